Context: an optimization exercise on an open-source flow, tuned for small area, a short achievable clock period and few clock cycles per item. The choices shown serve that exercise and are no tape-out recipe. Where RTL was checked, it was by simulation tests only, not by an equivalence proof against the original. Order is by start time. A run may have started before the one above it ended, and the first run may already hold edits. Some runs may be left out. An edit can pass the tests and still lose a function that they never use. The RTL of runs 3 to 6, 9 and 16 to 18 was laid out without a check of its function. Power figures rest on the tool's default switching activity, not on a simulated workload.

===== design/flow/config.mk =====
export PLATFORM = sky130hd
export DESIGN_NAME = tlb_top
export DESIGN_NICKNAME = tlb_top
export VERILOG_FILES = /design/flow/design.v
export SDC_FILE = /design/flow/constraint.sdc
export NUM_CORES = 4
export LEC_CHECK = 0
export CAP_MARGIN = 20
export CORE_MARGIN = 2
export CORE_UTILIZATION = 40
export PLACE_DENSITY = 0.6
export SLEW_MARGIN = 20

===== design/flow/constraint.sdc =====
create_clock -name core_clock -period 6.0 [get_ports {clk}]
set_input_delay 1.2000 -clock core_clock [delete_from_list [all_inputs] [get_ports {clk}]]
set_output_delay 1.2000 -clock core_clock [all_outputs]
set_load 0.01 [all_outputs]

===== design/flow/design.v =====
`default_nettype none
package tlb_pkg;
	typedef logic [19-1:0] vpn2_t;
	typedef logic [8-1:0] asid_t;
	typedef logic [20-1:0] pfn_t;
	typedef logic [2:0] cache_attr_t;
	typedef logic [$clog2(32)-1:0] tlb_index_t;
	typedef logic [32-1:0] hit_vec_t;
	typedef logic [32-1:0] vaddr_t;
	typedef logic [32-1:0] paddr_t;
	typedef logic [31:0] entry_word_t;
endpackage
`default_nettype wire
`default_nettype none
package tlb_cmd_pkg;
	typedef enum logic [1:0] {
		op_write = 2'd0,
		op_probe = 2'd1,
		op_translate = 2'd2
	} tlb_op_e;
	typedef enum logic {
		st_empty = 1'b0,
		st_full = 1'b1
	} stage_state_e;
endpackage
`default_nettype wire
`timescale 1ns/10ps
`default_nettype none
module tlb_decode (
	input wire logic clk,
	input wire logic rst,
	input wire logic cmd_valid,
	output logic cmd_ready,
	input tlb_cmd_pkg::tlb_op_e cmd_op,
	input tlb_pkg::tlb_index_t cmd_index,
	input tlb_pkg::entry_word_t cmd_entryhi,
	input tlb_pkg::entry_word_t cmd_entrylo0,
	input tlb_pkg::entry_word_t cmd_entrylo1,
	input tlb_pkg::vaddr_t cmd_vaddr,
	output logic req_valid,
	input wire logic req_ready,
	output tlb_cmd_pkg::tlb_op_e req_op,
	output tlb_pkg::tlb_index_t req_index,
	output tlb_pkg::vpn2_t req_vpn2,
	output tlb_pkg::asid_t req_asid,
	output logic req_odd,
	output tlb_pkg::vaddr_t req_vaddr,
	output tlb_pkg::pfn_t req_pfn0,
	output tlb_pkg::cache_attr_t req_attr0,
	output logic req_dirty0,
	output logic req_valid0,
	output tlb_pkg::pfn_t req_pfn1,
	output tlb_pkg::cache_attr_t req_attr1,
	output logic req_dirty1,
	output logic req_valid1,
	output logic req_is_global
);
	tlb_cmd_pkg::stage_state_e state;
	logic take;
	logic is_translate;
	assign cmd_ready = (state == tlb_cmd_pkg::st_empty) || req_ready;
	assign take = cmd_valid && cmd_ready;
	assign is_translate = (cmd_op == tlb_cmd_pkg::op_translate);
	assign req_valid = (state == tlb_cmd_pkg::st_full);
	always_ff @(posedge clk) begin
		if (rst) begin
			state <= tlb_cmd_pkg::st_empty;
		end else if (take) begin
			state <= tlb_cmd_pkg::st_full;
		end else if (req_ready) begin
			state <= tlb_cmd_pkg::st_empty;
		end
	end
	always_ff @(posedge clk) begin
		if (take) begin
			req_op <= cmd_op;
			req_index <= cmd_index;
			req_vaddr <= cmd_vaddr;
			req_vpn2 <= is_translate ? cmd_vaddr[32-1 -: 19]
				: cmd_entryhi[31 -: 19];
			req_odd <= is_translate && cmd_vaddr[12];
			req_asid <= cmd_entryhi[8-1:0];
			req_pfn0 <= cmd_entrylo0[20+5:6];
			req_attr0 <= cmd_entrylo0[5:3];
			req_dirty0 <= cmd_entrylo0[2];
			req_valid0 <= cmd_entrylo0[1];
			req_pfn1 <= cmd_entrylo1[20+5:6];
			req_attr1 <= cmd_entrylo1[5:3];
			req_dirty1 <= cmd_entrylo1[2];
			req_valid1 <= cmd_entrylo1[1];
			req_is_global <= cmd_entrylo0[0] & cmd_entrylo1[0];
		end
	end
endmodule
`default_nettype wire
`timescale 1ns/10ps
`default_nettype none
module tlb_entry_array (
	input wire logic clk,
	input wire logic rst,
	input wire logic req_valid,
	output logic req_ready,
	input tlb_cmd_pkg::tlb_op_e req_op,
	input tlb_pkg::tlb_index_t req_index,
	input tlb_pkg::vpn2_t req_vpn2,
	input tlb_pkg::asid_t req_asid,
	input wire logic req_odd,
	input tlb_pkg::vaddr_t req_vaddr,
	input tlb_pkg::pfn_t req_pfn0,
	input tlb_pkg::cache_attr_t req_attr0,
	input wire logic req_dirty0,
	input wire logic req_valid0,
	input tlb_pkg::pfn_t req_pfn1,
	input tlb_pkg::cache_attr_t req_attr1,
	input wire logic req_dirty1,
	input wire logic req_valid1,
	input wire logic req_is_global,
	output logic match_valid,
	input wire logic match_ready,
	output tlb_cmd_pkg::tlb_op_e match_op,
	output tlb_pkg::vaddr_t match_vaddr,
	output logic match_hit,
	output tlb_pkg::tlb_index_t match_hit_index,
	output tlb_pkg::pfn_t match_pfn,
	output logic match_dirty,
	output logic match_page_valid
);
	tlb_pkg::vpn2_t ent_vpn2 [32];
	tlb_pkg::asid_t ent_asid [32];
	logic ent_global [32];
	tlb_pkg::pfn_t ent_pfn0 [32];
	tlb_pkg::pfn_t ent_pfn1 [32];
	logic ent_dirty0 [32];
	logic ent_dirty1 [32];
	logic ent_pvalid0 [32];
	logic ent_pvalid1 [32];
	tlb_pkg::hit_vec_t ent_valid;
	tlb_pkg::hit_vec_t hit_vec;
	tlb_pkg::tlb_index_t hit_idx;
	tlb_cmd_pkg::stage_state_e state;
	logic take;
	logic write_en;
	assign req_ready = (state == tlb_cmd_pkg::st_empty) || match_ready;
	assign take = req_valid && req_ready;
	assign write_en = take && (req_op == tlb_cmd_pkg::op_write);
	assign match_valid = (state == tlb_cmd_pkg::st_full);
	always_comb begin
		for (int i = 0; i < 32; i++) begin
			hit_vec[i] = ent_valid[i] && (ent_vpn2[i] == req_vpn2)
				&& (ent_global[i] || (ent_asid[i] == req_asid));
		end
	end
	always_comb begin
		hit_idx = '0;
		for (int i = 32 - 1; i >= 0; i--) begin
			if (hit_vec[i]) begin
				hit_idx = tlb_pkg::tlb_index_t'(i);
			end
		end
	end
	always_ff @(posedge clk) begin
		if (write_en) begin
			ent_vpn2[req_index] <= req_vpn2;
			ent_asid[req_index] <= req_asid;
			ent_global[req_index] <= req_is_global;
			ent_pfn0[req_index] <= req_pfn0;
			ent_dirty0[req_index] <= req_dirty0;
			ent_pvalid0[req_index] <= req_valid0;
			ent_pfn1[req_index] <= req_pfn1;
			ent_dirty1[req_index] <= req_dirty1;
			ent_pvalid1[req_index] <= req_valid1;
		end
	end
	always_ff @(posedge clk) begin
		if (rst) begin
			ent_valid <= '0;
		end else if (write_en) begin
			ent_valid[req_index] <= 1'b1;
		end
	end
	always_ff @(posedge clk) begin
		if (rst) begin
			state <= tlb_cmd_pkg::st_empty;
		end else if (take) begin
			state <= tlb_cmd_pkg::st_full;
		end else if (match_ready) begin
			state <= tlb_cmd_pkg::st_empty;
		end
	end
	always_ff @(posedge clk) begin
		if (take) begin
			match_op <= req_op;
			match_vaddr <= req_vaddr;
			match_hit <= |hit_vec;
			match_hit_index <= hit_idx;
			match_pfn <= req_odd ? ent_pfn1[hit_idx] : ent_pfn0[hit_idx];
			match_dirty <= req_odd ? ent_dirty1[hit_idx] : ent_dirty0[hit_idx];
			match_page_valid <= req_odd ? ent_pvalid1[hit_idx] : ent_pvalid0[hit_idx];
		end
	end
endmodule
`default_nettype wire
`timescale 1ns/10ps
`default_nettype none
module tlb_result (
	input wire logic clk,
	input wire logic rst,
	input wire logic match_valid,
	output logic match_ready,
	input tlb_cmd_pkg::tlb_op_e match_op,
	input tlb_pkg::vaddr_t match_vaddr,
	input wire logic match_hit,
	input tlb_pkg::tlb_index_t match_hit_index,
	input tlb_pkg::pfn_t match_pfn,
	input wire logic match_dirty,
	input wire logic match_page_valid,
	output logic rsp_valid,
	input wire logic rsp_ready,
	output tlb_cmd_pkg::tlb_op_e rsp_op,
	output tlb_pkg::paddr_t rsp_paddr,
	output logic rsp_refill,
	output logic rsp_invalid,
	output logic rsp_modified,
	output logic rsp_found,
	output tlb_pkg::tlb_index_t rsp_index
);
	tlb_cmd_pkg::stage_state_e state;
	logic take;
	logic mapped;
	logic found;
	tlb_pkg::paddr_t paddr;
	assign match_ready = (state == tlb_cmd_pkg::st_empty) || rsp_ready;
	assign take = match_valid && match_ready;
	assign rsp_valid = (state == tlb_cmd_pkg::st_full);
	assign mapped = (match_op == tlb_cmd_pkg::op_translate) && !match_vaddr[31];
	assign found = (match_op == tlb_cmd_pkg::op_probe) && match_hit;
	always_comb begin
		paddr = '0;
		if (match_op == tlb_cmd_pkg::op_translate) begin
			if (!mapped) begin
				paddr = match_vaddr;
			end else if (match_hit) begin
				paddr = {match_pfn, match_vaddr[12-1:0]};
			end
		end
	end
	always_ff @(posedge clk) begin
		if (rst) begin
			state <= tlb_cmd_pkg::st_empty;
		end else if (take) begin
			state <= tlb_cmd_pkg::st_full;
		end else if (rsp_ready) begin
			state <= tlb_cmd_pkg::st_empty;
		end
	end
	always_ff @(posedge clk) begin
		if (take) begin
			rsp_op <= match_op;
			rsp_paddr <= paddr;
			rsp_refill <= mapped && !match_hit;
			rsp_invalid <= mapped && match_hit && !match_page_valid;
			rsp_modified <= mapped && match_hit && match_page_valid && !match_dirty;
			rsp_found <= found;
			rsp_index <= found ? match_hit_index : '0;
		end
	end
endmodule
`default_nettype wire
`timescale 1ns/10ps
`default_nettype none
module tlb_top (
	input wire logic clk,
	input wire logic rst,
	input wire logic cmd_valid,
	output logic cmd_ready,
	input tlb_cmd_pkg::tlb_op_e cmd_op,
	input tlb_pkg::tlb_index_t cmd_index,
	input tlb_pkg::entry_word_t cmd_entryhi,
	input tlb_pkg::entry_word_t cmd_entrylo0,
	input tlb_pkg::entry_word_t cmd_entrylo1,
	input tlb_pkg::vaddr_t cmd_vaddr,
	output logic rsp_valid,
	input wire logic rsp_ready,
	output tlb_cmd_pkg::tlb_op_e rsp_op,
	output tlb_pkg::paddr_t rsp_paddr,
	output logic rsp_refill,
	output logic rsp_invalid,
	output logic rsp_modified,
	output logic rsp_found,
	output tlb_pkg::tlb_index_t rsp_index
);
	logic req_valid;
	logic req_ready;
	tlb_cmd_pkg::tlb_op_e req_op;
	tlb_pkg::tlb_index_t req_index;
	tlb_pkg::vpn2_t req_vpn2;
	tlb_pkg::asid_t req_asid;
	logic req_odd;
	tlb_pkg::vaddr_t req_vaddr;
	tlb_pkg::pfn_t req_pfn0;
	tlb_pkg::cache_attr_t req_attr0;
	logic req_dirty0;
	logic req_valid0;
	tlb_pkg::pfn_t req_pfn1;
	tlb_pkg::cache_attr_t req_attr1;
	logic req_dirty1;
	logic req_valid1;
	logic req_is_global;
	logic match_valid;
	logic match_ready;
	tlb_cmd_pkg::tlb_op_e match_op;
	tlb_pkg::vaddr_t match_vaddr;
	logic match_hit;
	tlb_pkg::tlb_index_t match_hit_index;
	tlb_pkg::pfn_t match_pfn;
	logic match_dirty;
	logic match_page_valid;
	tlb_decode tlb_decode_i (
		.clk (clk),
		.rst (rst),
		.cmd_valid (cmd_valid),
		.cmd_ready (cmd_ready),
		.cmd_op (cmd_op),
		.cmd_index (cmd_index),
		.cmd_entryhi (cmd_entryhi),
		.cmd_entrylo0 (cmd_entrylo0),
		.cmd_entrylo1 (cmd_entrylo1),
		.cmd_vaddr (cmd_vaddr),
		.req_valid (req_valid),
		.req_ready (req_ready),
		.req_op (req_op),
		.req_index (req_index),
		.req_vpn2 (req_vpn2),
		.req_asid (req_asid),
		.req_odd (req_odd),
		.req_vaddr (req_vaddr),
		.req_pfn0 (req_pfn0),
		.req_attr0 (req_attr0),
		.req_dirty0 (req_dirty0),
		.req_valid0 (req_valid0),
		.req_pfn1 (req_pfn1),
		.req_attr1 (req_attr1),
		.req_dirty1 (req_dirty1),
		.req_valid1 (req_valid1),
		.req_is_global (req_is_global)
	);
	tlb_entry_array tlb_entry_array_i (
		.clk (clk),
		.rst (rst),
		.req_valid (req_valid),
		.req_ready (req_ready),
		.req_op (req_op),
		.req_index (req_index),
		.req_vpn2 (req_vpn2),
		.req_asid (req_asid),
		.req_odd (req_odd),
		.req_vaddr (req_vaddr),
		.req_pfn0 (req_pfn0),
		.req_attr0 (req_attr0),
		.req_dirty0 (req_dirty0),
		.req_valid0 (req_valid0),
		.req_pfn1 (req_pfn1),
		.req_attr1 (req_attr1),
		.req_dirty1 (req_dirty1),
		.req_valid1 (req_valid1),
		.req_is_global (req_is_global),
		.match_valid (match_valid),
		.match_ready (match_ready),
		.match_op (match_op),
		.match_vaddr (match_vaddr),
		.match_hit (match_hit),
		.match_hit_index (match_hit_index),
		.match_pfn (match_pfn),
		.match_dirty (match_dirty),
		.match_page_valid (match_page_valid)
	);
	tlb_result tlb_result_i (
		.clk (clk),
		.rst (rst),
		.match_valid (match_valid),
		.match_ready (match_ready),
		.match_op (match_op),
		.match_vaddr (match_vaddr),
		.match_hit (match_hit),
		.match_hit_index (match_hit_index),
		.match_pfn (match_pfn),
		.match_dirty (match_dirty),
		.match_page_valid (match_page_valid),
		.rsp_valid (rsp_valid),
		.rsp_ready (rsp_ready),
		.rsp_op (rsp_op),
		.rsp_paddr (rsp_paddr),
		.rsp_refill (rsp_refill),
		.rsp_invalid (rsp_invalid),
		.rsp_modified (rsp_modified),
		.rsp_found (rsp_found),
		.rsp_index (rsp_index)
	);
endmodule
`default_nettype wire

===== design/flow/run.sh =====
#!/bin/bash
# synth_recipe.tcl (not shown) runs the flow's synth.tcl, then flattens the netlist and writes it again
# the make line also repeats each setting of config.mk as NAME=value (left out here)
make -C /OpenROAD-flow-scripts/flow DESIGN_CONFIG=/design/flow/config.mk WORK_HOME=/design/flow/orfs CLKGATE_MAP_FILE= SYNTH_SCRIPT=/design/flow/synth_recipe.tcl finish

==> summary.md, run 1 <==
| Metric | Value |
|---|---|
| Status | `timing/DRC/antenna clean` |
| Gate Count Post-Synth | `roughly 6500` |
| Top_reg_cell synth | `edfxtp_1` |
| Vias in the first global route | `58170` |
| Syn Nets | `between 6000 and 7000` |
| Clock latency on the worst-skew pair | `between 0.9 and 1 ns` |
| Post-CTS Hold Fix Bufs | `0` |
| RSZ-0062 raised after global routing | `no` |
| Peak supply drop | `0.2426 mV` |
| CP max stage delay | `~0.7 ns` |
| CP Cell Sequence | `buf_12 > buf_12 > xor2_1 > nor4_1 > a21oi_1 > or4_1 > nand2_1 > a311oi_1 > o311a_2 > or3_4 > buf_12 > buf_4 > mux2i_1 > a222oi_1 > o21ai_1 > a211o_1 > o31ai_1` |
| Post-CTS Resized | `0` |
| I/O pin count | `184` |
| Yosys reg bits | `roughly 2600` |
| PwrDens | `312.9 nW/um^2` |
| Total stage count of the critical path | `17` |
| Fmax | `~180 MHz` |
| Total Wirelength | `slightly below 300000 um` |
| Max Fanout on Critical Path | `24` |
| TritonCTS clock tree | `done` |
| CP required | `roughly 6.8 ns` |
| Post-DP HPWL | `172100 um` |
| Clock Sinks | `around 2600` |
| Yosys warnings | `3` |
| Commonest non-fill, non-tap cell in the layout | `edfxtp_1` |
| Final worst slack | `0.3013 ns` |
| Via density | `roughly 5.6` |
| Vert. Die Dim | `slightly above 500 um` |
| Hold Startpoint | `tlb_decode_i.req_vaddr[6]$_DFFE_PP_` |
| Pins Over Slew Limit | `0` |
| Residual DRC | `0` |
| Family with the most delay on the worst path | `simple AND/OR/NAND/NOR gates` |
| Root buffer cell | `clkbuf_16` |
| Yosys cell types | `82` |
| Core area | `~260000 sq um` |
| Die ar. | `about 260000 sq um` |
| Async set-or-reset flop fraction in the synthesized netlist | `0%` |
| Nets | `roughly 7000` |
| Share of layout cells above drive strength 1 | `12.06%` |
| Final Critical Period | `around 5.7 ns` |
| Most frequent cells in the layout | `edfxtp_1 (2521), xor2_1 (642), mux2i_1 (433)` |
| Top-area cell type share of the netlist area | `between 70% and 80%` |
| Post-Syn Area | `between 100000 and 150000 sq um` |
| WS Path Type | `flip-flop to flip-flop` |
| Crit path DAT | `about 6.5 ns` |
| Crit path launch | `tlb_decode_i.req_asid[0]$_DFFE_PP_` |
| Hold depth | `0` |
| Critical Path Slowest Stage Cell | `or4_1` |
| Area leader, netlist | `edfxtp_1` |
| Register area share after synthesis | `73.46%` |
| Count of final setup violators | `0` |
| Post-CTS Setup Repair Bufs | `0` |
| CP startpoint kind | `flip-flop` |
| Mapped Avg Cell Area | `between 15 and 20 sq um` |
| Filler cells | `21840` |
| Most area-consuming cells after synthesis | `edfxtp_1 (73%), xor2_1 (5.4%), mux2i_1 (4.2%)` |
| GRT overflow | `0` |
| Gpl congestion | `slightly below 0.9` |
| Final Cell Area | `between 100000 and 150000 sq um` |
| Placed cell areas | `between 100000 and 150000 sq um` |
| Initial Util | `40.16%` |
| Die X | `513.9 um` |
| Core Util, Final | `between 40% and 50%` |
| FP Rows | `187` |
| Pre-CTS setup slack | `between 0.2 and 0.3 ns` |
| CP Capture Type | `flip-flop` |
| Initial antenna violation count | `7` |
| Vias | `between 50000 and 60000` |
| Clock Tree Buf Depth | `4` |
| CP most frequent cell | `buf_12` |
| Number of detailed-route iterations in the first pass | `8` |
| Port Buffers | `160` |
| Final Skew | `0.1271 ns` |
| First-pass GRT wire length | `~420000 um` |
| GRT Util Overall | `a little over a fifth` |
| Max_slew headroom | `25.84%` |
| Max cap viols | `0` |
| H-tree level count | `5` |
| Largest net degree at the start of global routing | `roughly 120` |
| Iteration-0 DRC Markers | `6471` |
| Syn-to-layout area delta | `16.77%` |
| Hold crit path type | `flip-flop to flip-flop` |
| CTS buffer count | `about 290` |
| Worst reg-to-reg path cell count | `17` |
| Worst-margin pin slew | `roughly 1.1 ns` |
| EDFF count, synth | `~2500` |
| Leakage power | `about 42 nW` |
| Tcrit/Tclk final | `between 90 and 100%` |
| Final Hold Vio Count | `0` |
| Antenna-violating nets left | `0` |
| Reg-to-Reg Start | `tlb_decode_i.req_asid[0]$_DFFE_PP_` |
| Clk pin slew, worst setup/hold paths | `roughly 0.060 ns` |
| Buf/Inv on CP | `4` |
| WL per Instance | `between 20 and 30 um` |
## stage by stage
step	hold WS, ns	instances	setup TNS, ns	power [W]
after floorplan	0.4003	6496	-765.25	0.02131
after global placement	0.4018	10080	0	0.02213
after detailed placement	0.4052	10080	0	0.02217
after CTS	0.4183	10560	0	0.03825
after global routing	0.4265	10570	0	0.03908
final	0.4182	10570	0	0.03800
## cell usage after synthesis (46+ instances only)
master	number
nand4_1	147
nor2_1	311
buf_2	114
nand2b_1	48
edfxtp_1	2521
clkbuf_1	153
nand2_1	251
mux2i_1	433
nand3_1	126
a32oi_1	46
xor2_1	642
buf_4	53
a22oi_1	50
or4_1	58
o21ai_0	73
xnor2_1	223
nor4_1	285
a21oi_1	242
## state kept, by name, indices dropped and copies added (netlist names), 5 cells and up
| name | cells |
|---|---|
| tlb_entry_array_i.ent_global | 32 |
| tlb_decode_i.req_pfn0 | 20 |
| tlb_decode_i.req_pfn1 | 20 |
| tlb_entry_array_i.ent_valid | 32 |
| tlb_entry_array_i.match_hit_index | 5 |
| tlb_decode_i.req_index | 5 |
| tlb_decode_i.req_vpn2 | 19 |
| tlb_entry_array_i.ent_asid | 256 |
| tlb_entry_array_i.match_pfn | 20 |
| tlb_decode_i.req_vaddr | 32 |
| tlb_entry_array_i.ent_vpn2 | 608 |
| tlb_result_i.rsp_index | 5 |
| tlb_decode_i.req_asid | 8 |
| tlb_entry_array_i.ent_pvalid0 | 32 |
| tlb_entry_array_i.ent_dirty1 | 32 |
| tlb_entry_array_i.match_vaddr | 32 |
| tlb_entry_array_i.ent_pfn0 | 640 |
| tlb_entry_array_i.ent_pvalid1 | 32 |
| tlb_result_i.rsp_paddr | 32 |
| tlb_entry_array_i.ent_pfn1 | 640 |
| tlb_entry_array_i.ent_dirty0 | 32 |
## metal layers
metal	wire [um]	track usage, %	part of all wire [%]	up-vias
met5	27	0	0.0092	-
met4	13290	9.208	4.5	4
met2	139900	35.64	48	2429
met1	118300	28.66	40	30350
li1	-	-	-	26220
met3	21210	3.497	7.2	589
## power by group
group,switching [W],internal (W)
combinational,0.00107,0.000587
sequential,0.000242,0.0199
clock,0.00678,0.00944
## final cells by class
cell class                      instances  area (sq um)  share of cell area, %
Clock inverter                        124         857.1                 0.7057
Sequential cell                      2556         76400                  62.91
Timing Repair Buffer                  546          6171                  5.081
Clock buffer                          358          7656                  6.304
Antenna cell                            5         12.51                0.01030
Tap cell                             3402          4257                  3.505
Multi-Input combinational cell       3560         26020                  21.42
Inverter                               19         75.07                0.06182
## logic make-up after synthesis
family | count (synthesis) | synth area share, %
AOI/OAI and AO/OA | 809 | 5.364
muxes | 478 | 4.654
buffers and inverters | 380 | 1.960
adders and majority gates | 4 | 0.04812
and+or+nand+nor | 1404 | 7.231
xor gates and xnor gates | 865 | 7.284
DFF | 2556 | 73.46
## final timing paths
kind,to,slack (ns)
hold / removal,tlb_entry_array_i.match_vaddr[6]$_DFFE_PP_,0.42
hold reg to reg,tlb_entry_array_i.match_vaddr[6]$_DFFE_PP_,0.42
setup / recovery,tlb_entry_array_i.match_pfn[16]$_DFFE_PP_,0.30
setup reg to reg,tlb_entry_array_i.match_pfn[16]$_DFFE_PP_,0.30
Testbench counts, summed over its fixed seeds: cycles 9,624, items 9,600.
==> run 2, diff against run 1 <==
==> design/flow/design.v (replaced) <==
`default_nettype none
package tlb_pkg;
	typedef logic [19-1:0] vpn2_t;
	typedef logic [8-1:0] asid_t;
	typedef logic [20-1:0] pfn_t;
	typedef logic [2:0] cache_attr_t;
	typedef logic [$clog2(32)-1:0] tlb_index_t;
	typedef logic [32-1:0] hit_vec_t;
	typedef logic [32-1:0] vaddr_t;
	typedef logic [32-1:0] paddr_t;
	typedef logic [31:0] entry_word_t;
endpackage
`default_nettype wire
`default_nettype none
package tlb_cmd_pkg;
	typedef enum logic [1:0] {
		op_write = 2'd0,
		op_probe = 2'd1,
		op_translate = 2'd2
	} tlb_op_e;
	typedef enum logic {
		st_empty = 1'b0,
		st_full = 1'b1
	} stage_state_e;
endpackage
`default_nettype wire
`timescale 1ns/10ps
`default_nettype none
module tlb_top (
	input wire logic clk,
	input wire logic rst,
	input wire logic cmd_valid,
	output logic cmd_ready,
	input tlb_cmd_pkg::tlb_op_e cmd_op,
	input tlb_pkg::tlb_index_t cmd_index,
	input tlb_pkg::entry_word_t cmd_entryhi,
	input tlb_pkg::entry_word_t cmd_entrylo0,
	input tlb_pkg::entry_word_t cmd_entrylo1,
	input tlb_pkg::vaddr_t cmd_vaddr,
	output logic rsp_valid,
	input wire logic rsp_ready,
	output tlb_cmd_pkg::tlb_op_e rsp_op,
	output tlb_pkg::paddr_t rsp_paddr,
	output logic rsp_refill,
	output logic rsp_invalid,
	output logic rsp_modified,
	output logic rsp_found,
	output tlb_pkg::tlb_index_t rsp_index
);
	localparam int N = 32;
	logic [18:0] t_vpn2 [N];
	logic [7:0] t_asid [N];
	logic [N-1:0] t_global;
	logic [N-1:0] t_valid;
	logic [21:0] d_lo0 [N];
	logic [21:0] d_lo1 [N];
	logic s0_v;
	logic [1:0] s0_op;
	logic [4:0] s0_idx;
	logic [18:0] s0_vpn2;
	logic [7:0] s0_asid;
	logic s0_g;
	logic [43:0] s0_pl;
	logic s1_v;
	logic [1:0] s1_op;
	logic s1_wr;
	logic s1_probe;
	logic s1_tr_map;
	logic s1_tr_unm;
	logic [4:0] s1_idx;
	logic [N-1:0] s1_hit;
	logic [43:0] s1_pl;
	logic out_v;
	logic skid_v;
	logic [42:0] out_q;
	logic [42:0] skid_q;
	logic rdy_q;
	logic s0_ld, s1_ld, s2_ld;
	logic out_ld;
	assign s2_ld = !skid_v;
	assign s1_ld = !s1_v || s2_ld;
	assign s0_ld = !s0_v || s1_ld;
	assign out_ld = !out_v || rsp_ready;
	assign cmd_ready = rdy_q;
	logic [43:0] lo_fields;
	assign lo_fields = {cmd_entrylo1[25:6], cmd_entrylo1[2], cmd_entrylo1[1],
		cmd_entrylo0[25:6], cmd_entrylo0[2], cmd_entrylo0[1]};
	logic take;
	assign take = cmd_valid && rdy_q;
	always_ff @(posedge clk) begin
		if (s0_ld) begin
			s0_op <= cmd_op;
			s0_idx <= cmd_index;
			s0_vpn2 <= cmd_op[1] ? cmd_vaddr[31:13] : cmd_entryhi[31:13];
			s0_asid <= cmd_entryhi[7:0];
			s0_g <= cmd_entrylo0[0] & cmd_entrylo1[0];
			s0_pl[43:13] <= lo_fields[43:13];
			s0_pl[12:0] <= cmd_op[1] ? cmd_vaddr[12:0] : lo_fields[12:0];
		end
	end
	logic [N-1:0] hit;
	always_comb begin
		for (int i = 0; i < N; i++) begin
			hit[i] = t_valid[i] && (t_vpn2[i] == s0_vpn2)
				&& (t_global[i] || (t_asid[i] == s0_asid));
		end
	end
	logic tag_we;
	assign tag_we = s0_v && s1_ld && (s0_op == 2'd0);
	always_ff @(posedge clk) begin
		for (int i = 0; i < N; i++) begin
			if (tag_we && s0_idx == 5'(i)) begin
				t_vpn2[i] <= s0_vpn2;
				t_asid[i] <= s0_asid;
				t_global[i] <= s0_g;
			end
		end
	end
	always_ff @(posedge clk) begin
		if (rst) begin
			t_valid <= '0;
		end else begin
			for (int i = 0; i < N; i++) begin
				if (tag_we && s0_idx == 5'(i)) t_valid[i] <= 1'b1;
			end
		end
	end
	always_ff @(posedge clk) begin
		if (s1_ld) begin
			s1_op <= s0_op;
			s1_wr <= (s0_op == 2'd0);
			s1_probe <= (s0_op == 2'd1);
			s1_tr_map <= (s0_op == 2'd2) && !s0_vpn2[18];
			s1_tr_unm <= (s0_op == 2'd2) && s0_vpn2[18];
			s1_idx <= s0_idx;
			s1_hit <= hit;
			s1_pl[43:32] <= s0_pl[43:32];
			s1_pl[31:13] <= s0_op[1] ? s0_vpn2 : s0_pl[31:13];
			s1_pl[12:0] <= s0_pl[12:0];
		end
	end
	logic [N-1:0] lower;
	logic [N-1:0] first;
	logic any_hit;
	logic odd;
	logic [21:0] sel;
	logic [4:0] enc;
	assign odd = s1_pl[12];
	assign any_hit = |s1_hit;
	always_comb begin
		lower[0] = 1'b0;
		for (int i = 1; i < N; i++) lower[i] = lower[i-1] | s1_hit[i-1];
		first = s1_hit & ~lower;
	end
	always_comb begin
		sel = '0;
		enc = '0;
		for (int i = 0; i < N; i++) begin
			sel = sel | ({22{first[i] & !odd}} & d_lo0[i])
				| ({22{first[i] & odd}} & d_lo1[i]);
			enc = enc | ({5{first[i]}} & 5'(i));
		end
	end
	logic [42:0] res;
	logic r_refill, r_invalid, r_modified, r_found;
	logic [31:0] r_paddr;
	always_comb begin
		r_paddr[31:12] = ({20{s1_tr_unm}} & s1_pl[31:12])
			| ({20{s1_tr_map && any_hit}} & sel[21:2]);
		r_paddr[11:0] = {12{s1_tr_unm || (s1_tr_map && any_hit)}} & s1_pl[11:0];
		r_refill = s1_tr_map && !any_hit;
		r_invalid = s1_tr_map && any_hit && !sel[0];
		r_modified = s1_tr_map && any_hit && sel[0] && !sel[1];
		r_found = s1_probe && any_hit;
		res = {s1_op, r_paddr, r_refill, r_invalid, r_modified, r_found,
			{5{s1_probe}} & enc};
	end
	logic data_we;
	assign data_we = s1_v && s2_ld && s1_wr;
	always_ff @(posedge clk) begin
		for (int i = 0; i < N; i++) begin
			if (data_we && s1_idx == 5'(i)) begin
				d_lo0[i] <= s1_pl[21:0];
				d_lo1[i] <= s1_pl[43:22];
			end
		end
	end
	always_ff @(posedge clk) begin
		if (!skid_v) skid_q <= res;
		if (out_ld) out_q <= skid_v ? skid_q : res;
	end
	logic s0_v_n, s1_v_n, out_v_n, skid_v_n;
	always_comb begin
		s0_v_n = s0_ld ? take : s0_v;
		s1_v_n = s1_ld ? s0_v : s1_v;
		if (out_ld) begin
			out_v_n = skid_v || (s1_v && s2_ld);
			skid_v_n = 1'b0;
		end else begin
			out_v_n = out_v;
			skid_v_n = skid_v || (s1_v && s2_ld);
		end
	end
	always_ff @(posedge clk) begin
		if (rst) begin
			s0_v <= 1'b0;
			s1_v <= 1'b0;
			out_v <= 1'b0;
			skid_v <= 1'b0;
			rdy_q <= 1'b1;
		end else begin
			s0_v <= s0_v_n;
			s1_v <= s1_v_n;
			out_v <= out_v_n;
			skid_v <= skid_v_n;
			rdy_q <= !(s0_v_n && s1_v_n && skid_v_n);
		end
	end
	assign rsp_valid = out_v;
	logic [1:0] rsp_op_w;
	assign rsp_op = tlb_cmd_pkg::tlb_op_e'(rsp_op_w);
	assign {rsp_op_w, rsp_paddr, rsp_refill, rsp_invalid, rsp_modified, rsp_found,
		rsp_index} = out_q;
endmodule
`default_nettype wire
==> summary.md, run 2 <==
| Metric | Value |
|---|---|
| Sw Pwr | `0.008218 W (+1.7%)` |
| Initial Util | `40.14% (about the same)` |
| Share of layout cells above drive strength 1 | `14.66% (+2.6 points)` |
| Post-CTS Hold Fix Bufs | `0 (unchanged)` |
| Final Hold Vio Count | `0 (unchanged)` |
| Post-Syn Area | `99630 sq um (-4.2%)` |
| Mapped Avg Cell Area | `17.31 sq um (+8.1%)` |
| FP Rows | `183 (-2.1%)` |
| Port Buffers | `160 (unchanged)` |
| Clock Sinks | `2593 (+1.4%)` |
| Most common library cells after synthesis | `edfxtp_1 (2513), xor2_1 (640), nor4_1 (227), xnor2_1 (224), a22oi_1 (197)` |
| Hold depth | `0 (unchanged)` |
| I/O pin count | `184 (unchanged)` |
| Max_slew headroom | `15.18% (-11 points)` |
| CP Capture Type | `flip-flop` |
| PwrDens | `330.3 nW/um^2 (+5.6%)` |
| CTS buffer count | `287 (+0.35%)` |
| Post-synthesis simple-gate area fraction | `5.511% (-1.7 points)` |
| Via density | `5.833 (+3.4%)` |
| Tcrit/Tclk final | `76.59% (-18 points)` |
| Nets | `6365 (-11%)` |
| Most area-consuming cells after synthesis | `edfxtp_1 (76%), xor2_1 (5.6%), xnor2_1 (2.0%)` |
| Yosys cell types | `81 (-1.2%)` |
| Post-DP HPWL | `186100 um (+8.1%)` |
| Reg-to-Reg Start | `s1_hit[16]$_DFFE_PP_` |
| H-tree level count | `5 (unchanged)` |
| Gate Count Post-Synth | `5755 (-11%)` |
| Fmax | `217.6 MHz (+24%)` |
| Main combinational cell family by area after synthesis | `XOR/XNOR gates` |
| Sequential Power Share | `52.6% (-0.4 points)` |
| Regs by FF count | `d_lo0 (704), d_lo1 (704), t_vpn2 (608)` |
| Cell with the most instances after synthesis | `edfxtp_1` |
| WL per Instance | `31.73 um (+15%)` |
| Switching Share | `21.41% (+0.13 points)` |
| Compound-Gate Fraction of Synth Area | `6.181% (+0.82 points)` |
| Crit path DAT | `5.31 ns (-1.16 ns)` |
| Antenna-violating nets left | `0 (unchanged)` |
| Hold Startpoint | `s0_pl[41]$_DFFE_PN_` |
| Root buffer cell | `clkbuf_16` |
| Yosys reg bits | `2593 (+1.4%)` |
| Area leader, netlist | `edfxtp_1` |
| Yosys warnings | `5 (+2)` |
| Core Util, Final | `46.83% (-0.063 points)` |
| Setup TNS | `0 ns (unchanged)` |
| EDFF count, synth | `2513 (-0.32%)` |
| CP max stage delay | `0.89 ns (+0.18 ns)` |
| Post-CTS Setup Repair Bufs | `0 (unchanged)` |
| Register area share after synthesis | `77.35% (+3.9 points)` |
| Max cap viols | `0 (unchanged)` |
| GRT Util Overall | `24.10% (+2.4 points)` |
| Vias in the first global route | `55110 (-5.3%)` |
| Total power | `0.03839 W (+1.0%)` |
| Cell-internal power | `0.03017 W (+0.87%)` |
| Critical Path Slowest Stage Cell | `or4_1` |
| Clock Tree Buf Depth | `4 (unchanged)` |
| R2r endpoint | `out_q[39]$_DFFE_PP_` |
| Vert. Die Dim | `503.1 um (-2.1%)` |
| Peak supply drop | `0.3436 mV (+42%)` |
| Max Fanout on Critical Path | `9 (-63%)` |
| Largest net degree at the start of global routing | `97 (-20%)` |
| CP startpoint kind | `flip-flop` |
| Clock latency on the worst-skew pair | `0.97 ns (about the same)` |
| CP Cell Sequence | `nor4_2 > nand2_1 > or4_1 > nor2_2 > buf_4 > a221oi_1 > nand4_1 > a2bb2oi_1` |
| Syn-to-layout area delta | `16.66% (about the same)` |
| Pins Over Slew Limit | `0 (unchanged)` |
| RSZ-0062 raised after global routing | `no` |
| Final worst slack | `1.405 ns (+1.103 ns)` |
| Worst-margin pin slew | `1.268 ns (+0.1552 ns)` |
| Worst reg-to-reg setup slack | `1.40 ns (+1.10 ns)` |
| Final Skew | `0.09106 ns (-0.03605 ns)` |
| Pre-CTS setup slack | `1.555 ns (+1.269 ns)` |
| Count of final setup violators | `0 (unchanged)` |
| TritonCTS clock tree | `done` |
| Clk pin slew, worst setup/hold paths | `0.06 ns (about the same)` |
| Number of detailed-route iterations in the first pass | `7 (-1)` |
| Initial antenna violation count | `9 (+2)` |
| Top_reg_cell synth | `edfxtp_1` |
| Commonest non-fill, non-tap cell in the layout | `edfxtp_1` |
| Hold crit path type | `flip-flop to flip-flop` |
| Gpl congestion | `0.9601 (+8.4%)` |
| Status | `timing/DRC/antenna clean` |
| Adder and majority gate portion of the synthesized area | `0% (-0.048 points)` |
| Top-area cell type share of the netlist area | `75.75% (+3.0 points)` |
| Iteration-0 DRC Markers | `8391 (+30%)` |
| Die X | `503.1 um (-2.1%)` |
| Hold path endpoint | `s1_pl[41]$_DFFE_PP_` |
| Worst reg-to-reg path cell count | `8 (-9)` |
| Combinational fraction of design power | `4.6% (+0.2 points)` |
| Total Wirelength | `310000 um (+5.9%)` |
| Residual DRC | `0 (unchanged)` |
| Die ar. | `253100 sq um (-4.2%)` |
| GRT overflow | `0 (unchanged)` |
| First-pass GRT wire length | `428800 um (+2.9%)` |
| WS Path Type | `flip-flop to flip-flop` |
| Mux cell area share after synthesis | `2.130% (-2.5 points)` |
| Most frequent cells in the layout | `edfxtp_1 (2513), xor2_1 (640), clkbuf_16 (294)` |
| Final Critical Period | `4.595 ns (-1.103 ns)` |
| Core area | `248200 sq um (-4.2%)` |
| Async set-or-reset flop fraction in the synthesized netlist | `0% (unchanged)` |
| Syn Nets | `5894 (-11%)` |
| Post-CTS Resized | `0 (unchanged)` |
| Leakage power | `37.51 nW (-9.8%)` |
| XOR/XNOR Fraction of Synth Area | `7.596% (+0.31 points)` |
| Clock share of power | `42.8% (about the same)` |
| Vias | `56980 (-4.4%)` |
| CP required | `6.72 ns (-0.05 ns)` |
## run 2: critical path, delay by kind of cell, from the launching register on
kind                   cells  cell delay [ns]
AO/OA/AOI/OAI              2             0.52
buffers and inverters      1             0.27
AND/OR/NAND/NOR            5             3.02
flip-flops                 1             0.53
## run 2: final cells by class
type / instances / area, sq um
Clock buffer: 385 / 7899
Tap cell: 3330 / 4167
Multi-Input combinational cell: 2866 / 21930
Timing Repair Buffer: 471 / 4369
Clock inverter: 109 / 744.5
Fill cell: 21020 / 132000
Antenna cell: 8 / 20.02
Inverter: 7 / 26.28
Sequential cell: 2593 / 77070
## run 2: power by group through the flow
stage,clock [W],combinational [W],sequential [W]
global route,0.0173,0.00186,0.0202
detailed placement,0,0.00177,0.0206
CTS,0.0166,0.00178,0.0202
floorplan,0,0.000738,0.0206
finish,0.0164,0.00178,0.0202
global placement,0,0.00174,0.0206
## run 2: layer usage
layer	wire, um	up-vias	track usage, %
met2	146400	3264	38.77
met4	14890	4	10.40
met3	31720	675	5.375
met5	16	-	0
met1	116900	29290	31.46
li1	-	23750	-
## run 2: worst max-delay path by stage
stage | end | slack (ns) | depth (start not counted) | start
floorplan | t_asid[24][0]$_DFFE_PP_ | 0.99 | 5 | skid_v$_SDFF_PP0_
global placement | out_q[39]$_DFFE_PP_ | 1.62 | 8 | s1_hit[17]$_DFFE_PP_
detailed placement | out_q[39]$_DFFE_PP_ | 1.55 | 8 | s1_hit[16]$_DFFE_PP_
CTS | out_q[39]$_DFFE_PP_ | 1.56 | 8 | s1_hit[16]$_DFFE_PP_
global route | out_q[39]$_DFFE_PP_ | 1.35 | 8 | s1_hit[16]$_DFFE_PP_
finish | out_q[39]$_DFFE_PP_ | 1.40 | 8 | s1_hit[16]$_DFFE_PP_
## run 2: through the flow
step / std cells / hold slack [ns] / cell area, sq um
detailed placement: 9265 / 0.4045 / 107500
global placement: 9262 / 0.4027 / 107400
floorplan: 5755 / 0.4003 / 99630
finish: 9769 / 0.4098 / 116200
CTS: 9759 / 0.4180 / 116100
global route: 9762 / 0.4265 / 116200
## run 2: kinds of logic (layout without fill, tap and decap cells)
| family | Yosys count | after routing |
|---|---|---|
| xor gates and xnor gates | 864 | 864 |
| DFF | 2593 | 2593 |
| AOI/OAI and AO/OA | 797 | 797 |
| muxes | 199 | 199 |
| other | 0 | 8 |
| and+or+nand+nor | 1006 | 1006 |
| buffers and inverters | 296 | 972 |
Testbench counts for the RTL of run 2, summed over its fixed seeds: cycles 9,624, items 9,600.
==> run 3, diff against run 2 <==
--- a/design/flow/design.v
+++ b/design/flow/design.v
@@ -55,11 +55,4 @@
 	logic [21:0] d_lo0 [N];
 	logic [21:0] d_lo1 [N];
-	logic s0_v;
-	logic [1:0] s0_op;
-	logic [4:0] s0_idx;
-	logic [18:0] s0_vpn2;
-	logic [7:0] s0_asid;
-	logic s0_g;
-	logic [43:0] s0_pl;
 	logic s1_v;
 	logic [1:0] s1_op;
@@ -76,42 +69,34 @@
 	logic [42:0] skid_q;
 	logic rdy_q;
-	logic s0_ld, s1_ld, s2_ld;
+	logic s1_ld, s2_ld;
 	logic out_ld;
 	assign s2_ld = !skid_v;
 	assign s1_ld = !s1_v || s2_ld;
-	assign s0_ld = !s0_v || s1_ld;
 	assign out_ld = !out_v || rsp_ready;
 	assign cmd_ready = rdy_q;
+	logic take;
+	assign take = cmd_valid && rdy_q;
+	logic [18:0] c_vpn2;
+	logic [7:0] c_asid;
 	logic [43:0] lo_fields;
+	assign c_vpn2 = cmd_op[1] ? cmd_vaddr[31:13] : cmd_entryhi[31:13];
+	assign c_asid = cmd_entryhi[7:0];
 	assign lo_fields = {cmd_entrylo1[25:6], cmd_entrylo1[2], cmd_entrylo1[1],
 		cmd_entrylo0[25:6], cmd_entrylo0[2], cmd_entrylo0[1]};
-	logic take;
-	assign take = cmd_valid && rdy_q;
-	always_ff @(posedge clk) begin
-		if (s0_ld) begin
-			s0_op <= cmd_op;
-			s0_idx <= cmd_index;
-			s0_vpn2 <= cmd_op[1] ? cmd_vaddr[31:13] : cmd_entryhi[31:13];
-			s0_asid <= cmd_entryhi[7:0];
-			s0_g <= cmd_entrylo0[0] & cmd_entrylo1[0];
-			s0_pl[43:13] <= lo_fields[43:13];
-			s0_pl[12:0] <= cmd_op[1] ? cmd_vaddr[12:0] : lo_fields[12:0];
-		end
-	end
 	logic [N-1:0] hit;
 	always_comb begin
 		for (int i = 0; i < N; i++) begin
-			hit[i] = t_valid[i] && (t_vpn2[i] == s0_vpn2)
-				&& (t_global[i] || (t_asid[i] == s0_asid));
+			hit[i] = t_valid[i] && (t_vpn2[i] == c_vpn2)
+				&& (t_global[i] || (t_asid[i] == c_asid));
 		end
 	end
 	logic tag_we;
-	assign tag_we = s0_v && s1_ld && (s0_op == 2'd0);
-	always_ff @(posedge clk) begin
-		for (int i = 0; i < N; i++) begin
-			if (tag_we && s0_idx == 5'(i)) begin
-				t_vpn2[i] <= s0_vpn2;
-				t_asid[i] <= s0_asid;
-				t_global[i] <= s0_g;
+	assign tag_we = take && (cmd_op == 2'd0);
+	always_ff @(posedge clk) begin
+		for (int i = 0; i < N; i++) begin
+			if (tag_we && cmd_index == 5'(i)) begin
+				t_vpn2[i] <= cmd_entryhi[31:13];
+				t_asid[i] <= c_asid;
+				t_global[i] <= cmd_entrylo0[0] & cmd_entrylo1[0];
 			end
 		end
@@ -122,20 +107,19 @@
 		end else begin
 			for (int i = 0; i < N; i++) begin
-				if (tag_we && s0_idx == 5'(i)) t_valid[i] <= 1'b1;
+				if (tag_we && cmd_index == 5'(i)) t_valid[i] <= 1'b1;
 			end
 		end
 	end
 	always_ff @(posedge clk) begin
-		if (s1_ld) begin
-			s1_op <= s0_op;
-			s1_wr <= (s0_op == 2'd0);
-			s1_probe <= (s0_op == 2'd1);
-			s1_tr_map <= (s0_op == 2'd2) && !s0_vpn2[18];
-			s1_tr_unm <= (s0_op == 2'd2) && s0_vpn2[18];
-			s1_idx <= s0_idx;
+		if (rdy_q) begin
+			s1_op <= cmd_op;
+			s1_wr <= (cmd_op == 2'd0);
+			s1_probe <= (cmd_op == 2'd1);
+			s1_tr_map <= (cmd_op == 2'd2) && !cmd_vaddr[31];
+			s1_tr_unm <= (cmd_op == 2'd2) && cmd_vaddr[31];
+			s1_idx <= cmd_index;
 			s1_hit <= hit;
-			s1_pl[43:32] <= s0_pl[43:32];
-			s1_pl[31:13] <= s0_op[1] ? s0_vpn2 : s0_pl[31:13];
-			s1_pl[12:0] <= s0_pl[12:0];
+			s1_pl[43:32] <= lo_fields[43:32];
+			s1_pl[31:0] <= cmd_op[1] ? cmd_vaddr : lo_fields[31:0];
 		end
 	end
@@ -190,8 +174,7 @@
 		if (out_ld) out_q <= skid_v ? skid_q : res;
 	end
-	logic s0_v_n, s1_v_n, out_v_n, skid_v_n;
-	always_comb begin
-		s0_v_n = s0_ld ? take : s0_v;
-		s1_v_n = s1_ld ? s0_v : s1_v;
+	logic s1_v_n, out_v_n, skid_v_n;
+	always_comb begin
+		s1_v_n = s1_ld ? take : s1_v;
 		if (out_ld) begin
 			out_v_n = skid_v || (s1_v && s2_ld);
@@ -204,5 +187,4 @@
 	always_ff @(posedge clk) begin
 		if (rst) begin
-			s0_v <= 1'b0;
 			s1_v <= 1'b0;
 			out_v <= 1'b0;
@@ -210,9 +192,8 @@
 			rdy_q <= 1'b1;
 		end else begin
-			s0_v <= s0_v_n;
 			s1_v <= s1_v_n;
 			out_v <= out_v_n;
 			skid_v <= skid_v_n;
-			rdy_q <= !(s0_v_n && s1_v_n && skid_v_n);
+			rdy_q <= !(s1_v_n && skid_v_n);
 		end
 	end
--- a/design/flow/config.mk
+++ b/design/flow/config.mk
@@ -6,7 +6,9 @@
 export NUM_CORES = 4
 export LEC_CHECK = 0
+export ABC_CLOCK_PERIOD_IN_PS = 2500
 export CAP_MARGIN = 20
 export CORE_MARGIN = 2
 export CORE_UTILIZATION = 40
 export PLACE_DENSITY = 0.6
+export SETUP_SLACK_MARGIN = 3.0
 export SLEW_MARGIN = 20
==> summary.md, run 3 <==
| Metric | Value |
|---|---|
| Worst-margin pin slew | `1.639 ns (+0.3709 ns)` |
| Post-CTS Hold Fix Bufs | `0 (unchanged)` |
| Most common library cells after synthesis | `edfxtp_1 (2434), xor2_1 (864), a22oi_1 (222), nand4_1 (213), nor2_1 (194)` |
| Total power | `0.03649 W (-5.0%)` |
| Hold crit path type | `flip-flop to flip-flop` |
| Worst reg-to-reg setup slack | `2.14 ns (+0.73 ns)` |
| Number of detailed-route iterations in the first pass | `9 (+2)` |
| RSZ-0062 raised after global routing | `yes` |
| Core Util, Final | `50.03% (+3.2 points)` |
| Clock Sinks | `2513 (-3.1%)` |
| Share of layout cells above drive strength 1 | `25.25% (+11 points)` |
| Clock Tree Buf Depth | `3 (-1)` |
| Adder and majority gate portion of the synthesized area | `0% (unchanged)` |
| Max cap viols | `0 (unchanged)` |
| GRT overflow | `0 (unchanged)` |
| Max Fanout on Critical Path | `12 (+3)` |
| Mux cell area share after synthesis | `2.117% (-0.013 points)` |
| Yosys warnings | `5 (unchanged)` |
| Die X | `497.3 um (-1.2%)` |
| R2r endpoint | `out_q[6]$_DFFE_PP_` |
| Core area | `242500 sq um (-2.3%)` |
| Regs by FF count | `d_lo0 (704), d_lo1 (704), t_vpn2 (608)` |
| Worst hold margin | `0.4465 ns (+0.03671 ns)` |
| Most frequent cells in the layout | `edfxtp_1 (2434), xor2_1 (864), buf_4 (497)` |
| Antenna-violating nets left | `0 (unchanged)` |
| Initial Util | `40.13% (about the same)` |
| Vias | `62400 (+9.5%)` |
| PwrDens | `300.7 nW/um^2 (-9.0%)` |
| Clock latency on the worst-skew pair | `0.90 ns (-0.07 ns)` |
| GRT Util Overall | `28.34% (+4.2 points)` |
| Max layer used | `met5` |
| Yosys reg bits | `2513 (-3.1%)` |
| Clock share of power | `40.3% (-2.5 points)` |
| Worst Setup EP | `out_q[6]$_DFFE_PP_` |
| Sw Pwr | `0.008272 W (+0.65%)` |
| Tcrit/Tclk final | `64.39% (-12 points)` |
| Register area share after synthesis | `76.72% (-0.63 points)` |
| Mapped Avg Cell Area | `17.23 sq um (-0.49%)` |
| Cell with the most instances after synthesis | `edfxtp_1` |
| Vert. Die Dim | `497.3 um (-1.2%)` |
| WL met3 | `50580 um (+59%)` |
| Switching Share | `22.67% (+1.3 points)` |
| Status | `failed layout checks` |
| Main combinational cell family by area after synthesis | `XOR/XNOR gates` |
| Root buffer cell | `clkbuf_16` |
| Final Hold Vio Count | `0 (unchanged)` |
| Post-DP HPWL | `202400 um (+8.8%)` |
| Residual DRC | `0 (unchanged)` |
| Pins Over Slew Limit | `1 (+1)` |
| XOR/XNOR Fraction of Synth Area | `7.775% (+0.18 points)` |
| FP Rows | `181 (-1.1%)` |
| Die ar. | `247300 sq um (-2.3%)` |
| WL met2 | `164900 um (+13%)` |
| Syn-to-layout area delta | `24.68%` |
| Iteration-0 DRC Markers | `10970 (+31%)` |
| Count of final setup violators | `0 (unchanged)` |
| TritonCTS clock tree | `done` |
| EDFF count, synth | `2434 (-3.1%)` |
| Peak supply drop | `0.2791 mV (-19%)` |
| First-pass GRT wire length | `485500 um (+13%)` |
| Clk pin slew, worst setup/hold paths | `0.07 ns (about the same)` |
| Syn Nets | `5789 (-1.8%)` |
| Cell-internal power | `0.02822 W (-6.5%)` |
| Via density | `6.222 (+6.7%)` |
| Combinational fraction of design power | `6.4% (+1.8 points)` |
| Yosys cell types | `88 (+8.6%)` |
| CTS buffer count | `233 (-19%)` |
| CP Capture Type | `flip-flop` |
| Fmax | `258.8 MHz (+19%)` |
| Leakage power | `40.70 nW (+8.5%)` |
| Pre-CTS setup slack | `0.8524 ns (-0.7023 ns)` |
| Final Critical Period | `3.863 ns (-0.7319 ns)` |
| Multi-input logic area | `24770 sq um (+13%)` |
| Async set-or-reset flop fraction in the synthesized netlist | `0% (unchanged)` |
| WS Path Type | `flip-flop to flip-flop` |
| CP startpoint kind | `flip-flop` |
| H-tree level count | `4 (-1)` |
| Sequential Power Share | `53.3% (+0.7 points)` |
| Filler cells | `19550 (-7.0%)` |
| Final worst slack | `2.137 ns (+0.7319 ns)` |
| Total Wirelength | `367700 um (+19%)` |
| Setup TNS | `0 ns (unchanged)` |
| Nets | `6752 (+6.1%)` |
| Reg-to-Reg Start | `s1_hit[12]$_DFFE_PP_` |
| Post-synthesis simple-gate area fraction | `5.928% (+0.42 points)` |
| Worst reg-to-reg path cell count | `11 (+3)` |
| Port Buffers | `160 (unchanged)` |
| CP required | `6.72 ns (about the same)` |
| Commonest non-fill, non-tap cell in the layout | `edfxtp_1` |
| Crit path DAT | `4.58 ns (-0.73 ns)` |
| Seq. cell area | `74680 sq um (-3.1%)` |
| WL met1 | `128700 um (+10%)` |
| Top_reg_cell synth | `edfxtp_1` |
| Max_slew headroom | `-9.234% (-24 points)` |
| Top-area cell type share of the netlist area | `75.10% (-0.65 points)` |
| Blocking Checks | `max-slew violations` |
| Post-Syn Area | `97330 sq um (-2.3%)` |
| Initial antenna violation count | `26 (+17)` |
| Most area-consuming cells after synthesis | `edfxtp_1 (75%), xor2_1 (7.8%), a22oi_1 (1.7%)` |
| Gate Count Post-Synth | `5650 (-1.8%)` |
| Area leader, netlist | `edfxtp_1` |
| I/O pin count | `184 (unchanged)` |
| WL per Instance | `36.66 um (+16%)` |
| Final Skew | `0.05122 ns (-0.03985 ns)` |
| Vias in the first global route | `58060 (+5.4%)` |
| Compound-Gate Fraction of Synth Area | `6.213% (+0.032 points)` |
| Largest net degree at the start of global routing | `47 (-52%)` |
| Crit path launch | `s1_hit[12]$_DFFE_PP_` |
| Gpl congestion | `0.9627 (+0.27%)` |
==> run 3: worst min-delay path by stage <==
stage / from / cells after the start / endpoint / slack (ns)
floorplan: skid_q[4]$_DFF_P_ / 2 / skid_q[4]$_DFF_P_ / 0.42
global placement: t_valid[5]$_SDFFE_PP0P_ / 2 / t_valid[5]$_SDFFE_PP0P_ / 0.45
detailed placement: skid_q[8]$_DFF_P_ / 2 / skid_q[8]$_DFF_P_ / 0.46
CTS: skid_q[8]$_DFF_P_ / 2 / skid_q[8]$_DFF_P_ / 0.47
global route: skid_q[2]$_DFF_P_ / 2 / skid_q[2]$_DFF_P_ / 0.46
finish: skid_q[2]$_DFF_P_ / 2 / skid_q[2]$_DFF_P_ / 0.45
==> run 3: what timing repair did <==
action                      CTS  global route
gates cloned                 34            15
setup endpoints to repair  1456          1090
setup buffers               341           112
resized for setup           566           200
pin swaps                   160           142
==> run 3: critical path, stage by stage (launching register included) <==
cell	delay, ns
edfxtp_1	0.57
nor4_2	0.08
buf_6	0.18
nand4_1	0.18
or2_4	0.17
buf_12	0.15
nor2_4	0.05
buf_12	0.16
buf_12	0.14
a222oi_1	1.28
nor4bb_4	0.39
a41o_4	0.35
==> run 3: cell families after synthesis <==
logic type,count (synthesis)
xor gates and xnor gates,864
and+or+nand+nor,1033
buffers and inverters,270
DFF,2513
muxes,193
AOI/OAI and AO/OA,777
==> run 3: metal layers <==
| metal | global-route usage [%] | vias to the layer above |
|---|---|---|
| li1 | - | 24450 |
| met1 | 35.85 | 31730 |
| met2 | 43.73 | 4959 |
| met3 | 9.644 | 1238 |
| met4 | 13.49 | 24 |
| met5 | 0.4438 | - |
==> run 3: layout make-up <==
cell class / instances / area share [%]
tap: 3202 / 3.302
antenna: 16 / 0.03300
clock inverter: 124 / 0.9157
timing repair buffer: 960 / 8.537
multi-input combinational: 2895 / 20.41
clock buffer: 310 / 5.218
inverter: 10 / 0.03712
sequential: 2513 / 61.55
==> run 3: power groups by stage <==
stage	Combinational, W	Clock [W]	Sequential (W)
floorplan	0.000802	0	0.0199
detailed placement	0.00189	0	0.0198
global route	0.00238	0.0154	0.0194
global placement	0.00187	0	0.0198
CTS	0.00218	0.0147	0.0194
finish	0.00235	0.0147	0.0194
==> run 3: metrics by stage <==
step                      std cells  area [sq um]
after floorplan                5650         98150
after global placement         9073        105300
after detailed placement       9076        105400
after CTS                      9885        119200
after global routing          10020        121300
final                         10030        121300
==> run 4, diff against run 3 <==
--- a/design/flow/config.mk
+++ b/design/flow/config.mk
@@ -11,4 +11,4 @@
 export CORE_UTILIZATION = 40
 export PLACE_DENSITY = 0.6
-export SETUP_SLACK_MARGIN = 3.0
+export SETUP_SLACK_MARGIN = 3.3
 export SLEW_MARGIN = 20
==> summary.md, run 4 <==
| Metric | Value |
|---|---|
| Post-Syn Area | `97330 sq um (unchanged)` |
| Hold depth | `2 (unchanged)` |
| Final Hold Vio Count | `0 (unchanged)` |
| Commonest non-fill, non-tap cell in the layout | `edfxtp_1` |
| H-tree level count | `4 (unchanged)` |
| Seq. cell area | `74680 sq um (about the same)` |
| Initial Util | `40.13% (unchanged)` |
| Status | `timing/DRC/antenna clean` |
| CP max stage delay | `0.67 ns (-0.61 ns)` |
| PwrDens | `298.9 nW/um^2 (-0.63%)` |
| Clk pin slew, worst setup/hold paths | `0.06 ns (about the same)` |
| Multi-input logic area | `24980 sq um (+0.87%)` |
| Filler cells | `19420 (-0.65%)` |
| Number of detailed-route iterations in the first pass | `10 (+1)` |
| Count of final setup violators | `0 (unchanged)` |
| CP most frequent cell | `buf_4` |
| Syn-to-layout area delta | `26.16%` |
| Total Wirelength | `374300 um (+1.8%)` |
| Critical Path Slowest Stage Cell | `nand3_1` |
| Residual DRC | `0 (unchanged)` |
| Syn Nets | `5789 (unchanged)` |
| Setup TNS | `0 ns (unchanged)` |
| Yosys reg bits | `2513 (unchanged)` |
| Hold Startpoint | `skid_q[1]$_DFF_P_` |
| Async set-or-reset flop fraction in the synthesized netlist | `0% (unchanged)` |
| Top-area cell type share of the netlist area | `75.10% (unchanged)` |
| Root buffer cell | `clkbuf_16` |
| Buf/Inv on CP | `3 (-1)` |
| Top_reg_cell synth | `edfxtp_1` |
| Vias | `63320 (+1.5%)` |
| Crit path DAT | `4.49 ns (-0.09 ns)` |
| I/O pin count | `184 (unchanged)` |
| Clock latency on the worst-skew pair | `0.89 ns (about the same)` |
| Family with the most delay on the worst path | `simple AND/OR/NAND/NOR gates` |
| Area leader, netlist | `edfxtp_1` |
| Hold path endpoint | `skid_q[1]$_DFF_P_` |
| Core area | `242500 sq um (unchanged)` |
| Core Util, Final | `50.62% (+0.59 points)` |
| Yosys warnings | `5 (unchanged)` |
| Clock Sinks | `2513 (unchanged)` |
| Combinational fraction of design power | `7.2% (+0.8 points)` |
| Die ar. | `247300 sq um (unchanged)` |
| Yosys cell types | `88 (unchanged)` |
| Mapped Avg Cell Area | `17.23 sq um (unchanged)` |
| Via density | `6.249 (+0.44%)` |
| Max cap viols | `0 (unchanged)` |
| Clock Tree Buf Depth | `3 (unchanged)` |
| CP Capture Type | `flip-flop` |
| Switching Share | `22.90% (+0.23 points)` |
| Sw Pwr | `0.008403 W (+1.6%)` |
| Placed instance count | `9071 (-0.055%)` |
| WL per Instance | `36.94 um (+0.75%)` |
| Worst-margin pin slew | `1.197 ns (-0.4419 ns)` |
| EDFF count, synth | `2434 (unchanged)` |
| Clock share of power | `39.8% (-0.5 points)` |
| Final Skew | `0.04342 ns (-0.007801 ns)` |
| Most common library cells after synthesis | `edfxtp_1 (2434), xor2_1 (864), a22oi_1 (222), nand4_1 (213), nor2_1 (194)` |
| First-pass GRT wire length | `497400 um (+2.4%)` |
| Gate Count Post-Synth | `5650 (unchanged)` |
| Worst reg-to-reg path cell count | `11 (unchanged)` |
| Post-DP HPWL | `200800 um (-0.80%)` |
| Initial antenna violation count | `37 (+42%)` |
| Regs by FF count | `d_lo0 (704), d_lo1 (704), t_vpn2 (608)` |
| Worst reg-to-reg setup slack | `2.13 ns (about the same)` |
| R2r endpoint | `out_q[6]$_DFFE_PP_` |
| Iteration-0 DRC Markers | `11540 (+5.2%)` |
| Hold crit path type | `flip-flop to flip-flop` |
| Max Fanout on Critical Path | `16 (+4)` |
| Final Critical Period | `3.872 ns (+0.008190 ns)` |
| Max_slew headroom | `20.22% (+29 points)` |
| Peak supply drop | `0.2668 mV (-4.4%)` |
| Antenna-violating nets left | `0 (unchanged)` |
| Reg-to-Reg Start | `s1_hit[7]$_DFFE_PP_` |
| Port Buffers | `160 (unchanged)` |
| CP required | `6.62 ns (-0.10 ns)` |
| FP Rows | `181 (unchanged)` |
| Cell with the most instances after synthesis | `edfxtp_1` |
| Post-Layout Cell Count | `10130 (+1.0%)` |
| CP startpoint kind | `flip-flop` |
| Share of layout cells above drive strength 1 | `27.57% (+2.3 points)` |
| GRT overflow | `0 (unchanged)` |
| Most area-consuming cells after synthesis | `edfxtp_1 (75%), xor2_1 (7.8%), a22oi_1 (1.7%)` |
| Cell-internal power | `0.02829 W (+0.25%)` |
| Fmax | `258.3 MHz (-0.21%)` |
| Leakage power | `41.67 nW (+2.4%)` |
| Die X | `497.3 um (unchanged)` |
| GRT Util Overall | `29.18% (+0.84 points)` |
| Pins Over Slew Limit | `0 (-1)` |
| Register area share after synthesis | `76.72% (unchanged)` |
| Pre-CTS setup slack | `0.8223 ns (-0.03008 ns)` |
| Gpl congestion | `0.9836 (+2.2%)` |
| CP Cell Sequence | `buf_4 > nor4_4 > buf_4 > buf_4 > and4_4 > and2_1 > a2111oi_0 > nand3_1 > nor2b_2 > nand3_4 > a41o_4` |
| Final worst slack | `2.128 ns (-0.008190 ns)` |
| Sequential Power Share | `52.9% (-0.4 points)` |
| Largest net degree at the start of global routing | `54 (+15%)` |
| Vias in the first global route | `58510 (+0.78%)` |
| WS Path Type | `flip-flop to flip-flop` |
| Vert. Die Dim | `497.3 um (unchanged)` |
| Nets | `6847 (+1.4%)` |
| CTS buffer count | `233 (unchanged)` |
| TritonCTS clock tree | `done` |
| RSZ-0062 raised after global routing | `yes` |
| Most frequent cells in the layout | `edfxtp_1 (2434), xor2_1 (854), buf_4 (558)` |
| Tcrit/Tclk final | `64.53% (+0.14 points)` |
==> run 4: cell counts after synthesis <==
Identical to the previous run, type by type.
==> run 4: worst register-to-register path, stage by stage (launching register included) <==
cell and delay, ns:
edfxtp_1 0.50, buf_4 0.19, nor4_4 0.04, buf_4 0.17, buf_4 0.17, and4_4 0.38, and2_1 0.27, a2111oi_0 0.38
nand3_1 0.68, nor2b_2 0.36, nand3_4 0.17, a41o_4 0.32
==> run 4: cell families after synthesis <==
logic type | synth area share [%]
flip-flops | 76.72
AND/OR/NAND/NOR | 5.928
XOR/XNOR | 7.775
AO/OA/AOI/OAI | 6.213
buffers and inverters | 1.243
multiplexers | 2.117
==> run 4: worst max-delay path by stage <==
stage          cells past startpoint  slack (ns)           startpoint                      end
2_1_floorplan                      6        2.61            cmd_op[1]  t_asid[16][0]$_DFFE_PP_
3_3_place_gp                       7        0.82            cmd_op[1]     s1_hit[20]$_DFFE_PP_
3_5_place_dp                       8        0.82            cmd_op[1]     s1_hit[20]$_DFFE_PP_
4_1_cts                           10        2.67  s1_pl[12]$_DFFE_PP_      out_q[32]$_DFFE_PP_
5_1_grt                           11        2.25  s1_hit[7]$_DFFE_PP_       out_q[6]$_DFFE_PP_
6_report                          11        2.13  s1_hit[7]$_DFFE_PP_       out_q[6]$_DFFE_PP_
==> run 4: area by class of cell <==
class                   count  share of cell area [%]
multi-input cells        2896                   20.35
inverters                  10                 0.03261
diodes                     18                 0.03668
repair buffers           1054                   9.458
well taps                3202                   3.263
flip-flops and latches   2513                   60.82
clock inverters           117                  0.7836
clock buffers             323                   5.254
==> run 4: power groups by stage <==
stage	sequential, W	combinational, W	clock, W
after CTS	0.0194	0.00242	0.0146
after floorplan	0.0199	0.000796	0
after global routing	0.0194	0.00268	0.0153
final	0.0194	0.00265	0.0146
after detailed placement	0.0198	0.00191	0
after global placement	0.0198	0.00189	0
==> run 4: stage by stage <==
step	total power [W]	cell area (sq um)	hold slack, ns
after floorplan	0.02068	98300	0.4225
after global placement	0.02170	105500	0.4497
after detailed placement	0.02173	105600	0.4543
after CTS	0.03647	120200	0.4521
after global routing	0.03743	122700	0.4791
final	0.03669	122800	0.4506
==> run 4: timing repair <==
action	4_1_cts	5_1_grt
setup buffers	379	156
pin swaps	175	171
hold buffers	0	0
resized for setup	713	276
gates cloned	63	5
setup endpoints to repair	2218	831
==> run 4: routing by layer <==
layer	share of wire (%)	wire length, um	vias to the layer above	track usage [%]
met4	6.8	25350	28	15.22
met3	14	52230	1233	9.610
met2	44	164300	5122	44.01
met1	35	132000	32300	37.50
met5	0.096	360	-	0.2122
li1	-	-	24640	-
==> run 5, diff against run 4 <==
--- a/design/flow/design.v
+++ b/design/flow/design.v
@@ -137,12 +137,15 @@
 		first = s1_hit & ~lower;
 	end
-	always_comb begin
-		sel = '0;
+	logic [21:0] sel0, sel1;
+	always_comb begin
+		sel0 = '0;
+		sel1 = '0;
 		enc = '0;
 		for (int i = 0; i < N; i++) begin
-			sel = sel | ({22{first[i] & !odd}} & d_lo0[i])
-				| ({22{first[i] & odd}} & d_lo1[i]);
+			sel0 = sel0 | ({22{first[i]}} & d_lo0[i]);
+			sel1 = sel1 | ({22{first[i]}} & d_lo1[i]);
 			enc = enc | ({5{first[i]}} & 5'(i));
 		end
+		sel = odd ? sel1 : sel0;
 	end
 	logic [42:0] res;
@@ -172,5 +175,5 @@
 	always_ff @(posedge clk) begin
 		if (!skid_v) skid_q <= res;
-		if (out_ld) out_q <= skid_v ? skid_q : res;
+		out_q <= ({43{out_ld}} & (skid_v ? skid_q : res)) | ({43{!out_ld}} & out_q);
 	end
 	logic s1_v_n, out_v_n, skid_v_n;
--- a/design/flow/config.mk
+++ b/design/flow/config.mk
@@ -9,6 +9,6 @@
 export CAP_MARGIN = 20
 export CORE_MARGIN = 2
-export CORE_UTILIZATION = 40
-export PLACE_DENSITY = 0.6
+export CORE_UTILIZATION = 60
+export PLACE_DENSITY = 0.7
 export SETUP_SLACK_MARGIN = 3.3
 export SLEW_MARGIN = 20
==> summary.md, run 5 <==
| Metric | Value |
|---|---|
| Status | `timing/DRC/antenna clean` |
| CP required | `6.70 ns (+0.08 ns)` |
| Max_slew headroom | `20.51% (+0.29 points)` |
| Critical Path Slowest Stage Cell | `edfxtp_1` |
| Multi-input logic area | `22580 sq um (-9.6%)` |
| Largest net degree at the start of global routing | `50 (-7.4%)` |
| Count of final setup violators | `0 (unchanged)` |
| Share of layout cells above drive strength 1 | `23.92% (-3.6 points)` |
| Worst reg-to-reg path cell count | `13 (+2)` |
| Cell with the most instances after synthesis | `edfxtp_1` |
| GRT Util Overall | `40.43% (+11 points)` |
| Cell-internal power | `0.02847 W (+0.63%)` |
| WS Path Type | `flip-flop to flip-flop` |
| CP max stage delay | `0.52 ns (-0.15 ns)` |
| GRT overflow | `0 (unchanged)` |
| Hold Startpoint | `skid_q[0]$_DFF_P_` |
| Family with the most delay on the worst path | `compound AO/OA/AOI/OAI gates` |
| Syn-to-layout area delta | `22.93%` |
| EDFF count, synth | `2434 (unchanged)` |
| CP Capture Type | `flip-flop` |
| Total Wirelength | `338300 um (-9.6%)` |
| M1 GR Usage | `50.14% (+13 points)` |
| Commonest non-fill, non-tap cell in the layout | `edfxtp_1` |
| Total stage count of the critical path | `13 (+2)` |
| Final Critical Period | `3.477 ns (-0.3949 ns)` |
| Antenna-violating nets left | `0 (unchanged)` |
| Die X | `403.6 um (-19%)` |
| Syn Nets | `5670 (-2.1%)` |
| Core area | `158400 sq um (-35%)` |
| Buf/Inv on CP | `5 (+2)` |
| Async set-or-reset flop fraction in the synthesized netlist | `0% (unchanged)` |
| Regs by FF count | `d_lo0 (704), d_lo1 (704), t_vpn2 (608)` |
| Sw Pwr | `0.007928 W (-5.7%)` |
| Gate Count Post-Synth | `5531 (-2.1%)` |
| Clock Tree Buf Depth | `3 (unchanged)` |
| Root buffer cell | `clkbuf_16` |
| Clock share of power | `40.8% (+1.0 points)` |
| Clk pin slew, worst setup/hold paths | `0.06 ns (about the same)` |
| Crit path DAT | `4.18 ns (-0.31 ns)` |
| Register area share after synthesis | `77.96% (+1.2 points)` |
| Residual DRC | `0 (unchanged)` |
| Number of detailed-route iterations in the first pass | `10 (unchanged)` |
| Final Hold Vio Count | `0 (unchanged)` |
| CTS buffer count | `236 (+1.3%)` |
| Core Util, Final | `74.34% (+24 points)` |
| Port Buffers | `160 (unchanged)` |
| CP startpoint kind | `flip-flop` |
| Initial antenna violation count | `19 (-49%)` |
| Filler cells | `8973 (-54%)` |
| Top-area cell type share of the netlist area | `76.31% (+1.2 points)` |
| Combinational fraction of design power | `5.6% (-1.6 points)` |
| Via density | `7.027 (+12%)` |
| Fmax | `287.6 MHz (+11%)` |
| Iteration-0 DRC Markers | `11540 (unchanged)` |
| Vert. Die Dim | `403.6 um (-19%)` |
| Worst reg-to-reg setup slack | `2.52 ns (+0.39 ns)` |
| Area leader, netlist | `edfxtp_1` |
| PwrDens | `309.1 nW/um^2 (+3.4%)` |
| Global route hottest layer | `met2` |
| Gpl congestion | `0.9032 (-8.2%)` |
| Die ar. | `162900 sq um (-34%)` |
| Global routing met3 resource utilization | `14.31% (+4.7 points)` |
| FP Rows | `146 (-19%)` |
| CP Cell Sequence | `buf_6 > buf_12 > buf_4 > nor2b_1 > buf_6 > a22oi_1 > o21ai_0 > a21oi_2 > o2111ai_2 > a221o_1 > o22ai_2 > o31ai_1 > buf_4` |
| Routing usage on met2 | `60.71% (+17 points)` |
| Yosys reg bits | `2513 (unchanged)` |
| Pins Over Slew Limit | `0 (unchanged)` |
| Leakage power | `39.72 nW (-4.7%)` |
| Max cap viols | `0 (unchanged)` |
| Most area-consuming cells after synthesis | `edfxtp_1 (76%), xor2_1 (7.9%), a22oi_1 (2.2%)` |
| Yosys warnings | `5 (unchanged)` |
| Crit path launch | `s1_hit[9]$_DFFE_PP_` |
| Post-Syn Area | `95780 sq um (-1.6%)` |
| Final Skew | `0.03939 ns (-0.004023 ns)` |
| Tcrit/Tclk final | `57.95% (-6.6 points)` |
| Worst-margin pin slew | `1.192 ns (-0.004325 ns)` |
| Nets | `6573 (-4.0%)` |
| Most frequent cells in the layout | `edfxtp_1 (2434), xor2_1 (862), buf_4 (456)` |
| Sequential Power Share | `53.5% (+0.6 points)` |
| Switching Share | `21.78% (-1.1 points)` |
| WL per Instance | `38.78 um (+5.0%)` |
| Post-CTS Hold Fix Bufs | `0 (unchanged)` |
| Hold crit path type | `flip-flop to flip-flop` |
| Max Fanout on Critical Path | `7 (-9)` |
| First-pass GRT wire length | `449600 um (-9.6%)` |
| I/O pin count | `184 (unchanged)` |
| Initial Util | `60.48% (+20 points)` |
| Top_reg_cell synth | `edfxtp_1` |
| Vias in the first global route | `57990 (-0.89%)` |
| Clock latency on the worst-skew pair | `0.88 ns (about the same)` |
| H-tree level count | `4 (unchanged)` |
| RSZ-0062 raised after global routing | `yes` |
| Reg-to-Reg Start | `s1_hit[9]$_DFFE_PP_` |
| Peak supply drop | `0.3327 mV (+25%)` |
| TritonCTS clock tree | `done` |
| Mapped Avg Cell Area | `17.32 sq um (+0.53%)` |
| Post-DP HPWL | `171900 um (-14%)` |
| Most common library cells after synthesis | `edfxtp_1 (2434), xor2_1 (864), a22oi_1 (283), nand4_1 (225), nand2_1 (204)` |
| Yosys cell types | `71 (-19%)` |
| Vias | `61300 (-3.2%)` |
| Clock Sinks | `2513 (unchanged)` |
| Setup TNS | `0 ns (unchanged)` |
| Seq. cell area | `74680 sq um (about the same)` |
run 5: layer usage:
metal	vias to the layer above	share of wire (%)
met5	-	0.072
met1	30140	31
li1	23840	-
met3	1541	16
met2	5759	44
met4	16	8.8
run 5: layout make-up:
| cell class | count | share of cell area [%] |
|---|---|---|
| Timing Repair Buffer | 910 | 8.617 |
| Clock buffer | 330 | 5.695 |
| Sequential cell | 2513 | 63.43 |
| Tap cell | 2072 | 2.202 |
| Clock inverter | 116 | 0.8363 |
| Multi-Input combinational cell | 2765 | 19.18 |
| Antenna cell | 9 | 0.01913 |
| Inverter | 8 | 0.02657 |
run 5: power by group through the flow:
stage | clock [W] | sequential, W | combinational (W)
after floorplan | 0 | 0.0199 | 0.000731
after detailed placement | 0 | 0.0199 | 0.00158
after global placement | 0 | 0.0199 | 0.00155
final | 0.0149 | 0.0195 | 0.00205
after global routing | 0.0155 | 0.0195 | 0.00208
after CTS | 0.0148 | 0.0195 | 0.00183
run 5: cells by family after synthesis:
kind of cell / count (synthesis) / share of synthesized area, %
compound gates: 820 / 6.670
xor+xnor: 864 / 7.900
buf+inv: 294 / 1.288
flops: 2513 / 77.96
mux: 53 / 0.5983
simple gates: 987 / 5.586
run 5: tightest hold or removal path, cell delays in order, from the launching register on:
cell     delay, ns
dfxtp_1       0.31
nand2_1       0.06
o21ai_2       0.07
run 5: worst min-delay path by stage:
stage          cells after the start  slack (ns)                       end
2_1_floorplan                      2        0.41         skid_q[3]$_DFF_P_
3_3_place_gp                       2        0.45  t_valid[31]$_SDFFE_PP0P_
3_5_place_dp                       2        0.46         skid_q[4]$_DFF_P_
4_1_cts                            2        0.47         skid_q[4]$_DFF_P_
5_1_grt                            2        0.47         skid_q[4]$_DFF_P_
6_report                           2        0.47         skid_q[0]$_DFF_P_
run 5: stage by stage:
| stage | power, W | instances | instance area (sq um) | setup WS, ns | hold WS, ns |
|---|---|---|---|---|---|
| after floorplan | 0.02062 | 5531 | 97070 | 2.853 | 0.4117 |
| after global placement | 0.02145 | 7739 | 101900 | 1.215 | 0.4491 |
| after detailed placement | 0.02148 | 7745 | 102100 | 1.210 | 0.4629 |
| after CTS | 0.03614 | 8610 | 115900 | 2.769 | 0.4676 |
| after global routing | 0.03707 | 8718 | 117700 | 2.569 | 0.4731 |
| final | 0.03640 | 8723 | 117700 | 2.523 | 0.4681 |
run 5: repair_timing:
item | CTS | global route
resized for setup | 534 | 156
hold endpoints to repair | 0 | 0
pin swaps | 157 | 80
endpoints found under the setup margin | 1749 | 1453
setup buffers | 360 | 85
cloned | 59 | 8
==> run 6, diff against run 5 <==
--- a/design/flow/config.mk
+++ b/design/flow/config.mk
@@ -9,6 +9,6 @@
 export CAP_MARGIN = 20
 export CORE_MARGIN = 2
-export CORE_UTILIZATION = 60
-export PLACE_DENSITY = 0.7
+export CORE_UTILIZATION = 40
+export PLACE_DENSITY = 0.6
 export SETUP_SLACK_MARGIN = 3.3
 export SLEW_MARGIN = 20
==> summary.md, run 6 <==
| Metric | Value |
|---|---|
| RSZ-0062 raised after global routing | `yes` |
| Clk pin slew, worst setup/hold paths | `0.07 ns (about the same)` |
| Worst reg-to-reg setup slack | `2.60 ns (+0.08 ns)` |
| PwrDens | `306.1 nW/um^2 (-0.97%)` |
| Most area-consuming cells after synthesis | `edfxtp_1 (76%), xor2_1 (7.9%), a22oi_1 (2.2%)` |
| FP Rows | `179 (+23%)` |
| Count of final setup violators | `0 (unchanged)` |
| Worst-margin pin slew | `1.245 ns (+0.05279 ns)` |
| WS Path Type | `flip-flop to flip-flop` |
| Nets | `6624 (+0.78%)` |
| Gate Count Post-Synth | `5531 (unchanged)` |
| Crit path DAT | `4.04 ns (-0.14 ns)` |
| I/O pin count | `184 (unchanged)` |
| Status | `timing/DRC/antenna clean` |
| Root buffer cell | `clkbuf_16` |
| Top_reg_cell synth | `edfxtp_1` |
| Pins Over Slew Limit | `0 (unchanged)` |
| Top-area cell type share of the netlist area | `76.31% (unchanged)` |
| Hold crit path type | `flip-flop to flip-flop` |
| Gpl congestion | `0.8584 (-5.0%)` |
| EDFF count, synth | `2434 (unchanged)` |
| First-pass GRT wire length | `466400 um (+3.7%)` |
| Total Wirelength | `349100 um (+3.2%)` |
| Syn-to-layout area delta | `24.23%` |
| Vert. Die Dim | `493.3 um (+22%)` |
| Antenna-violating nets left | `0 (unchanged)` |
| Post-CTS Hold Fix Bufs | `0 (unchanged)` |
| Main combinational cell family by area after synthesis | `XOR/XNOR gates` |
| Most common library cells after synthesis | `edfxtp_1 (2434), xor2_1 (864), a22oi_1 (283), nand4_1 (225), nand2_1 (204)` |
| Clock Sinks | `2513 (unchanged)` |
| Max Fanout on Critical Path | `6 (-1)` |
| Iteration-0 DRC Markers | `10020 (-13%)` |
| Port Buffers | `160 (unchanged)` |
| Adder and majority gate portion of the synthesized area | `0% (unchanged)` |
| Tcrit/Tclk final | `56.63% (-1.3 points)` |
| Vias | `60390 (-1.5%)` |
| Yosys reg bits | `2513 (unchanged)` |
| Mux cell area share after synthesis | `0.5983% (unchanged)` |
| Pre-CTS setup slack | `1.060 ns (-0.1493 ns)` |
| Final Cell Area | `119000 sq um (+1.1%)` |
| CP required | `6.64 ns (-0.06 ns)` |
| GRT Util Overall | `27.72% (-13 points)` |
| TritonCTS clock tree | `done` |
| CP Capture Type | `flip-flop` |
| Core area | `238100 sq um (+50%)` |
| WL per Instance | `35.36 um (-8.8%)` |
| Yosys warnings | `5 (unchanged)` |
| H-tree level count | `4 (unchanged)` |
| Residual DRC | `0 (unchanged)` |
| Crit path launch | `s1_hit[7]$_DFFE_PP_` |
| Largest net degree at the start of global routing | `50 (unchanged)` |
| Setup TNS | `0 ns (unchanged)` |
| XOR/XNOR Fraction of Synth Area | `7.900% (unchanged)` |
| Cell with the most instances after synthesis | `edfxtp_1` |
| Most frequent cells in the layout | `edfxtp_1 (2434), xor2_1 (851), buf_4 (527)` |
| Commonest non-fill, non-tap cell in the layout | `edfxtp_1` |
| Final Hold Vio Count | `0 (unchanged)` |
| Register area share after synthesis | `77.96% (unchanged)` |
| Core Util, Final | `49.98% (-24 points)` |
| Die X | `493.3 um (+22%)` |
| Leakage power | `39.83 nW (+0.27%)` |
| Clock Tree Buf Depth | `3 (unchanged)` |
| Mapped Avg Cell Area | `17.32 sq um (unchanged)` |
| Area leader, netlist | `edfxtp_1` |
| CTS buffer count | `234 (-0.85%)` |
| Syn Nets | `5670 (unchanged)` |
| Async set-or-reset flop fraction in the synthesized netlist | `0% (unchanged)` |
| Post-synthesis simple-gate area fraction | `5.586% (unchanged)` |
| Final worst slack | `2.602 ns (+0.07868 ns)` |
| Hold Startpoint | `skid_q[3]$_DFF_P_` |
| Initial Util | `40.23% (-20 points)` |
| Post-DP HPWL | `181600 um (+5.6%)` |
| Compound-Gate Fraction of Synth Area | `6.670% (unchanged)` |
| Initial antenna violation count | `26 (+7)` |
| Placed cell areas | `103600 sq um (+1.5%)` |
| Share of layout cells above drive strength 1 | `23.97% (+0.042 points)` |
| Clock latency on the worst-skew pair | `0.90 ns (+0.02 ns)` |
| Max cap viols | `0 (unchanged)` |
| Final Critical Period | `3.398 ns (-0.07868 ns)` |
| Final Skew | `0.05644 ns (+0.01704 ns)` |
| Peak supply drop | `0.2737 mV (-18%)` |
| Via density | `6.116 (-13%)` |
| Die ar. | `243400 sq um (+49%)` |
| Reg-to-Reg Start | `s1_hit[7]$_DFFE_PP_` |
| Yosys cell types | `71 (unchanged)` |
| Max_slew headroom | `16.99% (-3.5 points)` |
| Regs by FF count | `d_lo0 (704), d_lo1 (704), t_vpn2 (608)` |
| Fmax | `294.3 MHz (+2.3%)` |
| Vias in the first global route | `57030 (-1.7%)` |
| Post-Syn Area | `95780 sq um (unchanged)` |
| CP startpoint kind | `flip-flop` |
| Number of detailed-route iterations in the first pass | `9 (-1)` |
| GRT overflow | `0 (unchanged)` |
-- run 6: path summary, 6_finish.rpt --
kind,endpoint,depth (start not counted)
hold / removal,skid_q[3]$_DFF_P_,2
hold reg to reg,skid_q[3]$_DFF_P_,2
setup / recovery,flip-flop,11
setup reg to reg,flip-flop,11
-- run 6: layout make-up --
class	count	area, sq um
Timing Repair Buffer	964	10310
Antenna cell	13	32.53
Clock inverter	134	1232
Multi-Input combinational cell	2764	22430
Sequential cell	2513	74680
Inverter	8	35.03
Fill cell	19410	119100
Clock buffer	310	6314
Tap cell	3167	3963
-- run 6: cells by family after synthesis --
kind of cell / Yosys count
flops: 2513
simple gates: 987
xor+xnor: 864
compound gates: 820
buf+inv: 294
mux: 53
-- run 6: what timing repair did --
item                                    in CTS  in global routing
cloned                                      56                 11
resized for setup                          516                181
endpoints found under the setup margin    1851                499
setup buffers                              365                112
pin swaps                                  126                 65
-- run 6: critical path: stages (launching register included) --
cell and delay (ns):
edfxtp_1 0.49, buf_12 0.19, nor4_4 0.41, nand2_4 0.12
or3_4 0.41, buf_12 0.17, or4_4 0.53, nand3b_1 0.18
buf_12 0.16, buf_16 0.18, a221oi_2 0.08, buf_4 0.21
-- run 6: metal layers --
layer / wire, um / GRT usage, % / vias to the layer above
met5: 182 / 0.1566 / -
met4: 20120 / 13.45 / 20
met3: 46930 / 7.366 / 934
met2: 157000 / 42.38 / 4481
met1: 124900 / 36.74 / 31000
li1: - / - / 23950
-- run 6: per-stage QoR --
| stage | total power (W) | hold WS (ns) | std cells |
|---|---|---|---|
| after floorplan | 0.02062 | 0.4117 | 5531 |
| after global placement | 0.02152 | 0.4280 | 8866 |
| after detailed placement | 0.02155 | 0.4300 | 8867 |
| after CTS | 0.03631 | 0.4445 | 9732 |
| after global routing | 0.03719 | 0.4762 | 9868 |
| final | 0.03643 | 0.4447 | 9873 |
-- run 6: power by group --
part	internal [W]	total, W	switching [W]
Sequential	0.0194	0.0195	0.000102
Clock	0.00821	0.0148	0.00662
Combinational	0.000721	0.00212	0.00139
==> run 7, diff against run 6 <==
--- a/design/flow/design.v
+++ b/design/flow/design.v
@@ -64,4 +64,13 @@
 	logic [N-1:0] s1_hit;
 	logic [43:0] s1_pl;
+	logic s2_v;
+	logic [1:0] s2_op;
+	logic [N-1:0] s2_first;
+	logic s2_odd;
+	logic s2_use_pfn;
+	logic s2_refill;
+	logic s2_found;
+	logic s2_probe;
+	logic [31:0] s2_base;
 	logic out_v;
 	logic skid_v;
@@ -69,7 +78,8 @@
 	logic [42:0] skid_q;
 	logic rdy_q;
-	logic s1_ld, s2_ld;
+	logic s1_ld, s2_ld, s3_ld;
 	logic out_ld;
-	assign s2_ld = !skid_v;
+	assign s3_ld = !skid_v;
+	assign s2_ld = !s2_v || s3_ld;
 	assign s1_ld = !s1_v || s2_ld;
 	assign out_ld = !out_v || rsp_ready;
@@ -127,8 +137,4 @@
 	logic [N-1:0] first;
 	logic any_hit;
-	logic odd;
-	logic [21:0] sel;
-	logic [4:0] enc;
-	assign odd = s1_pl[12];
 	assign any_hit = |s1_hit;
 	always_comb begin
@@ -137,29 +143,16 @@
 		first = s1_hit & ~lower;
 	end
-	logic [21:0] sel0, sel1;
-	always_comb begin
-		sel0 = '0;
-		sel1 = '0;
-		enc = '0;
-		for (int i = 0; i < N; i++) begin
-			sel0 = sel0 | ({22{first[i]}} & d_lo0[i]);
-			sel1 = sel1 | ({22{first[i]}} & d_lo1[i]);
-			enc = enc | ({5{first[i]}} & 5'(i));
-		end
-		sel = odd ? sel1 : sel0;
-	end
-	logic [42:0] res;
-	logic r_refill, r_invalid, r_modified, r_found;
-	logic [31:0] r_paddr;
-	always_comb begin
-		r_paddr[31:12] = ({20{s1_tr_unm}} & s1_pl[31:12])
-			| ({20{s1_tr_map && any_hit}} & sel[21:2]);
-		r_paddr[11:0] = {12{s1_tr_unm || (s1_tr_map && any_hit)}} & s1_pl[11:0];
-		r_refill = s1_tr_map && !any_hit;
-		r_invalid = s1_tr_map && any_hit && !sel[0];
-		r_modified = s1_tr_map && any_hit && sel[0] && !sel[1];
-		r_found = s1_probe && any_hit;
-		res = {s1_op, r_paddr, r_refill, r_invalid, r_modified, r_found,
-			{5{s1_probe}} & enc};
+	always_ff @(posedge clk) begin
+		if (s2_ld) begin
+			s2_op <= s1_op;
+			s2_first <= first;
+			s2_odd <= s1_pl[12];
+			s2_use_pfn <= s1_tr_map && any_hit;
+			s2_refill <= s1_tr_map && !any_hit;
+			s2_found <= s1_probe && any_hit;
+			s2_probe <= s1_probe;
+			s2_base[31:12] <= {20{s1_tr_unm}} & s1_pl[31:12];
+			s2_base[11:0] <= {12{s1_tr_unm || (s1_tr_map && any_hit)}} & s1_pl[11:0];
+		end
 	end
 	logic data_we;
@@ -173,17 +166,39 @@
 		end
 	end
+	logic [21:0] sel0, sel1, sel;
+	logic [4:0] enc;
+	always_comb begin
+		sel0 = '0;
+		sel1 = '0;
+		enc = '0;
+		for (int i = 0; i < N; i++) begin
+			sel0 = sel0 | ({22{s2_first[i]}} & d_lo0[i]);
+			sel1 = sel1 | ({22{s2_first[i]}} & d_lo1[i]);
+			enc = enc | ({5{s2_first[i]}} & 5'(i));
+		end
+		sel = s2_odd ? sel1 : sel0;
+	end
+	logic [42:0] res;
+	logic [31:0] r_paddr;
+	always_comb begin
+		r_paddr[31:12] = s2_base[31:12] | ({20{s2_use_pfn}} & sel[21:2]);
+		r_paddr[11:0] = s2_base[11:0];
+		res = {s2_op, r_paddr, s2_refill, s2_use_pfn && !sel[0],
+			s2_use_pfn && sel[0] && !sel[1], s2_found, {5{s2_probe}} & enc};
+	end
 	always_ff @(posedge clk) begin
 		if (!skid_v) skid_q <= res;
 		out_q <= ({43{out_ld}} & (skid_v ? skid_q : res)) | ({43{!out_ld}} & out_q);
 	end
-	logic s1_v_n, out_v_n, skid_v_n;
+	logic s1_v_n, s2_v_n, out_v_n, skid_v_n;
 	always_comb begin
 		s1_v_n = s1_ld ? take : s1_v;
+		s2_v_n = s2_ld ? s1_v : s2_v;
 		if (out_ld) begin
-			out_v_n = skid_v || (s1_v && s2_ld);
+			out_v_n = skid_v || (s2_v && s3_ld);
 			skid_v_n = 1'b0;
 		end else begin
 			out_v_n = out_v;
-			skid_v_n = skid_v || (s1_v && s2_ld);
+			skid_v_n = skid_v || (s2_v && s3_ld);
 		end
 	end
@@ -191,4 +206,5 @@
 		if (rst) begin
 			s1_v <= 1'b0;
+			s2_v <= 1'b0;
 			out_v <= 1'b0;
 			skid_v <= 1'b0;
@@ -196,7 +212,8 @@
 		end else begin
 			s1_v <= s1_v_n;
+			s2_v <= s2_v_n;
 			out_v <= out_v_n;
 			skid_v <= skid_v_n;
-			rdy_q <= !(s1_v_n && skid_v_n);
+			rdy_q <= !(s1_v_n && s2_v_n && skid_v_n);
 		end
 	end
--- a/design/flow/config.mk
+++ b/design/flow/config.mk
@@ -6,9 +6,8 @@
 export NUM_CORES = 4
 export LEC_CHECK = 0
-export ABC_CLOCK_PERIOD_IN_PS = 2500
 export CAP_MARGIN = 20
 export CORE_MARGIN = 2
-export CORE_UTILIZATION = 40
-export PLACE_DENSITY = 0.6
+export CORE_UTILIZATION = 60
+export PLACE_DENSITY = 0.7
 export SETUP_SLACK_MARGIN = 3.3
 export SLEW_MARGIN = 20
==> summary.md, run 7 <==
| Metric | Value |
|---|---|
| Most frequent cells in the layout | `edfxtp_1 (2505), xor2_1 (864), a22oi_1 (352)` |
| Gate Count Post-Synth | `5398 (-2.4%)` |
| Tcrit/Tclk final | `45.66% (-11 points)` |
| Die ar. | `165800 sq um (-32%)` |
| Root buffer cell | `clkbuf_16` |
| Compound-Gate Fraction of Synth Area | `6.315% (-0.36 points)` |
| WL met1 | `104400 um (-16%)` |
| PwrDens | `320.2 nW/um^2 (+4.6%)` |
| Antenna-violating nets left | `0 (unchanged)` |
| Clock Sinks | `2585 (+2.9%)` |
| Final Critical Period | `2.740 ns (-0.6583 ns)` |
| CTS buffer count | `240 (+2.6%)` |
| Setup TNS | `0 ns (unchanged)` |
| EDFF count, synth | `2505 (+2.9%)` |
| Gpl congestion | `0.8355 (-2.7%)` |
| Final worst slack | `3.260 ns (+0.6583 ns)` |
| TritonCTS clock tree | `done` |
| Yosys warnings | `5 (unchanged)` |
| Cell with the most instances after synthesis | `edfxtp_1` |
| WL per Instance | `37.17 um (+5.1%)` |
| H-tree level count | `4 (unchanged)` |
| Residual DRC | `0 (unchanged)` |
| Nets | `6107 (-7.8%)` |
| FP Rows | `147 (-18%)` |
| Max_slew headroom | `21.47% (+4.5 points)` |
| Top_reg_cell synth | `edfxtp_1` |
| CP Capture Type | `flip-flop` |
| Fmax | `365.0 MHz (+24%)` |
| Async set-or-reset flop fraction in the synthesized netlist | `0% (unchanged)` |
| Largest net degree at the start of global routing | `74 (+48%)` |
| Post-Syn Area | `97530 sq um (+1.8%)` |
| WS Path Type | `flip-flop to flip-flop` |
| Mapped Avg Cell Area | `18.07 sq um (+4.3%)` |
| Vert. Die Dim | `407.2 um (-17%)` |
| WL met3 | `43130 um (-8.1%)` |
| Yosys cell types | `51 (-28%)` |
| Share of layout cells above drive strength 1 | `17.56% (-6.4 points)` |
| Area leader, netlist | `edfxtp_1` |
| Main combinational cell family by area after synthesis | `XOR/XNOR gates` |
| Final Skew | `0.03865 ns (-0.01779 ns)` |
| Commonest non-fill, non-tap cell in the layout | `edfxtp_1` |
| Adder and majority gate portion of the synthesized area | `0% (unchanged)` |
| Syn Nets | `5537 (-2.3%)` |
| RSZ-0062 raised after global routing | `yes` |
| GRT overflow | `0 (unchanged)` |
| Crit path DAT | `3.32 ns (-0.72 ns)` |
| Total power | `0.03657 W (+0.40%)` |
| Initial antenna violation count | `16 (-38%)` |
| Pins Over Slew Limit | `0 (unchanged)` |
| Count of final setup violators | `0 (unchanged)` |
| CP startpoint kind | `flip-flop` |
| Top-area cell type share of the netlist area | `77.13% (+0.82 points)` |
| Core Util, Final | `70.98% (+21 points)` |
| Mux cell area share after synthesis | `1.007% (+0.41 points)` |
| Max layer used | `met5` |
| Clk pin slew, worst setup/hold paths | `0.06 ns (about the same)` |
| Initial Util | `60.60% (+20 points)` |
| Filler cells | `9778 (-50%)` |
| Max cap viols | `0 (unchanged)` |
| Max Fanout on Critical Path | `11 (+5)` |
| Status | `timing/DRC/antenna clean` |
| Die X | `407.2 um (-17%)` |
| XOR/XNOR Fraction of Synth Area | `7.759% (-0.14 points)` |
| Number of detailed-route iterations in the first pass | `7 (-2)` |
| Vias in the first global route | `54690 (-4.1%)` |
| Pre-CTS setup slack | `1.216 ns (+0.1555 ns)` |
| Core area | `160900 sq um (-32%)` |
| Most area-consuming cells after synthesis | `edfxtp_1 (77%), xor2_1 (7.8%), a22oi_1 (2.7%)` |
| Most common library cells after synthesis | `edfxtp_1 (2505), xor2_1 (864), a22oi_1 (352), nand4_1 (274), clkbuf_1 (160)` |
| Peak supply drop | `0.3711 mV (+36%)` |
| CP required | `6.58 ns (-0.06 ns)` |
| GRT Util Overall | `36.43% (+8.7 points)` |
| Port Buffers | `160 (unchanged)` |
| Total Wirelength | `310200 um (-11%)` |
| Leakage power | `37.83 nW (-5.0%)` |
| Iteration-0 DRC Markers | `10370 (+3.5%)` |
| Clock Tree Buf Depth | `3 (unchanged)` |
| Via density | `6.912 (+13%)` |
| Vias | `57680 (-4.5%)` |
| Hold crit path type | `flip-flop to flip-flop` |
| Syn-to-layout area delta | `17.14%` |
| First-pass GRT wire length | `418700 um (-10%)` |
| Register area share after synthesis | `78.77% (+0.81 points)` |
| Post-synthesis simple-gate area fraction | `4.717% (-0.87 points)` |
| Post-DP HPWL | `153000 um (-16%)` |
| Worst-margin pin slew | `1.178 ns (-0.06712 ns)` |
| Clock latency on the worst-skew pair | `0.88 ns (-0.02 ns)` |
| Final Hold Vio Count | `0 (unchanged)` |
| I/O pin count | `184 (unchanged)` |
| Yosys reg bits | `2585 (+2.9%)` |
| WL met2 | `143900 um (-8.3%)` |
| Regs by FF count | `d_lo0 (704), d_lo1 (704), t_vpn2 (608)` |
run 7: cell count changes after synthesis, moves of 42 or more:
cell      before   now
o21ai_0       57     2
nand4_1      225   274
a22oi_1      283   352
a222oi_1      99    44
nand2_1      204    42
a221oi_1      90   132
buf_2         89    10
edfxtp_1    2434  2505
a22o_1        73   137
run 7: stage by stage:
step,instance area (sq um),hold slack (ns),instances
3_5_place_dp,103000,0.4114,7645
6_report,114200,0.4222,8344
2_1_floorplan,98110,0.4003,5398
3_3_place_gp,102900,0.4044,7638
4_1_cts,112800,0.4254,8242
5_1_grt,114200,0.4273,8339
run 7: path summary, 6_finish.rpt:
| kind | start | end | depth (start not counted) | slack (ns) |
|---|---|---|---|---|
| hold reg to reg | s1_op[1]$_DFFE_PP_ | s2_op[1]$_DFFE_PP_ | 0 | 0.42 |
| setup reg to reg | s2_first[11]$_DFFE_PP_ | flip-flop | 7 | 3.26 |
| hold / removal | s1_op[1]$_DFFE_PP_ | s2_op[1]$_DFFE_PP_ | 0 | 0.42 |
| setup / recovery | s2_first[11]$_DFFE_PP_ | flip-flop | 7 | 3.26 |
run 7: worst max-delay path, stage by stage (launching register included):
cell	delay [ns]
edfxtp_1	0.54
buf_6	0.25
buf_4	0.24
a22oi_1	0.20
nand4_1	0.20
nor4_1	0.54
a211oi_1	0.15
o31a_1	0.34
run 7: power breakdown:
group          internal (W)  switching [W]
Sequential           0.0199       0.000164
Clock               0.00837        0.00651
Combinational      0.000543        0.00107
run 7: per-layer routing:
layer	GRT usage, %	vias up
met5	0	-
met4	17.34	8
met3	9.024	1004
met2	57.90	4851
met1	47.62	29080
li1	-	22740
run 7: final cells by class:
class	instances	area [sq um]	share of cell area, %
multi-input combinational	2543	20620	18.05
antenna	5	12.51	0.01095
sequential	2585	76830	67.26
timing repair buffer	591	6391	5.594
clock buffer	335	6728	5.889
tap	2160	2703	2.366
clock inverter	118	930.9	0.8149
inverter	7	26.28	0.02300
run 7: logic make-up (layout without fill, tap and decap cells):
kind of cell,Yosys count,in the layout
DFF,2585,2585
AOI/OAI and AO/OA,782,782
muxes,69,69
and+or+nand+nor,807,828
buffers and inverters,291,1051
xor gates and xnor gates,864,864
other,0,5
run 7: what timing repair did:
item | 4_1_cts | 5_1_grt
gates cloned | 22 | 14
setup buffers | 122 | 79
hold buffers | 0 | 0
pin swaps | 46 | 39
resized for setup | 274 | 138
setup endpoints to repair | 2408 | 902
Testbench counts for the RTL of run 7, summed over its fixed seeds: cycles 9,624, items 9,600.
==> run 8, diff against run 7 <==
--- a/design/flow/design.v
+++ b/design/flow/design.v
@@ -55,4 +55,12 @@
 	logic [21:0] d_lo0 [N];
 	logic [21:0] d_lo1 [N];
+	logic s0_v;
+	logic [1:0] s0_op;
+	logic s0_wr;
+	logic [4:0] s0_idx;
+	logic [18:0] s0_vpn2;
+	logic [7:0] s0_asid;
+	logic s0_g;
+	logic [43:0] s0_pl;
 	logic s1_v;
 	logic [1:0] s1_op;
@@ -78,35 +86,44 @@
 	logic [42:0] skid_q;
 	logic rdy_q;
-	logic s1_ld, s2_ld, s3_ld;
+	logic s0_ld, s1_ld, s2_ld, s3_ld;
 	logic out_ld;
 	assign s3_ld = !skid_v;
 	assign s2_ld = !s2_v || s3_ld;
 	assign s1_ld = !s1_v || s2_ld;
+	assign s0_ld = !s0_v || s1_ld;
 	assign out_ld = !out_v || rsp_ready;
 	assign cmd_ready = rdy_q;
 	logic take;
 	assign take = cmd_valid && rdy_q;
-	logic [18:0] c_vpn2;
-	logic [7:0] c_asid;
 	logic [43:0] lo_fields;
-	assign c_vpn2 = cmd_op[1] ? cmd_vaddr[31:13] : cmd_entryhi[31:13];
-	assign c_asid = cmd_entryhi[7:0];
 	assign lo_fields = {cmd_entrylo1[25:6], cmd_entrylo1[2], cmd_entrylo1[1],
 		cmd_entrylo0[25:6], cmd_entrylo0[2], cmd_entrylo0[1]};
+	always_ff @(posedge clk) begin
+		if (s0_ld) begin
+			s0_op <= cmd_op;
+			s0_wr <= (cmd_op == 2'd0);
+			s0_idx <= cmd_index;
+			s0_vpn2 <= cmd_op[1] ? cmd_vaddr[31:13] : cmd_entryhi[31:13];
+			s0_asid <= cmd_entryhi[7:0];
+			s0_g <= cmd_entrylo0[0] & cmd_entrylo1[0];
+			s0_pl[43:13] <= lo_fields[43:13];
+			s0_pl[12:0] <= cmd_op[1] ? cmd_vaddr[12:0] : lo_fields[12:0];
+		end
+	end
 	logic [N-1:0] hit;
 	always_comb begin
 		for (int i = 0; i < N; i++) begin
-			hit[i] = t_valid[i] && (t_vpn2[i] == c_vpn2)
-				&& (t_global[i] || (t_asid[i] == c_asid));
+			hit[i] = t_valid[i] && (t_vpn2[i] == s0_vpn2)
+				&& (t_global[i] || (t_asid[i] == s0_asid));
 		end
 	end
 	logic tag_we;
-	assign tag_we = take && (cmd_op == 2'd0);
-	always_ff @(posedge clk) begin
-		for (int i = 0; i < N; i++) begin
-			if (tag_we && cmd_index == 5'(i)) begin
-				t_vpn2[i] <= cmd_entryhi[31:13];
-				t_asid[i] <= c_asid;
-				t_global[i] <= cmd_entrylo0[0] & cmd_entrylo1[0];
+	assign tag_we = s0_v && s1_ld && s0_wr;
+	always_ff @(posedge clk) begin
+		for (int i = 0; i < N; i++) begin
+			if (tag_we && s0_idx == 5'(i)) begin
+				t_vpn2[i] <= s0_vpn2;
+				t_asid[i] <= s0_asid;
+				t_global[i] <= s0_g;
 			end
 		end
@@ -117,19 +134,20 @@
 		end else begin
 			for (int i = 0; i < N; i++) begin
-				if (tag_we && cmd_index == 5'(i)) t_valid[i] <= 1'b1;
+				if (tag_we && s0_idx == 5'(i)) t_valid[i] <= 1'b1;
 			end
 		end
 	end
 	always_ff @(posedge clk) begin
-		if (rdy_q) begin
-			s1_op <= cmd_op;
-			s1_wr <= (cmd_op == 2'd0);
-			s1_probe <= (cmd_op == 2'd1);
-			s1_tr_map <= (cmd_op == 2'd2) && !cmd_vaddr[31];
-			s1_tr_unm <= (cmd_op == 2'd2) && cmd_vaddr[31];
-			s1_idx <= cmd_index;
+		if (s1_ld) begin
+			s1_op <= s0_op;
+			s1_wr <= s0_wr;
+			s1_probe <= (s0_op == 2'd1);
+			s1_tr_map <= (s0_op == 2'd2) && !s0_vpn2[18];
+			s1_tr_unm <= (s0_op == 2'd2) && s0_vpn2[18];
+			s1_idx <= s0_idx;
 			s1_hit <= hit;
-			s1_pl[43:32] <= lo_fields[43:32];
-			s1_pl[31:0] <= cmd_op[1] ? cmd_vaddr : lo_fields[31:0];
+			s1_pl[43:32] <= s0_pl[43:32];
+			s1_pl[31:13] <= s0_op[1] ? s0_vpn2 : s0_pl[31:13];
+			s1_pl[12:0] <= s0_pl[12:0];
 		end
 	end
@@ -191,7 +209,8 @@
 		out_q <= ({43{out_ld}} & (skid_v ? skid_q : res)) | ({43{!out_ld}} & out_q);
 	end
-	logic s1_v_n, s2_v_n, out_v_n, skid_v_n;
-	always_comb begin
-		s1_v_n = s1_ld ? take : s1_v;
+	logic s0_v_n, s1_v_n, s2_v_n, out_v_n, skid_v_n;
+	always_comb begin
+		s0_v_n = s0_ld ? take : s0_v;
+		s1_v_n = s1_ld ? s0_v : s1_v;
 		s2_v_n = s2_ld ? s1_v : s2_v;
 		if (out_ld) begin
@@ -205,4 +224,5 @@
 	always_ff @(posedge clk) begin
 		if (rst) begin
+			s0_v <= 1'b0;
 			s1_v <= 1'b0;
 			s2_v <= 1'b0;
@@ -211,9 +231,10 @@
 			rdy_q <= 1'b1;
 		end else begin
+			s0_v <= s0_v_n;
 			s1_v <= s1_v_n;
 			s2_v <= s2_v_n;
 			out_v <= out_v_n;
 			skid_v <= skid_v_n;
-			rdy_q <= !(s1_v_n && s2_v_n && skid_v_n);
+			rdy_q <= !(s0_v_n && s1_v_n && s2_v_n && skid_v_n);
 		end
 	end
--- a/design/flow/config.mk
+++ b/design/flow/config.mk
@@ -10,4 +10,4 @@
 export CORE_UTILIZATION = 60
 export PLACE_DENSITY = 0.7
-export SETUP_SLACK_MARGIN = 3.3
+export SETUP_SLACK_MARGIN = 3.5
 export SLEW_MARGIN = 20
==> summary.md, run 8 <==
| Metric | Value |
|---|---|
| Buf/Inv on CP | `1 (-1)` |
| Largest net degree at the start of global routing | `66 (-11%)` |
| Via density | `6.793 (-1.7%)` |
| Share of layout cells above drive strength 1 | `18.63% (+1.1 points)` |
| GRT Util Overall | `34.34% (-2.1 points)` |
| Root buffer cell | `clkbuf_16` |
| Vert. Die Dim | `411.4 um (+1.0%)` |
| Initial antenna violation count | `14 (-2)` |
| Pre-CTS setup slack | `1.814 ns (+0.5982 ns)` |
| Number of detailed-route iterations in the first pass | `20 (+13)` |
| First-pass GRT wire length | `406500 um (-2.9%)` |
| CP max stage delay | `0.43 ns (-0.11 ns)` |
| Top_reg_cell synth | `edfxtp_1` |
| Vias in the first global route | `55490 (+1.5%)` |
| Cell with the most instances after synthesis | `edfxtp_1` |
| Max cap viols | `0 (unchanged)` |
| Core area | `165000 sq um (+2.5%)` |
| Total power | `0.03835 W (+4.9%)` |
| Peak supply drop | `0.3409 mV (-8.2%)` |
| Yosys reg bits | `2666 (+3.1%)` |
| Most frequent cells in the layout | `edfxtp_1 (2585), xor2_1 (640), a22oi_1 (346)` |
| Mapped Avg Cell Area | `18.09 sq um (+0.14%)` |
| RSZ-0062 raised after global routing | `yes` |
| Post-Syn Area | `99600 sq um (+2.1%)` |
| Final Critical Period | `2.743 ns (+0.002910 ns)` |
| Status | `timing/DRC/antenna clean` |
| Worst-margin pin slew | `1.293 ns (+0.1148 ns)` |
| Hold crit path type | `flip-flop to flip-flop` |
| Filler cells | `9654 (-1.3%)` |
| Crit path DAT | `1.54 ns (-1.78 ns)` |
| Final Skew | `0.06243 ns (+0.02378 ns)` |
| CP startpoint kind | `flip-flop` |
| Most common library cells after synthesis | `edfxtp_1 (2585), xor2_1 (640), a22oi_1 (367), nor4_1 (228), xnor2_1 (224)` |
| CP Capture Type | `output pin` |
| TritonCTS clock tree | `done` |
| Count of final setup violators | `0 (unchanged)` |
| CP required | `4.80 ns (-1.78 ns)` |
| Die X | `411.4 um (+1.0%)` |
| Final Cell Area | `118300 sq um (+3.5%)` |
| Clock Sinks | `2666 (+3.1%)` |
| Regs by FF count | `d_lo0 (704), d_lo1 (704), t_vpn2 (608)` |
| Iteration-0 DRC Markers | `10270 (-0.97%)` |
| FP Rows | `149 (+1.4%)` |
| WL per Instance | `35.27 um (-5.1%)` |
| WS Path Type | `flip-flop to output pin` |
| Gpl congestion | `0.8285 (-0.84%)` |
| PwrDens | `324.2 nW/um^2 (+1.3%)` |
| Clock Tree Buf Depth | `4 (+1)` |
| Most area-consuming cells after synthesis | `edfxtp_1 (78%), xor2_1 (5.6%), a22oi_1 (2.8%)` |
| Clk pin slew, worst setup/hold paths | `0.06 ns (about the same)` |
| Syn Nets | `5644 (+1.9%)` |
| Port Buffers | `160 (unchanged)` |
| Placed cell areas | `105300 sq um (+2.2%)` |
| Residual DRC | `0 (unchanged)` |
| Critical Path Slowest Stage Cell | `edfxtp_1` |
| Final Hold Vio Count | `0 (unchanged)` |
| Worst reg-to-reg setup slack | `3.28 ns (+0.02 ns)` |
| Max Fanout on Critical Path | `1 (-10)` |
| Vias | `57490 (-0.33%)` |
| Antenna-violating nets left | `0 (unchanged)` |
| Family with the most delay on the worst path | `flip-flops` |
| Area leader, netlist | `edfxtp_1` |
| EDFF count, synth | `2585 (+3.2%)` |
| GRT overflow | `0 (unchanged)` |
| Post-DP HPWL | `140500 um (-8.2%)` |
| H-tree level count | `5 (+1)` |
| Clock latency on the worst-skew pair | `0.95 ns (+0.07 ns)` |
| Gate Count Post-Synth | `5505 (+2.0%)` |
| CP Cell Sequence | `buf_2` |
| Syn-to-layout area delta | `18.77%` |
| CTS buffer count | `282 (+18%)` |
| Pins Over Slew Limit | `0 (unchanged)` |
| Setup TNS | `0 ns (unchanged)` |
| I/O pin count | `184 (unchanged)` |
| Fmax | `364.6 MHz (-0.11%)` |
| Total Wirelength | `298500 um (-3.8%)` |
| Tcrit/Tclk final | `45.71% (+0.049 points)` |
| Initial Util | `60.37% (-0.23 points)` |
| Register area share after synthesis | `79.57% (+0.79 points)` |
| Top-area cell type share of the netlist area | `77.94% (+0.81 points)` |
| Die ar. | `169300 sq um (+2.1%)` |
| Nets | `6217 (+1.8%)` |
| Leakage power | `38.86 nW (+2.7%)` |
| Yosys cell types | `49 (-3.9%)` |
| Final worst slack | `3.257 ns (-0.002910 ns)` |
| Max_slew headroom | `13.81% (-7.7 points)` |
| Yosys warnings | `5 (unchanged)` |
| Commonest non-fill, non-tap cell in the layout | `edfxtp_1` |
| Async set-or-reset flop fraction in the synthesized netlist | `0% (unchanged)` |
-- run 8: cells by family (layout without fill, tap and decap cells) --
| logic type | after synthesis | in the layout | share of synthesized area, % |
|---|---|---|---|
| compound gates | 777 | 778 | 6.168 |
| xor+xnor | 864 | 864 | 7.598 |
| buf+inv | 316 | 1070 | 1.221 |
| flops | 2666 | 2666 | 79.57 |
| mux | 67 | 67 | 0.7575 |
| other cells | 0 | 9 | 0 |
| simple gates | 815 | 820 | 4.688 |
-- run 8: power breakdown --
group,switching [W],leakage [nW],internal (W),total [W]
Sequential,0.000188,24.6,0.0206,0.0208
Clock,0.00688,4.12,0.00935,0.0162
Combinational,0.000865,10.2,0.000456,0.00132
-- run 8: layout make-up --
class	instances	area [sq um]	area share, %
Antenna cell	9	22.52	0.01904
Clock buffer	373	7695	6.505
Clock inverter	98	696.9	0.5892
Inverter	13	51.30	0.04337
Multi-Input combinational cell	2529	20910	17.68
Sequential cell	2666	79250	67.00
Tap cell	2189	2739	2.315
Timing Repair Buffer	586	6922	5.852
-- run 8: stage by stage --
stage,hold slack (ns),cells,util (%)
after CTS,0.3691,8381,70.63
after detailed placement,0.4045,7749,63.81
after floorplan,0.4003,5505,-
final,0.3617,8463,71.69
after global placement,0.4033,7746,63.76
after global routing,0.3654,8454,71.68
-- run 8: what timing repair did --
action	in CTS	in global routing
endpoints found under the setup margin	2602	813
setup buffers	140	46
pin swaps	77	107
gates resized for setup	435	171
hold buffers	0	0
cloned	21	8
-- run 8: metal layers --
layer,GRT usage [%],share of wire (%),up-vias
met1,45.09,35,28790
met2,53.21,45,4484
li1,-,-,23080
met5,0,0.020,-
met3,7.996,13,1129
met4,19.71,7.1,10
-- run 8: worst register-to-register path, stage by stage, from the launching register on --
cell      delay (ns)
edfxtp_1        0.39
buf_12          0.27
nand4_1         0.51
nor4_4          0.67
a211oi_4        0.20
buf_4           0.21
o31a_1          0.24
-- run 8: path summary, 6_finish.rpt --
kind	start	end	cells past startpoint
worst max-delay path	flip-flop	rsp_paddr[24]	1
worst min-delay path	s0_pl[10]$_DFFE_PN_	s1_pl[10]$_DFFE_PP_	0
worst max register to register	s2_odd$_DFFE_PP_	flip-flop	6
worst min register to register	s0_pl[10]$_DFFE_PN_	s1_pl[10]$_DFFE_PP_	0
Testbench counts for the RTL of run 8, summed over its fixed seeds: cycles 9,632, items 9,600.
==> run 9, diff against run 8 <==
--- a/design/flow/design.v
+++ b/design/flow/design.v
@@ -74,10 +74,10 @@
 	logic s2_v;
 	logic [1:0] s2_op;
-	logic [N-1:0] s2_first;
-	logic s2_odd;
+	logic [N-1:0] s2_first0;
+	logic [N-1:0] s2_first1;
 	logic s2_use_pfn;
 	logic s2_refill;
 	logic s2_found;
-	logic s2_probe;
+	logic [4:0] s2_index;
 	logic [31:0] s2_base;
 	logic out_v;
@@ -156,18 +156,21 @@
 	logic any_hit;
 	assign any_hit = |s1_hit;
+	logic [4:0] enc;
 	always_comb begin
 		lower[0] = 1'b0;
 		for (int i = 1; i < N; i++) lower[i] = lower[i-1] | s1_hit[i-1];
 		first = s1_hit & ~lower;
+		enc = '0;
+		for (int i = 0; i < N; i++) enc = enc | ({5{first[i]}} & 5'(i));
 	end
 	always_ff @(posedge clk) begin
 		if (s2_ld) begin
 			s2_op <= s1_op;
-			s2_first <= first;
-			s2_odd <= s1_pl[12];
+			s2_first0 <= first & {N{s1_tr_map && !s1_pl[12]}};
+			s2_first1 <= first & {N{s1_tr_map && s1_pl[12]}};
 			s2_use_pfn <= s1_tr_map && any_hit;
 			s2_refill <= s1_tr_map && !any_hit;
 			s2_found <= s1_probe && any_hit;
-			s2_probe <= s1_probe;
+			s2_index <= {5{s1_probe}} & enc;
 			s2_base[31:12] <= {20{s1_tr_unm}} & s1_pl[31:12];
 			s2_base[11:0] <= {12{s1_tr_unm || (s1_tr_map && any_hit)}} & s1_pl[11:0];
@@ -184,28 +187,30 @@
 		end
 	end
-	logic [21:0] sel0, sel1, sel;
-	logic [4:0] enc;
-	always_comb begin
-		sel0 = '0;
-		sel1 = '0;
-		enc = '0;
-		for (int i = 0; i < N; i++) begin
-			sel0 = sel0 | ({22{s2_first[i]}} & d_lo0[i]);
-			sel1 = sel1 | ({22{s2_first[i]}} & d_lo1[i]);
-			enc = enc | ({5{s2_first[i]}} & 5'(i));
-		end
-		sel = s2_odd ? sel1 : sel0;
+	logic [21:0] sel;
+	always_comb begin
+		sel = '0;
+		for (int i = 0; i < N; i++) begin
+			sel = sel | ({22{s2_first0[i]}} & d_lo0[i])
+				| ({22{s2_first1[i]}} & d_lo1[i]);
+		end
 	end
 	logic [42:0] res;
 	logic [31:0] r_paddr;
 	always_comb begin
-		r_paddr[31:12] = s2_base[31:12] | ({20{s2_use_pfn}} & sel[21:2]);
+		r_paddr[31:12] = s2_base[31:12] | sel[21:2];
 		r_paddr[11:0] = s2_base[11:0];
 		res = {s2_op, r_paddr, s2_refill, s2_use_pfn && !sel[0],
-			s2_use_pfn && sel[0] && !sel[1], s2_found, {5{s2_probe}} & enc};
-	end
+			sel[0] && !sel[1], s2_found, s2_index};
+	end
+	logic [42:0] out_n;
+	logic [42:0] rsp_q;
+	assign out_n = out_ld ? (skid_v ? skid_q : res) : out_q;
 	always_ff @(posedge clk) begin
 		if (!skid_v) skid_q <= res;
-		out_q <= ({43{out_ld}} & (skid_v ? skid_q : res)) | ({43{!out_ld}} & out_q);
+		out_q <= out_n;
+	end
+	always_ff @(posedge clk) begin
+		if (rst) rsp_q <= '0;
+		else rsp_q <= out_n;
 	end
 	logic s0_v_n, s1_v_n, s2_v_n, out_v_n, skid_v_n;
@@ -243,5 +248,5 @@
 	assign rsp_op = tlb_cmd_pkg::tlb_op_e'(rsp_op_w);
 	assign {rsp_op_w, rsp_paddr, rsp_refill, rsp_invalid, rsp_modified, rsp_found,
-		rsp_index} = out_q;
+		rsp_index} = rsp_q;
 endmodule
 `default_nettype wire
==> design/flow/flow/run.sh (new file) <==
#!/bin/bash
# The standard layout, with the clock tree built from larger sink
# clusters and without dummy loads.  ORFS logs stay under orfs/logs.
export CTS_ARGS="-sink_clustering_enable -repair_clock_nets -dont_use_dummy_load -sink_clustering_size 30 -sink_clustering_max_diameter 80"
bash standard.sh > standard.log 2>&1
==> design/flow/standard.sh (new file) <==
#!/bin/bash
# synth_recipe.tcl (not shown) runs the flow's synth.tcl, then flattens the netlist and writes it again
# the make line also repeats each setting of config.mk as NAME=value (left out here)
make -C /OpenROAD-flow-scripts/flow DESIGN_CONFIG=/design/flow/config.mk WORK_HOME=/design/flow/orfs CLKGATE_MAP_FILE= SYNTH_SCRIPT=/design/flow/synth_recipe.tcl "${@:-finish}"
--- a/design/flow/config.mk
+++ b/design/flow/config.mk
@@ -10,4 +10,4 @@
 export CORE_UTILIZATION = 60
 export PLACE_DENSITY = 0.7
-export SETUP_SLACK_MARGIN = 3.5
+export SETUP_SLACK_MARGIN = 3.6
 export SLEW_MARGIN = 20
removed: design/flow/run.sh
==> summary.md, run 9 <==
| Metric | Value |
|---|---|
| Most frequent cells in the layout | `edfxtp_1 (2577), xor2_1 (640), a22oi_1 (305)` |
| Post-Syn Area | `102500 sq um (+3.0%)` |
| CP Capture Type | `flip-flop` |
| Initial Util | `60.44% (+0.075 points)` |
| Clock latency on the worst-skew pair | `0.85 ns (-0.10 ns)` |
| Setup TNS | `0 ns (unchanged)` |
| Worst hold margin | `0.3872 ns (+0.02554 ns)` |
| GRT Util Overall | `36.39% (+2.0 points)` |
| Initial antenna violation count | `30 (+16)` |
| H-tree level count | `3 (-2)` |
| Leakage power | `38.14 nW (-1.8%)` |
| CP max stage delay | `0.67 ns (+0.24 ns)` |
| PwrDens | `269.5 nW/um^2 (-17%)` |
| Filler cells | `10530 (+9.1%)` |
| Critical Path Slowest Stage Cell | `a2111oi_0` |
| Final Hold Vio Count | `0 (unchanged)` |
| Syn-to-layout area delta | `14.40%` |
| Gpl congestion | `0.8893 (+7.3%)` |
| Status | `timing/DRC/antenna clean` |
| Clk pin slew, worst setup/hold paths | `0.11 ns (+0.05 ns)` |
| Post-CTS Hold Fix Bufs | `0 (unchanged)` |
| Family with the most delay on the worst path | `compound AO/OA/AOI/OAI gates` |
| Post-DP HPWL | `155900 um (+11%)` |
| Count of final setup violators | `0 (unchanged)` |
| Vias in the first global route | `56200 (+1.3%)` |
| Die ar. | `174200 sq um (+2.9%)` |
| Clock Sinks | `2744 (+2.9%)` |
| Regs by FF count | `d_lo0 (704), d_lo1 (704), t_vpn2 (608)` |
| Max_slew headroom | `17.86% (+4.1 points)` |
| WL per Instance | `39.31 um (+11%)` |
| Pins Over Slew Limit | `0 (unchanged)` |
| Root buffer cell | `clkbuf_16` |
| Top-area cell type share of the netlist area | `75.46% (-2.5 points)` |
| Peak supply drop | `0.2893 mV (-15%)` |
| Share of layout cells above drive strength 1 | `17.50% (-1.1 points)` |
| WL met3 | `49730 um (+28%)` |
| CP Cell Sequence | `buf_6 > a22o_1 > a2111oi_0 > nand4_1 > or4_4 > nand3_4 > a21oi_1` |
| Gate Count Post-Synth | `5788 (+5.1%)` |
| Iteration-0 DRC Markers | `11790 (+15%)` |
| GRT overflow | `0 (unchanged)` |
| Cell with the most instances after synthesis | `edfxtp_1` |
| Port Buffers | `160 (unchanged)` |
| RSZ-0062 raised after global routing | `yes` |
| Fmax | `362.5 MHz (-0.57%)` |
| Buf/Inv on CP | `1 (unchanged)` |
| TritonCTS clock tree | `done` |
| FP Rows | `151 (+1.3%)` |
| Total Wirelength | `335700 um (+12%)` |
| CTS buffer count | `117 (-59%)` |
| Max cap viols | `0 (unchanged)` |
| Register area share after synthesis | `78.73% (-0.84 points)` |
| Via density | `7.145 (+5.2%)` |
| Vias | `61020 (+6.1%)` |
| Async set-or-reset flop fraction in the synthesized netlist | `0% (unchanged)` |
| Worst-margin pin slew | `1.232 ns (-0.06080 ns)` |
| Crit path DAT | `3.48 ns (+1.94 ns)` |
| Yosys reg bits | `2744 (+2.9%)` |
| CP required | `6.72 ns (+1.92 ns)` |
| Mapped Avg Cell Area | `17.72 sq um (-2.1%)` |
| WL met2 | `147300 um (+8.8%)` |
| Largest net degree at the start of global routing | `66 (unchanged)` |
| Core area | `169700 sq um (+2.8%)` |
| Final Critical Period | `2.758 ns (+0.01577 ns)` |
| Most common library cells after synthesis | `edfxtp_1 (2577), xor2_1 (640), a22oi_1 (370), nor2_1 (255), xnor2_1 (224)` |
| CP startpoint kind | `flip-flop` |
| Antenna-violating nets left | `0 (unchanged)` |
| Most area-consuming cells after synthesis | `edfxtp_1 (75%), xor2_1 (5.5%), dfxtp_1 (3.3%)` |
| Clock Tree Buf Depth | `3 (-1)` |
| Vert. Die Dim | `417.4 um (+1.5%)` |
| Max Fanout on Critical Path | `22 (+21)` |
| Area leader, netlist | `edfxtp_1` |
| Die X | `417.4 um (+1.5%)` |
| Residual DRC | `0 (unchanged)` |
| WS Path Type | `flip-flop to flip-flop` |
| Final Skew | `0.09404 ns (+0.03161 ns)` |
| First-pass GRT wire length | `436200 um (+7.3%)` |
| Number of detailed-route iterations in the first pass | `8 (-60%)` |
| EDFF count, synth | `2577 (-0.31%)` |
| WL met1 | `109100 um (+5.8%)` |
| Nets | `6428 (+3.4%)` |
| Max layer used | `met5` |
| Tcrit/Tclk final | `45.97% (+0.26 points)` |
| Top_reg_cell synth | `edfxtp_1` |
| Hold crit path type | `flip-flop to flip-flop` |
| Syn Nets | `5927 (+5.0%)` |
| Yosys cell types | `56 (+14%)` |
| Commonest non-fill, non-tap cell in the layout | `edfxtp_1` |
| Yosys warnings | `5 (unchanged)` |
| I/O pin count | `184 (unchanged)` |
[run 9: repair_timing]
item,CTS,global route
gates resized for setup,633,205
cloned,32,26
setup buffers,121,84
endpoints found under the setup margin,2614,1144
pin swaps,65,86
[run 9: logic make-up after synthesis]
group	count (synthesis)	synth area share (%)
flip-flops	2744	78.73
AND/OR/NAND/NOR	1019	5.493
XOR/XNOR	864	7.380
AO/OA/AOI/OAI	790	6.151
buffers and inverters	298	1.451
multiplexers	72	0.7907
adder cells (fa/ha/maj)	1	0.009762
[run 9: per-stage QoR]
step / std cells / total power, W / instance area, sq um / utilization, % / setup WS, ns
6_report: 8540 / 0.03161 / 117300 / 69.15 / 3.242
5_1_grt: 8508 / 0.03223 / 117200 / 69.10 / 3.277
4_1_cts: 8387 / 0.03150 / 114800 / 67.68 / 3.440
3_5_place_dp: 8117 / 0.02299 / 108200 / 63.77 / 2.241
3_3_place_gp: 8112 / 0.02296 / 108100 / 63.70 / 2.257
2_1_floorplan: 5788 / 0.02232 / 102900 / - / 2.756
[run 9: per-layer routing]
layer	vias up	track usage (%)
met4	30	21.60
met5	-	0
met3	1526	12.01
li1	23620	-
met2	5474	55.34
met1	30370	45.93
[run 9: worst reg2reg max path, delay by kind of cell, from the launching register on]
kind	cells	cell delay [ns]
compound gates	3	1.08
simple gates	3	0.93
buf+inv	1	0.27
flops	1	0.42
[run 9: worst paths after layout]
kind,from,end,slack (ns),cells past startpoint
max,s2_first1[8]$_DFFE_PP_,rsp_q[22]$_SDFF_PP0_,3.24,7
min,s1_op[0]$_DFFE_PP_,s2_op[0]$_DFFE_PP_,0.39,0
max reg2reg,s2_first1[8]$_DFFE_PP_,rsp_q[22]$_SDFF_PP0_,3.24,7
min reg2reg,s1_op[0]$_DFFE_PP_,s2_op[0]$_DFFE_PP_,0.39,0
[run 9: area by class of cell]
type,count,area [sq um],share of cell area [%]
flip-flops and latches,2744,80790,68.86
multi-input cells,2752,22210,18.93
repair buffers,657,8461,7.212
clock buffers,117,2928,2.496
well taps,2218,2775,2.366
diodes,35,87.58,0.07466
inverters,17,66.31,0.05653
[run 9: power by group]
group | leakage, nW | internal [W] | total (W) | switching [W]
clock | 1.44 | 0.00348 | 0.00893 | 0.00545
combinational | 11.5 | 0.000490 | 0.00145 | 0.000958
sequential | 25.2 | 0.0211 | 0.0212 | 0.000137
total | 38.1 | 0.0251 | 0.0316 | 0.00655
==> run 10, diff against run 9 <==
==> design/flow/design.v: back to that of run 8 <==
--- a/design/flow/config.mk
+++ b/design/flow/config.mk
@@ -10,4 +10,4 @@
 export CORE_UTILIZATION = 60
 export PLACE_DENSITY = 0.7
-export SETUP_SLACK_MARGIN = 3.6
+export SETUP_SLACK_MARGIN = 3.5
 export SLEW_MARGIN = 20
==> summary.md, run 10 <==
| Metric | Value |
|---|---|
| Register area share after synthesis | `79.57% (+0.84 points)` |
| Leakage power | `36.12 nW (-5.3%)` |
| WS Path Type | `flip-flop to flip-flop` |
| Top-area cell type share of the netlist area | `77.94% (+2.5 points)` |
| Hold path endpoint | `s1_pl[43]$_DFFE_PP_` |
| Initial antenna violation count | `7 (-77%)` |
| Commonest non-fill, non-tap cell in the layout | `edfxtp_1` |
| Nets | `6061 (-5.7%)` |
| Final Hold Vio Count | `0 (unchanged)` |
| CTS buffer count | `117 (unchanged)` |
| Antenna-violating nets left | `0 (unchanged)` |
| Via density | `6.879 (-3.7%)` |
| Number of detailed-route iterations in the first pass | `20 (+12)` |
| Clock Tree Buf Depth | `3 (unchanged)` |
| Fmax | `374.8 MHz (+3.4%)` |
| Initial Util | `60.37% (-0.075 points)` |
| Worst reg-to-reg path cell count | `8 (+1)` |
| Most common library cells after synthesis | `edfxtp_1 (2585), xor2_1 (640), a22oi_1 (367), nor4_1 (228), xnor2_1 (224)` |
| Core area | `165000 sq um (-2.8%)` |
| Share of layout cells above drive strength 1 | `15.56% (-1.9 points)` |
| WL per Instance | `35.47 um (-9.8%)` |
| Root buffer cell | `clkbuf_16` |
| EDFF count, synth | `2585 (+0.31%)` |
| Syn-to-layout area delta | `13.00%` |
| Hold Startpoint | `s0_pl[43]$_DFFE_PN_` |
| Reg-to-Reg Start | `s2_first[11]$_DFFE_PP_` |
| Worst reg-to-reg setup slack | `3.33 ns (+0.09 ns)` |
| GRT overflow | `0 (unchanged)` |
| Post-DP HPWL | `140500 um (-9.9%)` |
| Placed cell areas | `105300 sq um (-2.7%)` |
| Clk pin slew, worst setup/hold paths | `0.11 ns (about the same)` |
| H-tree level count | `3 (unchanged)` |
| Peak supply drop | `0.3103 mV (+7.2%)` |
| CP Capture Type | `flip-flop` |
| I/O pin count | `184 (unchanged)` |
| Syn Nets | `5644 (-4.8%)` |
| Mapped Avg Cell Area | `18.09 sq um (+2.1%)` |
| Status | `timing/DRC/antenna clean` |
| TritonCTS clock tree | `done` |
| Vias | `55790 (-8.6%)` |
| Top_reg_cell synth | `edfxtp_1` |
| GRT Util Overall | `32.96% (-3.4 points)` |
| Largest net degree at the start of global routing | `66 (unchanged)` |
| Final Critical Period | `2.668 ns (-0.09042 ns)` |
| Worst-margin pin slew | `1.206 ns (-0.02612 ns)` |
| Gate Count Post-Synth | `5505 (-4.9%)` |
| FP Rows | `149 (-1.3%)` |
| Max_slew headroom | `19.60% (+1.7 points)` |
| PwrDens | `274.0 nW/um^2 (+1.7%)` |
| Async set-or-reset flop fraction in the synthesized netlist | `0% (unchanged)` |
| Final Skew | `0.08983 ns (-0.004210 ns)` |
| Crit path DAT | `3.22 ns (-0.26 ns)` |
| Tcrit/Tclk final | `44.47% (-1.5 points)` |
| Post-Syn Area | `99600 sq um (-2.9%)` |
| Residual DRC | `0 (unchanged)` |
| Filler cells | `10420 (-1.1%)` |
| CP required | `6.55 ns (-0.17 ns)` |
| Total Wirelength | `287700 um (-14%)` |
| Iteration-0 DRC Markers | `10050 (-15%)` |
| Setup TNS | `0 ns (unchanged)` |
| Hold crit path type | `flip-flop to flip-flop` |
| Cell with the most instances after synthesis | `edfxtp_1` |
| Vias in the first global route | `53110 (-5.5%)` |
| Yosys reg bits | `2666 (-2.8%)` |
| Post-CTS Hold Fix Bufs | `0 (unchanged)` |
| Yosys cell types | `49 (-13%)` |
| Gpl congestion | `0.8285 (-6.8%)` |
| Most area-consuming cells after synthesis | `edfxtp_1 (78%), xor2_1 (5.6%), a22oi_1 (2.8%)` |
| Total power | `0.03083 W (-2.5%)` |
| Hold depth | `0 (unchanged)` |
| RSZ-0062 raised after global routing | `yes` |
| Pins Over Slew Limit | `0 (unchanged)` |
| Yosys warnings | `5 (unchanged)` |
| Final Cell Area | `112500 sq um (-4.1%)` |
| Vert. Die Dim | `411.4 um (-1.4%)` |
| Clock latency on the worst-skew pair | `0.81 ns (-0.04 ns)` |
| Die X | `411.4 um (-1.4%)` |
| Max cap viols | `0 (unchanged)` |
| Area leader, netlist | `edfxtp_1` |
| Max Fanout on Critical Path | `23 (+4.5%)` |
| Port Buffers | `160 (unchanged)` |
| Most frequent cells in the layout | `edfxtp_1 (2585), xor2_1 (640), a22oi_1 (355)` |
| CP startpoint kind | `flip-flop` |
| Regs by FF count | `d_lo0 (704), d_lo1 (704), t_vpn2 (608)` |
| Count of final setup violators | `0 (unchanged)` |
| Clock Sinks | `2666 (-2.8%)` |
| Die ar. | `169300 sq um (-2.8%)` |
| First-pass GRT wire length | `391200 um (-10%)` |
run 10: cell count changes in the layout (fill, tap and decap cells not counted), moves of 35 or more:
cell | before | now
dfxtp_1 | 127 | 77
nor2_1 | 206 | 74
buf_12 | 129 | 83
a22oi_2 | 75 | 12
buf_2 | 8 | 43
nor4_1 | 170 | 205
a22oi_1 | 305 | 355
run 10: worst max-delay path, stage by stage, from the launching register on:
cell	delay, ns
edfxtp_1	0.44
clkbuf_16	0.29
a22o_1	0.24
a221oi_1	0.27
nand4_1	0.24
nor3_4	0.33
a211oi_2	0.06
buf_4	0.21
o31a_1	0.36
run 10: cell type report:
| class | instances | area, sq um | share of cell area (%) |
|---|---|---|---|
| repair buffers | 595 | 6824 | 6.063 |
| multi-input cells | 2529 | 20750 | 18.44 |
| flip-flops and latches | 2666 | 79250 | 70.42 |
| inverters | 13 | 51.30 | 0.04558 |
| diodes | 1 | 2.502 | 0.002223 |
| clock buffers | 117 | 2928 | 2.601 |
| well taps | 2189 | 2739 | 2.434 |
run 10: metrics by stage:
stage / setup WS (ns) / util (%) / hold slack (ns) / cells
3_3_place_gp: 1.942 / 63.76 / 0.4033 / 7746
6_report: 3.332 / 68.21 / 0.3948 / 8110
5_1_grt: 3.293 / 68.21 / 0.4279 / 8109
2_1_floorplan: 2.990 / - / 0.4003 / 5505
3_5_place_dp: 1.814 / 63.81 / 0.4045 / 7749
4_1_cts: 3.352 / 67.25 / 0.4202 / 8030
run 10: timing repair:
action / CTS / global route
hold endpoints to repair: 0 / 0
cloned: 17 / 12
resized for setup: 437 / 137
endpoints found under the setup margin: 2602 / 305
setup buffers: 147 / 46
pin swaps: 97 / 92
run 10: per-layer routing:
| layer | share of wire [%] | routed length, um | vias up | global-route usage, % |
|---|---|---|---|---|
| li1 | - | - | 22510 | - |
| met5 | 0.015 | 44 | - | 0 |
| met1 | 35 | 100900 | 28280 | 44.47 |
| met4 | 6.2 | 17800 | 8 | 14.82 |
| met3 | 13 | 36710 | 841 | 6.828 |
| met2 | 46 | 132200 | 4146 | 52.33 |
run 10: logic make-up (layout without fill, tap and decap cells):
logic type | count (synthesis) | count (layout) | synth area share, %
other | 0 | 1 | 0
buffers and inverters | 316 | 725 | 1.221
xor gates and xnor gates | 864 | 864 | 7.598
DFF | 2666 | 2666 | 79.57
AOI/OAI and AO/OA | 777 | 778 | 6.168
and+or+nand+nor | 815 | 820 | 4.688
muxes | 67 | 67 | 0.7575
run 10: worst max path at each step:
stage,start,endpoint,slack (ns)
final,s2_first[11]$_DFFE_PP_,flip-flop,3.33
after global placement,skid_v$_SDFF_PP0_,t_asid[19][0]$_DFFE_PP_,1.94
after global routing,s2_first[25]$_DFFE_PP_,flip-flop,3.29
after floorplan,skid_v$_SDFF_PP0_,t_asid[12][0]$_DFFE_PP_,2.99
after CTS,s2_first[25]$_DFFE_PP_,flip-flop,3.35
after detailed placement,skid_v$_SDFF_PP0_,t_asid[19][6]$_DFFE_PP_,1.81
run 10: power breakdown:
part / internal, W / leakage [nW] / total, W / switching (W)
clock: 0.00347 / 1.44 / 0.00874 / 0.00527
combinational: 0.000461 / 10.1 / 0.00133 / 0.000872
sequential: 0.0206 / 24.6 / 0.0208 / 0.000177
Testbench counts for the RTL of run 10, summed over its fixed seeds: cycles 9,632, items 9,600.
==> run 11, diff against run 10 <==
--- a/design/flow/config.mk
+++ b/design/flow/config.mk
@@ -6,4 +6,5 @@
 export NUM_CORES = 4
 export LEC_CHECK = 0
+export ABC_AREA = 1
 export CAP_MARGIN = 20
 export CORE_MARGIN = 2
==> summary.md, run 11 <==
| Metric | Value |
|---|---|
| Port Buffers | `160 (unchanged)` |
| Top-area cell type share of the netlist area | `73.93% (-4.0 points)` |
| Final Hold Vio Count | `0 (unchanged)` |
| Antenna-violating nets left | `0 (unchanged)` |
| WS Path Type | `flip-flop to output pin` |
| Critical Path Slowest Stage Cell | `edfxtp_1` |
| CP startpoint kind | `flip-flop` |
| Yosys cell types | `47 (-4.1%)` |
| FP Rows | `153 (+2.7%)` |
| Vias in the first global route | `61670 (+16%)` |
| Initial antenna violation count | `9 (+2)` |
| Number of detailed-route iterations in the first pass | `8 (-60%)` |
| Worst-margin pin slew | `1.171 ns (-0.03528 ns)` |
| Family with the most delay on the worst path | `flip-flops` |
| Area leader, netlist | `edfxtp_1` |
| Via density | `6.006 (-13%)` |
| CP Capture Type | `output pin` |
| Cell with the most instances after synthesis | `nand2_1` |
| Clk pin slew, worst setup/hold paths | `0.09 ns (-0.02 ns)` |
| Gpl congestion | `0.8533 (+3.0%)` |
| Clock Sinks | `2666 (unchanged)` |
| Post-CTS Hold Fix Bufs | `0 (unchanged)` |
| Total Wirelength | `298600 um (+3.8%)` |
| Root buffer cell | `clkbuf_16` |
| Die X | `422.3 um (+2.6%)` |
| CP Cell Sequence | `buf_2` |
| Mapped Avg Cell Area | `12.78 sq um (-29%)` |
| Most common library cells after synthesis | `nand2_1 (2591), edfxtp_1 (2585), nor2_1 (895), inv_1 (275), buf_2 (246)` |
| Max_slew headroom | `21.96% (+2.4 points)` |
| Syn-to-layout area delta | `9.580%` |
| Leakage power | `41.34 nW (+14%)` |
| WL per Instance | `27.57 um (-22%)` |
| Regs by FF count | `d_lo0 (704), d_lo1 (704), t_vpn2 (608)` |
| Setup TNS | `0 ns (unchanged)` |
| H-tree level count | `4 (+1)` |
| Tcrit/Tclk final | `46.72% (+2.3 points)` |
| Core Util, Final | `66.19% (-2.0 points)` |
| Most frequent cells in the layout | `edfxtp_1 (2585), nand2_1 (2569), nor2_1 (846)` |
| Core area | `173800 sq um (+5.4%)` |
| Pins Over Slew Limit | `0 (unchanged)` |
| CTS buffer count | `131 (+12%)` |
| Vert. Die Dim | `422.3 um (+2.6%)` |
| Max Fanout on Critical Path | `1 (-96%)` |
| GRT overflow | `0 (unchanged)` |
| Commonest non-fill, non-tap cell in the layout | `edfxtp_1` |
| Clock latency on the worst-skew pair | `0.86 ns (+0.05 ns)` |
| Count of final setup violators | `0 (unchanged)` |
| Status | `timing/DRC/antenna clean` |
| Post-DP HPWL | `161600 um (+15%)` |
| Max cap viols | `0 (unchanged)` |
| Iteration-0 DRC Markers | `8968 (-11%)` |
| CP max stage delay | `0.56 ns (+0.12 ns)` |
| Most area-consuming cells after synthesis | `edfxtp_1 (74%), nand2_1 (9.3%), nor2_1 (3.2%)` |
| Yosys reg bits | `2666 (unchanged)` |
| Crit path DAT | `1.60 ns (-1.62 ns)` |
| Async set-or-reset flop fraction in the synthesized netlist | `0% (unchanged)` |
| TritonCTS clock tree | `done` |
| Final Skew | `0.09616 ns (+0.006328 ns)` |
| EDFF count, synth | `2585 (unchanged)` |
| Clock Tree Buf Depth | `3 (unchanged)` |
| I/O pin count | `184 (unchanged)` |
| Largest net degree at the start of global routing | `58 (-12%)` |
| GRT Util Overall | `33.33% (+0.38 points)` |
| Final Critical Period | `2.803 ns (+0.1352 ns)` |
| Buf/Inv on CP | `1 (-1)` |
| Nets | `8642 (+43%)` |
| Share of layout cells above drive strength 1 | `8.446% (-7.1 points)` |
| Yosys warnings | `5 (unchanged)` |
| Gate Count Post-Synth | `8216 (+49%)` |
| Initial Util | `60.40% (about the same)` |
| Fmax | `356.7 MHz (-4.8%)` |
| Die ar. | `178400 sq um (+5.4%)` |
| Peak supply drop | `0.3538 mV (+14%)` |
| Register area share after synthesis | `75.48% (-4.1 points)` |
| First-pass GRT wire length | `422900 um (+8.1%)` |
| PwrDens | `273.4 nW/um^2 (-0.20%)` |
| Top_reg_cell synth | `edfxtp_1` |
| Hold crit path type | `flip-flop to flip-flop` |
| Post-Syn Area | `105000 sq um (+5.4%)` |
| Residual DRC | `0 (unchanged)` |
| Syn Nets | `8355 (+48%)` |
| Vias | `65030 (+17%)` |
| RSZ-0062 raised after global routing | `yes` |
| CP required | `4.80 ns (-1.75 ns)` |
## run 11: layout make-up
class                           instances  area [sq um]
Timing Repair inverter                 29         215.2
Multi-Input combinational cell       4924         23340
Clock buffer                          131          3278
Sequential cell                      2666         79260
Timing Repair Buffer                  455          4682
Inverter                              296          1356
Tap cell                             2325          2909
Fill cell                           12500         58770
Antenna cell                            2         5.005
## run 11: metrics by stage
stage	instances	hold WS, ns	area (sq um)	total power [W]	worst slack (ns)
floorplan	8216	0.4003	105600	0.02187	3.035
global placement	10540	0.4036	109600	0.02247	2.215
detailed placement	10550	0.4066	109800	0.02252	2.156
CTS	10800	0.3428	114400	0.03144	3.174
global route	10830	0.3487	115000	0.03216	3.218
finish	10830	0.3297	115100	0.03145	3.197
## run 11: cell families (layout without fill, tap and decap cells)
group | after synthesis | after routing | synth area share, %
buffers and inverters | 635 | 911 | 2.913
XOR/XNOR | 395 | 395 | 3.295
multiplexers | 32 | 32 | 0.3432
flip-flops | 2666 | 2666 | 75.48
other | 0 | 2 | 0
AO/OA/AOI/OAI | 538 | 538 | 2.929
AND/OR/NAND/NOR | 3950 | 3959 | 15.04
## run 11: path summary, 6_finish.rpt
path | startpoint | endpoint | slack [ns] | cells after the start
worst min-delay path | s0_pl[38]$_DFFE_PN_ | s1_pl[38]$_DFFE_PP_ | 0.33 | 0
worst max-delay path | flip-flop | rsp_paddr[22] | 3.20 | 1
worst min register to register | s0_pl[38]$_DFFE_PN_ | s1_pl[38]$_DFFE_PP_ | 0.33 | 0
worst max register to register | s2_first[23]$_DFFE_PP_ | flip-flop | 3.48 | 10
## run 11: power breakdown
part           switching, W  total [W]  internal, W
Sequential         0.000142     0.0207       0.0206
Clock               0.00536    0.00927      0.00391
Combinational       0.00103    0.00146     0.000426
## run 11: metal layers
metal  wire length (um)  up-vias  GRT usage [%]
met5                 57        -              0
met2             143500     3794          55.29
li1                   -    28700              -
met4              18920        8          17.52
met1             105700    31720          42.81
met3              30430      819          5.122
## run 11: repair_timing
item	4_1_cts	5_1_grt
pin swaps	27	3
hold endpoints to repair	0	0
resized for setup	336	63
gates cloned	38	0
setup buffers	79	7
setup endpoints to repair	2506	164
==> run 12, diff against run 11 <==
--- a/design/flow/config.mk
+++ b/design/flow/config.mk
@@ -6,9 +6,8 @@
 export NUM_CORES = 4
 export LEC_CHECK = 0
-export ABC_AREA = 1
 export CAP_MARGIN = 20
 export CORE_MARGIN = 2
 export CORE_UTILIZATION = 60
 export PLACE_DENSITY = 0.7
-export SETUP_SLACK_MARGIN = 3.5
+export SETUP_SLACK_MARGIN = 3.0
 export SLEW_MARGIN = 20
==> summary.md, run 12 <==
| Metric | Value |
|---|---|
| Status | `timing/DRC/antenna clean` |
| Gate Count Post-Synth | `5505 (-33%)` |
| Placed cell areas | `105200 sq um (-4.2%)` |
| WL per Instance | `34.57 um (+25%)` |
| Initial Util | `60.37% (about the same)` |
| Most common library cells after synthesis | `edfxtp_1 (2585), xor2_1 (640), a22oi_1 (367), nor4_1 (228), xnor2_1 (224)` |
| Hold path endpoint | `s1_pl[12]$_DFFE_PP_` |
| Max cap viols | `0 (unchanged)` |
| Fmax | `328.7 MHz (-7.9%)` |
| Clock latency on the worst-skew pair | `0.80 ns (-0.06 ns)` |
| Yosys warnings | `5 (unchanged)` |
| Vias | `54190 (-17%)` |
| First-pass GRT wire length | `383800 um (-9.3%)` |
| Hold depth | `0 (unchanged)` |
| Crit path DAT | `3.67 ns (+2.07 ns)` |
| Share of layout cells above drive strength 1 | `9.898% (+1.5 points)` |
| Post-Syn Area | `99600 sq um (-5.1%)` |
| Total Wirelength | `274800 um (-8.0%)` |
| Leakage power | `34.42 nW (-17%)` |
| FP Rows | `149 (-2.6%)` |
| Async set-or-reset flop fraction in the synthesized netlist | `0% (unchanged)` |
| Regs by FF count | `d_lo0 (704), d_lo1 (704), t_vpn2 (608)` |
| Final Skew | `0.1034 ns (+0.007256 ns)` |
| Vert. Die Dim | `411.4 um (-2.6%)` |
| GRT Util Overall | `32.32% (-1.0 points)` |
| CTS buffer count | `117 (-11%)` |
| Iteration-0 DRC Markers | `9061 (+1.0%)` |
| Syn-to-layout area delta | `9.530% (about the same)` |
| Max Fanout on Critical Path | `24 (+23)` |
| Most frequent cells in the layout | `edfxtp_1 (2585), xor2_1 (640), a22oi_1 (367)` |
| Worst-margin pin slew | `1.261 ns (+0.08994 ns)` |
| Count of final setup violators | `0 (unchanged)` |
| Clock Tree Buf Depth | `3 (unchanged)` |
| Via density | `6.815 (+13%)` |
| Largest net degree at the start of global routing | `66 (+14%)` |
| Worst reg-to-reg setup slack | `2.96 ns (-0.52 ns)` |
| Tcrit/Tclk final | `50.71% (+4.0 points)` |
| WS Path Type | `flip-flop to flip-flop` |
| Die X | `411.4 um (-2.6%)` |
| Initial antenna violation count | `5 (-4)` |
| TritonCTS clock tree | `done` |
| Post-DP HPWL | `146700 um (-9.2%)` |
| Commonest non-fill, non-tap cell in the layout | `edfxtp_1` |
| Yosys cell types | `49 (+4.3%)` |
| Clock Sinks | `2666 (unchanged)` |
| Die ar. | `169300 sq um (-5.1%)` |
| Top_reg_cell synth | `edfxtp_1` |
| Mapped Avg Cell Area | `18.09 sq um (+42%)` |
| Vias in the first global route | `51840 (-16%)` |
| CP Capture Type | `flip-flop` |
| PwrDens | `281.9 nW/um^2 (+3.1%)` |
| Pins Over Slew Limit | `0 (unchanged)` |
| Setup TNS | `0 ns (unchanged)` |
| CP startpoint kind | `flip-flop` |
| Clk pin slew, worst setup/hold paths | `0.11 ns (+0.02 ns)` |
| Max_slew headroom | `15.96% (-6.0 points)` |
| Gpl congestion | `0.8281 (-3.0%)` |
| Top-area cell type share of the netlist area | `77.94% (+4.0 points)` |
| Syn Nets | `5644 (-32%)` |
| Hold Startpoint | `s0_pl[12]$_DFFE_PN_` |
| Nets | `5900 (-32%)` |
| CP required | `6.63 ns (+1.83 ns)` |
| Post-CTS Hold Fix Bufs | `0 (unchanged)` |
| H-tree level count | `3 (-1)` |
| Core area | `165000 sq um (-5.1%)` |
| Final Hold Vio Count | `0 (unchanged)` |
| Port Buffers | `160 (unchanged)` |
| Final Critical Period | `3.043 ns (+0.2394 ns)` |
| I/O pin count | `184 (unchanged)` |
| Antenna-violating nets left | `0 (unchanged)` |
| Peak supply drop | `0.2789 mV (-21%)` |
| RSZ-0062 raised after global routing | `yes` |
| Hold crit path type | `flip-flop to flip-flop` |
| Yosys reg bits | `2666 (unchanged)` |
| Total power | `0.03075 W (-2.2%)` |
| EDFF count, synth | `2585 (unchanged)` |
| Number of detailed-route iterations in the first pass | `20 (+12)` |
| GRT overflow | `0 (unchanged)` |
| Register area share after synthesis | `79.57% (+4.1 points)` |
| Residual DRC | `0 (unchanged)` |
| Root buffer cell | `clkbuf_16` |
| Final Cell Area | `109100 sq um (-5.2%)` |
| Cell with the most instances after synthesis | `edfxtp_1` |
| Worst reg-to-reg path cell count | `8 (-2)` |
| Most area-consuming cells after synthesis | `edfxtp_1 (78%), xor2_1 (5.6%), a22oi_1 (2.8%)` |
| Area leader, netlist | `edfxtp_1` |
| Reg-to-Reg Start | `s2_first[0]$_DFFE_PP_` |
[run 12: changes by cell type in the layout (fill, tap and decap cells not counted), moves of 187 or more]
| cell | previous run | this run |
|---|---|---|
| a22oi_1 | 0 | 367 |
| inv_1 | 243 | 12 |
| nand2_1 | 2569 | 36 |
| nor2_1 | 846 | 77 |
| nor4_1 | 33 | 220 |
| o21ai_0 | 223 | 2 |
| xor2_1 | 158 | 640 |
[run 12: cells by family (layout without fill, tap and decap cells)]
kind of cell,after synthesis,after routing,share of synthesized area (%)
simple gates,815,817,4.688
compound gates,777,777,6.168
flops,2666,2666,79.57
buf+inv,316,568,1.221
mux,67,67,0.7575
other cells,0,3,0
xor+xnor,864,864,7.598
[run 12: worst max path at each step]
stage	from	to	cells after the start
after detailed placement	skid_v$_SDFF_PP0_	d_lo1[9][7]$_DFFE_PP_	5
after global routing	s1_idx[3]$_DFFE_PP_	d_lo1[24][18]$_DFFE_PP_	5
final	s2_first[0]$_DFFE_PP_	flip-flop	8
after global placement	skid_v$_SDFF_PP0_	d_lo0[9][7]$_DFFE_PP_	5
after CTS	skid_v$_SDFF_PP0_	d_lo1[24][18]$_DFFE_PP_	6
after floorplan	skid_v$_SDFF_PP0_	t_asid[4][0]$_DFFE_PP_	6
[run 12: repair_timing]
action / CTS / global route
resized for setup: 59 / 14
gates cloned: 2 / 0
pin swaps: 14 / 0
hold endpoints to repair: 0 / 0
setup endpoints to repair: 1371 / 234
setup buffers: 45 / 3
[run 12: metrics by stage]
stage	utilization (%)	instances	setup slack (ns)	hold WS, ns
after floorplan	-	5505	2.119	0.4003
after global placement	63.73	7768	2.229	0.4029
after detailed placement	63.75	7770	2.195	0.4045
after CTS	65.95	7934	2.755	0.3904
after global routing	66.11	7948	2.929	0.3936
final	66.12	7951	2.957	0.3794
[run 12: metal layers]
| layer | vias to the layer above | GRT usage, % | share of wire [%] | wire [um] |
|---|---|---|---|---|
| met5 | - | 0 | 0.0029 | 8 |
| met4 | 2 | 13.72 | 5.0 | 13820 |
| met3 | 651 | 4.720 | 12 | 31660 |
| met2 | 3666 | 51.69 | 47 | 129200 |
| li1 | 22160 | - | - | - |
| met1 | 27710 | 45.01 | 36 | 100200 |
[run 12: final cells by class]
class                      instances  area [sq um]
sequential                      2666         79250
timing repair buffer             438          4419
inverter                          13         53.80
fill                           10940         55900
clock buffer                     117          2928
antenna                            3         7.507
multi-input combinational       2525         19690
tap                             2189          2739
[run 12: worst max-delay path: stages (launching register included)]
cell and delay, ns:
edfxtp_1 0.33, buf_4 0.47, buf_4 0.61, a22o_1 0.25
a221oi_1 0.05, nand3_1 0.11, nor4_1 0.07, a211oi_1 0.73
o31a_1 0.25
[run 12: power breakdown]
part           leakage, nW  switching (W)  total (W)  internal (W)
logic                 8.42       0.000801    0.00124      0.000438
clock network         1.44        0.00522    0.00869       0.00347
registers             24.6       0.000236     0.0208        0.0206
==> run 13, diff against run 12 <==
--- a/design/flow/config.mk
+++ b/design/flow/config.mk
@@ -10,4 +10,4 @@
 export CORE_UTILIZATION = 60
 export PLACE_DENSITY = 0.7
-export SETUP_SLACK_MARGIN = 3.0
+export SETUP_SLACK_MARGIN = 3.8
 export SLEW_MARGIN = 20
==> summary.md, run 13 <==
| Metric | Value |
|---|---|
| Fmax | `357.6 MHz (+8.8%)` |
| Pre-CTS setup slack | `2.075 ns (-0.1197 ns)` |
| TritonCTS clock tree | `done` |
| Sequential Power Share | `66.3% (-1.4 points)` |
| Buf/Inv on CP | `2 (unchanged)` |
| Port Buffers | `160 (unchanged)` |
| Pins Over Slew Limit | `0 (unchanged)` |
| Seq. cell area | `79260 sq um (about the same)` |
| CTS buffer count | `117 (unchanged)` |
| Gpl congestion | `0.8270 (-0.13%)` |
| Nets | `6375 (+8.1%)` |
| GRT Util Overall | `37.27% (+5.0 points)` |
| Worst reg-to-reg path cell count | `8 (unchanged)` |
| Clock share of power | `28.5% (+0.2 points)` |
| Syn Nets | `5644 (unchanged)` |
| Total power | `0.03133 W (+1.9%)` |
| Number of detailed-route iterations in the first pass | `23 (+15%)` |
| Cell with the most instances after synthesis | `edfxtp_1` |
| WL per Instance | `40.82 um (+18%)` |
| Yosys cell types | `49 (unchanged)` |
| Async set-or-reset flop fraction in the synthesized netlist | `0% (unchanged)` |
| Clk pin slew, worst setup/hold paths | `0.11 ns (about the same)` |
| Register area share after synthesis | `79.57% (unchanged)` |
| Tcrit/Tclk final | `46.61% (-4.1 points)` |
| Commonest non-fill, non-tap cell in the layout | `edfxtp_1` |
| WS Path Type | `flip-flop to flip-flop` |
| Yosys reg bits | `2666 (unchanged)` |
| CP Capture Type | `flip-flop` |
| Most area-consuming cells after synthesis | `edfxtp_1 (78%), xor2_1 (5.6%), a22oi_1 (2.8%)` |
| Antenna-violating nets left | `0 (unchanged)` |
| Residual DRC | `0 (unchanged)` |
| Yosys warnings | `5 (unchanged)` |
| Cell-internal power | `0.02464 W (+0.57%)` |
| First-pass GRT wire length | `433200 um (+13%)` |
| Post-synthesis simple-gate area fraction | `4.688% (unchanged)` |
| PwrDens | `262.1 nW/um^2 (-7.0%)` |
| Max Fanout on Critical Path | `26 (+8.3%)` |
| Most frequent cells in the layout | `edfxtp_1 (2585), xor2_1 (639), a22oi_1 (340)` |
| Status | `timing/DRC/antenna clean` |
| Post-CTS Hold Fix Bufs | `0 (unchanged)` |
| Worst reg-to-reg setup slack | `3.20 ns (+0.25 ns)` |
| Core area | `165000 sq um (unchanged)` |
| Top-area cell type share of the netlist area | `77.94% (unchanged)` |
| Post-DP HPWL | `143500 um (-2.2%)` |
| Syn-to-layout area delta | `20.00%` |
| Switching Share | `21.36% (+1.0 points)` |
| RSZ-0062 raised after global routing | `yes` |
| Via density | `7.215 (+5.9%)` |
| Critical Path Slowest Stage Cell | `edfxtp_1` |
| Clock Sinks | `2666 (unchanged)` |
| Leakage power | `39.11 nW (+14%)` |
| EDFF count, synth | `2585 (unchanged)` |
| Max cap viols | `0 (unchanged)` |
| Area leader, netlist | `edfxtp_1` |
| Clock Tree Buf Depth | `3 (unchanged)` |
| Total Wirelength | `344700 um (+25%)` |
| Setup TNS | `0 ns (unchanged)` |
| Combinational fraction of design power | `5.2% (+1.2 points)` |
| Mapped Avg Cell Area | `18.09 sq um (unchanged)` |
| Count of final setup violators | `0 (unchanged)` |
| Peak supply drop | `0.3291 mV (+18%)` |
| Filler cells | `9402 (-14%)` |
| XOR/XNOR Fraction of Synth Area | `7.598% (unchanged)` |
| Iteration-0 DRC Markers | `12040 (+33%)` |
| Reg-to-Reg Start | `s2_first[2]$_DFFE_PP_` |
| Multi-input logic area | `21810 sq um (+11%)` |
| Largest net degree at the start of global routing | `66 (unchanged)` |
| I/O pin count | `184 (unchanged)` |
| Die ar. | `169300 sq um (unchanged)` |
| Hold Startpoint | `s0_pl[34]$_DFFE_PN_` |
| Root buffer cell | `clkbuf_16` |
| GRT overflow | `0 (unchanged)` |
| Main combinational cell family by area after synthesis | `XOR/XNOR gates` |
| FP Rows | `149 (unchanged)` |
| Initial Util | `60.37% (unchanged)` |
| Compound-Gate Fraction of Synth Area | `6.168% (unchanged)` |
| CP required | `6.57 ns (-0.06 ns)` |
| Crit path launch | `s2_first[2]$_DFFE_PP_` |
| Vert. Die Dim | `411.4 um (unchanged)` |
| Vias in the first global route | `55220 (+6.5%)` |
| Sw Pwr | `0.006691 W (+7.0%)` |
| Adder and majority gate portion of the synthesized area | `0% (unchanged)` |
| Hold crit path type | `flip-flop to flip-flop` |
| Initial antenna violation count | `18 (+13)` |
| Total stage count of the critical path | `8 (unchanged)` |
| Final worst slack | `3.203 ns (+0.2457 ns)` |
| Regs by FF count | `d_lo0 (704), d_lo1 (704), t_vpn2 (608)` |
| Final Skew | `0.1092 ns (+0.005785 ns)` |
| CP Cell Sequence | `buf_12 > a22o_1 > a221oi_1 > nand4_1 > nor3_4 > a211oi_2 > buf_6 > o31a_1` |
| Most common library cells after synthesis | `edfxtp_1 (2585), xor2_1 (640), a22oi_1 (367), nor4_1 (228), xnor2_1 (224)` |
| Crit path DAT | `3.37 ns (-0.30 ns)` |
| H-tree level count | `3 (unchanged)` |
| Final Hold Vio Count | `0 (unchanged)` |
| Gate Count Post-Synth | `5505 (unchanged)` |
| CP max stage delay | `0.46 ns (-0.27 ns)` |
| Post-Syn Area | `99600 sq um (unchanged)` |
| Top_reg_cell synth | `edfxtp_1` |
| Mux cell area share after synthesis | `0.7575% (unchanged)` |
| Die X | `411.4 um (unchanged)` |
| Worst-margin pin slew | `1.218 ns (-0.04245 ns)` |
| Vias | `60920 (+12%)` |
| Final Critical Period | `2.797 ns (-0.2457 ns)` |
| Max_slew headroom | `18.79% (+2.8 points)` |
| Share of layout cells above drive strength 1 | `21.69% (+12 points)` |
| Family with the most delay on the worst path | `compound AO/OA/AOI/OAI gates` |
| Clock latency on the worst-skew pair | `0.83 ns (+0.03 ns)` |
| CP startpoint kind | `flip-flop` |
-- run 13: cell counts after synthesis --
No cell type changed its count.
-- run 13: cell type report --
cell class | instances | area share [%]
Sequential cell | 2666 | 66.31
Antenna cell | 20 | 0.04187
Multi-Input combinational cell | 2532 | 18.25
Timing Repair Buffer | 906 | 10.61
Tap cell | 2189 | 2.292
Clock buffer | 117 | 2.450
Inverter | 13 | 0.04711
-- run 13: kinds of logic (layout without fill, tap and decap cells) --
group,after synthesis,count (layout)
DFF,2666,2666
buffers and inverters,316,1036
and+or+nand+nor,815,823
xor gates and xnor gates,864,864
muxes,67,67
other,0,20
AOI/OAI and AO/OA,777,778
-- run 13: how the worst min path moves through the flow --
stage	to	slack (ns)	cells after the start
CTS	s1_pl[10]$_DFFE_PP_	0.40	0
global route	s1_pl[33]$_DFFE_PP_	0.41	0
floorplan	s1_pl[0]$_DFFE_PP_	0.40	0
detailed placement	s1_pl[10]$_DFFE_PP_	0.41	0
global placement	s1_pl[12]$_DFFE_PP_	0.40	0
finish	s1_pl[34]$_DFFE_PP_	0.38	0
-- run 13: per-stage QoR --
step                utilization, %  cells  hold WS, ns  instance area [sq um]
finish                       72.44   8443       0.3768                 119500
global route                 72.41   8424       0.4054                 119500
CTS                          69.77   8220       0.4033                 115100
detailed placement           63.95   7769       0.4054                 105500
global placement             63.85   7762       0.4045                 105300
floorplan                        -   5505       0.4003                 100000
-- run 13: metal layers --
layer / wire (um) / vias up / global-route usage, %
li1: - / 23220 / -
met1: 109400 / 30270 / 48.29
met2: 151100 / 5849 / 56.42
met3: 52920 / 1572 / 9.909
met4: 31190 / 10 / 23.76
met5: 59 / - / 0
-- run 13: power by group through the flow --
stage	Sequential, W	Combinational [W]	Clock [W]
2_1_floorplan	0.0212	0.000590	0
3_3_place_gp	0.0213	0.00113	0
3_5_place_dp	0.0213	0.00116	0
4_1_cts	0.0208	0.00143	0.00879
5_1_grt	0.0208	0.00167	0.00941
6_report	0.0208	0.00162	0.00892
-- run 13: what timing repair did --
| action | 4_1_cts | 5_1_grt |
|---|---|---|
| setup endpoints to repair | 2593 | 1928 |
| hold endpoints to repair | 0 | 0 |
| setup buffers | 262 | 120 |
| pin swaps | 171 | 141 |
| gates cloned | 72 | 69 |
| resized for setup | 720 | 355 |
-- run 13: worst reg2reg max path, cell delays in order (launching register included) --
cell and delay, ns:
edfxtp_1 0.46, buf_12 0.21, a22o_1 0.38, a221oi_1 0.29, nand4_1 0.24, nor3_4 0.41
a211oi_2 0.10, buf_6 0.22, o31a_1 0.26
==> run 14, diff against run 13 <==
==> design/flow/design.v: back to that of run 7 <==
==> design/flow/flow/run.sh (replaced) <==
#!/bin/bash
# The standard layout, with the clock tree built from larger sink
# clusters and without dummy loads, and small port buffers.  ORFS logs stay
# under orfs/logs.
export CTS_ARGS="-sink_clustering_enable -repair_clock_nets -dont_use_dummy_load -sink_clustering_size 30 -sink_clustering_max_diameter 80"
export BUFFER_PORTS_ARGS="-buffer_cell sky130_fd_sc_hd__buf_2"
bash standard.sh > standard.log 2>&1
--- a/design/flow/config.mk
+++ b/design/flow/config.mk
@@ -10,4 +10,4 @@
 export CORE_UTILIZATION = 60
 export PLACE_DENSITY = 0.7
-export SETUP_SLACK_MARGIN = 3.8
+export SETUP_SLACK_MARGIN = 3.5
 export SLEW_MARGIN = 20
==> summary.md, run 14 <==
| Metric | Value |
|---|---|
| Status | `timing/DRC/antenna clean` |
| Root buffer cell | `clkbuf_16` |
| Top_reg_cell synth | `edfxtp_1` |
| Sequential Power Share | `65.9% (-0.4 points)` |
| Syn-to-layout area delta | `17.01%` |
| Mapped Avg Cell Area | `18.07 sq um (-0.14%)` |
| Hold crit path type | `flip-flop to flip-flop` |
| Nets | `6240 (-2.1%)` |
| Buf/Inv on CP | `4 (+2)` |
| Area leader, netlist | `edfxtp_1` |
| Yosys reg bits | `2585 (-3.0%)` |
| Sw Pwr | `0.006537 W (-2.3%)` |
| CP required | `6.50 ns (-0.07 ns)` |
| PwrDens | `266.6 nW/um^2 (+1.7%)` |
| Number of detailed-route iterations in the first pass | `9 (-61%)` |
| Placed cell areas | `102400 sq um (-3.0%)` |
| Max Fanout on Critical Path | `4 (-85%)` |
| Count of final setup violators | `0 (unchanged)` |
| Most area-consuming cells after synthesis | `edfxtp_1 (77%), xor2_1 (7.8%), a22oi_1 (2.7%)` |
| First-pass GRT wire length | `437700 um (+1.0%)` |
| Final Hold Vio Count | `0 (unchanged)` |
| Clock Tree Buf Depth | `3 (unchanged)` |
| Cell-internal power | `0.02389 W (-3.0%)` |
| Initial antenna violation count | `13 (-5)` |
| Top-area cell type share of the netlist area | `77.13% (-0.81 points)` |
| Die X | `407.2 um (-1.0%)` |
| H-tree level count | `3 (unchanged)` |
| EDFF count, synth | `2505 (-3.1%)` |
| Leakage power | `37.78 nW (-3.4%)` |
| WL per Instance | `39.61 um (-3.0%)` |
| CP max stage delay | `0.52 ns (+0.06 ns)` |
| GRT overflow | `0 (unchanged)` |
| Family with the most delay on the worst path | `compound AO/OA/AOI/OAI gates` |
| Vert. Die Dim | `407.2 um (-1.0%)` |
| Yosys warnings | `5 (unchanged)` |
| I/O pin count | `184 (unchanged)` |
| Total Wirelength | `327400 um (-5.0%)` |
| TritonCTS clock tree | `done` |
| Most common library cells after synthesis | `edfxtp_1 (2505), xor2_1 (864), a22oi_1 (352), nand4_1 (274), clkbuf_1 (160)` |
| Switching Share | `21.48% (+0.13 points)` |
| Die ar. | `165800 sq um (-2.1%)` |
| GRT Util Overall | `38.42% (+1.2 points)` |
| Filler cells | `9697 (+3.1%)` |
| Peak supply drop | `0.2461 mV (-25%)` |
| Pins Over Slew Limit | `0 (unchanged)` |
| Commonest non-fill, non-tap cell in the layout | `edfxtp_1` |
| Routing usage on met2 | `59.27% (+2.9 points)` |
| Gate Count Post-Synth | `5398 (-1.9%)` |
| Core Util, Final | `70.91% (-1.5 points)` |
| Max cap viols | `0 (unchanged)` |
| Clock latency on the worst-skew pair | `0.79 ns (-0.04 ns)` |
| Clk pin slew, worst setup/hold paths | `0.11 ns (about the same)` |
| Core area | `160900 sq um (-2.5%)` |
| Async set-or-reset flop fraction in the synthesized netlist | `0% (unchanged)` |
| Global routing met3 resource utilization | `9.036% (-0.87 points)` |
| WS Path Type | `flip-flop to flip-flop` |
| Setup TNS | `0 ns (unchanged)` |
| Antenna-violating nets left | `0 (unchanged)` |
| Initial Util | `60.60% (+0.23 points)` |
| Global route hottest layer | `met2` |
| FP Rows | `147 (-1.3%)` |
| RSZ-0062 raised after global routing | `yes` |
| Syn Nets | `5537 (-1.9%)` |
| Clock Sinks | `2585 (-3.0%)` |
| Largest net degree at the start of global routing | `62 (-6.1%)` |
| CP Cell Sequence | `buf_6 > buf_6 > buf_16 > buf_4 > a221oi_2 > nand4_1 > or3_4 > a211oi_4 > a21oi_2` |
| Yosys cell types | `51 (+4.1%)` |
| Post-Syn Area | `97530 sq um (-2.1%)` |
| CTS buffer count | `110 (-6.0%)` |
| Combinational fraction of design power | `6.2% (+1.0 points)` |
| Vias in the first global route | `55010 (-0.38%)` |
| CP Capture Type | `flip-flop` |
| CP most frequent cell | `buf_6` |
| Final Skew | `0.08684 ns (-0.02236 ns)` |
| Register area share after synthesis | `78.77% (-0.79 points)` |
| Gpl congestion | `0.8238 (-0.39%)` |
| Crit path DAT | `3.24 ns (-0.13 ns)` |
| Vias | `58550 (-3.9%)` |
| Fmax | `364.7 MHz (+2.0%)` |
| Via density | `7.083 (-1.8%)` |
| Total power | `0.03043 W (-2.9%)` |
| Most frequent cells in the layout | `edfxtp_1 (2505), xor2_1 (828), buf_4 (357)` |
| Final worst slack | `3.258 ns (+0.05504 ns)` |
| Port Buffers | `160 (unchanged)` |
| Post-DP HPWL | `156200 um (+8.9%)` |
| Share of layout cells above drive strength 1 | `22.79% (+1.1 points)` |
| M1 GR Usage | `50.03% (+1.7 points)` |
| Pre-CTS setup slack | `1.374 ns (-0.7014 ns)` |
| Final Critical Period | `2.742 ns (-0.05504 ns)` |
| Worst-margin pin slew | `1.208 ns (-0.01016 ns)` |
| Final Cell Area | `114100 sq um (-4.5%)` |
| CP startpoint kind | `flip-flop` |
| Residual DRC | `0 (unchanged)` |
| Tcrit/Tclk final | `45.70% (-0.92 points)` |
| Iteration-0 DRC Markers | `11030 (-8.4%)` |
| Clock share of power | `27.8% (-0.7 points)` |
| Cell with the most instances after synthesis | `edfxtp_1` |
| Max_slew headroom | `19.47% (+0.68 points)` |
| Regs by FF count | `d_lo0 (704), d_lo1 (704), t_vpn2 (608)` |
| Critical Path Slowest Stage Cell | `edfxtp_1` |
[run 14: cell type report]
class	count	area, sq um	area share (%)
flip-flops and latches	2585	76830	67.33
multi-input cells	2547	21960	19.25
repair buffers	850	9819	8.605
clock buffers	110	2753	2.412
well taps	2160	2703	2.368
inverters	7	26.28	0.02302
diodes	7	17.52	0.01535
[run 14: cell families after synthesis]
group                  count (synthesis)  synth area share [%]
XOR/XNOR                             864                 7.759
buffers and inverters                291                 1.429
multiplexers                          69                 1.007
AND/OR/NAND/NOR                      807                 4.717
flip-flops                          2585                 78.77
AO/OA/AOI/OAI                        782                 6.315
[run 14: routing by layer]
layer | routed length [um] | vias up | share of wire, %
li1 | - | 22740 | -
met1 | 104800 | 29110 | 32
met2 | 147200 | 5379 | 45
met3 | 49030 | 1307 | 15
met4 | 26380 | 12 | 8.1
met5 | 68 | - | 0.021
[run 14: worst paths after layout]
check                          from                 end  slack, ns  depth (start not counted)
max reg2reg  s2_first[30]$_DFFE_PP_           flip-flop       3.26                          9
min              s1_op[0]$_DFFE_PP_  s2_op[0]$_DFFE_PP_       0.42                          0
min reg2reg      s1_op[0]$_DFFE_PP_  s2_op[0]$_DFFE_PP_       0.42                          0
max          s2_first[30]$_DFFE_PP_           flip-flop       3.26                          9
[run 14: worst reg2reg max path: stages, from the launching register on]
cell	delay (ns)
edfxtp_1	0.52
buf_6	0.18
buf_6	0.12
buf_16	0.13
buf_4	0.15
a221oi_2	0.26
nand4_1	0.20
or3_4	0.43
a211oi_4	0.44
a21oi_2	0.06
[run 14: stage by stage]
step	cells	hold WS (ns)
final	8266	0.4241
after global routing	8260	0.4388
after CTS	8106	0.4244
after detailed placement	7643	0.4045
after global placement	7635	0.4016
after floorplan	5398	0.4003
[run 14: timing repair]
item | in CTS | in global routing
pin swaps | 216 | 161
hold buffers | 0 | 0
setup buffers | 290 | 137
gates cloned | 63 | 9
endpoints found under the hold margin | 0 | 0
gates resized for setup | 478 | 211
endpoints found under the setup margin | 2487 | 797
[run 14: power groups by stage]
stage                     Clock [W]  Sequential (W)  Combinational [W]
final                       0.00847          0.0201            0.00190
after global routing        0.00894          0.0201            0.00193
after CTS                   0.00840          0.0201            0.00168
after detailed placement          0          0.0205            0.00126
after global placement            0          0.0205            0.00122
after floorplan                   0          0.0204           0.000619
Testbench counts for the RTL of run 14, summed over its fixed seeds: cycles 9,624, items 9,600.
==> run 15, diff against run 14 <==
==> design/flow/design.v: back to that of run 8 <==
==> summary.md, run 15 <==
| Metric | Value |
|---|---|
| EDFF count, synth | `2585 (+3.2%)` |
| FP Rows | `149 (+1.4%)` |
| CP Cell Sequence | `buf_2` |
| Tcrit/Tclk final | `43.55% (-2.1 points)` |
| GRT Util Overall | `32.82% (-5.6 points)` |
| Async set-or-reset flop fraction in the synthesized netlist | `0% (unchanged)` |
| Setup TNS | `0 ns (unchanged)` |
| Core Util, Final | `67.55% (-3.4 points)` |
| Largest net degree at the start of global routing | `66 (+6.5%)` |
| Critical Path Slowest Stage Cell | `edfxtp_1` |
| CP max stage delay | `0.45 ns (-0.07 ns)` |
| Top_reg_cell synth | `edfxtp_1` |
| Sw Pwr | `0.006364 W (-2.7%)` |
| Main combinational cell family by area after synthesis | `XOR/XNOR gates` |
| Max cap viols | `0 (unchanged)` |
| Pre-CTS setup slack | `2.177 ns (+0.8031 ns)` |
| Register area share after synthesis | `79.57% (+0.79 points)` |
| Clock share of power | `28.4% (+0.6 points)` |
| Peak supply drop | `0.2676 mV (+8.8%)` |
| Max Fanout on Critical Path | `1 (-3)` |
| Final worst slack | `3.387 ns (+0.1287 ns)` |
| Vias | `55300 (-5.6%)` |
| I/O pin count | `184 (unchanged)` |
| Post-CTS Hold Fix Bufs | `0 (unchanged)` |
| Clk pin slew, worst setup/hold paths | `0.11 ns (about the same)` |
| CP required | `4.80 ns (-1.70 ns)` |
| Port Buffers | `160 (unchanged)` |
| Leakage power | `35.86 nW (-5.1%)` |
| PwrDens | `276.9 nW/um^2 (+3.8%)` |
| Crit path DAT | `1.41 ns (-1.83 ns)` |
| Clock latency on the worst-skew pair | `0.81 ns (+0.02 ns)` |
| Adder and majority gate portion of the synthesized area | `0% (unchanged)` |
| Syn-to-layout area delta | `11.91%` |
| CP startpoint kind | `flip-flop` |
| XOR/XNOR Fraction of Synth Area | `7.598% (-0.16 points)` |
| Die X | `411.4 um (+1.0%)` |
| Post-DP HPWL | `146000 um (-6.6%)` |
| Fmax | `382.7 MHz (+4.9%)` |
| Number of detailed-route iterations in the first pass | `18 (+9)` |
| Pins Over Slew Limit | `0 (unchanged)` |
| Yosys warnings | `5 (unchanged)` |
| Clock Tree Buf Depth | `3 (unchanged)` |
| Gpl congestion | `0.8427 (+2.3%)` |
| WS Path Type | `flip-flop to output pin` |
| Total power | `0.03086 W (+1.4%)` |
| Worst-margin pin slew | `1.165 ns (-0.04283 ns)` |
| Vert. Die Dim | `411.4 um (+1.0%)` |
| Most area-consuming cells after synthesis | `edfxtp_1 (78%), xor2_1 (5.6%), a22oi_1 (2.8%)` |
| WL per Instance | `35.28 um (-11%)` |
| Mux cell area share after synthesis | `0.7575% (-0.25 points)` |
| First-pass GRT wire length | `388300 um (-11%)` |
| Count of final setup violators | `0 (unchanged)` |
| Regs by FF count | `d_lo0 (704), d_lo1 (704), t_vpn2 (608)` |
| Top-area cell type share of the netlist area | `77.94% (+0.81 points)` |
| CTS buffer count | `117 (+6.4%)` |
| GRT overflow | `0 (unchanged)` |
| Final Critical Period | `2.613 ns (-0.1287 ns)` |
| Root buffer cell | `clkbuf_16` |
| Total Wirelength | `285600 um (-13%)` |
| Compound-Gate Fraction of Synth Area | `6.168% (-0.15 points)` |
| Core area | `165000 sq um (+2.5%)` |
| Mapped Avg Cell Area | `18.09 sq um (+0.14%)` |
| Die ar. | `169300 sq um (+2.1%)` |
| Share of layout cells above drive strength 1 | `16.67% (-6.1 points)` |
| Sequential Power Share | `67.3% (+1.4 points)` |
| Initial antenna violation count | `8 (-5)` |
| Most frequent cells in the layout | `edfxtp_1 (2585), xor2_1 (640), a22oi_1 (362)` |
| CP Capture Type | `output pin` |
| Cell with the most instances after synthesis | `edfxtp_1` |
| Via density | `6.831 (-3.6%)` |
| Final Hold Vio Count | `0 (unchanged)` |
| Hold crit path type | `flip-flop to flip-flop` |
| Max_slew headroom | `22.32% (+2.9 points)` |
| Family with the most delay on the worst path | `flip-flops` |
| Nets | `6043 (-3.2%)` |
| Switching Share | `20.62% (-0.86 points)` |
| Vias in the first global route | `52030 (-5.4%)` |
| RSZ-0062 raised after global routing | `yes` |
| Clock Sinks | `2666 (+3.1%)` |
| Initial Util | `60.37% (-0.23 points)` |
| Buf/Inv on CP | `1 (-3)` |
| Post-Syn Area | `99600 sq um (+2.1%)` |
| Commonest non-fill, non-tap cell in the layout | `edfxtp_1` |
| Cell-internal power | `0.02449 W (+2.5%)` |
| Gate Count Post-Synth | `5505 (+2.0%)` |
| Yosys cell types | `49 (-3.9%)` |
| Most common library cells after synthesis | `edfxtp_1 (2585), xor2_1 (640), a22oi_1 (367), nor4_1 (228), xnor2_1 (224)` |
| Combinational fraction of design power | `4.3% (-1.9 points)` |
| H-tree level count | `3 (unchanged)` |
| Area leader, netlist | `edfxtp_1` |
| Iteration-0 DRC Markers | `9430 (-15%)` |
| Yosys reg bits | `2666 (+3.1%)` |
| Residual DRC | `0 (unchanged)` |
| Final Skew | `0.07719 ns (-0.009641 ns)` |
| Filler cells | `10530 (+8.6%)` |
| Status | `timing/DRC/antenna clean` |
| Post-synthesis simple-gate area fraction | `4.688% (-0.029 points)` |
| Antenna-violating nets left | `0 (unchanged)` |
| TritonCTS clock tree | `done` |
| Syn Nets | `5644 (+1.9%)` |
[run 15: cell types whose count changed after synthesis, moves of 30 or more]
cell and delta:
xnor2_1 +224, xor2_1 -224, nor4_1 +129, nand4_1 -96, edfxtp_1 +80, clkbuf_1 +37
or4_1 -31, nand3_1 +30
[run 15: timing repair]
action | in CTS | in global routing
pin swaps | 55 | 52
setup buffers | 117 | 36
cloned | 13 | 11
endpoints found under the hold margin | 0 | 0
resized for setup | 234 | 123
endpoints found under the setup margin | 2567 | 618
[run 15: worst paths after layout]
| check | endpoint | slack [ns] | cells after the start | startpoint |
|---|---|---|---|---|
| max reg2reg | flip-flop | 3.39 | 8 | s2_first[19]$_DFFE_PP_ |
| min | s1_pl[41]$_DFFE_PP_ | 0.38 | 0 | s0_pl[41]$_DFFE_PN_ |
| max | rsp_paddr[24] | 3.39 | 1 | flip-flop |
| min reg2reg | s1_pl[41]$_DFFE_PP_ | 0.38 | 0 | s0_pl[41]$_DFFE_PN_ |
[run 15: final cells by class]
class                   instances  area (sq um)  share of cell area (%)
repair buffers                576          5857                   5.255
clock buffers                 117          2928                   2.627
well taps                    2189          2739                   2.457
diodes                          4         10.01                0.008981
multi-input cells            2530         20610                   18.50
flip-flops and latches       2666         79250                   71.11
inverters                      13         53.80                 0.04827
[run 15: routing by layer]
layer / track usage, % / up-vias / routed length (um) / share of wire [%]
met3: 6.217 / 797 / 35390 / 12
met4: 14.85 / 2 / 16420 / 5.8
met1: 45.04 / 28080 / 100900 / 35
met2: 51.72 / 3938 / 132900 / 47
li1: - / 22480 / - / -
met5: 0 / - / 7 / 0.0025
[run 15: power by group through the flow]
stage	Sequential (W)	Clock, W	Combinational (W)
after floorplan	0.0212	0	0.000590
after global placement	0.0213	0	0.00109
after detailed placement	0.0213	0	0.00112
after CTS	0.0208	0.00879	0.00123
after global routing	0.0208	0.00936	0.00141
final	0.0208	0.00877	0.00133
[run 15: cell families after synthesis]
family,after synthesis
buffers and inverters,316
and+or+nand+nor,815
muxes,67
AOI/OAI and AO/OA,777
DFF,2666
xor gates and xnor gates,864
[run 15: per-stage QoR]
stage	instances	cell area [sq um]	hold WS (ns)
after global placement	7778	104500	0.4014
after floorplan	5505	100000	0.4003
after CTS	8028	110000	0.4019
after detailed placement	7781	104600	0.4045
after global routing	8091	111400	0.4017
final	8095	111500	0.3810
Testbench counts for the RTL of run 15, summed over its fixed seeds: cycles 9,632, items 9,600.
==> run 16, diff against run 15 <==
--- a/design/flow/design.v
+++ b/design/flow/design.v
@@ -74,10 +74,10 @@
 	logic s2_v;
 	logic [1:0] s2_op;
-	logic [N-1:0] s2_first;
-	logic s2_odd;
+	logic [N-1:0] s2_first0;
+	logic [N-1:0] s2_first1;
 	logic s2_use_pfn;
 	logic s2_refill;
 	logic s2_found;
-	logic s2_probe;
+	logic [4:0] s2_index;
 	logic [31:0] s2_base;
 	logic out_v;
@@ -156,18 +156,21 @@
 	logic any_hit;
 	assign any_hit = |s1_hit;
+	logic [4:0] enc;
 	always_comb begin
 		lower[0] = 1'b0;
 		for (int i = 1; i < N; i++) lower[i] = lower[i-1] | s1_hit[i-1];
 		first = s1_hit & ~lower;
+		enc = '0;
+		for (int i = 0; i < N; i++) enc = enc | ({5{first[i]}} & 5'(i));
 	end
 	always_ff @(posedge clk) begin
 		if (s2_ld) begin
 			s2_op <= s1_op;
-			s2_first <= first;
-			s2_odd <= s1_pl[12];
+			s2_first0 <= first & {N{s1_tr_map && !s1_pl[12]}};
+			s2_first1 <= first & {N{s1_tr_map && s1_pl[12]}};
 			s2_use_pfn <= s1_tr_map && any_hit;
 			s2_refill <= s1_tr_map && !any_hit;
 			s2_found <= s1_probe && any_hit;
-			s2_probe <= s1_probe;
+			s2_index <= {5{s1_probe}} & enc;
 			s2_base[31:12] <= {20{s1_tr_unm}} & s1_pl[31:12];
 			s2_base[11:0] <= {12{s1_tr_unm || (s1_tr_map && any_hit)}} & s1_pl[11:0];
@@ -184,28 +187,23 @@
 		end
 	end
-	logic [21:0] sel0, sel1, sel;
-	logic [4:0] enc;
-	always_comb begin
-		sel0 = '0;
-		sel1 = '0;
-		enc = '0;
-		for (int i = 0; i < N; i++) begin
-			sel0 = sel0 | ({22{s2_first[i]}} & d_lo0[i]);
-			sel1 = sel1 | ({22{s2_first[i]}} & d_lo1[i]);
-			enc = enc | ({5{s2_first[i]}} & 5'(i));
-		end
-		sel = s2_odd ? sel1 : sel0;
+	logic [21:0] sel;
+	always_comb begin
+		sel = '0;
+		for (int i = 0; i < N; i++) begin
+			sel = sel | ({22{s2_first0[i]}} & d_lo0[i])
+				| ({22{s2_first1[i]}} & d_lo1[i]);
+		end
 	end
 	logic [42:0] res;
 	logic [31:0] r_paddr;
 	always_comb begin
-		r_paddr[31:12] = s2_base[31:12] | ({20{s2_use_pfn}} & sel[21:2]);
+		r_paddr[31:12] = s2_base[31:12] | sel[21:2];
 		r_paddr[11:0] = s2_base[11:0];
 		res = {s2_op, r_paddr, s2_refill, s2_use_pfn && !sel[0],
-			s2_use_pfn && sel[0] && !sel[1], s2_found, {5{s2_probe}} & enc};
+			sel[0] && !sel[1], s2_found, s2_index};
 	end
 	always_ff @(posedge clk) begin
 		if (!skid_v) skid_q <= res;
-		out_q <= ({43{out_ld}} & (skid_v ? skid_q : res)) | ({43{!out_ld}} & out_q);
+		if (out_ld) out_q <= skid_v ? skid_q : res;
 	end
 	logic s0_v_n, s1_v_n, s2_v_n, out_v_n, skid_v_n;
==> summary.md, run 16 <==
| Metric | Value |
|---|---|
| Die X | `413.5 um (+0.51%)` |
| Cell with the most instances after synthesis | `edfxtp_1` |
| Family with the most delay on the worst path | `flip-flops` |
| Hold crit path type | `flip-flop to flip-flop` |
| Largest net degree at the start of global routing | `66 (unchanged)` |
| Vert. Die Dim | `413.5 um (+0.51%)` |
| Placed instance count | `7905 (+1.6%)` |
| Worst Setup EP | `rsp_invalid` |
| Top_reg_cell synth | `edfxtp_1` |
| Clock latency on the worst-skew pair | `0.82 ns (about the same)` |
| Buf/Inv on CP | `1 (unchanged)` |
| H-tree level count | `3 (unchanged)` |
| Hold depth | `0 (unchanged)` |
| Gate Count Post-Synth | `5576 (+1.3%)` |
| Total stage count of the critical path | `1 (unchanged)` |
| Clk pin slew, worst setup/hold paths | `0.09 ns (-0.02 ns)` |
| Nets | `6132 (+1.5%)` |
| Max Fanout on Critical Path | `1 (unchanged)` |
| Tcrit/Tclk final | `45.28% (+1.7 points)` |
| Commonest non-fill, non-tap cell in the layout | `edfxtp_1` |
| CP Capture Type | `output pin` |
| Max cap viols | `0 (unchanged)` |
| Area leader, netlist | `edfxtp_1` |
| Post-Layout Cell Count | `8212 (+1.4%)` |
| Final Critical Period | `2.717 ns (+0.1039 ns)` |
| First-pass GRT wire length | `413800 um (+6.6%)` |
| Core Util, Final | `66.80% (-0.76 points)` |
| Worst hold margin | `0.3842 ns (+0.003126 ns)` |
| Sequential Power Share | `67.2% (about the same)` |
| WS Path Type | `flip-flop to output pin` |
| CTS buffer count | `119 (+1.7%)` |
| Worst reg-to-reg setup slack | `3.36 ns (-0.03 ns)` |
| Clock Sinks | `2701 (+1.3%)` |
| Mapped Avg Cell Area | `18.05 sq um (-0.25%)` |
| GRT Util Overall | `35.16% (+2.3 points)` |
| Clock share of power | `28.4% (about the same)` |
| Die ar. | `171000 sq um (+1.0%)` |
| Crit path DAT | `1.52 ns (+0.11 ns)` |
| Critical Path Slowest Stage Cell | `edfxtp_1` |
| Yosys reg bits | `2701 (+1.3%)` |
| Antenna-violating nets left | `0 (unchanged)` |
| Filler cells | `10890 (+3.5%)` |
| FP Rows | `150 (+0.67%)` |
| Crit path launch | `out_q[7]$_DFFE_PP_` |
| Leakage power | `35.92 nW (+0.15%)` |
| Register area share after synthesis | `79.80% (+0.23 points)` |
| Core area | `166800 sq um (+1.1%)` |
| Via density | `6.976 (+2.1%)` |
| Gpl congestion | `0.8648 (+2.6%)` |
| PwrDens | `280.2 nW/um^2 (+1.2%)` |
| Initial Util | `60.31% (about the same)` |
| Vias | `57290 (+3.6%)` |
| Total Wirelength | `304700 um (+6.7%)` |
| EDFF count, synth | `2620 (+1.4%)` |
| Number of detailed-route iterations in the first pass | `6 (-12)` |
| Vias in the first global route | `54350 (+4.5%)` |
| Yosys cell types | `46 (-6.1%)` |
| TritonCTS clock tree | `done` |
| CP required | `4.80 ns (about the same)` |
| Most area-consuming cells after synthesis | `edfxtp_1 (78%), xor2_1 (5.6%), a22oi_1 (3.4%)` |
| GRT overflow | `0 (unchanged)` |
| Fmax | `368.1 MHz (-3.8%)` |
| Clock Tree Buf Depth | `3 (unchanged)` |
| Cell-internal power | `0.02481 W (+1.3%)` |
| Regs by FF count | `d_lo0 (704), d_lo1 (704), t_vpn2 (608)` |
| Top-area cell type share of the netlist area | `78.18% (+0.25 points)` |
| Iteration-0 DRC Markers | `9900 (+5.0%)` |
| Combinational fraction of design power | `4.4% (about the same)` |
| RSZ-0062 raised after global routing | `yes` |
| CP Cell Sequence | `buf_6` |
| Post-DP HPWL | `155800 um (+6.8%)` |
| Most common library cells after synthesis | `edfxtp_1 (2620), xor2_1 (640), a22oi_1 (459), xnor2_1 (224), nor4_1 (220)` |
| Share of layout cells above drive strength 1 | `15.56% (-1.1 points)` |
| WL per Instance | `37.11 um (+5.2%)` |
| Status | `timing/DRC/antenna clean` |
| Async set-or-reset flop fraction in the synthesized netlist | `0% (unchanged)` |
| CP startpoint kind | `flip-flop` |
| I/O pin count | `184 (unchanged)` |
| Switching Share | `20.54% (-0.079 points)` |
| Max_slew headroom | `23.79% (+1.5 points)` |
| Worst reg-to-reg path cell count | `7 (-1)` |
| Peak supply drop | `0.3114 mV (+16%)` |
| Syn-to-layout area delta | `10.75%` |
| Reg-to-Reg Start | `s1_hit[17]$_DFFE_PP_` |
| Sw Pwr | `0.006416 W (+0.82%)` |
| Worst-margin pin slew | `1.143 ns (-0.02205 ns)` |
| Final Skew | `0.1053 ns (+0.02813 ns)` |
| Final Hold Vio Count | `0 (unchanged)` |
| Pins Over Slew Limit | `0 (unchanged)` |
| Root buffer cell | `clkbuf_16` |
| Post-Syn Area | `100600 sq um (+1.0%)` |
| Count of final setup violators | `0 (unchanged)` |
| Port Buffers | `160 (unchanged)` |
| Syn Nets | `5715 (+1.3%)` |
| Yosys warnings | `5 (unchanged)` |
| Most frequent cells in the layout | `edfxtp_1 (2620), xor2_1 (640), a22oi_1 (459)` |
| Residual DRC | `0 (unchanged)` |
| CP max stage delay | `0.55 ns (+0.10 ns)` |
| R2r endpoint | `s2_base[0]$_DFFE_PP_` |
| Setup TNS | `0 ns (unchanged)` |
| Initial antenna violation count | `15 (+7)` |
-- run 16: cell count changes after synthesis, moves of 24 or more --
cell,before,now
edfxtp_1,2585,2620
nand4_1,178,203
nor2_1,125,193
a22oi_1,367,459
buf_2,24,0
a22o_1,130,102
-- run 16: per-layer routing --
metal  track usage [%]  wire length (um)  vias up
met2             54.85            140000     4597
met3             8.795             42060     1124
li1                  -                 -    22770
met4             19.28             21610        2
met5                 0                13        -
met1             45.72            101000    28790
-- run 16: power by group through the flow --
stage                     registers, W  logic [W]  clock network (W)
final                           0.0210    0.00137            0.00888
after global routing            0.0210    0.00144            0.00946
after CTS                       0.0210    0.00127            0.00888
after detailed placement        0.0215    0.00118                  0
after global placement          0.0215    0.00114                  0
after floorplan                 0.0215   0.000565                  0
-- run 16: cells by family (layout without fill, tap and decap cells) --
logic type	count (synthesis)	after routing	synth area share, %
AO/OA/AOI/OAI	795	795	6.100
XOR/XNOR	864	864	7.520
buffers and inverters	279	687	1.048
flip-flops	2701	2701	79.80
multiplexers	72	72	0.8057
other	0	17	0
AND/OR/NAND/NOR	865	872	4.730
-- run 16: how the worst min path moves through the flow --
stage / startpoint / endpoint / slack [ns]
after floorplan: s0_pl[0]$_DFFE_PN_ / s1_pl[0]$_DFFE_PP_ / 0.40
after global placement: s0_pl[3]$_DFFE_PN_ / s1_pl[3]$_DFFE_PP_ / 0.40
after detailed placement: s0_pl[34]$_DFFE_PN_ / s1_pl[34]$_DFFE_PP_ / 0.41
after CTS: s0_pl[43]$_DFFE_PN_ / s1_pl[43]$_DFFE_PP_ / 0.41
after global routing: s0_pl[43]$_DFFE_PN_ / s1_pl[43]$_DFFE_PP_ / 0.42
final: s0_pl[43]$_DFFE_PN_ / s1_pl[43]$_DFFE_PP_ / 0.38
-- run 16: final cells by class --
class	instances	area [sq um]	share of cell area (%)
Timing Repair Buffer	558	4984	4.472
Clock buffer	119	2978	2.672
Sequential cell	2701	80310	72.06
Inverter	10	40.04	0.03593
Multi-Input combinational cell	2603	20340	18.25
Tap cell	2204	2758	2.474
Antenna cell	17	42.54	0.03817
-- run 16: repair_timing --
item                                    in CTS  in global routing
gates resized for setup                    128                 82
gates cloned                                 8                  7
setup buffers                              117                 21
endpoints found under the hold margin        0                  0
hold buffers                                 0                  0
endpoints found under the setup margin    2525                869
pin swaps                                   24                 15
-- run 16: through the flow --
step           setup slack, ns  total power (W)  area (sq um)
2_1_floorplan            2.913          0.02205        100900
3_3_place_gp             2.103          0.02264        105600
3_5_place_dp             2.160          0.02268        105700
4_1_cts                  3.254          0.03118        110400
5_1_grt                  3.250          0.03189        111400
6_report                 3.283          0.03123        111400
==> run 17, diff against run 16 <==
--- a/design/flow/design.v
+++ b/design/flow/design.v
@@ -74,10 +74,10 @@
 	logic s2_v;
 	logic [1:0] s2_op;
-	logic [N-1:0] s2_first0;
-	logic [N-1:0] s2_first1;
+	logic [N-1:0] s2_first;
+	logic s2_odd;
 	logic s2_use_pfn;
 	logic s2_refill;
 	logic s2_found;
-	logic [4:0] s2_index;
+	logic s2_probe;
 	logic [31:0] s2_base;
 	logic out_v;
@@ -156,21 +156,18 @@
 	logic any_hit;
 	assign any_hit = |s1_hit;
-	logic [4:0] enc;
 	always_comb begin
 		lower[0] = 1'b0;
 		for (int i = 1; i < N; i++) lower[i] = lower[i-1] | s1_hit[i-1];
 		first = s1_hit & ~lower;
-		enc = '0;
-		for (int i = 0; i < N; i++) enc = enc | ({5{first[i]}} & 5'(i));
 	end
 	always_ff @(posedge clk) begin
 		if (s2_ld) begin
 			s2_op <= s1_op;
-			s2_first0 <= first & {N{s1_tr_map && !s1_pl[12]}};
-			s2_first1 <= first & {N{s1_tr_map && s1_pl[12]}};
+			s2_first <= first;
+			s2_odd <= s1_pl[12];
 			s2_use_pfn <= s1_tr_map && any_hit;
 			s2_refill <= s1_tr_map && !any_hit;
 			s2_found <= s1_probe && any_hit;
-			s2_index <= {5{s1_probe}} & enc;
+			s2_probe <= s1_probe;
 			s2_base[31:12] <= {20{s1_tr_unm}} & s1_pl[31:12];
 			s2_base[11:0] <= {12{s1_tr_unm || (s1_tr_map && any_hit)}} & s1_pl[11:0];
@@ -187,23 +184,35 @@
 		end
 	end
-	logic [21:0] sel;
-	always_comb begin
-		sel = '0;
-		for (int i = 0; i < N; i++) begin
-			sel = sel | ({22{s2_first0[i]}} & d_lo0[i])
-				| ({22{s2_first1[i]}} & d_lo1[i]);
-		end
+	logic [21:0] sel0, sel1, sel;
+	logic [4:0] enc;
+	always_comb begin
+		sel0 = '0;
+		sel1 = '0;
+		enc = '0;
+		for (int i = 0; i < N; i++) begin
+			sel0 = sel0 | ({22{s2_first[i]}} & d_lo0[i]);
+			sel1 = sel1 | ({22{s2_first[i]}} & d_lo1[i]);
+			enc = enc | ({5{s2_first[i]}} & 5'(i));
+		end
+		sel = s2_odd ? sel1 : sel0;
 	end
 	logic [42:0] res;
 	logic [31:0] r_paddr;
 	always_comb begin
-		r_paddr[31:12] = s2_base[31:12] | sel[21:2];
+		r_paddr[31:12] = s2_base[31:12] | ({20{s2_use_pfn}} & sel[21:2]);
 		r_paddr[11:0] = s2_base[11:0];
 		res = {s2_op, r_paddr, s2_refill, s2_use_pfn && !sel[0],
-			sel[0] && !sel[1], s2_found, s2_index};
-	end
+			s2_use_pfn && sel[0] && !sel[1], s2_found, {5{s2_probe}} & enc};
+	end
+	logic [42:0] out_n;
+	logic [42:0] rsp_q;
+	assign out_n = out_ld ? (skid_v ? skid_q : res) : out_q;
 	always_ff @(posedge clk) begin
 		if (!skid_v) skid_q <= res;
-		if (out_ld) out_q <= skid_v ? skid_q : res;
+		out_q <= out_n;
+	end
+	always_ff @(posedge clk) begin
+		if (rst) rsp_q <= '0;
+		else rsp_q <= out_n;
 	end
 	logic s0_v_n, s1_v_n, s2_v_n, out_v_n, skid_v_n;
@@ -241,5 +250,5 @@
 	assign rsp_op = tlb_cmd_pkg::tlb_op_e'(rsp_op_w);
 	assign {rsp_op_w, rsp_paddr, rsp_refill, rsp_invalid, rsp_modified, rsp_found,
-		rsp_index} = out_q;
+		rsp_index} = rsp_q;
 endmodule
 `default_nettype wire
==> summary.md, run 17 <==
| Metric | Value |
|---|---|
| Buf/Inv on CP | `1 (unchanged)` |
| Area leader, netlist | `edfxtp_1` |
| PwrDens | `274.6 nW/um^2 (-2.0%)` |
| EDFF count, synth | `2542 (-3.0%)` |
| Vert. Die Dim | `414.4 um (+0.22%)` |
| Regs by FF count | `d_lo0 (704), d_lo1 (704), t_vpn2 (608)` |
| Count of final setup violators | `0 (unchanged)` |
| GRT Util Overall | `33.26% (-1.9 points)` |
| Syn Nets | `5890 (+3.1%)` |
| Tcrit/Tclk final | `45.75% (+0.47 points)` |
| Critical Path Slowest Stage Cell | `or4_4` |
| Hold Startpoint | `s0_pl[12]$_DFFE_PN_` |
| H-tree level count | `3 (unchanged)` |
| Worst reg-to-reg path cell count | `8 (+1)` |
| Final Critical Period | `2.745 ns (+0.02824 ns)` |
| Port Buffers | `160 (unchanged)` |
| Max_slew headroom | `11.22% (-13 points)` |
| Total Wirelength | `291800 um (-4.2%)` |
| GRT overflow | `0 (unchanged)` |
| FP Rows | `150 (unchanged)` |
| Clock Sinks | `2709 (+0.30%)` |
| Status | `timing/DRC/antenna clean` |
| Die X | `414.4 um (+0.22%)` |
| Worst-margin pin slew | `1.332 ns (+0.1886 ns)` |
| CP required | `6.55 ns (+1.75 ns)` |
| Setup TNS | `0 ns (unchanged)` |
| CP Cell Sequence | `or4_4 > nor4_4 > and4b_4 > nand2_4 > or4_4 > a21oi_4 > buf_12 > nor2b_1` |
| WS Path Type | `flip-flop to flip-flop` |
| Most common library cells after synthesis | `edfxtp_1 (2542), xor2_1 (640), a22o_1 (236), clkbuf_1 (225), xnor2_1 (224)` |
| Top_reg_cell synth | `edfxtp_1` |
| WL per Instance | `34.76 um (-6.3%)` |
| CP Capture Type | `flip-flop` |
| Leakage power | `37.00 nW (+3.0%)` |
| CP max stage delay | `0.59 ns (+0.04 ns)` |
| Pre-CTS setup slack | `2.095 ns (-0.06472 ns)` |
| Share of layout cells above drive strength 1 | `17.47% (+1.9 points)` |
| Final Hold Vio Count | `0 (unchanged)` |
| Final worst slack | `3.255 ns (-0.02824 ns)` |
| Register area share after synthesis | `78.83% (-0.97 points)` |
| Yosys reg bits | `2709 (+0.30%)` |
| Peak supply drop | `0.2963 mV (-4.8%)` |
| Clk pin slew, worst setup/hold paths | `0.10 ns (about the same)` |
| CP most frequent cell | `or4_4` |
| Gate Count Post-Synth | `5751 (+3.1%)` |
| I/O pin count | `184 (unchanged)` |
| Commonest non-fill, non-tap cell in the layout | `edfxtp_1` |
| Residual DRC | `0 (unchanged)` |
| Final Skew | `0.07275 ns (-0.03257 ns)` |
| Die ar. | `171800 sq um (+0.44%)` |
| Sequential Power Share | `67.2% (about the same)` |
| Antenna-violating nets left | `0 (unchanged)` |
| Final Cell Area | `114100 sq um (+2.4%)` |
| TritonCTS clock tree | `done` |
| Post-DP HPWL | `145800 um (-6.4%)` |
| R2r endpoint | `s2_base[0]$_DFFE_PP_` |
| Largest net degree at the start of global routing | `83 (+26%)` |
| Syn-to-layout area delta | `12.90%` |
| Hold path endpoint | `s1_pl[12]$_DFFE_PP_` |
| Pins Over Slew Limit | `0 (unchanged)` |
| Cell-internal power | `0.02484 W (about the same)` |
| Hold crit path type | `flip-flop to flip-flop` |
| Crit path DAT | `3.30 ns (+1.78 ns)` |
| Nets | `6327 (+3.2%)` |
| Sw Pwr | `0.006496 W (+1.2%)` |
| CP startpoint kind | `flip-flop` |
| Vias in the first global route | `55140 (+1.4%)` |
| Yosys cell types | `49 (+6.5%)` |
| Via density | `6.805 (-2.4%)` |
| Most area-consuming cells after synthesis | `edfxtp_1 (76%), xor2_1 (5.5%), dfxtp_1 (3.3%)` |
| Core area | `167200 sq um (+0.22%)` |
| Post-Syn Area | `101100 sq um (+0.45%)` |
| First-pass GRT wire length | `405800 um (-1.9%)` |
| Clock share of power | `28.5% (about the same)` |
| Number of detailed-route iterations in the first pass | `7 (+1)` |
| Clock Tree Buf Depth | `3 (unchanged)` |
| Async set-or-reset flop fraction in the synthesized netlist | `0% (unchanged)` |
| Most frequent cells in the layout | `edfxtp_1 (2542), xor2_1 (640), buf_4 (245)` |
| Yosys warnings | `5 (unchanged)` |
| Clock latency on the worst-skew pair | `0.81 ns (about the same)` |
| Fmax | `364.3 MHz (-1.0%)` |
| Initial antenna violation count | `7 (-8)` |
| RSZ-0062 raised after global routing | `yes` |
| Gpl congestion | `0.8208 (-5.1%)` |
| Initial Util | `60.44% (+0.13 points)` |
| Cell with the most instances after synthesis | `edfxtp_1` |
| Mapped Avg Cell Area | `17.58 sq um (-2.6%)` |
| Max Fanout on Critical Path | `12 (+11)` |
| Iteration-0 DRC Markers | `9860 (-0.40%)` |
| Placed cell areas | `105900 sq um (+0.21%)` |
| Switching Share | `20.73% (+0.19 points)` |
| Max cap viols | `0 (unchanged)` |
| Reg-to-Reg Start | `s1_hit[1]$_DFFE_PP_` |
| Family with the most delay on the worst path | `simple AND/OR/NAND/NOR gates` |
| Hold depth | `0 (unchanged)` |
| Top-area cell type share of the netlist area | `75.52% (-2.7 points)` |
| Vias | `57130 (-0.28%)` |
| Combinational fraction of design power | `4.3% (about the same)` |
| Root buffer cell | `clkbuf_16` |
| CTS buffer count | `119 (unchanged)` |
| Worst reg-to-reg setup slack | `3.25 ns (-0.11 ns)` |
==> run 17: cell count changes after synthesis, sizes merged, moves of 26 or more <==
cell,change
a22oi,-252
a22o,+134
a221oi,+113
dfxtp,+86
edfxtp,-78
nand4,-46
clkbuf,+43
o21ai,+35
nand2,+26
nor3,+26
==> run 17: repair_timing <==
| action | CTS | global route |
|---|---|---|
| setup endpoints to repair | 2565 | 615 |
| pin swaps | 107 | 49 |
| gates resized for setup | 250 | 155 |
| hold buffers | 0 | 0 |
| cloned | 43 | 10 |
| setup buffers | 199 | 35 |
==> run 17: power by group through the flow <==
stage          registers, W  clock network [W]  logic (W)
2_1_floorplan        0.0215                  0   0.000624
3_3_place_gp         0.0215                  0    0.00112
3_5_place_dp         0.0216                  0    0.00114
4_1_cts              0.0211            0.00895    0.00127
5_1_grt              0.0211            0.00953    0.00143
6_report             0.0211            0.00892    0.00135
==> run 17: through the flow <==
stage          hold slack, ns  utilization (%)  total power (W)  std cells
6_report               0.4108            68.24          0.03133       8395
3_3_place_gp           0.4024            63.32          0.02266       7972
4_1_cts                0.4145            67.40          0.03131       8336
3_5_place_dp           0.4072            63.35          0.02269       7975
5_1_grt                0.4203            68.24          0.03204       8391
2_1_floorplan          0.4003                -          0.02208       5751
==> run 17: area by class of cell <==
cell class	count	area, sq um
antenna	5	12.51
clock buffer	119	2978
fill	10630	53110
inverter	28	108.9
multi-input combinational	2732	22180
sequential	2709	79710
tap	2204	2758
timing repair buffer	598	6371
==> run 17: cell families (layout without fill, tap and decap cells) <==
| logic type | count (synthesis) | count (layout) | share of synthesized area [%] |
|---|---|---|---|
| buffers and inverters | 349 | 745 | 1.307 |
| AOI/OAI and AO/OA | 862 | 862 | 6.729 |
| DFF | 2709 | 2709 | 78.83 |
| muxes | 67 | 67 | 0.7464 |
| other | 0 | 5 | 0 |
| xor gates and xnor gates | 864 | 864 | 7.487 |
| and+or+nand+nor | 899 | 938 | 4.892 |
| adders and majority gates | 1 | 1 | 0.009903 |
==> run 17: worst max path at each step <==
stage / from / endpoint / slack, ns / depth (start not counted)
floorplan: skid_v$_SDFF_PP0_ / d_lo0[1][0]$_DFFE_PP_ / 2.90 / 6
global placement: skid_v$_SDFF_PP0_ / d_lo1[21][5]$_DFFE_PP_ / 2.10 / 5
detailed placement: skid_v$_SDFF_PP0_ / d_lo0[1][9]$_DFFE_PP_ / 2.09 / 5
CTS: s1_hit[1]$_DFFE_PP_ / s2_base[0]$_DFFE_PP_ / 3.25 / 8
global route: s1_hit[0]$_DFFE_PP_ / s2_base[0]$_DFFE_PP_ / 3.20 / 8
finish: s1_hit[1]$_DFFE_PP_ / s2_base[0]$_DFFE_PP_ / 3.25 / 8
==> run 17: layer usage <==
layer / routed length, um / global-route usage, %
met1: 104000 / 45.27
met2: 138300 / 53.59
met3: 34430 / 5.983
met4: 15040 / 13.75
met5: 0 / 0
==> run 18, diff against run 17 <==
--- a/design/flow/design.v
+++ b/design/flow/design.v
@@ -74,10 +74,10 @@
 	logic s2_v;
 	logic [1:0] s2_op;
-	logic [N-1:0] s2_first;
-	logic s2_odd;
+	logic [N-1:0] s2_first0;
+	logic [N-1:0] s2_first1;
 	logic s2_use_pfn;
 	logic s2_refill;
 	logic s2_found;
-	logic s2_probe;
+	logic [4:0] s2_index;
 	logic [31:0] s2_base;
 	logic out_v;
@@ -156,18 +156,21 @@
 	logic any_hit;
 	assign any_hit = |s1_hit;
+	logic [4:0] enc;
 	always_comb begin
 		lower[0] = 1'b0;
 		for (int i = 1; i < N; i++) lower[i] = lower[i-1] | s1_hit[i-1];
 		first = s1_hit & ~lower;
+		enc = '0;
+		for (int i = 0; i < N; i++) enc = enc | ({5{first[i]}} & 5'(i));
 	end
 	always_ff @(posedge clk) begin
 		if (s2_ld) begin
 			s2_op <= s1_op;
-			s2_first <= first;
-			s2_odd <= s1_pl[12];
+			s2_first0 <= first & {N{s1_tr_map && !s1_pl[12]}};
+			s2_first1 <= first & {N{s1_tr_map && s1_pl[12]}};
 			s2_use_pfn <= s1_tr_map && any_hit;
 			s2_refill <= s1_tr_map && !any_hit;
 			s2_found <= s1_probe && any_hit;
-			s2_probe <= s1_probe;
+			s2_index <= {5{s1_probe}} & enc;
 			s2_base[31:12] <= {20{s1_tr_unm}} & s1_pl[31:12];
 			s2_base[11:0] <= {12{s1_tr_unm || (s1_tr_map && any_hit)}} & s1_pl[11:0];
@@ -184,24 +187,19 @@
 		end
 	end
-	logic [21:0] sel0, sel1, sel;
-	logic [4:0] enc;
-	always_comb begin
-		sel0 = '0;
-		sel1 = '0;
-		enc = '0;
-		for (int i = 0; i < N; i++) begin
-			sel0 = sel0 | ({22{s2_first[i]}} & d_lo0[i]);
-			sel1 = sel1 | ({22{s2_first[i]}} & d_lo1[i]);
-			enc = enc | ({5{s2_first[i]}} & 5'(i));
-		end
-		sel = s2_odd ? sel1 : sel0;
+	logic [21:0] sel;
+	always_comb begin
+		sel = '0;
+		for (int i = 0; i < N; i++) begin
+			sel = sel | ({22{s2_first0[i]}} & d_lo0[i])
+				| ({22{s2_first1[i]}} & d_lo1[i]);
+		end
 	end
 	logic [42:0] res;
 	logic [31:0] r_paddr;
 	always_comb begin
-		r_paddr[31:12] = s2_base[31:12] | ({20{s2_use_pfn}} & sel[21:2]);
+		r_paddr[31:12] = s2_base[31:12] | sel[21:2];
 		r_paddr[11:0] = s2_base[11:0];
 		res = {s2_op, r_paddr, s2_refill, s2_use_pfn && !sel[0],
-			s2_use_pfn && sel[0] && !sel[1], s2_found, {5{s2_probe}} & enc};
+			sel[0] && !sel[1], s2_found, s2_index};
 	end
 	logic [42:0] out_n;
==> summary.md, run 18 <==
| Metric | Value |
|---|---|
| WS Path Type | `flip-flop to flip-flop` |
| Max cap viols | `0 (unchanged)` |
| Worst reg-to-reg path cell count | `7 (-1)` |
| Max Fanout on Critical Path | `22 (+10)` |
| Root buffer cell | `clkbuf_16` |
| Most common library cells after synthesis | `edfxtp_1 (2577), xor2_1 (640), a22oi_1 (370), nor2_1 (255), xnor2_1 (224)` |
| Setup TNS | `0 ns (unchanged)` |
| Vias | `58660 (+2.7%)` |
| Fmax | `372.2 MHz (+2.2%)` |
| Antenna-violating nets left | `0 (unchanged)` |
| Share of layout cells above drive strength 1 | `16.89% (-0.58 points)` |
| Adder and majority gate portion of the synthesized area | `0.009761% (-0.00014 points)` |
| Hold depth | `0 (unchanged)` |
| Buf/Inv on CP | `1 (unchanged)` |
| Post-Syn Area | `102500 sq um (+1.5%)` |
| Register area share after synthesis | `78.73% (-0.10 points)` |
| Hold crit path type | `flip-flop to flip-flop` |
| XOR/XNOR Fraction of Synth Area | `7.380% (-0.11 points)` |
| Worst-margin pin slew | `1.213 ns (-0.1189 ns)` |
| Core area | `169700 sq um (+1.5%)` |
| Number of detailed-route iterations in the first pass | `8 (+1)` |
| Mapped Avg Cell Area | `17.72 sq um (+0.80%)` |
| Max_slew headroom | `19.14% (+7.9 points)` |
| Filler cells | `10930 (+2.9%)` |
| Regs by FF count | `d_lo0 (704), d_lo1 (704), t_vpn2 (608)` |
| Most frequent cells in the layout | `edfxtp_1 (2577), xor2_1 (640), a22oi_1 (324)` |
| Worst reg-to-reg setup slack | `3.31 ns (+0.06 ns)` |
| GRT Util Overall | `35.75% (+2.5 points)` |
| WL per Instance | `37.60 um (+8.2%)` |
| CP max stage delay | `0.70 ns (+0.11 ns)` |
| Tcrit/Tclk final | `44.77% (-0.98 points)` |
| Vert. Die Dim | `417.4 um (+0.72%)` |
| CP required | `6.70 ns (+0.15 ns)` |
| Total Wirelength | `316500 um (+8.4%)` |
| CP Capture Type | `flip-flop` |
| Die X | `417.4 um (+0.72%)` |
| CP Cell Sequence | `buf_12 > a22oi_1 > nand4_1 > or4_4 > or4_4 > a31oi_4 > nor2_1` |
| Largest net degree at the start of global routing | `66 (-20%)` |
| Hold path endpoint | `s2_op[0]$_DFFE_PP_` |
| Main combinational cell family by area after synthesis | `XOR/XNOR gates` |
| Syn Nets | `5927 (+0.63%)` |
| Yosys reg bits | `2744 (+1.3%)` |
| CP startpoint kind | `flip-flop` |
| Most area-consuming cells after synthesis | `edfxtp_1 (75%), xor2_1 (5.5%), dfxtp_1 (3.3%)` |
| Yosys cell types | `56 (+14%)` |
| FP Rows | `151 (+0.67%)` |
| Top-area cell type share of the netlist area | `75.46% (about the same)` |
| EDFF count, synth | `2577 (+1.4%)` |
| Vias in the first global route | `55920 (+1.4%)` |
| Pins Over Slew Limit | `0 (unchanged)` |
| Async set-or-reset flop fraction in the synthesized netlist | `0% (unchanged)` |
| Leakage power | `37.17 nW (+0.46%)` |
| Clk pin slew, worst setup/hold paths | `0.11 ns (about the same)` |
| Port Buffers | `160 (unchanged)` |
| Final Critical Period | `2.686 ns (-0.05882 ns)` |
| TritonCTS clock tree | `done` |
| Via density | `6.970 (+2.4%)` |
| Compound-Gate Fraction of Synth Area | `6.151% (-0.58 points)` |
| Clock Tree Buf Depth | `3 (unchanged)` |
| Syn-to-layout area delta | `11.72%` |
| Die ar. | `174200 sq um (+1.4%)` |
| RSZ-0062 raised after global routing | `yes` |
| PwrDens | `275.0 nW/um^2 (+0.15%)` |
| R2r endpoint | `rsp_q[31]$_SDFF_PP0_` |
| GRT overflow | `0 (unchanged)` |
| Final Skew | `0.1232 ns (+0.05047 ns)` |
| Gate Count Post-Synth | `5788 (+0.64%)` |
| Clock Sinks | `2744 (+1.3%)` |
| Initial antenna violation count | `12 (+5)` |
| CTS buffer count | `116 (-2.5%)` |
| First-pass GRT wire length | `429500 um (+5.8%)` |
| Total power | `0.03150 W (+0.54%)` |
| H-tree level count | `3 (unchanged)` |
| Critical Path Slowest Stage Cell | `or4_4` |
| Iteration-0 DRC Markers | `10110 (+2.6%)` |
| Reg-to-Reg Start | `s2_first0[24]$_DFFE_PP_` |
| I/O pin count | `184 (unchanged)` |
| Crit path DAT | `3.39 ns (+0.09 ns)` |
| Residual DRC | `0 (unchanged)` |
| Clock latency on the worst-skew pair | `0.84 ns (+0.03 ns)` |
| Post-synthesis simple-gate area fraction | `5.493% (+0.60 points)` |
| Area leader, netlist | `edfxtp_1` |
| Yosys warnings | `5 (unchanged)` |
| Hold Startpoint | `s1_op[0]$_DFFE_PP_` |
| Status | `timing/DRC/antenna clean` |
| Nets | `6321 (-0.095%)` |
| Final Hold Vio Count | `0 (unchanged)` |
| Multi-input logic area | `21840 sq um (-1.5%)` |
| Seq. cell area | `80780 sq um (+1.3%)` |
| Gpl congestion | `0.8307 (+1.2%)` |
| Count of final setup violators | `0 (unchanged)` |
| Commonest non-fill, non-tap cell in the layout | `edfxtp_1` |
| CP most frequent cell | `or4_4` |
| Post-DP HPWL | `153100 um (+5.0%)` |
| Mux cell area share after synthesis | `0.7907% (+0.044 points)` |
| Cell with the most instances after synthesis | `edfxtp_1` |
| Family with the most delay on the worst path | `simple AND/OR/NAND/NOR gates` |
| Peak supply drop | `0.2447 mV (-17%)` |
| Top_reg_cell synth | `edfxtp_1` |
| Initial Util | `60.44% (about the same)` |
[run 18: worst max-delay path by stage]
stage | start | slack, ns | to | depth (start not counted)
after detailed placement | skid_v$_SDFF_PP0_ | 2.02 | d_lo0[15][10]$_DFFE_PP_ | 6
after global placement | skid_v$_SDFF_PP0_ | 2.07 | d_lo0[15][10]$_DFFE_PP_ | 6
final | s2_first0[24]$_DFFE_PP_ | 3.31 | rsp_q[31]$_SDFF_PP0_ | 7
after CTS | s2_first1[25]$_DFFE_PP_ | 3.37 | rsp_q[31]$_SDFF_PP0_ | 8
after global routing | s2_first1[26]$_DFFE_PP_ | 3.31 | rsp_q[31]$_SDFF_PP0_ | 7
after floorplan | skid_v$_SDFF_PP0_ | 2.76 | d_lo0[1][0]$_DFFE_PP_ | 6
[run 18: stage by stage]
stage / cells / utilization (%) / setup slack (ns) / hold WS (ns) / instance area (sq um)
6_report: 8416 / 67.52 / 3.314 / 0.3478 / 114600
2_1_floorplan: 5788 / - / 2.756 / 0.4003 / 102900
3_3_place_gp: 8094 / 63.05 / 2.070 / 0.4022 / 107000
4_1_cts: 8345 / 66.72 / 3.367 / 0.3624 / 113200
3_5_place_dp: 8101 / 63.14 / 2.023 / 0.4045 / 107100
5_1_grt: 8402 / 67.50 / 3.309 / 0.3803 / 114500
[run 18: layout make-up]
cell class / count / area share [%]
clock buffers: 116 / 2.534
repair buffers: 549 / 5.365
well taps: 2218 / 2.423
multi-input cells: 2754 / 19.06
inverters: 17 / 0.06007
flip-flops and latches: 2744 / 70.52
diodes: 18 / 0.03932
[run 18: repair_timing]
action | 4_1_cts | 5_1_grt
setup buffers | 100 | 31
pin swaps | 59 | 87
hold buffers | 0 | 0
cloned | 28 | 6
endpoints found under the setup margin | 2558 | 764
gates resized for setup | 370 | 151
hold endpoints to repair | 0 | 0
[run 18: power breakdown]
group,total (W),internal [W],leakage (nW),switching [W]
Combinational,0.00138,0.000430,10.5,0.000949
Clock,0.00890,0.00345,1.43,0.00545
Sequential,0.0212,0.0211,25.2,0.000124
Total,0.0315,0.0250,37.2,0.00652
[run 18: cells by family (layout without fill, tap and decap cells)]
kind of cell	count (synthesis)	after routing
XOR/XNOR	864	864
adder cells (fa/ha/maj)	1	1
AND/OR/NAND/NOR	1019	1027
flip-flops	2744	2744
AO/OA/AOI/OAI	790	790
other	0	18
multiplexers	72	72
buffers and inverters	298	682
[run 18: per-layer routing]
metal | vias to the layer above | wire length, um | GRT usage, %
met2 | 4726 | 140500 | 54.32
met5 | - | 74 | 0.02779
met1 | 29350 | 106100 | 45.89
li1 | 23400 | - | -
met4 | 8 | 24700 | 20.49
met3 | 1185 | 45060 | 11.24
==> run 19, diff against run 18 <==
==> design/flow/design.v: back to that of run 8 <==
--- a/design/flow/config.mk
+++ b/design/flow/config.mk
@@ -12,2 +12,3 @@
 export SETUP_SLACK_MARGIN = 3.5
 export SLEW_MARGIN = 20
+export TNS_END_PERCENT = 10
==> summary.md, run 19 <==
| Metric | Value |
|---|---|
| Status | `timing/DRC/antenna clean` |
| Reg-to-Reg Start | `s2_first[23]$_DFFE_PP_` |
| TritonCTS clock tree | `done` |
| Largest net degree at the start of global routing | `66 (unchanged)` |
| CP Capture Type | `flip-flop` |
| FP Rows | `149 (-1.3%)` |
| Gate Count Post-Synth | `5505 (-4.9%)` |
| Antenna-violating nets left | `0 (unchanged)` |
| Worst hold margin | `0.3716 ns (+0.02377 ns)` |
| Syn-to-layout area delta | `11.35%` |
| Top-area cell type share of the netlist area | `77.94% (+2.5 points)` |
| Final Critical Period | `2.780 ns (+0.09357 ns)` |
| Async set-or-reset flop fraction in the synthesized netlist | `0% (unchanged)` |
| Post-Syn Area | `99600 sq um (-2.9%)` |
| Yosys cell types | `49 (-13%)` |
| Die ar. | `169300 sq um (-2.8%)` |
| CTS buffer count | `117 (+0.86%)` |
| Register area share after synthesis | `79.57% (+0.84 points)` |
| Vias in the first global route | `52440 (-6.2%)` |
| Most area-consuming cells after synthesis | `edfxtp_1 (78%), xor2_1 (5.6%), a22oi_1 (2.8%)` |
| Post-DP HPWL | `143800 um (-6.1%)` |
| Max_slew headroom | `20.38% (+1.2 points)` |
| Yosys warnings | `5 (unchanged)` |
| Total Wirelength | `284700 um (-10%)` |
| Top_reg_cell synth | `edfxtp_1` |
| Hold depth | `0 (unchanged)` |
| WL per Instance | `35.16 um (-6.5%)` |
| Nets | `6038 (-4.5%)` |
| Initial Util | `60.37% (-0.075 points)` |
| Regs by FF count | `d_lo0 (704), d_lo1 (704), t_vpn2 (608)` |
| Final Hold Vio Count | `0 (unchanged)` |
| Mux cell area share after synthesis | `0.7575% (-0.033 points)` |
| Yosys reg bits | `2666 (-2.8%)` |
| Clock Sinks | `2666 (-2.8%)` |
| Cell with the most instances after synthesis | `edfxtp_1` |
| Final worst slack | `3.220 ns (-0.09357 ns)` |
| Family with the most delay on the worst path | `simple AND/OR/NAND/NOR gates` |
| Gpl congestion | `0.8136 (-2.1%)` |
| Post-CTS Hold Fix Bufs | `0 (unchanged)` |
| Core area | `165000 sq um (-2.8%)` |
| WS Path Type | `flip-flop to flip-flop` |
| GRT Util Overall | `32.29% (-3.5 points)` |
| Tcrit/Tclk final | `46.33% (+1.6 points)` |
| Switching Share | `20.56% (-0.15 points)` |
| Worst reg-to-reg setup slack | `3.22 ns (-0.09 ns)` |
| Combinational fraction of design power | `4.3% (about the same)` |
| Die X | `411.4 um (-1.4%)` |
| Critical Path Slowest Stage Cell | `nor4_4` |
| RSZ-0062 raised after global routing | `yes` |
| Residual DRC | `0 (unchanged)` |
| Clk pin slew, worst setup/hold paths | `0.11 ns (about the same)` |
| First-pass GRT wire length | `384400 um (-11%)` |
| GRT overflow | `0 (unchanged)` |
| Via density | `6.813 (-2.3%)` |
| PwrDens | `278.0 nW/um^2 (+1.1%)` |
| Sequential Power Share | `67.4% (about the same)` |
| Syn Nets | `5644 (-4.8%)` |
| CP startpoint kind | `flip-flop` |
| Most frequent cells in the layout | `edfxtp_1 (2585), xor2_1 (640), a22oi_1 (365)` |
| Compound-Gate Fraction of Synth Area | `6.168% (+0.017 points)` |
| Area leader, netlist | `edfxtp_1` |
| Post-synthesis simple-gate area fraction | `4.688% (-0.80 points)` |
| Most common library cells after synthesis | `edfxtp_1 (2585), xor2_1 (640), a22oi_1 (367), nor4_1 (228), xnor2_1 (224)` |
| Pre-CTS setup slack | `2.189 ns (+0.1656 ns)` |
| CP required | `6.56 ns (-0.14 ns)` |
| Max Fanout on Critical Path | `12 (-45%)` |
| Iteration-0 DRC Markers | `8826 (-13%)` |
| Sw Pwr | `0.006337 W (-2.9%)` |
| XOR/XNOR Fraction of Synth Area | `7.598% (+0.22 points)` |
| Root buffer cell | `clkbuf_16` |
| CP max stage delay | `0.66 ns (-0.04 ns)` |
| Leakage power | `35.71 nW (-3.9%)` |
| Hold crit path type | `flip-flop to flip-flop` |
| Fmax | `359.7 MHz (-3.4%)` |
| Hold Startpoint | `s0_pl[34]$_DFFE_PN_` |
| Setup TNS | `0 ns (unchanged)` |
| Share of layout cells above drive strength 1 | `16.19% (-0.70 points)` |
| Port Buffers | `160 (unchanged)` |
| Pins Over Slew Limit | `0 (unchanged)` |
| Crit path DAT | `3.34 ns (-0.05 ns)` |
| Count of final setup violators | `0 (unchanged)` |
| Clock latency on the worst-skew pair | `0.81 ns (-0.03 ns)` |
| Clock Tree Buf Depth | `3 (unchanged)` |
| Cell-internal power | `0.02449 W (-1.9%)` |
| Initial antenna violation count | `7 (-5)` |
| Adder and majority gate portion of the synthesized area | `0% (-0.0098 points)` |
| EDFF count, synth | `2585 (+0.31%)` |
| Worst-margin pin slew | `1.194 ns (-0.01848 ns)` |
| Final Skew | `0.1462 ns (+0.02297 ns)` |
| Peak supply drop | `0.3437 mV (+40%)` |
| Max cap viols | `0 (unchanged)` |
| Hold path endpoint | `s1_pl[34]$_DFFE_PP_` |
| Worst reg-to-reg path cell count | `7 (unchanged)` |
| Vias | `55160 (-6.0%)` |
| H-tree level count | `3 (unchanged)` |
| Vert. Die Dim | `411.4 um (-1.4%)` |
| Main combinational cell family by area after synthesis | `XOR/XNOR gates` |
| I/O pin count | `184 (unchanged)` |
| Commonest non-fill, non-tap cell in the layout | `edfxtp_1` |
| Buf/Inv on CP | `2 (+1)` |
| Number of detailed-route iterations in the first pass | `24 (+16)` |
| CP Cell Sequence | `clkbuf_16 > a22oi_1 > nand4_1 > nor4_4 > a211oi_2 > buf_4 > o31a_1` |
| Clock share of power | `28.4% (about the same)` |
| Mapped Avg Cell Area | `18.09 sq um (+2.1%)` |
[run 19: power by group through the flow]
stage	Combinational [W]	Sequential (W)	Clock, W
3_5_place_dp	0.00111	0.0213	0
4_1_cts	0.00117	0.0208	0.00876
6_report	0.00131	0.0208	0.00875
5_1_grt	0.00139	0.0208	0.00938
3_3_place_gp	0.00108	0.0213	0
2_1_floorplan	0.000589	0.0212	0
[run 19: area by class of cell]
cell class / instances / area [sq um]
flip-flops and latches: 2666 / 79250
fillers: 10650 / 54090
multi-input cells: 2528 / 20400
repair buffers: 573 / 5505
clock buffers: 117 / 2928
well taps: 2189 / 2739
inverters: 13 / 53.80
diodes: 10 / 25.02
[run 19: cells by family (layout without fill, tap and decap cells)]
| family | count (synthesis) | in the layout |
|---|---|---|
| DFF | 2666 | 2666 |
| xor gates and xnor gates | 864 | 864 |
| and+or+nand+nor | 815 | 819 |
| AOI/OAI and AO/OA | 777 | 778 |
| buffers and inverters | 316 | 703 |
| muxes | 67 | 67 |
| other | 0 | 10 |
[run 19: routing by layer]
metal	up-vias	wire, um	global-route usage (%)
met2	3883	132100	51.65
li1	22490	-	-
met4	6	18310	15.73
met5	-	41	0
met1	27990	100400	43.67
met3	791	33860	5.331
[run 19: repair_timing]
| item | 4_1_cts | 5_1_grt |
|---|---|---|
| endpoints found under the setup margin | 2570 | 1324 |
| setup buffers | 102 | 67 |
| cloned | 7 | 15 |
| pin swaps | 33 | 50 |
| gates resized for setup | 86 | 158 |
[run 19: worst max-delay path by stage]
stage | from | end | slack, ns | cells after the start
after floorplan | skid_v$_SDFF_PP0_ | t_asid[12][0]$_DFFE_PP_ | 2.99 | 6
after global placement | skid_v$_SDFF_PP0_ | d_lo0[17][16]$_DFFE_PP_ | 2.01 | 6
after detailed placement | skid_v$_SDFF_PP0_ | d_lo0[25][0]$_DFFE_PP_ | 2.19 | 5
after CTS | s2_first[2]$_DFFE_PP_ | flip-flop | 3.26 | 7
after global routing | s2_first[18]$_DFFE_PP_ | flip-flop | 3.24 | 8
final | s2_first[23]$_DFFE_PP_ | flip-flop | 3.22 | 7
[run 19: metrics by stage]
| step | cells | cell area, sq um | total power (W) | util, % |
|---|---|---|---|---|
| detailed placement | 7762 | 104700 | 0.02239 | 63.46 |
| CTS | 7988 | 109100 | 0.03077 | 66.11 |
| finish | 8096 | 110900 | 0.03083 | 67.22 |
| floorplan | 5505 | 99990 | 0.02179 | - |
| global placement | 7754 | 104500 | 0.02236 | 63.36 |
| global route | 8086 | 110900 | 0.03154 | 67.20 |
Testbench counts for the RTL of run 19, summed over its fixed seeds: cycles 9,632, items 9,600.
==> run 20, diff against run 19 <==
==> design/flow/flow/run.sh (replaced) <==
#!/bin/bash
# The standard layout, with the clock tree built from larger sink
# clusters and without dummy loads, and small port buffers.  ORFS logs stay
# under orfs/logs.
export CTS_ARGS="-sink_clustering_enable -repair_clock_nets -dont_use_dummy_load -sink_clustering_size 30 -sink_clustering_max_diameter 80 -buf_list {sky130_fd_sc_hd__clkbuf_8 sky130_fd_sc_hd__clkbuf_16}"
export BUFFER_PORTS_ARGS="-buffer_cell sky130_fd_sc_hd__buf_2"
bash standard.sh > standard.log 2>&1
--- a/design/flow/config.mk
+++ b/design/flow/config.mk
@@ -12,3 +12,2 @@
 export SETUP_SLACK_MARGIN = 3.5
 export SLEW_MARGIN = 20
-export TNS_END_PERCENT = 10
==> summary.md, run 20 <==
| Metric | Value |
|---|---|
| Top_reg_cell synth | `edfxtp_1` |
| Global route hottest layer | `met2` |
| CP Capture Type | `output pin` |
| Root buffer cell | `clkbuf_16` |
| Post-Syn Area | `99600 sq um (unchanged)` |
| Seq. cell area | `79250 sq um (about the same)` |
| Register area share after synthesis | `79.57% (unchanged)` |
| Max cap viols | `0 (unchanged)` |
| CP startpoint kind | `flip-flop` |
| Buf/Inv on CP | `1 (-1)` |
| Commonest non-fill, non-tap cell in the layout | `edfxtp_1` |
| Hold crit path type | `flip-flop to flip-flop` |
| Peak supply drop | `0.2676 mV (-22%)` |
| Vias | `55300 (+0.25%)` |
| Number of detailed-route iterations in the first pass | `18 (-25%)` |
| Total Wirelength | `285600 um (+0.34%)` |
| Clk pin slew, worst setup/hold paths | `0.11 ns (about the same)` |
| Die X | `411.4 um (unchanged)` |
| Fmax | `382.7 MHz (+6.4%)` |
| Top-area cell type share of the netlist area | `77.94% (unchanged)` |
| Most common library cells after synthesis | `edfxtp_1 (2585), xor2_1 (640), a22oi_1 (367), nor4_1 (228), xnor2_1 (224)` |
| I/O pin count | `184 (unchanged)` |
| Clock Sinks | `2666 (unchanged)` |
| Pins Over Slew Limit | `0 (unchanged)` |
| Final Critical Period | `2.613 ns (-0.1669 ns)` |
| Initial antenna violation count | `8 (+1)` |
| CP required | `4.80 ns (-1.76 ns)` |
| Critical Path Slowest Stage Cell | `edfxtp_1` |
| Initial Util | `60.37% (unchanged)` |
| Max Fanout on Critical Path | `1 (-11)` |
| Syn Nets | `5644 (unchanged)` |
| PwrDens | `276.9 nW/um^2 (-0.40%)` |
| GRT Util Overall | `32.82% (+0.53 points)` |
| EDFF count, synth | `2585 (unchanged)` |
| Regs by FF count | `d_lo0 (704), d_lo1 (704), t_vpn2 (608)` |
| Pre-CTS setup slack | `2.177 ns (-0.01242 ns)` |
| Area leader, netlist | `edfxtp_1` |
| Die ar. | `169300 sq um (unchanged)` |
| M1 GR Usage | `45.04% (+1.4 points)` |
| Mapped Avg Cell Area | `18.09 sq um (unchanged)` |
| Vias in the first global route | `52030 (-0.79%)` |
| Cell with the most instances after synthesis | `edfxtp_1` |
| WS Path Type | `flip-flop to output pin` |
| GRT overflow | `0 (unchanged)` |
| Port Buffers | `160 (unchanged)` |
| First-pass GRT wire length | `388300 um (+1.0%)` |
| Most frequent cells in the layout | `edfxtp_1 (2585), xor2_1 (640), a22oi_1 (362)` |
| Nets | `6043 (+0.083%)` |
| H-tree level count | `3 (unchanged)` |
| Gpl congestion | `0.8427 (+3.6%)` |
| Setup TNS | `0 ns (unchanged)` |
| Family with the most delay on the worst path | `flip-flops` |
| Post-DP HPWL | `146000 um (+1.5%)` |
| Antenna-violating nets left | `0 (unchanged)` |
| Iteration-0 DRC Markers | `9430 (+6.8%)` |
| Core area | `165000 sq um (unchanged)` |
| Residual DRC | `0 (unchanged)` |
| Total stage count of the critical path | `1 (-6)` |
| Clock Tree Buf Depth | `3 (unchanged)` |
| Final Skew | `0.07719 ns (-0.06900 ns)` |
| Count of final setup violators | `0 (unchanged)` |
| Tcrit/Tclk final | `43.55% (-2.8 points)` |
| Yosys warnings | `5 (unchanged)` |
| Yosys reg bits | `2666 (unchanged)` |
| Largest net degree at the start of global routing | `66 (unchanged)` |
| Gate Count Post-Synth | `5505 (unchanged)` |
| Share of layout cells above drive strength 1 | `16.67% (+0.48 points)` |
| Crit path DAT | `1.41 ns (-1.93 ns)` |
| Most area-consuming cells after synthesis | `edfxtp_1 (78%), xor2_1 (5.6%), a22oi_1 (2.8%)` |
| Hold depth | `0 (unchanged)` |
| Routing usage on met2 | `51.72% (+0.061 points)` |
| Worst-margin pin slew | `1.165 ns (-0.02921 ns)` |
| TritonCTS clock tree | `done` |
| RSZ-0062 raised after global routing | `yes` |
| Final Hold Vio Count | `0 (unchanged)` |
| Vert. Die Dim | `411.4 um (unchanged)` |
| Via density | `6.831 (+0.26%)` |
| CP max stage delay | `0.45 ns (-0.21 ns)` |
| Global routing met3 resource utilization | `6.217% (+0.89 points)` |
| Leakage power | `35.86 nW (+0.44%)` |
| Yosys cell types | `49 (unchanged)` |
| Filler cells | `10530 (-1.1%)` |
| Multi-input logic area | `20610 sq um (+1.1%)` |
| CP Cell Sequence | `buf_2` |
| Clock latency on the worst-skew pair | `0.81 ns (about the same)` |
| CTS buffer count | `117 (unchanged)` |
| Max_slew headroom | `22.32% (+1.9 points)` |
| FP Rows | `149 (unchanged)` |
| WL per Instance | `35.28 um (+0.35%)` |
| Async set-or-reset flop fraction in the synthesized netlist | `0% (unchanged)` |
| Syn-to-layout area delta | `11.91%` |
| Final worst slack | `3.387 ns (+0.1669 ns)` |
| Worst reg-to-reg path cell count | `8 (+1)` |
| Status | `timing/DRC/antenna clean` |
==> run 20: cell count changes in the layout (fill, tap and decap cells not counted), sizes merged <==
cell,before,now
nor2,128,130
bufbuf,2,3
clkbuf,126,128
diode,10,4
==> run 20: per-layer routing <==
metal,routed length [um],share of wire [%]
met5,7,0.0025
met4,16420,5.8
met3,35390,12
met2,132900,47
met1,100900,35
==> run 20: timing repair <==
item / in CTS / in global routing
setup endpoints to repair: 2567 / 618
setup buffers: 117 / 36
cloned: 13 / 11
pin swaps: 55 / 52
gates resized for setup: 234 / 123
hold buffers: 0 / 0
==> run 20: cell families (layout without fill, tap and decap cells) <==
kind of cell | after synthesis | count (layout) | share of synthesized area, %
and+or+nand+nor | 815 | 821 | 4.688
buffers and inverters | 316 | 706 | 1.221
xor gates and xnor gates | 864 | 864 | 7.598
muxes | 67 | 67 | 0.7575
DFF | 2666 | 2666 | 79.57
AOI/OAI and AO/OA | 777 | 778 | 6.168
other | 0 | 4 | 0
==> run 20: power by group <==
group | leakage (nW) | total (W) | switching, W | internal [W]
Clock | 1.44 | 0.00877 | 0.00530 | 0.00347
Sequential | 24.6 | 0.0208 | 0.000174 | 0.0206
Combinational | 9.86 | 0.00133 | 0.000891 | 0.000440
==> run 20: per-stage QoR <==
step                utilization, %  power, W  cell area (sq um)  instances  hold slack, ns
finish                       67.55   0.03086             111500       8095          0.3810
floorplan                        -   0.02179             100000       5505          0.4003
global placement             63.35   0.02236             104500       7778          0.4014
CTS                          66.67   0.03083             110000       8028          0.4019
detailed placement           63.39   0.02240             104600       7781          0.4045
global route                 67.55   0.03154             111400       8091          0.4017
==> run 20: area by class of cell <==
class	count	area share, %
sequential	2666	71.11
multi-input combinational	2530	18.50
timing repair buffer	576	5.255
clock buffer	117	2.627
tap	2189	2.457
inverter	13	0.04827
antenna	4	0.008981
==> run 20: path summary, 6_finish.rpt <==
path	start	end	slack [ns]
setup reg to reg	s2_first[19]$_DFFE_PP_	flip-flop	3.39
hold reg to reg	s0_pl[41]$_DFFE_PN_	s1_pl[41]$_DFFE_PP_	0.38
hold / removal	s0_pl[41]$_DFFE_PN_	s1_pl[41]$_DFFE_PP_	0.38
setup / recovery	flip-flop	rsp_paddr[24]	3.39
==> run 21, diff against run 20 <==
==> design/flow/flow/run.sh (replaced) <==
#!/bin/bash
# The standard layout, with the clock tree built from larger sink
# clusters and without dummy loads, and small port buffers.  ORFS logs stay
# under orfs/logs.
export CTS_ARGS="-sink_clustering_enable -repair_clock_nets -dont_use_dummy_load -sink_clustering_size 30 -sink_clustering_max_diameter 80"
export BUFFER_PORTS_ARGS="-buffer_cell sky130_fd_sc_hd__buf_2"
bash standard.sh > standard.log 2>&1
--- a/design/flow/config.mk
+++ b/design/flow/config.mk
@@ -8,6 +8,6 @@
 export CAP_MARGIN = 20
 export CORE_MARGIN = 2
-export CORE_UTILIZATION = 60
-export PLACE_DENSITY = 0.7
+export CORE_UTILIZATION = 50
+export PLACE_DENSITY = 0.65
 export SETUP_SLACK_MARGIN = 3.5
 export SLEW_MARGIN = 20
==> summary.md, run 21 <==
| Metric | Value |
|---|---|
| Max cap viols | `0 (unchanged)` |
| Vias | `55720 (+0.77%)` |
| Sw Pwr | `0.006421 W (+0.91%)` |
| Max Fanout on Critical Path | `5 (+4)` |
| TritonCTS clock tree | `done` |
| Total power | `0.03080 W (-0.21%)` |
| Number of detailed-route iterations in the first pass | `7 (-11)` |
| WL per Instance | `34.46 um (-2.3%)` |
| Top-area cell type share of the netlist area | `77.94% (unchanged)` |
| Regs by FF count | `d_lo0 (704), d_lo1 (704), t_vpn2 (608)` |
| Yosys warnings | `5 (unchanged)` |
| Tcrit/Tclk final | `44.49% (+0.94 points)` |
| Initial Util | `50.40% (-10 points)` |
| RSZ-0062 raised after global routing | `yes` |
| Clock Tree Buf Depth | `3 (unchanged)` |
| Most common library cells after synthesis | `edfxtp_1 (2585), xor2_1 (640), a22oi_1 (367), nor4_1 (228), xnor2_1 (224)` |
| Vert. Die Dim | `450.3 um (+9.5%)` |
| Switching Share | `20.85% (+0.23 points)` |
| Register area share after synthesis | `79.57% (unchanged)` |
| Vias in the first global route | `52850 (+1.6%)` |
| Sequential Power Share | `67.5% (+0.2 points)` |
| Cell-internal power | `0.02437 W (-0.49%)` |
| Iteration-0 DRC Markers | `9036 (-4.2%)` |
| Final Critical Period | `2.669 ns (+0.05624 ns)` |
| Crit path DAT | `3.22 ns (+1.81 ns)` |
| Hold crit path type | `flip-flop to flip-flop` |
| EDFF count, synth | `2585 (unchanged)` |
| CP Capture Type | `flip-flop` |
| Fmax | `374.6 MHz (-2.1%)` |
| I/O pin count | `184 (unchanged)` |
| Yosys cell types | `49 (unchanged)` |
| PwrDens | `272.6 nW/um^2 (-1.5%)` |
| Root buffer cell | `clkbuf_16` |
| Max_slew headroom | `21.18% (-1.1 points)` |
| GRT Util Overall | `28.70% (-4.1 points)` |
| Filler cells | `14620 (+39%)` |
| Worst-margin pin slew | `1.182 ns (+0.01722 ns)` |
| Pins Over Slew Limit | `0 (unchanged)` |
| Most area-consuming cells after synthesis | `edfxtp_1 (78%), xor2_1 (5.6%), a22oi_1 (2.8%)` |
| Gpl congestion | `0.8046 (-4.5%)` |
| First-pass GRT wire length | `410500 um (+5.7%)` |
| Mapped Avg Cell Area | `18.09 sq um (unchanged)` |
| Post-Layout Cell Count | `8602 (+6.3%)` |
| Yosys reg bits | `2666 (unchanged)` |
| Antenna-violating nets left | `0 (unchanged)` |
| Post-DP HPWL | `153900 um (+5.4%)` |
| Die ar. | `202800 sq um (+20%)` |
| Clk pin slew, worst setup/hold paths | `0.11 ns (about the same)` |
| Commonest non-fill, non-tap cell in the layout | `edfxtp_1` |
| Area leader, netlist | `edfxtp_1` |
| Status | `timing/DRC/antenna clean` |
| Clock share of power | `28.2% (-0.2 points)` |
| Port Buffers | `160 (unchanged)` |
| Post-Syn Area | `99600 sq um (unchanged)` |
| Peak supply drop | `0.2479 mV (-7.4%)` |
| Clock latency on the worst-skew pair | `0.83 ns (+0.02 ns)` |
| Combinational fraction of design power | `4.4% (about the same)` |
| FP Rows | `163 (+9.4%)` |
| Count of final setup violators | `0 (unchanged)` |
| Share of layout cells above drive strength 1 | `18.04% (+1.4 points)` |
| Async set-or-reset flop fraction in the synthesized netlist | `0% (unchanged)` |
| GRT overflow | `0 (unchanged)` |
| Total Wirelength | `296400 um (+3.8%)` |
| WS Path Type | `flip-flop to flip-flop` |
| H-tree level count | `3 (unchanged)` |
| Core area | `197600 sq um (+20%)` |
| Via density | `6.478 (-5.2%)` |
| CP required | `6.55 ns (+1.75 ns)` |
| Placed instance count | `8234 (+5.8%)` |
| Syn-to-layout area delta | `13.42%` |
| Cell with the most instances after synthesis | `edfxtp_1` |
| Most frequent cells in the layout | `edfxtp_1 (2585), xor2_1 (640), a22oi_1 (357)` |
| CTS buffer count | `112 (-4.3%)` |
| Die X | `450.3 um (+9.5%)` |
| Gate Count Post-Synth | `5505 (unchanged)` |
| Top_reg_cell synth | `edfxtp_1` |
| Final Hold Vio Count | `0 (unchanged)` |
| Initial antenna violation count | `6 (-2)` |
| Largest net degree at the start of global routing | `66 (unchanged)` |
| Syn Nets | `5644 (unchanged)` |
| Final Skew | `0.09940 ns (+0.02221 ns)` |
| Leakage power | `36.30 nW (+1.2%)` |
| Worst hold margin | `0.4187 ns (+0.03771 ns)` |
| Setup TNS | `0 ns (unchanged)` |
| Clock Sinks | `2666 (unchanged)` |
| Nets | `6095 (+0.86%)` |
| Residual DRC | `0 (unchanged)` |
| CP startpoint kind | `flip-flop` |
==> run 21: cell counts after synthesis <==
No cell type changed its count.
==> run 21: path summary, 6_finish.rpt <==
kind	from	end	slack (ns)	depth (start not counted)
hold / removal	s0_pl[6]$_DFFE_PN_	s1_pl[6]$_DFFE_PP_	0.42	0
setup / recovery	s2_first[25]$_DFFE_PP_	flip-flop	3.33	9
setup reg to reg	s2_first[25]$_DFFE_PP_	flip-flop	3.33	9
hold reg to reg	s0_pl[6]$_DFFE_PN_	s1_pl[6]$_DFFE_PP_	0.42	0
==> run 21: area by class of cell <==
type,instances,area [sq um],share of cell area (%)
clock buffers,112,2803,2.481
well taps,2640,3303,2.924
multi-input cells,2532,20920,18.52
inverters,13,55.05,0.04874
flip-flops and latches,2666,79260,70.17
diodes,8,20.02,0.01772
repair buffers,631,6595,5.839
==> run 21: per-layer routing <==
| metal | part of all wire, % | vias to the layer above | track usage, % |
|---|---|---|---|
| met5 | 0.0057 | - | 0 |
| met4 | 5.1 | 4 | 11.67 |
| met3 | 11 | 692 | 5.127 |
| met2 | 47 | 3545 | 46.15 |
| met1 | 37 | 28900 | 38.93 |
| li1 | - | 22580 | - |
==> run 21: kinds of logic after synthesis <==
kind of cell | share of synthesized area [%]
DFF | 79.57
muxes | 0.7575
AOI/OAI and AO/OA | 6.168
and+or+nand+nor | 4.688
xor gates and xnor gates | 7.598
buffers and inverters | 1.221
==> run 21: through the flow <==
step / setup slack, ns / area, sq um / utilization (%)
after floorplan: 2.990 / 100000 / -
after global placement: 2.122 / 105300 / 53.29
final: 3.331 / 113000 / 57.16
after CTS: 3.314 / 112100 / 56.72
after detailed placement: 2.063 / 105500 / 53.36
after global routing: 3.281 / 112900 / 57.15
==> run 21: power by group through the flow <==
| stage | Sequential (W) | Clock (W) | Combinational (W) |
|---|---|---|---|
| final | 0.0208 | 0.00867 | 0.00135 |
| after global routing | 0.0208 | 0.00931 | 0.00144 |
| after CTS | 0.0208 | 0.00872 | 0.00129 |
| after detailed placement | 0.0213 | 0 | 0.00116 |
| after global placement | 0.0213 | 0 | 0.00112 |
| after floorplan | 0.0212 | 0 | 0.000590 |
==> run 21: worst max-delay path: stages, from the launching register on <==
cell and delay (ns):
edfxtp_1 0.40, buf_6 0.17, buf_8 0.15, buf_8 0.13, a22o_1 0.20, a221oi_2 0.21, nand3_1 0.16, nor4_4 0.48
a211oi_4 0.20, o31a_1 0.32
==> run 21: timing repair <==
item | 4_1_cts | 5_1_grt
gates cloned | 23 | 0
pin swaps | 127 | 73
endpoints found under the setup margin | 2555 | 504
gates resized for setup | 286 | 92
setup buffers | 191 | 22
hold buffers | 0 | 0
==> run 22, diff against run 21 <==
--- a/design/flow/config.mk
+++ b/design/flow/config.mk
@@ -8,6 +8,6 @@
 export CAP_MARGIN = 20
 export CORE_MARGIN = 2
-export CORE_UTILIZATION = 50
-export PLACE_DENSITY = 0.65
-export SETUP_SLACK_MARGIN = 3.5
+export CORE_UTILIZATION = 60
+export PLACE_DENSITY = 0.7
+export SETUP_SLACK_MARGIN = 3.4
 export SLEW_MARGIN = 20
==> summary.md, run 22 <==
| Metric | Value |
|---|---|
| Most area-consuming cells after synthesis | `edfxtp_1 (78%), xor2_1 (5.6%), a22oi_1 (2.8%)` |
| Vert. Die Dim | `411.4 um (-8.6%)` |
| Worst reg-to-reg setup slack | `3.22 ns (-0.11 ns)` |
| Peak supply drop | `0.2572 mV (+3.8%)` |
| Gate Count Post-Synth | `5505 (unchanged)` |
| Share of layout cells above drive strength 1 | `16.21% (-1.8 points)` |
| Die X | `411.4 um (-8.6%)` |
| Multi-input logic area | `20480 sq um (-2.1%)` |
| Max cap viols | `0 (unchanged)` |
| Top_reg_cell synth | `edfxtp_1` |
| EDFF count, synth | `2585 (unchanged)` |
| Nets | `6037 (-0.95%)` |
| Vias | `55340 (-0.69%)` |
| CP startpoint kind | `flip-flop` |
| Residual DRC | `0 (unchanged)` |
| Clock Sinks | `2666 (unchanged)` |
| Clk pin slew, worst setup/hold paths | `0.11 ns (about the same)` |
| Max_slew headroom | `18.40% (-2.8 points)` |
| Async set-or-reset flop fraction in the synthesized netlist | `0% (unchanged)` |
| Total power | `0.03088 W (+0.28%)` |
| Crit path DAT | `3.34 ns (+0.12 ns)` |
| Seq. cell area | `79250 sq um (about the same)` |
| CP required | `6.56 ns (about the same)` |
| Max Fanout on Critical Path | `7 (+2)` |
| Post-DP HPWL | `144500 um (-6.1%)` |
| GRT overflow | `0 (unchanged)` |
| Tcrit/Tclk final | `46.36% (+1.9 points)` |
| Fmax | `359.5 MHz (-4.0%)` |
| Post-Syn Area | `99600 sq um (unchanged)` |
| Final Skew | `0.08845 ns (-0.01095 ns)` |
| Mapped Avg Cell Area | `18.09 sq um (unchanged)` |
| First-pass GRT wire length | `389500 um (-5.1%)` |
| Count of final setup violators | `0 (unchanged)` |
| Gpl congestion | `0.8133 (+1.1%)` |
| WL per Instance | `34.79 um (+0.98%)` |
| PwrDens | `278.1 nW/um^2 (+2.0%)` |
| TritonCTS clock tree | `done` |
| Yosys warnings | `5 (unchanged)` |
| Regs by FF count | `d_lo0 (704), d_lo1 (704), t_vpn2 (608)` |
| Filler cells | `10610 (-27%)` |
| Leakage power | `35.73 nW (-1.5%)` |
| Die ar. | `169300 sq um (-17%)` |
| Syn-to-layout area delta | `11.48%` |
| Antenna-violating nets left | `0 (unchanged)` |
| Cell with the most instances after synthesis | `edfxtp_1` |
| CTS buffer count | `119 (+6.3%)` |
| Clock latency on the worst-skew pair | `0.82 ns (about the same)` |
| Initial antenna violation count | `6 (unchanged)` |
| CP Cell Sequence | `buf_6 > buf_4 > a22oi_1 > nand4_1 > nor4_4 > a211oi_4 > o31a_1` |
| Via density | `6.839 (+5.6%)` |
| Initial Util | `60.37% (+10 points)` |
| Status | `timing/DRC/antenna clean` |
| Register area share after synthesis | `79.57% (unchanged)` |
| Final Critical Period | `2.782 ns (+0.1125 ns)` |
| WS Path Type | `flip-flop to flip-flop` |
| Most frequent cells in the layout | `edfxtp_1 (2585), xor2_1 (640), a22oi_1 (364)` |
| GRT Util Overall | `32.82% (+4.1 points)` |
| Setup TNS | `0 ns (unchanged)` |
| Number of detailed-route iterations in the first pass | `20 (+13)` |
| Iteration-0 DRC Markers | `9025 (-0.12%)` |
| Hold crit path type | `flip-flop to flip-flop` |
| Total Wirelength | `281500 um (-5.0%)` |
| RSZ-0062 raised after global routing | `yes` |
| Most common library cells after synthesis | `edfxtp_1 (2585), xor2_1 (640), a22oi_1 (367), nor4_1 (228), xnor2_1 (224)` |
| Root buffer cell | `clkbuf_16` |
| Yosys cell types | `49 (unchanged)` |
| Worst-margin pin slew | `1.224 ns (+0.04168 ns)` |
| Top-area cell type share of the netlist area | `77.94% (unchanged)` |
| Final Hold Vio Count | `0 (unchanged)` |
| Vias in the first global route | `52610 (-0.46%)` |
| Critical Path Slowest Stage Cell | `nor4_4` |
| CP max stage delay | `0.70 ns (+0.22 ns)` |
| Commonest non-fill, non-tap cell in the layout | `edfxtp_1` |
| Core area | `165000 sq um (-17%)` |
| Yosys reg bits | `2666 (unchanged)` |
| Post-CTS Hold Fix Bufs | `0 (unchanged)` |
| I/O pin count | `184 (unchanged)` |
| H-tree level count | `3 (unchanged)` |
| Syn Nets | `5644 (unchanged)` |
| Pins Over Slew Limit | `0 (unchanged)` |
| Area leader, netlist | `edfxtp_1` |
| CP Capture Type | `flip-flop` |
| Post-Layout Cell Count | `8092 (-5.9%)` |
| Largest net degree at the start of global routing | `68 (+3.0%)` |
| Clock Tree Buf Depth | `3 (unchanged)` |
| Port Buffers | `160 (unchanged)` |
| Placed instance count | `7764 (-5.7%)` |
| FP Rows | `149 (-8.6%)` |
-- run 22: cell types whose count changed in the layout (fill, tap and decap cells not counted), moves of 7 or more --
cell / change
nor4_1: +12
buf_4: -21
and2_4: -10
nor4_4: -7
and2_1: +10
clkbuf_16: +9
a22oi_1: +7
a221oi_2: -20
buf_6: -9
a221oi_1: +22
buf_12: -30
a22oi_2: -7
-- run 22: metal layers --
metal	global-route usage (%)	part of all wire, %	wire [um]
met5	0	0.022	61
met4	14.63	5.7	16050
met3	6.190	12	32940
met2	52.32	47	132000
met1	44.59	36	100500
-- run 22: through the flow --
stage / worst slack, ns / instance area [sq um] / util (%) / hold WS [ns]
floorplan: 2.990 / 100000 / - / 0.4003
global placement: 2.046 / 104500 / 63.33 / 0.4035
detailed placement: 1.942 / 104700 / 63.48 / 0.4054
CTS: 3.282 / 110200 / 66.77 / 0.4035
global route: 3.298 / 111000 / 67.28 / 0.3972
finish: 3.218 / 111000 / 67.29 / 0.3925
-- run 22: report_power, final --
part           switching [W]  total (W)  internal [W]
registers           0.000195     0.0208        0.0206
clock network        0.00529    0.00882       0.00353
logic               0.000863    0.00129      0.000424
-- run 22: repair_timing --
action | 4_1_cts | 5_1_grt
pin swaps | 64 | 31
setup buffers | 146 | 23
resized for setup | 166 | 75
gates cloned | 16 | 4
endpoints found under the setup margin | 2526 | 457
-- run 22: cell type report --
cell class / count / area share [%]
Inverter: 13 / 0.04620
Antenna cell: 7 / 0.01578
Multi-Input combinational cell: 2533 / 18.45
Sequential cell: 2666 / 71.38
Clock buffer: 119 / 2.682
Timing Repair Buffer: 565 / 4.963
Tap cell: 2189 / 2.467
-- run 22: critical path, delay by kind of cell, from the launching register on --
kind	cells	cell delay, ns
flops	1	0.54
buf+inv	2	0.39
simple gates	2	0.93
compound gates	3	0.69
-- run 22: kinds of logic after synthesis --
kind of cell | Yosys count | synth area share, %
buf+inv | 316 | 1.221
simple gates | 815 | 4.688
xor+xnor | 864 | 7.598
compound gates | 777 | 6.168
mux | 67 | 0.7575
flops | 2666 | 79.57
-- run 22: path summary, 6_finish.rpt --
kind | depth (start not counted) | startpoint | endpoint
max | 7 | s2_first[26]$_DFFE_PP_ | flip-flop
min | 0 | s0_pl[43]$_DFFE_PN_ | s1_pl[43]$_DFFE_PP_
max reg2reg | 7 | s2_first[26]$_DFFE_PP_ | flip-flop
min reg2reg | 0 | s0_pl[43]$_DFFE_PN_ | s1_pl[43]$_DFFE_PP_
==> run 23, diff against run 22 <==
--- a/design/flow/config.mk
+++ b/design/flow/config.mk
@@ -9,5 +9,5 @@
 export CORE_MARGIN = 2
 export CORE_UTILIZATION = 60
-export PLACE_DENSITY = 0.7
-export SETUP_SLACK_MARGIN = 3.4
+export PLACE_DENSITY = 0.75
+export SETUP_SLACK_MARGIN = 3.5
 export SLEW_MARGIN = 20
==> summary.md, run 23 <==
| Metric | Value |
|---|---|
| Status | `timing/DRC/antenna clean` |
| Switching Share | `20.52% (-0.026 points)` |
| H-tree level count | `3 (unchanged)` |
| Yosys warnings | `5 (unchanged)` |
| GRT Util Overall | `32.90% (+0.072 points)` |
| Most common library cells after synthesis | `edfxtp_1 (2585), xor2_1 (640), a22oi_1 (367), nor4_1 (228), xnor2_1 (224)` |
| Antenna-violating nets left | `0 (unchanged)` |
| Syn Nets | `5644 (unchanged)` |
| Leakage power | `35.91 nW (+0.49%)` |
| Final Skew | `0.08730 ns (-0.001158 ns)` |
| GRT overflow | `0 (unchanged)` |
| Hold Startpoint | `s1_op[0]$_DFFE_PP_` |
| Tcrit/Tclk final | `44.81% (-1.6 points)` |
| CP startpoint kind | `flip-flop` |
| RSZ-0062 raised after global routing | `yes` |
| WS Path Type | `flip-flop to output pin` |
| Compound-Gate Fraction of Synth Area | `6.168% (unchanged)` |
| Core area | `165000 sq um (unchanged)` |
| Gpl congestion | `0.8286 (+1.9%)` |
| XOR/XNOR Fraction of Synth Area | `7.598% (unchanged)` |
| Adder and majority gate portion of the synthesized area | `0% (unchanged)` |
| Final Hold Vio Count | `0 (unchanged)` |
| Max_slew headroom | `17.82% (-0.58 points)` |
| PwrDens | `275.3 nW/um^2 (-1.0%)` |
| Max cap viols | `0 (unchanged)` |
| Yosys cell types | `49 (unchanged)` |
| Mux cell area share after synthesis | `0.7575% (unchanged)` |
| Worst-margin pin slew | `1.233 ns (+0.008730 ns)` |
| Via density | `6.954 (+1.7%)` |
| Post-CTS Hold Fix Bufs | `0 (unchanged)` |
| Buf/Inv on CP | `1 (-1)` |
| Initial antenna violation count | `9 (+3)` |
| Max Fanout on Critical Path | `1 (-6)` |
| First-pass GRT wire length | `392100 um (+0.66%)` |
| Vias in the first global route | `53700 (+2.1%)` |
| CP required | `4.80 ns (-1.76 ns)` |
| Root buffer cell | `clkbuf_16` |
| Sw Pwr | `0.006300 W (-0.72%)` |
| Top_reg_cell synth | `edfxtp_1` |
| Die X | `411.4 um (unchanged)` |
| Critical Path Slowest Stage Cell | `edfxtp_1` |
| Total Wirelength | `285200 um (+1.3%)` |
| Reg-to-Reg Start | `s2_first[25]$_DFFE_PP_` |
| Most area-consuming cells after synthesis | `edfxtp_1 (78%), xor2_1 (5.6%), a22oi_1 (2.8%)` |
| Crit path DAT | `1.49 ns (-1.85 ns)` |
| Family with the most delay on the worst path | `flip-flops` |
| Peak supply drop | `0.2698 mV (+4.9%)` |
| Filler cells | `10180 (-4.1%)` |
| Cell with the most instances after synthesis | `edfxtp_1` |
| Post-Syn Area | `99600 sq um (unchanged)` |
| EDFF count, synth | `2585 (unchanged)` |
| Mapped Avg Cell Area | `18.09 sq um (unchanged)` |
| Regs by FF count | `d_lo0 (704), d_lo1 (704), t_vpn2 (608)` |
| Top-area cell type share of the netlist area | `77.94% (unchanged)` |
| Placed instance count | `7775 (+0.14%)` |
| Clk pin slew, worst setup/hold paths | `0.11 ns (about the same)` |
| Post-Layout Cell Count | `8107 (+0.19%)` |
| CTS buffer count | `113 (-5.0%)` |
| Largest net degree at the start of global routing | `70 (+2.9%)` |
| Area leader, netlist | `edfxtp_1` |
| Vias | `56380 (+1.9%)` |
| Pins Over Slew Limit | `0 (unchanged)` |
| Sequential Power Share | `67.7% (+0.4 points)` |
| Clock share of power | `28.0% (-0.5 points)` |
| Clock latency on the worst-skew pair | `0.80 ns (-0.02 ns)` |
| Count of final setup violators | `0 (unchanged)` |
| Seq. cell area | `79260 sq um (about the same)` |
| FP Rows | `149 (unchanged)` |
| I/O pin count | `184 (unchanged)` |
| Syn-to-layout area delta | `11.94%` |
| Most frequent cells in the layout | `edfxtp_1 (2585), xor2_1 (640), a22oi_1 (361)` |
| Clock Sinks | `2666 (unchanged)` |
| Clock Tree Buf Depth | `3 (unchanged)` |
| Port Buffers | `160 (unchanged)` |
| Setup TNS | `0 ns (unchanged)` |
| Post-DP HPWL | `146000 um (+1.0%)` |
| Core Util, Final | `67.58% (+0.28 points)` |
| Share of layout cells above drive strength 1 | `17.00% (+0.78 points)` |
| Multi-input logic area | `20730 sq um (+1.2%)` |
| Commonest non-fill, non-tap cell in the layout | `edfxtp_1` |
| Yosys reg bits | `2666 (unchanged)` |
| WL per Instance | `35.18 um (+1.1%)` |
| CP Capture Type | `output pin` |
| Post-synthesis simple-gate area fraction | `4.688% (unchanged)` |
| Register area share after synthesis | `79.57% (unchanged)` |
| Combinational fraction of design power | `4.2% (about the same)` |
| Die ar. | `169300 sq um (unchanged)` |
| Number of detailed-route iterations in the first pass | `22 (+10%)` |
| Async set-or-reset flop fraction in the synthesized netlist | `0% (unchanged)` |
| Nets | `6054 (+0.28%)` |
| Gate Count Post-Synth | `5505 (unchanged)` |
| Iteration-0 DRC Markers | `10650 (+18%)` |
| Cell-internal power | `0.02440 W (-0.57%)` |
| Final Critical Period | `2.688 ns (-0.09342 ns)` |
| Hold crit path type | `flip-flop to flip-flop` |
| Fmax | `372.0 MHz (+3.5%)` |
| Initial Util | `60.37% (unchanged)` |
| CP Cell Sequence | `buf_2` |
| Main combinational cell family by area after synthesis | `XOR/XNOR gates` |
| Vert. Die Dim | `411.4 um (unchanged)` |
| TritonCTS clock tree | `done` |
| Residual DRC | `0 (unchanged)` |
| CP max stage delay | `0.49 ns (-0.21 ns)` |
| Total power | `0.03070 W (-0.60%)` |
| Worst hold margin | `0.4051 ns (+0.01257 ns)` |
[run 23: cell type report]
type	instances	share of cell area, %
Tap cell	2189	2.457
Clock buffer	113	2.536
Inverter	13	0.04601
Sequential cell	2666	71.09
Timing Repair Buffer	591	5.267
Antenna cell	5	0.01122
Multi-Input combinational cell	2530	18.60
[run 23: path summary, 6_finish.rpt]
path,depth (start not counted),slack [ns],end
worst max-delay path,1,3.31,rsp_paddr[27]
worst min-delay path,0,0.41,s2_op[0]$_DFFE_PP_
worst max register to register,8,3.36,flip-flop
worst min register to register,0,0.41,s2_op[0]$_DFFE_PP_
[run 23: cell families after synthesis]
family                 count (synthesis)
AO/OA/AOI/OAI                        777
XOR/XNOR                             864
buffers and inverters                316
flip-flops                          2666
multiplexers                          67
AND/OR/NAND/NOR                      815
[run 23: power by group through the flow]
| stage | clock network, W | registers (W) | logic (W) |
|---|---|---|---|
| after floorplan | 0 | 0.0212 | 0.000590 |
| after CTS | 0.00858 | 0.0208 | 0.00119 |
| after global routing | 0.00916 | 0.0208 | 0.00138 |
| after detailed placement | 0 | 0.0213 | 0.00108 |
| after global placement | 0 | 0.0213 | 0.00105 |
| final | 0.00860 | 0.0208 | 0.00130 |
[run 23: per-stage QoR]
| step | area (sq um) | worst slack, ns |
|---|---|---|
| global route | 111500 | 3.286 |
| detailed placement | 104800 | 2.417 |
| floorplan | 100000 | 2.990 |
| finish | 111500 | 3.312 |
| CTS | 110100 | 3.312 |
| global placement | 104600 | 2.395 |
[run 23: what timing repair did]
| item | 4_1_cts | 5_1_grt |
|---|---|---|
| endpoints found under the setup margin | 2515 | 520 |
| resized for setup | 178 | 152 |
| setup buffers | 150 | 32 |
| cloned | 11 | 6 |
| pin swaps | 55 | 70 |
[run 23: worst register-to-register path, cell delays in order, from the launching register on]
cell and delay (ns):
edfxtp_1 0.54, buf_6 0.22, clkbuf_16 0.17, a22o_1 0.21
a221oi_2 0.18, nand3_1 0.16, nor4_4 0.48, a211oi_4 0.19
o31a_1 0.29
[run 23: per-layer routing]
layer,routed length (um),part of all wire (%),global-route usage [%],up-vias
li1,-,-,-,22500
met1,95890,34,44.00,28210
met2,131100,46,51.57,4671
met3,40450,14,7.756,995
met4,17710,6.2,15.59,6
met5,41,0.014,0,-

==> port drivers added, routing unchanged <==
No port has a modelled driver above. Below, the same layouts with a new extraction and two added sets of constraints. Step 1, drivers: a clkbuf_16 drives clk and a buf_2 each remaining input, both assumed. Step 2 moves the port delays by t, midway between the first and last clock arrival at a register: inputs arrive t later, outputs are due t later. That takes back most of the time a late clock gives input paths. Slacks: ideal / step 1 / step 2; pairs: ideal / step 1.
run | shift t [ns] | slack for setup (ns) | worst setup path at the end | clock arrival spread, ns
run 1 | 1.001 | 0.301 / 0.301 / 0.301 | register to register | 0.127 / 0.127
run 2 | 1.004 | 1.405 / 1.405 / 1.405 | register to register | 0.098 / 0.097
run 3 | 0.966 | 2.137 / 2.137 / 1.777 | input to register | 0.059 / 0.059
run 4 | 0.954 | 2.128 / 2.128 / 2.077 | input to register | 0.046 / 0.046
run 5 | 0.948 | 2.523 / 2.523 / 2.232 | input to register | 0.045 / 0.045
run 6 | 0.954 | 2.602 / 2.602 / 2.159 | input to register | 0.071 / 0.070
run 7 | 0.950 | 3.260 / 3.109 / 2.159 | input to register | 0.048 / 0.047
run 8 | 1.004 | 3.257 / 3.172 / 3.284 | register to register | 0.069 / 0.069
run 9 | 0.897 | 3.242 / 3.242 / 2.866 | input to register | 0.104 / 0.104
run 10 | 0.853 | 3.332 / 3.318 / 3.332 | register to register | 0.090 / 0.090
run 11 | 0.874 | 3.197 / 3.111 / 3.107 | input to register | 0.135 / 0.134
run 12 | 0.829 | 2.957 / 2.957 / 2.957 | register to register | 0.115 / 0.115
run 13 | 0.871 | 3.203 / 3.203 / 3.203 | register to register | 0.124 / 0.123
run 14 | 0.849 | 3.258 / 3.132 / 2.283 | input to register | 0.098 / 0.098
run 15 | 0.852 | 3.387 / 3.303 / 3.387 | register to register | 0.097 / 0.098
run 16 | 0.854 | 3.283 / 3.196 / 3.365 | register to register | 0.106 / 0.106
run 17 | 0.857 | 3.255 / 3.255 / 3.014 | input to register | 0.080 / 0.079
run 18 | 0.869 | 3.314 / 3.314 / 3.162 | input to register | 0.125 / 0.126
run 19 | 0.828 | 3.220 / 3.220 / 3.220 | register to register | 0.155 / 0.155
run 20 | 0.852 | 3.387 / 3.303 / 3.387 | register to register | 0.097 / 0.098
run 21 | 0.875 | 3.331 / 3.331 / 3.331 | register to register | 0.106 / 0.106
run 22 | 0.858 | 3.218 / 3.218 / 3.218 | register to register | 0.094 / 0.095
run 23 | 0.854 | 3.312 / 3.222 / 3.362 | register to register | 0.108 / 0.108
The setup slack of run 7, which loses most, moves by -0.151 ns with the drivers and by -1.101 ns with both steps.
